This is an optimization exercise on Yosys and OpenROAD, whose aim is small area and a short achievable clock period, not a production implementation. RTL that was checked went through simulation tests only; none was proved equivalent to the original. The runs stand in the order in which they began. Some may have run side by side, so a run need not build on the results above it, and the first need not be the original design. Some runs may be left out. An edit can pass the tests and still lose a function that they never use. The RTL of run 1 was laid out without a check of its function.

`design.v`:
```
package cpu_datapath_pkg;
    localparam int DATA_WIDTH = 32;
    localparam int N_GPR      = 4;
    localparam int N_OPS   = 13;
    localparam int OP_AND  = 0;
    localparam int OP_OR   = 1;
    localparam int OP_ADD  = 2;
    localparam int OP_SUB  = 3;
    localparam int OP_MUL  = 4;
    localparam int OP_DIV  = 5;
    localparam int OP_SHR  = 6;
    localparam int OP_SHRA = 7;
    localparam int OP_SHL  = 8;
    localparam int OP_ROR  = 9;
    localparam int OP_ROL  = 10;
    localparam int OP_NEG  = 11;
    localparam int OP_NOT  = 12;
    localparam int N_SRC      = 11;
    localparam int SRC_R0     = 0;
    localparam int SRC_R1     = 1;
    localparam int SRC_R2     = 2;
    localparam int SRC_PC     = 3;
    localparam int SRC_MDR    = 4;
    localparam int SRC_INPORT = 5;
    localparam int SRC_HI     = 6;
    localparam int SRC_LO     = 7;
    localparam int SRC_ZHI    = 8;
    localparam int SRC_ZLO    = 9;
    localparam int SRC_C      = 10;
endpackage
module cpu_alu #(
    parameter int WIDTH = cpu_datapath_pkg::DATA_WIDTH
) (
    input  logic [WIDTH-1:0]   a,
    input  logic [WIDTH-1:0]   b,
    input  logic [cpu_datapath_pkg::N_OPS-1:0]   op,
    output logic [2*WIDTH-1:0] result
);
    localparam int SHW = $clog2(WIDTH);
    logic signed [WIDTH-1:0]   a_s;
    logic signed [WIDTH-1:0]   b_s;
    logic signed [2*WIDTH-1:0] a_ext;
    logic signed [2*WIDTH-1:0] b_ext;
    logic signed [2*WIDTH-1:0] prod;
    logic        [SHW-1:0]     shamt;
    logic        [2*WIDTH-1:0] dbl_r;
    logic        [2*WIDTH-1:0] dbl_l;
    assign a_s   = a;
    assign b_s   = b;
    assign a_ext = a_s;
    assign b_ext = b_s;
    assign prod  = a_ext * b_ext;
    assign shamt = b[SHW-1:0];
    assign dbl_r = {a, a} >> shamt;
    assign dbl_l = {a, a} << shamt;
    always_comb begin
        result = '0;
        if (op[cpu_datapath_pkg::OP_AND])       result[WIDTH-1:0] = a & b;
        else if (op[cpu_datapath_pkg::OP_OR])   result[WIDTH-1:0] = a | b;
        else if (op[cpu_datapath_pkg::OP_ADD])  result[WIDTH-1:0] = a + b;
        else if (op[cpu_datapath_pkg::OP_SUB])  result[WIDTH-1:0] = a - b;
        else if (op[cpu_datapath_pkg::OP_MUL])  result = prod;
        else if (op[cpu_datapath_pkg::OP_DIV]) begin
            if (a == {1'b1, {(WIDTH-1){1'b0}}} && b == '1) begin
                result[WIDTH-1:0] = a;
            end
            else if (b != '0) begin
                result[WIDTH-1:0]       = a_s / b_s;
                result[2*WIDTH-1:WIDTH] = a_s % b_s;
            end
        end
        else if (op[cpu_datapath_pkg::OP_SHR])  result[WIDTH-1:0] = a >> shamt;
        else if (op[cpu_datapath_pkg::OP_SHRA]) result[WIDTH-1:0] = a_s >>> shamt;
        else if (op[cpu_datapath_pkg::OP_SHL])  result[WIDTH-1:0] = a << shamt;
        else if (op[cpu_datapath_pkg::OP_ROR])  result[WIDTH-1:0] = dbl_r[WIDTH-1:0];
        else if (op[cpu_datapath_pkg::OP_ROL])  result[WIDTH-1:0] = dbl_l[2*WIDTH-1:WIDTH];
        else if (op[cpu_datapath_pkg::OP_NEG])  result[WIDTH-1:0] = -b;
        else if (op[cpu_datapath_pkg::OP_NOT])  result[WIDTH-1:0] = ~b;
    end
endmodule
module cpu_datapath #(
    parameter int DATA_WIDTH = 32
) (
    input  logic                  clk,
    input  logic                  clr,
    input  logic                  R0_select,
    input  logic                  R1_select,
    input  logic                  R2_select,
    input  logic                  PC_select,
    input  logic                  MDR_select,
    input  logic                  InPort_select,
    input  logic                  HI_select,
    input  logic                  LO_select,
    input  logic                  ZHI_select,
    input  logic                  ZLO_select,
    input  logic                  C_select,
    input  logic                  PC_select_write,
    input  logic                  MDR_select_write,
    input  logic                  MAR_select_write,
    input  logic                  InPort_select_write,
    input  logic                  OutPort_select_write,
    input  logic                  HI_select_write,
    input  logic                  LO_select_write,
    input  logic                  ZHI_select_write,
    input  logic                  ZLO_select_write,
    input  logic                  C_select_write,
    input  logic                  RY_select_write,
    input  logic                  RF_enable,
    input  logic [3:0]            RF_write,
    input  logic                  AND_select,
    input  logic                  OR_select,
    input  logic                  ADD_select,
    input  logic                  SUB_select,
    input  logic                  MUL_select,
    input  logic                  DIV_select,
    input  logic                  SHR_select,
    input  logic                  SHRA_select,
    input  logic                  SHL_select,
    input  logic                  ROR_select,
    input  logic                  ROL_select,
    input  logic                  NEG_select,
    input  logic                  NOT_select,
    input  logic [DATA_WIDTH-1:0] MDR_data,
    input  logic [DATA_WIDTH-1:0] IO_data_in,
    output logic [DATA_WIDTH-1:0] IO_data_out,
    output logic [DATA_WIDTH-1:0] MAR_data
);
    logic [DATA_WIDTH-1:0]   gpr [cpu_datapath_pkg::N_GPR];
    logic [DATA_WIDTH-1:0]   pc, mdr, mar, inport, outport, hi, lo, zhi, zlo, c_reg, ry;
    logic [DATA_WIDTH-1:0]   bus;
    logic [cpu_datapath_pkg::N_SRC-1:0]        bus_sel;
    logic [DATA_WIDTH-1:0]   src_val [cpu_datapath_pkg::N_SRC];
    logic [cpu_datapath_pkg::N_OPS-1:0]        alu_op;
    logic [2*DATA_WIDTH-1:0] alu_res;
    assign bus_sel = {C_select, ZLO_select, ZHI_select, LO_select, HI_select,
                      InPort_select, MDR_select, PC_select, R2_select, R1_select,
                      R0_select};
    assign src_val[cpu_datapath_pkg::SRC_R0]     = gpr[0];
    assign src_val[cpu_datapath_pkg::SRC_R1]     = gpr[1];
    assign src_val[cpu_datapath_pkg::SRC_R2]     = gpr[2];
    assign src_val[cpu_datapath_pkg::SRC_PC]     = pc;
    assign src_val[cpu_datapath_pkg::SRC_MDR]    = mdr;
    assign src_val[cpu_datapath_pkg::SRC_INPORT] = inport;
    assign src_val[cpu_datapath_pkg::SRC_HI]     = hi;
    assign src_val[cpu_datapath_pkg::SRC_LO]     = lo;
    assign src_val[cpu_datapath_pkg::SRC_ZHI]    = zhi;
    assign src_val[cpu_datapath_pkg::SRC_ZLO]    = zlo;
    assign src_val[cpu_datapath_pkg::SRC_C]      = c_reg;
    always_comb begin
        bus = '0;
        for (int i = cpu_datapath_pkg::N_SRC - 1; i >= 0; i--) begin
            if (bus_sel[i]) bus = src_val[i];
        end
    end
    assign alu_op = {NOT_select, NEG_select, ROL_select, ROR_select, SHL_select,
                     SHRA_select, SHR_select, DIV_select, MUL_select, SUB_select,
                     ADD_select, OR_select, AND_select};
    cpu_alu #(
        .WIDTH (DATA_WIDTH)
    ) u_alu (
        .a      (ry),
        .b      (bus),
        .op     (alu_op),
        .result (alu_res)
    );
    always_ff @(posedge clk or negedge clr) begin
        if (!clr) begin
            for (int i = 0; i < cpu_datapath_pkg::N_GPR; i++) gpr[i] <= '0;
            pc      <= '0;
            mdr     <= '0;
            mar     <= '0;
            inport  <= '0;
            outport <= '0;
            hi      <= '0;
            lo      <= '0;
            zhi     <= '0;
            zlo     <= '0;
            c_reg   <= '0;
            ry      <= '0;
        end else begin
            if (PC_select_write)      pc      <= bus;
            if (MDR_select_write)     mdr     <= MDR_data;
            if (MAR_select_write)     mar     <= bus;
            if (InPort_select_write)  inport  <= IO_data_in;
            if (OutPort_select_write) outport <= bus;
            if (HI_select_write)      hi      <= bus;
            if (LO_select_write)      lo      <= bus;
            if (ZHI_select_write)     zhi     <= alu_res[2*DATA_WIDTH-1:DATA_WIDTH];
            if (ZLO_select_write)     zlo     <= alu_res[DATA_WIDTH-1:0];
            if (C_select_write)       c_reg   <= bus;
            if (RY_select_write)      ry      <= bus;
            if (RF_enable) begin
                for (int i = 0; i < cpu_datapath_pkg::N_GPR; i++) begin
                    if (RF_write[i]) gpr[i] <= bus;
                end
            end
        end
    end
    assign MAR_data    = mar;
    assign IO_data_out = outport;
endmodule
```
`run.sh`:
```
#!/bin/bash
# synth_recipe.tcl (not shown) runs the flow's synth.tcl, then flattens the netlist and writes it again
# the make line also repeats each setting of config.mk as NAME=value (left out here)
make -C /OpenROAD-flow-scripts/flow DESIGN_CONFIG=/design/flow/config.mk WORK_HOME=/design/flow/orfs CLKGATE_MAP_FILE= SYNTH_SCRIPT=/design/flow/synth_recipe.tcl finish
```
`config.mk`:
```
export PLATFORM = sky130hd
export DESIGN_NAME = cpu_datapath
export DESIGN_NICKNAME = cpu_datapath
export VERILOG_FILES = /design/flow/design.v
export SDC_FILE = /design/flow/constraint.sdc
export NUM_CORES = 4
export LEC_CHECK = 0
export CAP_MARGIN = 20
export CORE_MARGIN = 2
export CORE_UTILIZATION = 30
export SLEW_MARGIN = 20
```
`constraint.sdc`:
```
create_clock -name core_clock -period 120.0 [get_ports {clk}]
set_input_delay 24.0000 -clock core_clock [delete_from_list [all_inputs] [get_ports {clk}]]
set_output_delay 24.0000 -clock core_clock [all_outputs]
set_load 0.01 [all_outputs]
```
==> results of run 1 <==
[final cells by class]
class	instances	area share [%]
antenna	27	0.0560
clock buffer	72	1.23
clock inverter	15	0.171
inverter	1387	4.33
multi-input combinational	10100	67.8
sequential	448	9.30
tap	4366	4.53
timing repair buffer	1972	12.6
[through the flow]
stage | setup TNS, ns | utilization, % | setup slack, ns | instance area (sq um)
finish | 0 | 36.5 | 5.04 | 121000
global route | -0.258 | 36.5 | -0.0906 | 121000
CTS | 0 | 36.2 | 0.0114 | 120000
detailed placement | -0.162 | 35.7 | -0.162 | 118000
global placement | -0.253 | 35.7 | -0.198 | 118000
floorplan | 0 | - | 0.137 | 99900
[placed cells by master, fill, tap and decap left out, types with 136 or more instances in the layout]
master	Yosys	final
buf_4	3	1789
nand2_1	1710	1705
inv_1	1342	1333
nor2_1	1185	1170
fa_1	1085	1083
ha_1	817	817
a21oi_1	788	765
o21ai_0	610	592
dfrtp_1	448	440
xnor2_1	373	359
mux2_2	285	285
mux2i_1	256	254
nor3_1	221	214
nand3_1	195	192
a21o_1	174	172
xor2_1	171	171
clkdlybuf4s50_1	0	143
nor2b_1	139	136
o21a_1	145	136
[layer usage]
metal  vias up  global-route usage, %
met5         -                      0
met4        22                   17.3
met3      1422                   6.81
met2      5468                   42.1
met1     51200                   34.5
li1      45900                      -
[how the worst max path moves through the flow]
stage	end	slack (ns)
6_report	zlo[21]$_DFFE_PN0P_	5.04
3_3_place_gp	zlo[30]$_DFFE_PN0P_	-0.20
3_5_place_dp	zlo[30]$_DFFE_PN0P_	-0.16
4_1_cts	zlo[30]$_DFFE_PN0P_	0.01
2_1_floorplan	zlo[30]$_DFFE_PN0P_	0.14
5_1_grt	zlo[21]$_DFFE_PN0P_	-0.09
[cells by family (layout without fill, tap and decap cells)]
group	after synthesis	after routing
AOI/OAI and AO/OA	2984	2984
DFF	448	448
adders and majority gates	1902	1902
other	0	27
muxes	541	541
buffers and inverters	2097	3446
and+or+nand+nor	4119	4119
xor gates and xnor gates	545	545
[worst min-delay path, delay by kind of cell, from the launching register on]
kind            cells  cell delay (ns)
compound gates      1             0.06
flops               1             0.33
simple gates        1             0.04
[what timing repair did]
action,in CTS,in global routing
setup buffers,0,30
setup endpoints to repair,1,64
pin swaps,0,20
cloned,0,0
gates resized for setup,1,165
==> flow_summary.toml, run 1 <==
[yosys]
syn-instance-count = 12600
synth_most_common_cell = "nand2_1"
syn-cell-area_sq_um = 99900
ys_warn_count = 4
yosysTopAreaCell = "fa_1"
synth_edf_count = 0
muxShareOfSynthArea_pct = 5.78
yosys.area_share.xor_xnor_pct = 4.79
yosysUniqueCellTypes = 111
ys_seq_area_share_pct = 11.2
synth-seq-cells = 448
async_reset_ff_share_pct = 100
synth_fa_ha_area_share_pct = 32.0
synth_compound_area_share_pct = 19.8
synth_top_area_share_pct = 21.7
synth_comb_area_leader = "adder cells"
synthFlopType = "dfrtp_1"
synth.area.top_cells = "fa_1 (22%), dfrtp_1 (11%), ha_1 (10%)"
yosys.area_share.simple_pct = 18.5
synthTopCellsByCount = "nand2_1 (1710), inv_1 (1342), nor2_1 (1185)"
synth_area_per_cell_sq_um = 7.90

[status]
status = "finished clean"

[clock_network]
numCtsBuffers = 52
cts.sinks = 448
clock_latency_ns = 0.71
hold_buffers = 0
htree_num_levels = 2
cts_tree = "done"
cts-root-buf = "clkbuf_16"
clockBufferDepth = 3
clk_pin_slew_ns = 0.06

[cells_and_area]
drive_gt1_share_pct = 18.2
layout.cells.non_filler = 18400
regMostFlops = "gpr"
area_growth_pct = 20.8
fin_nets = 16000
fillers = 34500
seqCellArea_sq_um = 11200
multiInputGateArea_sq_um = 81800
largest_register_ffs = 96

[detailed_routing]
top_layer_used = "met5"
vias = 104000
drt_iter0_drc = 11500
routed_wirelength_microns = 475000
avgViaCountPerCell = 5.66
drc = 0
wl_per_cell_microns = 25.9
wl_met1_microns = 186000
wl_met3_microns = 49500
wl_met2_microns = 205000
firstDrtPassIters = 7
ant_nets = 0

[sta]
skew_ns = 0.0392
hold_viol_final = 0
finalCriticalPeriod_ns = 114.96
fmax_mhz = 8.70
slew-limit-headroom_pct = 11.5
final.period_utilization_pct = 95.8
hold-worst-slack_ns = 0.472
setup_violations = 0
tightestPinTransition_ns = 1.32
maxSlewViolCount = 0

[critical_path]
rr_worst_depth = 457
critPathKind = "input pin to flop"
cp_max_fo = 33
cpMaxStageDelayCell = "or4_1"
cp.required_ns = 120.58
cp_top_family = "compound AO/OA/AOI/OAI gates"
r2r_start = "zlo[23]$_DFFE_PN0P_"
r2r_slack_ns = 28.52
r2r_end = "zlo[21]$_DFFE_PN0P_"
cpMostUsedCell = "buf_4"
arrival_ns = 115.53
path_buf_inv = 74
path_depth = 459
startpoint_type = "input pin"
crit_path_end_kind = "flop"
cp-startpoint = "LO_select"
slowest_delay_ns = 0.53

[placement]
post-place-cells = 18200
portBuffers = 168
gp_congestion = 1.05
hpwl_microns = 368000

[floorplan]
fp.dieW_microns = 581
num_io_pins = 170
core.rowCount = 211
core_sq_um = 331000
initial_core_util_pct = 30.2
die_area_sq_um = 338000
dieHeight_microns = 581

[global_route]
grt_pass1_vias = 102000
grt_use_total_pct = 27.5
grt_overflow = 0
antenna_found_initial = 38
grt_max_degree = 113
grt_pass1_wl_microns = 692000

[min_path]
timing.hold.worst.start = "gpr[1][31]$_DFFE_PN0P_"
holdPathStages = 2
hold_class = "flop to flop"
whs_endpoint = "gpr[1][31]$_DFFE_PN0P_"

[flow_run]
drv_cap = 0
Power of run 1 is left out: the tool's default activity adds up to more than one toggle a clock period on the data nets, which glitch-free logic cannot reach.
==> run 2: changes to the inputs <==
--- a/design.v
+++ b/design.v
@@ -37,45 +37,298 @@
     output logic [2*WIDTH-1:0] result
 );
-    localparam int SHW = $clog2(WIDTH);
-    logic signed [WIDTH-1:0]   a_s;
-    logic signed [WIDTH-1:0]   b_s;
-    logic signed [2*WIDTH-1:0] a_ext;
-    logic signed [2*WIDTH-1:0] b_ext;
-    logic signed [2*WIDTH-1:0] prod;
-    logic        [SHW-1:0]     shamt;
-    logic        [2*WIDTH-1:0] dbl_r;
-    logic        [2*WIDTH-1:0] dbl_l;
-    assign a_s   = a;
-    assign b_s   = b;
-    assign a_ext = a_s;
-    assign b_ext = b_s;
-    assign prod  = a_ext * b_ext;
-    assign shamt = b[SHW-1:0];
-    assign dbl_r = {a, a} >> shamt;
-    assign dbl_l = {a, a} << shamt;
-    always_comb begin
-        result = '0;
-        if (op[cpu_datapath_pkg::OP_AND])       result[WIDTH-1:0] = a & b;
-        else if (op[cpu_datapath_pkg::OP_OR])   result[WIDTH-1:0] = a | b;
-        else if (op[cpu_datapath_pkg::OP_ADD])  result[WIDTH-1:0] = a + b;
-        else if (op[cpu_datapath_pkg::OP_SUB])  result[WIDTH-1:0] = a - b;
-        else if (op[cpu_datapath_pkg::OP_MUL])  result = prod;
-        else if (op[cpu_datapath_pkg::OP_DIV]) begin
-            if (a == {1'b1, {(WIDTH-1){1'b0}}} && b == '1) begin
-                result[WIDTH-1:0] = a;
-            end
-            else if (b != '0) begin
-                result[WIDTH-1:0]       = a_s / b_s;
-                result[2*WIDTH-1:WIDTH] = a_s % b_s;
+    logic [cpu_datapath_pkg::N_OPS-1:0] oh;
+    always_comb begin
+        for (int i = 0; i < cpu_datapath_pkg::N_OPS; i++) begin
+            oh[i] = op[i];
+            for (int j = 0; j < i; j++) oh[i] = oh[i] & ~op[j];
+        end
+    end
+    logic        add_inv;
+    logic [31:0] add_x, add_y, add_s;
+    logic [32:0] add_c;
+    assign add_inv = oh[cpu_datapath_pkg::OP_SUB] | oh[cpu_datapath_pkg::OP_NEG];
+    assign add_x   = oh[cpu_datapath_pkg::OP_NEG] ? 32'd0 : a;
+    assign add_y   = b ^ {32{add_inv}};
+    assign add_c[0] = add_inv;
+    always_comb begin
+        for (int i = 0; i < 32; i++) begin
+            add_s[i]   = add_x[i] ^ add_y[i] ^ add_c[i];
+            add_c[i+1] = (add_x[i] & add_y[i]) | (add_x[i] & add_c[i]) | (add_y[i] & add_c[i]);
+        end
+    end
+    logic [4:0]  shamt, rot;
+    logic        left, rotate, arith;
+    logic [31:0] r0, r1, r2, r3, r4, r5, keep, sh_res;
+    assign shamt  = b[4:0];
+    assign left   = oh[cpu_datapath_pkg::OP_SHL] | oh[cpu_datapath_pkg::OP_ROL];
+    assign rotate = oh[cpu_datapath_pkg::OP_ROR] | oh[cpu_datapath_pkg::OP_ROL];
+    assign arith  = oh[cpu_datapath_pkg::OP_SHRA] & a[31];
+    assign rot    = left ? (~shamt + 5'd1) : shamt;
+    assign r0 = a;
+    assign r1 = rot[0] ? {r0[0],    r0[31:1]}  : r0;
+    assign r2 = rot[1] ? {r1[1:0],  r1[31:2]}  : r1;
+    assign r3 = rot[2] ? {r2[3:0],  r2[31:4]}  : r2;
+    assign r4 = rot[3] ? {r3[7:0],  r3[31:8]}  : r3;
+    assign r5 = rot[4] ? {r4[15:0], r4[31:16]} : r4;
+    always_comb begin
+        for (int i = 0; i < 32; i++) begin
+            if (rotate)    keep[i] = 1'b1;
+            else if (left) keep[i] = (5'(i) >= shamt);
+            else           keep[i] = (5'(31 - i) >= shamt);
+        end
+    end
+    assign sh_res = (r5 & keep) | ({32{arith}} & ~keep);
+    logic [63:0] prod;
+    logic [31:0] quo, rem;
+    cpu_mul u_mul (.a(a), .b(b), .p(prod));
+    cpu_div u_div (.a(a), .b(b), .q(quo), .r(rem));
+    logic shift_op;
+    assign shift_op = oh[cpu_datapath_pkg::OP_SHR] | oh[cpu_datapath_pkg::OP_SHRA] |
+                      oh[cpu_datapath_pkg::OP_SHL] | oh[cpu_datapath_pkg::OP_ROR] |
+                      oh[cpu_datapath_pkg::OP_ROL];
+    always_comb begin
+        result[31:0] = ({32{oh[cpu_datapath_pkg::OP_AND]}} & (a & b))
+                     | ({32{oh[cpu_datapath_pkg::OP_OR]}}  & (a | b))
+                     | ({32{oh[cpu_datapath_pkg::OP_ADD] | oh[cpu_datapath_pkg::OP_SUB] |
+                            oh[cpu_datapath_pkg::OP_NEG]}} & add_s)
+                     | ({32{oh[cpu_datapath_pkg::OP_MUL]}} & prod[31:0])
+                     | ({32{oh[cpu_datapath_pkg::OP_DIV]}} & quo)
+                     | ({32{shift_op}} & sh_res)
+                     | ({32{oh[cpu_datapath_pkg::OP_NOT]}} & ~b);
+        result[63:32] = ({32{oh[cpu_datapath_pkg::OP_MUL]}} & prod[63:32])
+                      | ({32{oh[cpu_datapath_pkg::OP_DIV]}} & rem);
+    end
+endmodule
+module cpu_div (
+    input  logic [31:0] a,
+    input  logic [31:0] b,
+    output logic [31:0] q,
+    output logic [31:0] r
+);
+    localparam int W = 34;
+    logic        sa, sb, tneg, bz;
+    logic [31:0] am;
+    logic [31:0] aor;
+    assign sa = a[31];
+    assign sb = b[31];
+    assign tneg = sa ^ sb;
+    assign bz = (b == 32'd0);
+    assign aor[0] = 1'b0;
+    genvar j;
+    generate
+        for (j = 1; j < 32; j++) begin : g_aor
+            assign aor[j] = aor[j-1] | a[j-1];
+        end
+    endgenerate
+    assign am = a ^ ({32{sa}} & aor);
+    logic [31:0] z0, z1, z2, z3, z4;
+    logic [31:0] t0, t1, t2, t3, t4, t5;
+    logic [63:0] x0, x1, x2, x3, x4, x5;
+    logic [4:0]  k;
+    assign z0 = b ^ {32{sb}};
+    assign t0 = b;
+    assign x0 = {32'd0, am};
+    assign k[4] = (z0[30:15] == 16'd0);
+    assign z1 = k[4] ? {z0[15:0], 16'd0} : z0;
+    assign t1 = k[4] ? {t0[15:0], 16'd0} : t0;
+    assign x1 = k[4] ? {x0[47:0], 16'd0} : x0;
+    assign k[3] = (z1[30:23] == 8'd0);
+    assign z2 = k[3] ? {z1[23:0], 8'd0} : z1;
+    assign t2 = k[3] ? {t1[23:0], 8'd0} : t1;
+    assign x2 = k[3] ? {x1[55:0], 8'd0} : x1;
+    assign k[2] = (z2[30:27] == 4'd0);
+    assign z3 = k[2] ? {z2[27:0], 4'd0} : z2;
+    assign t3 = k[2] ? {t2[27:0], 4'd0} : t2;
+    assign x3 = k[2] ? {x2[59:0], 4'd0} : x2;
+    assign k[1] = (z3[30:29] == 2'd0);
+    assign z4 = k[1] ? {z3[29:0], 2'd0} : z3;
+    assign t4 = k[1] ? {t3[29:0], 2'd0} : t3;
+    assign x4 = k[1] ? {x3[61:0], 2'd0} : x3;
+    assign k[0] = (z4[30] == 1'b0);
+    assign t5 = k[0] ? {t4[30:0], 1'd0} : t4;
+    assign x5 = k[0] ? {x4[62:0], 1'd0} : x4;
+    logic [W-1:0] d;
+    logic [3:0]   idx;
+    assign d   = {{(W-32){t5[31]}}, t5};
+    assign idx = t5[29:26] ^ {4{sb}};
+    logic [W-1:0] s_v [0:16];
+    logic [W-1:0] c_v [0:16];
+    logic [31:0]  qp, qn;
+    assign s_v[0] = {2'b00, x5[63:32]};
+    assign c_v[0] = '0;
+    generate
+        for (j = 0; j < 16; j++) begin : g_stage
+            cpu_div_stage u_st (
+                .s_in  (s_v[j]),
+                .c_in  (c_v[j]),
+                .xb    (x5[31-2*j -: 2]),
+                .d     (d),
+                .idx   (idx),
+                .sb    (sb),
+                .tneg  (tneg),
+                .s_out (s_v[j+1]),
+                .c_out (c_v[j+1]),
+                .qp    (qp[31-2*j -: 2]),
+                .qn    (qn[31-2*j -: 2])
+            );
+        end
+    endgenerate
+    logic [W-1:0] rr, rr2, dmag, rc;
+    logic         rneg;
+    logic [31:0]  rm, qq;
+    logic [1:0]   qadd;
+    assign dmag = sb ? -d : d;
+    assign rr   = s_v[16] + c_v[16];
+    assign rr2  = s_v[16] + c_v[16] + dmag;
+    assign rneg = rr[W-1];
+    assign rc   = rneg ? rr2 : rr;
+    assign rm   = rc[31:0] >> k;
+    assign qadd = rneg ? (tneg ? 2'd2 : 2'd0) : 2'd1;
+    assign qq   = qp + ~qn + {30'd0, qadd};
+    assign q = bz ? 32'd0 : qq;
+    assign r = bz ? 32'd0 : (sa ? -rm : rm);
+endmodule
+module cpu_div_stage (
+    input  logic [33:0] s_in,
+    input  logic [33:0] c_in,
+    input  logic [1:0]  xb,
+    input  logic [33:0] d,
+    input  logic [3:0]  idx,
+    input  logic        sb,
+    input  logic        tneg,
+    output logic [33:0] s_out,
+    output logic [33:0] c_out,
+    output logic [1:0]  qp,
+    output logic [1:0]  qn
+);
+    logic [33:0] ys, yc, mm, m, cy;
+    logic signed [6:0] est, m2, m1, m0, mn1;
+    logic        sel2, sel1, pos, inv, nz;
+    assign ys  = {s_in[31:0], xb};
+    assign yc  = {c_in[31:0], 2'b00};
+    assign est = ys[33:27] + yc[33:27];
+    always_comb begin
+        case (idx)
+            4'd0:  m2 = 7'sd12;
+            4'd1:  m2 = 7'sd13;
+            4'd2:  m2 = 7'sd13;
+            4'd3:  m2 = 7'sd14;
+            4'd4:  m2 = 7'sd15;
+            4'd5:  m2 = 7'sd15;
+            4'd6:  m2 = 7'sd16;
+            4'd7:  m2 = 7'sd17;
+            4'd8:  m2 = 7'sd18;
+            4'd9:  m2 = 7'sd18;
+            4'd10: m2 = 7'sd19;
+            4'd11: m2 = 7'sd20;
+            4'd12: m2 = 7'sd20;
+            4'd13: m2 = 7'sd21;
+            default: m2 = 7'sd22;
+        endcase
+        mn1 = -m2 - 7'sd1;
+        m1  = (idx >= 4'd6) ? 7'sd6 : 7'sd4;
+        m0  = (idx >= 4'd6) ? -7'sd7 : -7'sd5;
+    end
+    assign pos  = (est >= m1);
+    assign sel2 = (est >= m2) | (est < mn1);
+    assign sel1 = ~sel2 & ((est >= m1) | (est < m0));
+    assign nz   = sel1 | sel2;
+    assign inv  = (pos ^ sb) & nz;
+    assign mm   = ({34{sel1}} & d) | ({34{sel2}} & {d[32:0], 1'b0});
+    assign m    = mm ^ {34{inv}};
+    assign s_out = ys ^ yc ^ m;
+    assign cy    = (ys & yc) | (ys & m) | (yc & m);
+    assign c_out = {cy[32:0], inv};
+    assign qp = (nz & (pos ^ tneg)) ? {sel2, sel1} : 2'b00;
+    assign qn = (nz & ~(pos ^ tneg)) ? {sel2, sel1} : 2'b00;
+endmodule
+module cpu_mul (
+    input  logic [31:0] a,
+    input  logic [31:0] b,
+    output logic [63:0] p
+);
+    logic [63:0] rows [0:17];
+    logic [15:0] negv;
+    genvar i;
+    generate
+        for (i = 0; i < 16; i++) begin : g_row
+            logic [32:0] pp;
+            logic [2:0]  bits;
+            if (i == 0) begin : g_b0
+                assign bits = {b[1:0], 1'b0};
+            end else begin : g_bi
+                assign bits = b[2*i+1:2*i-1];
             end
+            cpu_booth_row u_row (
+                .a   (a),
+                .bits(bits),
+                .pp  (pp),
+                .neg (negv[i])
+            );
+            assign rows[i] = {31'd0, ~pp[32], pp[31:0]} << (2 * i);
         end
-        else if (op[cpu_datapath_pkg::OP_SHR])  result[WIDTH-1:0] = a >> shamt;
-        else if (op[cpu_datapath_pkg::OP_SHRA]) result[WIDTH-1:0] = a_s >>> shamt;
-        else if (op[cpu_datapath_pkg::OP_SHL])  result[WIDTH-1:0] = a << shamt;
-        else if (op[cpu_datapath_pkg::OP_ROR])  result[WIDTH-1:0] = dbl_r[WIDTH-1:0];
-        else if (op[cpu_datapath_pkg::OP_ROL])  result[WIDTH-1:0] = dbl_l[2*WIDTH-1:WIDTH];
-        else if (op[cpu_datapath_pkg::OP_NEG])  result[WIDTH-1:0] = -b;
-        else if (op[cpu_datapath_pkg::OP_NOT])  result[WIDTH-1:0] = ~b;
+    endgenerate
+    always_comb begin
+        rows[16] = '0;
+        for (int k = 0; k < 16; k++) rows[16][2*k] = negv[k];
     end
+    assign rows[17] = 64'hAAAA_AAAB_0000_0000;
+    logic [63:0] l1 [0:11];
+    logic [63:0] l2 [0:7];
+    logic [63:0] l3 [0:5];
+    logic [63:0] l4 [0:3];
+    logic [63:0] l5 [0:2];
+    logic [63:0] l6 [0:1];
+    generate
+        for (i = 0; i < 6; i++) begin : g_l1
+            cpu_csa64 u (.x(rows[3*i]), .y(rows[3*i+1]), .z(rows[3*i+2]), .s(l1[2*i]), .c(l1[2*i+1]));
+        end
+        for (i = 0; i < 4; i++) begin : g_l2
+            cpu_csa64 u (.x(l1[3*i]), .y(l1[3*i+1]), .z(l1[3*i+2]), .s(l2[2*i]), .c(l2[2*i+1]));
+        end
+        for (i = 0; i < 2; i++) begin : g_l3
+            cpu_csa64 u (.x(l2[3*i]), .y(l2[3*i+1]), .z(l2[3*i+2]), .s(l3[2*i]), .c(l3[2*i+1]));
+        end
+        for (i = 0; i < 2; i++) begin : g_l4
+            cpu_csa64 u (.x(l3[3*i]), .y(l3[3*i+1]), .z(l3[3*i+2]), .s(l4[2*i]), .c(l4[2*i+1]));
+        end
+    endgenerate
+    assign l3[4] = l2[6];
+    assign l3[5] = l2[7];
+    cpu_csa64 u_l5 (.x(l4[0]), .y(l4[1]), .z(l4[2]), .s(l5[0]), .c(l5[1]));
+    assign l5[2] = l4[3];
+    cpu_csa64 u_l6 (.x(l5[0]), .y(l5[1]), .z(l5[2]), .s(l6[0]), .c(l6[1]));
+    logic [64:0] rc;
+    assign rc[0] = 1'b0;
+    generate
+        for (i = 0; i < 64; i++) begin : g_fa
+            assign p[i]    = l6[0][i] ^ l6[1][i] ^ rc[i];
+            assign rc[i+1] = (l6[0][i] & l6[1][i]) | (l6[0][i] & rc[i]) | (l6[1][i] & rc[i]);
+        end
+    endgenerate
+endmodule
+module cpu_booth_row (
+    input  logic [31:0] a,
+    input  logic [2:0]  bits,
+    output logic [32:0] pp,
+    output logic        neg
+);
+    logic one, two;
+    assign neg = bits[2];
+    assign one = bits[1] ^ bits[0];
+    assign two = (bits[2] & ~bits[1] & ~bits[0]) | (~bits[2] & bits[1] & bits[0]);
+    assign pp  = (({33{one}} & {a[31], a}) | ({33{two}} & {a, 1'b0})) ^ {33{neg}};
+endmodule
+module cpu_csa64 (
+    input  logic [63:0] x,
+    input  logic [63:0] y,
+    input  logic [63:0] z,
+    output logic [63:0] s,
+    output logic [63:0] c
+);
+    logic [63:0] m;
+    assign s = x ^ y ^ z;
+    assign m = (x & y) | (x & z) | (y & z);
+    assign c = {m[62:0], 1'b0};
 endmodule
 module cpu_datapath #(
@@ -147,8 +400,13 @@
     assign src_val[cpu_datapath_pkg::SRC_ZLO]    = zlo;
     assign src_val[cpu_datapath_pkg::SRC_C]      = c_reg;
+    logic [cpu_datapath_pkg::N_SRC-1:0]        bus_oh;
     always_comb begin
+        for (int i = 0; i < cpu_datapath_pkg::N_SRC; i++) begin
+            bus_oh[i] = bus_sel[i];
+            for (int j = 0; j < i; j++) bus_oh[i] = bus_oh[i] & ~bus_sel[j];
+        end
         bus = '0;
-        for (int i = cpu_datapath_pkg::N_SRC - 1; i >= 0; i--) begin
-            if (bus_sel[i]) bus = src_val[i];
+        for (int i = 0; i < cpu_datapath_pkg::N_SRC; i++) begin
+            bus = bus | ({DATA_WIDTH{bus_oh[i]}} & src_val[i]);
         end
     end
==> run 2 against run 1 <==
  * Still clean on timing, DRC and antenna
  * First-iteration DRC count up 4.8%
  * Worst hold slack better by 0.025 ns
  * Register-to-register slack better by 2.8 ns
  * Fmax up 1.8%
  * Synthesized area down 2.6%
  * Via count down 9.3%
  * Critical endpoint is now zlo[31]$_DFFE_PN0P_
  * Highest routed layer unchanged
==> flow_summary.toml, run 2 <==
[placement]
hpwl_microns = 304000
portBuffers = 168
gp_congestion = 1.01

[cells_and_area]
layout_commonest_cell = "nor2_1"
drive_gt1_share_pct = 7.30
regMostFlops = "gpr"
largest_register_ffs = 96
area_growth_pct = 8.57
fin_nets = 13400
fillers = 34400
most-common-layout-cells = "nor2_1 (1279), inv_1 (1040), a21oi_1 (1035), nand2_1 (1027), fa_1 (980)"

[floorplan]
num_io_pins = 170
die_area_sq_um = 329000
dieHeight_microns = 573
core.rowCount = 209
core_sq_um = 323000
fp.dieW_microns = 573
initial_core_util_pct = 30.1

[yosys]
synth_top_area_share_pct = 20.2
yosys.area_share.simple_pct = 13.5
syn-instance-count = 12300
async_reset_ff_share_pct = 100
synth_compound_area_share_pct = 24.8
ys_seq_area_share_pct = 11.5
yosysUniqueCellTypes = 124
ys_warn_count = 23
synth_area_per_cell_sq_um = 7.89
synthFlopType = "dfrtp_1"
muxShareOfSynthArea_pct = 4.37
yosys.area_share.xor_xnor_pct = 9.08
synth.area.top_cells = "fa_1 (20%), dfrtp_1 (12%), ha_1 (7.7%)"
synth-seq-cells = 448
synth_fa_ha_area_share_pct = 27.9
synth_edf_count = 0
synth_most_common_cell = "nor2_1"
synth_comb_area_leader = "adder cells"
synthTopCellsByCount = "nor2_1 (1313), inv_1 (1044), a21oi_1 (1040)"
syn-cell-area_sq_um = 97200
yosysTopAreaCell = "fa_1"

[sta]
setup_violations = 0
finalCriticalPeriod_ns = 112.97
fin_tns_setup_ns = 0
fmax_mhz = 8.85
rsz0062_at_grt = "no"
tightestPinTransition_ns = 1.30
slew-limit-headroom_pct = 12.5
maxSlewViolCount = 0
final.period_utilization_pct = 94.1
skew_ns = 0.0343
hold_viol_final = 0

[critical_path]
arrival_ns = 113.55
critPathKind = "input pin to flop"
rr_worst_depth = 331
cpMostUsedCell = "a21oi_1"
cpMaxStageDelayCell = "a2111oi_0"
crit_path_end_kind = "flop"
cp_max_fo = 77
cp.required_ns = 120.58
startpoint_type = "input pin"
slowest_delay_ns = 1.00
r2r_slack_ns = 31.32

[status]
status = "finished clean"

[clock_network]
cts_setup_buffers = 0
clock_latency_ns = 0.66
hold_buffers = 0
htree_num_levels = 2
cts.sinks = 448
cts-resized-gates = 0
cts-root-buf = "clkbuf_16"
numCtsBuffers = 52
clk_pin_slew_ns = 0.06
cts_tree = "done"
clockBufferDepth = 3

[detailed_routing]
ant_nets = 0
drc = 0
firstDrtPassIters = 6
wl_per_cell_microns = 26.0
routed_wirelength_microns = 419000
vias = 94400
avgViaCountPerCell = 5.86
drt_iter0_drc = 12100

[global_route]
grt_max_degree = 164
grt_pass1_wl_microns = 622000
grt_overflow = 0
antenna_found_initial = 21
grt_pass1_vias = 90200
grt_use_total_pct = 24.7

[min_path]
hold_class = "flop to flop"
holdPathStages = 1

[flow_run]
drv_cap = 0
[run 2: changes by cell type after synthesis, sizes merged, moves of 118 or more]
cell,change
ha,-216
nor2,+121
mux2,-180
o22ai,+158
nor3,-155
a21o,-118
a221oi,+241
clkbuf,+441
xnor2,+398
a21oi,+249
nand2,-677
a22oi,+520
inv,-298
[run 2: worst max-delay path: cells and delay by family]
family	cells	cell delay, ns
AO/OA/AOI/OAI	140	28.95
XOR/XNOR	39	10.42
adder cells (fa/ha/maj)	56	23.43
buffers and inverters	39	10.64
multiplexers	10	5.15
AND/OR/NAND/NOR	50	10.50
[run 2: worst paths after layout]
| check | to | start |
|---|---|---|
| min in group asynchronous | outport[16]$_DFFE_PN0P_ | clr |
| hold / removal | inport[28]$_DFFE_PN0P_ | inport[28]$_DFFE_PN0P_ |
| setup / recovery | zlo[31]$_DFFE_PN0P_ | HI_select |
| max in group asynchronous | ry[24]$_DFFE_PN0P_ | clr |
| setup reg to reg | zlo[31]$_DFFE_PN0P_ | zhi[21]$_DFFE_PN0P_ |
| hold reg to reg | inport[28]$_DFFE_PN0P_ | inport[28]$_DFFE_PN0P_ |
[run 2: kinds of logic (layout without fill, tap and decap cells)]
logic type,after synthesis,in the layout
multiplexers,408,408
other,0,7
AND/OR/NAND/NOR,3019,3019
buffers and inverters,2251,1710
adder cells (fa/ha/maj),1582,1582
AO/OA/AOI/OAI,3613,3613
XOR/XNOR,1000,1000
flip-flops,448,448
[run 2: stage by stage]
stage	setup slack (ns)	std cells	utilization (%)	hold slack [ns]	cell area [sq um]
after global routing	1.18	16100	32.6	0.518	106000
after CTS	8.02	16100	32.6	0.503	106000
after detailed placement	7.52	16000	32.0	0.488	104000
after floorplan	14.69	12300	-	0.460	97200
after global placement	7.77	16000	32.0	0.480	104000
final	7.03	16100	32.6	0.497	106000
[run 2: final cells by class]
class / count / area [sq um] / area share, %
Clock buffer: 70 / 1460 / 1.38
Multi-Input combinational cell: 9622 / 78500 / 74.3
Antenna cell: 7 / 17.5 / 0.0166
Inverter: 1060 / 3990 / 3.78
Timing Repair Buffer: 552 / 4530 / 4.29
Tap cell: 4325 / 5410 / 5.13
Clock inverter: 28 / 465 / 0.441
Sequential cell: 448 / 11300 / 10.7
[run 2: metal layers]
| layer | part of all wire, % | vias to the layer above | GRT usage [%] |
|---|---|---|---|
| met4 | 6.5 | 22 | 13.3 |
| met5 | 0.033 | - | 0 |
| met1 | 41 | 46300 | 33.6 |
| met2 | 42 | 5555 | 36.2 |
| met3 | 11 | 1158 | 5.47 |
| li1 | - | 41400 | - |
Power of run 2 is left out for the same reason.
==> run 3: changes to the inputs <==
--- a/design.v
+++ b/design.v
@@ -122,28 +122,24 @@
     endgenerate
     assign am = a ^ ({32{sa}} & aor);
-    logic [31:0] z0, z1, z2, z3, z4;
     logic [31:0] t0, t1, t2, t3, t4, t5;
     logic [63:0] x0, x1, x2, x3, x4, x5;
+    logic [31:0] sbv;
     logic [4:0]  k;
-    assign z0 = b ^ {32{sb}};
+    assign sbv = {32{sb}};
     assign t0 = b;
     assign x0 = {32'd0, am};
-    assign k[4] = (z0[30:15] == 16'd0);
-    assign z1 = k[4] ? {z0[15:0], 16'd0} : z0;
+    assign k[4] = ((t0[30:15] ^ sbv[30:15]) == 16'd0);
     assign t1 = k[4] ? {t0[15:0], 16'd0} : t0;
     assign x1 = k[4] ? {x0[47:0], 16'd0} : x0;
-    assign k[3] = (z1[30:23] == 8'd0);
-    assign z2 = k[3] ? {z1[23:0], 8'd0} : z1;
+    assign k[3] = ((t1[30:23] ^ sbv[30:23]) == 8'd0);
     assign t2 = k[3] ? {t1[23:0], 8'd0} : t1;
     assign x2 = k[3] ? {x1[55:0], 8'd0} : x1;
-    assign k[2] = (z2[30:27] == 4'd0);
-    assign z3 = k[2] ? {z2[27:0], 4'd0} : z2;
+    assign k[2] = ((t2[30:27] ^ sbv[30:27]) == 4'd0);
     assign t3 = k[2] ? {t2[27:0], 4'd0} : t2;
     assign x3 = k[2] ? {x2[59:0], 4'd0} : x2;
-    assign k[1] = (z3[30:29] == 2'd0);
-    assign z4 = k[1] ? {z3[29:0], 2'd0} : z3;
+    assign k[1] = ((t3[30:29] ^ sbv[30:29]) == 2'd0);
     assign t4 = k[1] ? {t3[29:0], 2'd0} : t3;
     assign x4 = k[1] ? {x3[61:0], 2'd0} : x3;
-    assign k[0] = (z4[30] == 1'b0);
+    assign k[0] = (t4[30] == sb);
     assign t5 = k[0] ? {t4[30:0], 1'd0} : t4;
     assign x5 = k[0] ? {x4[62:0], 1'd0} : x4;
@@ -174,18 +170,36 @@
         end
     endgenerate
-    logic [W-1:0] rr, rr2, dmag, rc;
+    logic [W-1:0] sf, cf, e, dme, dinc, t1s, t1c, t2s, t2c, a1, a2, rsum, rc;
     logic         rneg;
     logic [31:0]  rm, qq;
     logic [1:0]   qadd;
-    assign dmag = sb ? -d : d;
-    assign rr   = s_v[16] + c_v[16];
-    assign rr2  = s_v[16] + c_v[16] + dmag;
-    assign rneg = rr[W-1];
-    assign rc   = rneg ? rr2 : rr;
-    assign rm   = rc[31:0] >> k;
+    assign sf = s_v[16];
+    assign cf = c_v[16];
+    assign e  = {W{sa}};
+    logic [W:0] dcy;
+    assign dcy[0] = sb ? ~sa : sa;
+    generate
+        for (j = 0; j < W; j++) begin : g_dinc
+            assign dinc[j]  = ~d[j] ^ dcy[j];
+            assign dcy[j+1] = ~d[j] & dcy[j];
+        end
+    endgenerate
+    assign dme = dinc ^ {W{~sb}};
+    assign rsum = sf + cf;
+    assign rneg = rsum[W-1];
+    assign t1s = sf ^ cf ^ e;
+    assign t1c = {((sf[W-2:0] & cf[W-2:0]) | (sf[W-2:0] & e[W-2:0]) | (cf[W-2:0] & e[W-2:0])), 1'b0};
+    assign t2s = sf ^ cf ^ dme;
+    assign t2c = {((sf[W-2:0] & cf[W-2:0]) | (sf[W-2:0] & dme[W-2:0]) | (cf[W-2:0] & dme[W-2:0])), 1'b0};
+    assign a1 = (t1s + t1c) ^ e;
+    assign a2 = (t2s + t2c) ^ e;
+    assign rc = rneg ? a2 : a1;
+    logic signed [W-1:0] rcs;
+    assign rcs = rc;
+    assign rm = 32'(rcs >>> k);
     assign qadd = rneg ? (tneg ? 2'd2 : 2'd0) : 2'd1;
     assign qq   = qp + ~qn + {30'd0, qadd};
     assign q = bz ? 32'd0 : qq;
-    assign r = bz ? 32'd0 : (sa ? -rm : rm);
+    assign r = bz ? 32'd0 : rm;
 endmodule
 module cpu_div_stage (
--- a/config.mk
+++ b/config.mk
@@ -6,4 +6,5 @@
 export NUM_CORES = 4
 export LEC_CHECK = 0
+export ABC_AREA = 1
 export CAP_MARGIN = 20
 export CORE_MARGIN = 2
==> run 3 against run 2 <==
  * Still clean
  * Die area decreased by 1.5%
  * Global-route usage decreased by 3.1 points
  * Fmax increased by 5.1%
  * Worst hold slack got worse by 0.013 ns
  * First-iteration DRC count decreased by 32%
  * Register-to-register slack improved by 5.7 ns
  * Via count decreased by 9.1%
  * Wire length decreased by 15%
  * Worst setup slack improved by 5.5 ns
==> flow_summary.toml, run 3 <==
[status]
status = "finished clean"

[critical_path]
crit_path_end_kind = "flop"
startpoint_type = "input pin"
cp_max_fo = 80
critPathKind = "input pin to flop"
r2r_slack_ns = 37.00
cpMaxStageDelayCell = "clkdlybuf4s50_1"
r2r_start = "inport[19]$_DFFE_PN0P_"
arrival_ns = 107.99
slowest_delay_ns = 1.00
path_buf_inv = 68
cpMostUsedCell = "nand2_1"
cp_top_family = "adder cells"
rr_worst_depth = 381
r2r_end = "zlo[31]$_DFFE_PN0P_"
cp.required_ns = 120.48

[min_path]
holdPathStages = 2
timing.hold.worst.start = "gpr[0][17]$_DFFE_PN0P_"
whs_endpoint = "gpr[0][17]$_DFFE_PN0P_"
hold_class = "flop to flop"

[sta]
fmax_mhz = 9.30
tightestPinTransition_ns = 1.13
maxSlewViolCount = 0
finalCriticalPeriod_ns = 107.52
slew-limit-headroom_pct = 23.8
skew_ns = 0.0293
rsz0062_at_grt = "no"
setup_violations = 0
final.period_utilization_pct = 89.6
fin_tns_setup_ns = 0
hold_viol_final = 0

[yosys]
synth_edf_count = 0
synthFlopType = "dfrtp_1"
syn-instance-count = 12400
ys_warn_count = 23
synth.area.top_cells = "fa_1 (22%), dfrtp_1 (12%), xor2_1 (11%)"
async_reset_ff_share_pct = 100
synth_top_area_share_pct = 21.9
yosysUniqueCellTypes = 82
synth_area_per_cell_sq_um = 7.75
ys_seq_area_share_pct = 11.7
synth-seq-cells = 448
synthTopCellsByCount = "inv_1 (1732), nand2_1 (1704), xor2_1 (1208)"
syn-cell-area_sq_um = 95800
yosysTopAreaCell = "fa_1"
synth_most_common_cell = "inv_1"

[global_route]
grt_pass1_wl_microns = 541000
grt_max_degree = 116
antenna_found_initial = 20
grt_pass1_vias = 84200
grt_use_total_pct = 21.6
grt_overflow = 0

[clock_network]
clockBufferDepth = 3
cts-root-buf = "clkbuf_16"
cts_tree = "done"
numCtsBuffers = 55
clock_latency_ns = 0.68
htree_num_levels = 2
clk_pin_slew_ns = 0.06
cts-resized-gates = 0
hold_buffers = 0
cts_setup_buffers = 0
cts.sinks = 448

[flow_run]
drv_cap = 0

[placement]
portBuffers = 168
gp_congestion = 1.00
hpwl_microns = 270000

[floorplan]
fp.dieW_microns = 569
dieHeight_microns = 569
die_area_sq_um = 324000
core.rowCount = 207
core_sq_um = 318000
initial_core_util_pct = 30.1
num_io_pins = 170

[cells_and_area]
multiInputGateArea_sq_um = 73000
area_growth_pct = 6.36
drive_gt1_share_pct = 7.88
fin_nets = 13800
seqCellArea_sq_um = 11200
largest_register_ffs = 96
layout_commonest_cell = "inv_1"
most-common-layout-cells = "inv_1 (1714), nand2_1 (1698), xor2_1 (1208), fa_1 (1046), o22ai_1 (957)"
fillers = 33900
regMostFlops = "gpr"

[detailed_routing]
firstDrtPassIters = 6
avgViaCountPerCell = 5.30
drc = 0
vias = 85800
ant_nets = 0
routed_wirelength_microns = 354000
drt_iter0_drc = 8160
wl_per_cell_microns = 21.9
==> run 3: cell types whose count changed after synthesis, sizes merged, moves of 588 or more <==
cell	previous run	this run
inv	1054	1809
o22ai	240	957
xor2	228	1213
nand2	1033	1939
nor2	1314	726
xnor2	772	68
==> run 3: cells by family (layout without fill, tap and decap cells) <==
group	after synthesis	in the layout	synth area share [%]
compound gates	2615	2615	16.1
xor+xnor	1281	1281	11.8
fa+ha+maj	1710	1710	30.5
buf+inv	2725	2358	12.2
flops	448	448	11.7
mux	50	50	0.553
other cells	0	11	0
simple gates	3526	3526	17.1
==> run 3: stage by stage <==
step	hold slack (ns)	cells	instance area (sq um)	utilization, %	worst slack [ns]
3_5_place_dp	0.473	16100	99900	31.4	12.24
4_1_cts	0.487	16200	102000	32.0	12.63
2_1_floorplan	0.453	12400	95800	-	28.11
3_3_place_gp	0.466	16100	99900	31.4	12.33
5_1_grt	0.502	16200	102000	32.1	6.22
6_report	0.483	16200	102000	32.1	12.48
==> run 3: worst max path at each step <==
stage | startpoint | to | cells after the start | slack (ns)
final | R2_select | zlo[31]$_DFFE_PN0P_ | 385 | 12.48
after floorplan | R0_select | zlo[31]$_DFFE_PN0P_ | 410 | 28.11
after global routing | R2_select | zlo[31]$_DFFE_PN0P_ | 396 | 6.22
after global placement | R2_select | zlo[31]$_DFFE_PN0P_ | 380 | 12.33
after detailed placement | R2_select | zlo[31]$_DFFE_PN0P_ | 379 | 12.24
after CTS | R2_select | zlo[31]$_DFFE_PN0P_ | 380 | 12.63
==> run 3: worst reg2reg max path: cells and delay by family (launching register included) <==
family,cells,cell delay (ns)
flops,1,0.36
compound gates,85,15.63
buf+inv,67,13.64
fa+ha+maj,59,23.84
xor+xnor,29,6.07
simple gates,141,23.34
==> run 3: layout make-up <==
| cell class | count | area share (%) |
|---|---|---|
| Sequential cell | 448 | 11.0 |
| Timing Repair Buffer | 402 | 3.37 |
| Clock inverter | 22 | 0.259 |
| Multi-Input combinational cell | 9182 | 71.7 |
| Antenna cell | 11 | 0.0270 |
| Tap cell | 4180 | 5.13 |
| Inverter | 1855 | 6.94 |
| Clock buffer | 79 | 1.58 |
==> run 3: metal layers <==
| layer | vias to the layer above | track usage (%) | part of all wire (%) |
|---|---|---|---|
| met4 | 12 | 10.5 | 5.5 |
| met2 | 3820 | 33.0 | 43 |
| met3 | 691 | 3.71 | 8.5 |
| met5 | - | 0 | 0.020 |
| li1 | 39300 | - | - |
| met1 | 41900 | 29.4 | 43 |
Power of run 3 is left out for the same reason.
==> run 4: changes to the inputs <==
--- a/design.v
+++ b/design.v
@@ -122,24 +122,47 @@
     endgenerate
     assign am = a ^ ({32{sa}} & aor);
+    logic [31:0] zl;
+    logic [4:0]  k;
+    assign zl = {b[30:0] ^ {31{sb}}, 1'b1};
+    logic [7:0]  v1;
+    logic [15:0] c1;
+    genvar g;
+    generate
+        for (g = 0; g < 8; g++) begin : g_lz4
+            logic [3:0] n;
+            assign n = zl[31-4*g -: 4];
+            assign v1[g] = |n;
+            assign c1[2*g +: 2] = n[3] ? 2'd0 : n[2] ? 2'd1 : n[1] ? 2'd2 : 2'd3;
+        end
+    endgenerate
+    logic [3:0]  v2;
+    logic [11:0] c2;
+    generate
+        for (g = 0; g < 4; g++) begin : g_lz8
+            assign v2[g] = v1[2*g] | v1[2*g+1];
+            assign c2[3*g +: 3] = v1[2*g] ? {1'b0, c1[4*g +: 2]} : {1'b1, c1[4*g+2 +: 2]};
+        end
+    endgenerate
+    logic [1:0]  v3;
+    logic [7:0]  c3;
+    generate
+        for (g = 0; g < 2; g++) begin : g_lz16
+            assign v3[g] = v2[2*g] | v2[2*g+1];
+            assign c3[4*g +: 4] = v2[2*g] ? {1'b0, c2[6*g +: 3]} : {1'b1, c2[6*g+3 +: 3]};
+        end
+    endgenerate
+    assign k = v3[0] ? {1'b0, c3[3:0]} : {1'b1, c3[7:4]};
     logic [31:0] t0, t1, t2, t3, t4, t5;
     logic [63:0] x0, x1, x2, x3, x4, x5;
-    logic [31:0] sbv;
-    logic [4:0]  k;
-    assign sbv = {32{sb}};
     assign t0 = b;
     assign x0 = {32'd0, am};
-    assign k[4] = ((t0[30:15] ^ sbv[30:15]) == 16'd0);
     assign t1 = k[4] ? {t0[15:0], 16'd0} : t0;
     assign x1 = k[4] ? {x0[47:0], 16'd0} : x0;
-    assign k[3] = ((t1[30:23] ^ sbv[30:23]) == 8'd0);
     assign t2 = k[3] ? {t1[23:0], 8'd0} : t1;
     assign x2 = k[3] ? {x1[55:0], 8'd0} : x1;
-    assign k[2] = ((t2[30:27] ^ sbv[30:27]) == 4'd0);
     assign t3 = k[2] ? {t2[27:0], 4'd0} : t2;
     assign x3 = k[2] ? {x2[59:0], 4'd0} : x2;
-    assign k[1] = ((t3[30:29] ^ sbv[30:29]) == 2'd0);
     assign t4 = k[1] ? {t3[29:0], 2'd0} : t3;
     assign x4 = k[1] ? {x3[61:0], 2'd0} : x3;
-    assign k[0] = (t4[30] == sb);
     assign t5 = k[0] ? {t4[30:0], 1'd0} : t4;
     assign x5 = k[0] ? {x4[62:0], 1'd0} : x4;
@@ -150,7 +173,15 @@
     logic [W-1:0] s_v [0:16];
     logic [W-1:0] c_v [0:16];
+    logic [16:0]  sel2_v, nz_v, pos_v;
     logic [31:0]  qp, qn;
     assign s_v[0] = {2'b00, x5[63:32]};
     assign c_v[0] = '0;
+    cpu_div_qsel u_q0 (
+        .idx  (idx),
+        .est  (x5[63:56]),
+        .sel2 (sel2_v[0]),
+        .nz   (nz_v[0]),
+        .pos  (pos_v[0])
+    );
     generate
         for (j = 0; j < 16; j++) begin : g_stage
@@ -163,8 +194,14 @@
                 .sb    (sb),
                 .tneg  (tneg),
+                .sel2  (sel2_v[j]),
+                .nz    (nz_v[j]),
+                .pos   (pos_v[j]),
                 .s_out (s_v[j+1]),
                 .c_out (c_v[j+1]),
                 .qp    (qp[31-2*j -: 2]),
-                .qn    (qn[31-2*j -: 2])
+                .qn    (qn[31-2*j -: 2]),
+                .sel2_n(sel2_v[j+1]),
+                .nz_n  (nz_v[j+1]),
+                .pos_n (pos_v[j+1])
             );
         end
@@ -211,41 +248,21 @@
     input  logic        sb,
     input  logic        tneg,
+    input  logic        sel2,
+    input  logic        nz,
+    input  logic        pos,
     output logic [33:0] s_out,
     output logic [33:0] c_out,
     output logic [1:0]  qp,
-    output logic [1:0]  qn
+    output logic [1:0]  qn,
+    output logic        sel2_n,
+    output logic        nz_n,
+    output logic        pos_n
 );
     logic [33:0] ys, yc, mm, m, cy;
-    logic signed [6:0] est, m2, m1, m0, mn1;
-    logic        sel2, sel1, pos, inv, nz;
-    assign ys  = {s_in[31:0], xb};
-    assign yc  = {c_in[31:0], 2'b00};
-    assign est = ys[33:27] + yc[33:27];
-    always_comb begin
-        case (idx)
-            4'd0:  m2 = 7'sd12;
-            4'd1:  m2 = 7'sd13;
-            4'd2:  m2 = 7'sd13;
-            4'd3:  m2 = 7'sd14;
-            4'd4:  m2 = 7'sd15;
-            4'd5:  m2 = 7'sd15;
-            4'd6:  m2 = 7'sd16;
-            4'd7:  m2 = 7'sd17;
-            4'd8:  m2 = 7'sd18;
-            4'd9:  m2 = 7'sd18;
-            4'd10: m2 = 7'sd19;
-            4'd11: m2 = 7'sd20;
-            4'd12: m2 = 7'sd20;
-            4'd13: m2 = 7'sd21;
-            default: m2 = 7'sd22;
-        endcase
-        mn1 = -m2 - 7'sd1;
-        m1  = (idx >= 4'd6) ? 7'sd6 : 7'sd4;
-        m0  = (idx >= 4'd6) ? -7'sd7 : -7'sd5;
-    end
-    assign pos  = (est >= m1);
-    assign sel2 = (est >= m2) | (est < mn1);
-    assign sel1 = ~sel2 & ((est >= m1) | (est < m0));
-    assign nz   = sel1 | sel2;
+    logic [7:0]  ea, est;
+    logic        sel1, inv;
+    assign ys   = {s_in[31:0], xb};
+    assign yc   = {c_in[31:0], 2'b00};
+    assign sel1 = nz & ~sel2;
     assign inv  = (pos ^ sb) & nz;
     assign mm   = ({34{sel1}} & d) | ({34{sel2}} & {d[32:0], 1'b0});
@@ -256,4 +273,48 @@
     assign qp = (nz & (pos ^ tneg)) ? {sel2, sel1} : 2'b00;
     assign qn = (nz & ~(pos ^ tneg)) ? {sel2, sel1} : 2'b00;
+    assign ea  = ys[31:24] + yc[31:24];
+    assign est = ea + m[31:24];
+    cpu_div_qsel u_q (
+        .idx  (idx),
+        .est  (est),
+        .sel2 (sel2_n),
+        .nz   (nz_n),
+        .pos  (pos_n)
+    );
+endmodule
+module cpu_div_qsel (
+    input  logic [3:0] idx,
+    input  logic [7:0] est,
+    output logic       sel2,
+    output logic       nz,
+    output logic       pos
+);
+    logic signed [7:0] e, m2, m1, m0, mn1;
+    assign e = est;
+    always_comb begin
+        case (idx)
+            4'd0:  m2 = 8'sd24;
+            4'd1:  m2 = 8'sd26;
+            4'd2:  m2 = 8'sd26;
+            4'd3:  m2 = 8'sd28;
+            4'd4:  m2 = 8'sd30;
+            4'd5:  m2 = 8'sd30;
+            4'd6:  m2 = 8'sd32;
+            4'd7:  m2 = 8'sd34;
+            4'd8:  m2 = 8'sd36;
+            4'd9:  m2 = 8'sd36;
+            4'd10: m2 = 8'sd38;
+            4'd11: m2 = 8'sd40;
+            4'd12: m2 = 8'sd40;
+            4'd13: m2 = 8'sd42;
+            default: m2 = 8'sd44;
+        endcase
+        mn1 = -m2 - 8'sd2;
+        m1  = (idx >= 4'd6) ? 8'sd12 : 8'sd8;
+        m0  = (idx >= 4'd6) ? -8'sd14 : -8'sd10;
+    end
+    assign pos  = (e >= m1);
+    assign sel2 = (e >= m2) | (e < mn1);
+    assign nz   = sel2 | (e >= m1) | (e < m0);
 endmodule
 module cpu_mul (
==> run 4 against run 3 <==
  * Sequential cell count unchanged
  * Die area decreased by 1.3%
  * Still clean
  * Worst setup slack improved by 2.7 ns
  * Non-clock buffer count did not move
  * Critical endpoint is now zlo[29]$_DFFE_PN0P_
  * Via count decreased by 0.29%
  * Critical path type unchanged
  * Worst hold slack worse by 0.00081 ns
  * Core utilization down 0.057 points
  * Clock-buffer cell count decreased by 5
==> flow_summary.toml, run 4 <==
[status]
status = "finished clean"

[critical_path]
cpMaxStageDelayCell = "inv_1"
cpMostUsedCell = "inv_1"
critPathKind = "input pin to flop"
cp_top_family = "adder cells"
cp.required_ns = 120.57
cp_max_fo = 126
crit_path_end_kind = "flop"
startpoint_type = "input pin"
arrival_ns = 105.43
slowest_delay_ns = 0.82
path_buf_inv = 79

[sta]
fmax_mhz = 9.54
maxSlewViolCount = 0
hold_viol_final = 0
tightestPinTransition_ns = 1.21
rsz0062_at_grt = "no"
fin_tns_setup_ns = 0
slew-limit-headroom_pct = 18.8
final.period_utilization_pct = 87.4
finalCriticalPeriod_ns = 104.86
skew_ns = 0.0404
setup_violations = 0

[cells_and_area]
fillers = 33700
most-common-layout-cells = "inv_1 (1712), nand2_1 (1712), xor2_1 (1179), o22ai_1 (1046), fa_1 (1027)"
fin_nets = 13600
largest_register_ffs = 96
regMostFlops = "gpr"
drive_gt1_share_pct = 6.43
area_growth_pct = 6.34

[yosys]
syn-cell-area_sq_um = 94500
yosysUniqueCellTypes = 87
yosysTopAreaCell = "fa_1"
synth_top_area_share_pct = 21.7
synthFlopType = "dfrtp_1"
ys_warn_count = 23
synth.area.top_cells = "fa_1 (22%), dfrtp_1 (12%), xor2_1 (11%)"
async_reset_ff_share_pct = 100
synth_most_common_cell = "nand2_1"
ys_seq_area_share_pct = 11.9
synthTopCellsByCount = "nand2_1 (1718), inv_1 (1716), xor2_1 (1181)"
synth_area_per_cell_sq_um = 7.77
syn-instance-count = 12200
synth_edf_count = 0
synth-seq-cells = 448

[global_route]
grt-busiest-layer = "met2"
grt_max_degree = 127
grt_pass1_vias = 82500
grt_overflow = 0
grt_pass1_wl_microns = 529000
antenna_found_initial = 25
grt_use_total_pct = 21.4
met3_usage_pct = 4.90
met2_usage_pct = 33.3
use_met1_pct = 28.8

[detailed_routing]
firstDrtPassIters = 7
drt_iter0_drc = 8578
ant_nets = 0
vias = 85500
avgViaCountPerCell = 5.35
routed_wirelength_microns = 351000
drc = 0
wl_per_cell_microns = 21.9

[clock_network]
cts_tree = "done"
cts_setup_buffers = 0
numCtsBuffers = 51
htree_num_levels = 2
cts-resized-gates = 0
cts-root-buf = "clkbuf_16"
clk_pin_slew_ns = 0.07
clockBufferDepth = 3
cts.sinks = 448
clock_latency_ns = 0.68
hold_buffers = 0

[flow_run]
drv_cap = 0

[floorplan]
num_io_pins = 170
initial_core_util_pct = 30.1
fp.dieW_microns = 565
core_sq_um = 314000
core.rowCount = 206
dieHeight_microns = 565
die_area_sq_um = 320000

[min_path]
hold_class = "flop to flop"

[placement]
gp_congestion = 1.01
hpwl_microns = 266000
portBuffers = 168
[run 4: changes by cell type after synthesis, moves of 30 or more]
cell / previous run / this run
a211oi_1: 16 / 60
buf_1: 102 / 132
clkbuf_1: 583 / 531
nand2_2: 144 / 93
nand3_1: 595 / 545
nand3_2: 91 / 42
nand3b_1: 9 / 42
nand4_1: 68 / 37
nor2_1: 673 / 528
o22ai_1: 957 / 1046
xnor2_1: 68 / 129
[run 4: cell families after synthesis]
kind of cell | Yosys count | synth area share, %
muxes | 45 | 0.484
AOI/OAI and AO/OA | 2755 | 17.2
xor gates and xnor gates | 1311 | 12.2
DFF | 448 | 11.9
adders and majority gates | 1705 | 30.7
other | 1 | 0.00397
and+or+nand+nor | 3192 | 15.2
buffers and inverters | 2708 | 12.3
[run 4: worst min-delay path, cell delays in order, from the launching register on]
cell	delay, ns
dfrtp_1	0.34
nand2_1	0.05
o21ai_0	0.06
[run 4: metal layers]
metal  wire [microns]  share of wire (%)
met1           147000                 42
met2           154000                 44
met3            34700                9.9
met4            14800                4.2
met5              167              0.048
[run 4: layout make-up]
cell class | count | area (sq um) | area share, %
Timing Repair Buffer | 402 | 3440 | 3.42
Antenna cell | 11 | 27.5 | 0.0274
Inverter | 1844 | 7020 | 6.98
Clock buffer | 74 | 1460 | 1.45
Multi-Input combinational cell | 9023 | 71900 | 71.5
Tap cell | 4160 | 5200 | 5.18
Clock inverter | 21 | 303 | 0.301
Sequential cell | 448 | 11200 | 11.2
[run 4: worst paths after layout]
path	startpoint	endpoint	slack, ns	cells after the start
hold / removal	gpr[2][8]$_DFFE_PN0P_	gpr[2][8]$_DFFE_PN0P_	0.48	2
max in group asynchronous	clr	ry[5]$_DFFE_PN0P_	92.99	5
min in group asynchronous	clr	inport[27]$_DFFE_PN0P_	23.38	1
setup reg to reg	gpr[1][31]$_DFFE_PN0P_	zlo[29]$_DFFE_PN0P_	39.70	381
hold reg to reg	gpr[2][8]$_DFFE_PN0P_	gpr[2][8]$_DFFE_PN0P_	0.48	2
setup / recovery	R0_select	zlo[29]$_DFFE_PN0P_	15.14	386
[run 4: per-stage QoR]
stage | worst slack (ns) | instance area (sq um) | hold WS (ns) | cells | utilization [%]
5_1_grt | 8.55 | 101000 | 0.511 | 16000 | 32.0
2_1_floorplan | 31.13 | 94600 | 0.453 | 12200 | -
3_3_place_gp | 14.95 | 98700 | 0.466 | 15900 | 31.4
4_1_cts | 15.61 | 100000 | 0.488 | 16000 | 32.0
6_report | 15.14 | 101000 | 0.483 | 16000 | 32.0
3_5_place_dp | 15.12 | 98700 | 0.473 | 15900 | 31.4
Power of run 4 is left out for the same reason.
==> run 5: changes to the inputs <==
--- a/config.mk
+++ b/config.mk
@@ -9,4 +9,4 @@
 export CAP_MARGIN = 20
 export CORE_MARGIN = 2
-export CORE_UTILIZATION = 30
+export CORE_UTILIZATION = 45
 export SLEW_MARGIN = 20
==> run 5 against run 4 <==
  * Wire length is 3.0% higher
  * Sequential share of layout area up 0.18 points
  * Via count grew 0.74%
  * Cell area shrank 1.6%
  * First-iteration DRC count is 2.8% lower
  * Cell count is 8.6% lower
  * Clock skew decreased by 0.017 ns
  * Still clean
  * Global-route usage increased by 11 points
==> flow_summary.toml, run 5 <==
[cells_and_area]
layout_commonest_cell = "nand2_1"
fin_nets = 13600
largest_register_ffs = 96
postLayoutCoreUtil_pct = 47.3
postLayoutCellArea_sq_um = 98900
fillers = 20700
layout.cells.non_filler = 14600
regMostFlops = "gpr"
drive_gt1_share_pct = 6.41
area_growth_pct = 4.65
most-common-layout-cells = "nand2_1 (1712), inv_1 (1702), xor2_1 (1179), o22ai_1 (1046), fa_1 (1027)"

[sta]
setup_violations = 0
fin_tns_setup_ns = 0
rsz0062_at_grt = "no"
maxSlewViolCount = 0
final.period_utilization_pct = 88.9
hold_viol_final = 0
skew_ns = 0.0238
slew-limit-headroom_pct = 12.7
finalCriticalPeriod_ns = 106.67
tightestPinTransition_ns = 1.30
fmax_mhz = 9.37

[yosys]
ys_warn_count = 23
synthFlopType = "dfrtp_1"
synth-seq-cells = 448
synth_area_per_cell_sq_um = 7.77
syn-cell-area_sq_um = 94500
yosysTopAreaCell = "fa_1"
synth_top_area_share_pct = 21.7
synthTopCellsByCount = "nand2_1 (1718), inv_1 (1716), xor2_1 (1181)"
synth.area.top_cells = "fa_1 (22%), dfrtp_1 (12%), xor2_1 (11%)"
syn-instance-count = 12200
async_reset_ff_share_pct = 100
yosysUniqueCellTypes = 87
synth_edf_count = 0
ys_seq_area_share_pct = 11.9
synth_most_common_cell = "nand2_1"

[global_route]
grt_use_total_pct = 32.9
grt_pass1_vias = 85400
grt_overflow = 0
antenna_found_initial = 18
grt_pass1_wl_microns = 542000
grt_max_degree = 99

[status]
status = "finished clean"

[clock_network]
hold_buffers = 0
clockBufferDepth = 3
htree_num_levels = 2
cts_tree = "done"
cts.sinks = 448
cts-root-buf = "clkbuf_16"
cts_setup_buffers = 0
clock_latency_ns = 0.64
clk_pin_slew_ns = 0.05
cts-resized-gates = 0
numCtsBuffers = 52

[critical_path]
cpMaxStageDelayCell = "clkinv_1"
slowest_delay_ns = 0.90
critPathKind = "input pin to flop"
cp_max_fo = 57
r2r_slack_ns = 37.88
path_buf_inv = 81
startpoint_type = "input pin"
crit_path_end_kind = "flop"
cpMostUsedCell = "inv_1"
r2r_start = "gpr[1][31]$_DFFE_PN0P_"
cp.required_ns = 120.51
arrival_ns = 107.18
cp_top_family = "adder cells"
r2r_end = "zlo[29]$_DFFE_PN0P_"
rr_worst_depth = 366

[floorplan]
num_io_pins = 170
core.rowCount = 168
initial_core_util_pct = 45.2
die_area_sq_um = 214000
fp.dieW_microns = 462
dieHeight_microns = 462
core_sq_um = 209000

[placement]
portBuffers = 168
post-place-cells = 14500
hpwl_microns = 279000
dpl_cell_area_sq_um = 96900
gp_congestion = 1.01

[min_path]
hold_class = "flop to flop"
holdPathStages = 2
whs_endpoint = "gpr[2][24]$_DFFE_PN0P_"
timing.hold.worst.start = "gpr[2][24]$_DFFE_PN0P_"

[flow_run]
drv_cap = 0

[detailed_routing]
vias = 86200
drc = 0
drt_iter0_drc = 8342
ant_nets = 0
wl_per_cell_microns = 24.7
routed_wirelength_microns = 361000
firstDrtPassIters = 9
avgViaCountPerCell = 5.90
==> run 5: cell count changes in the layout (fill, tap and decap cells not counted), sizes merged <==
cell / change
bufinv: +3
clkinv: +8
clkinvlp: -1
buf: -11
diode: -6
inv: -7
==> run 5: how the worst max path moves through the flow <==
stage / startpoint / to / slack, ns / depth (start not counted)
floorplan: R0_select / zlo[31]$_DFFE_PN0P_ / 31.13 / 390
global placement: R0_select / zlo[29]$_DFFE_PN0P_ / 14.77 / 375
detailed placement: R0_select / zlo[29]$_DFFE_PN0P_ / 13.82 / 375
CTS: R0_select / zlo[29]$_DFFE_PN0P_ / 14.31 / 375
global route: R0_select / zlo[29]$_DFFE_PN0P_ / 7.24 / 377
finish: R0_select / zlo[29]$_DFFE_PN0P_ / 13.33 / 371
==> run 5: cell families after synthesis <==
family,Yosys count,synth area share [%]
flops,448,11.9
fa+ha+maj,1705,30.7
xor+xnor,1311,12.2
buf+inv,2708,12.3
other cells,1,0.00397
compound gates,2755,17.2
simple gates,3192,15.2
mux,45,0.484
==> run 5: area by class of cell <==
type	instances	area (sq um)	share of cell area, %
sequential	448	11200	11.3
timing repair buffer	393	3480	3.52
tap	2805	3510	3.55
multi-input combinational	9023	71900	72.6
inverter	1844	7020	7.09
antenna	5	12.5	0.0126
clock buffer	72	1470	1.48
clock inverter	24	365	0.369
==> run 5: worst reg2reg max path: cells and delay by family, from the launching register on <==
kind / cells / cell delay, ns
simple gates: 119 / 18.04
xor+xnor: 32 / 8.21
compound gates: 79 / 17.58
buf+inv: 78 / 16.45
fa+ha+maj: 58 / 21.30
flops: 1 / 0.38
==> run 5: through the flow <==
stage | hold slack, ns | worst slack (ns)
floorplan | 0.453 | 31.13
finish | 0.485 | 13.33
detailed placement | 0.473 | 13.82
global route | 0.504 | 7.24
CTS | 0.488 | 14.31
global placement | 0.467 | 14.77
==> run 5: metal layers <==
layer | vias up | share of wire (%) | GRT usage, %
li1 | 38900 | - | -
met3 | 963 | 8.2 | 5.33
met1 | 42300 | 41 | 43.0
met4 | 14 | 6.6 | 18.3
met5 | - | 0.025 | 0
met2 | 3994 | 44 | 51.6
Power of run 5 is left out for the same reason.
==> run 6: changes to the inputs <==
--- a/design.v
+++ b/design.v
@@ -323,11 +323,12 @@
     output logic [63:0] p
 );
-    logic [63:0] rows [0:17];
+    logic [32:0] pp [0:15];
     logic [15:0] negv;
+    logic [495:0] fs, fc;
+    logic [47:0] hs, hc;
     genvar i;
     generate
         for (i = 0; i < 16; i++) begin : g_row
-            logic [32:0] pp;
-            logic [2:0]  bits;
+            logic [2:0] bits;
             if (i == 0) begin : g_b0
                 assign bits = {b[1:0], 1'b0};
@@ -335,51 +336,615 @@
                 assign bits = b[2*i+1:2*i-1];
             end
-            cpu_booth_row u_row (
-                .a   (a),
-                .bits(bits),
-                .pp  (pp),
-                .neg (negv[i])
-            );
-            assign rows[i] = {31'd0, ~pp[32], pp[31:0]} << (2 * i);
-        end
-    endgenerate
-    always_comb begin
-        rows[16] = '0;
-        for (int k = 0; k < 16; k++) rows[16][2*k] = negv[k];
-    end
-    assign rows[17] = 64'hAAAA_AAAB_0000_0000;
-    logic [63:0] l1 [0:11];
-    logic [63:0] l2 [0:7];
-    logic [63:0] l3 [0:5];
-    logic [63:0] l4 [0:3];
-    logic [63:0] l5 [0:2];
-    logic [63:0] l6 [0:1];
-    generate
-        for (i = 0; i < 6; i++) begin : g_l1
-            cpu_csa64 u (.x(rows[3*i]), .y(rows[3*i+1]), .z(rows[3*i+2]), .s(l1[2*i]), .c(l1[2*i+1]));
-        end
-        for (i = 0; i < 4; i++) begin : g_l2
-            cpu_csa64 u (.x(l1[3*i]), .y(l1[3*i+1]), .z(l1[3*i+2]), .s(l2[2*i]), .c(l2[2*i+1]));
-        end
-        for (i = 0; i < 2; i++) begin : g_l3
-            cpu_csa64 u (.x(l2[3*i]), .y(l2[3*i+1]), .z(l2[3*i+2]), .s(l3[2*i]), .c(l3[2*i+1]));
-        end
-        for (i = 0; i < 2; i++) begin : g_l4
-            cpu_csa64 u (.x(l3[3*i]), .y(l3[3*i+1]), .z(l3[3*i+2]), .s(l4[2*i]), .c(l4[2*i+1]));
-        end
-    endgenerate
-    assign l3[4] = l2[6];
-    assign l3[5] = l2[7];
-    cpu_csa64 u_l5 (.x(l4[0]), .y(l4[1]), .z(l4[2]), .s(l5[0]), .c(l5[1]));
-    assign l5[2] = l4[3];
-    cpu_csa64 u_l6 (.x(l5[0]), .y(l5[1]), .z(l5[2]), .s(l6[0]), .c(l6[1]));
-    logic [64:0] rc;
-    assign rc[0] = 1'b0;
-    generate
-        for (i = 0; i < 64; i++) begin : g_fa
-            assign p[i]    = l6[0][i] ^ l6[1][i] ^ rc[i];
-            assign rc[i+1] = (l6[0][i] & l6[1][i]) | (l6[0][i] & rc[i]) | (l6[1][i] & rc[i]);
+            cpu_booth_row u_row (.a(a), .bits(bits), .pp(pp[i]), .neg(negv[i]));
         end
     endgenerate
+    cpu_ha u_ha0 (.a(pp[0][24]), .b(pp[1][22]), .s(hs[0]), .co(hc[0]));
+    cpu_ha u_ha1 (.a(pp[0][25]), .b(pp[1][23]), .s(hs[1]), .co(hc[1]));
+    cpu_fa u_fa0 (.a(pp[0][26]), .b(pp[1][24]), .c(pp[2][22]), .s(fs[0]), .co(fc[0]));
+    cpu_ha u_ha2 (.a(pp[3][20]), .b(pp[4][18]), .s(hs[2]), .co(hc[2]));
+    cpu_fa u_fa1 (.a(pp[0][27]), .b(pp[1][25]), .c(pp[2][23]), .s(fs[1]), .co(fc[1]));
+    cpu_ha u_ha3 (.a(pp[3][21]), .b(pp[4][19]), .s(hs[3]), .co(hc[3]));
+    cpu_fa u_fa2 (.a(pp[0][28]), .b(pp[1][26]), .c(pp[2][24]), .s(fs[2]), .co(fc[2]));
+    cpu_fa u_fa3 (.a(pp[3][22]), .b(pp[4][20]), .c(pp[5][18]), .s(fs[3]), .co(fc[3]));
+    cpu_ha u_ha4 (.a(pp[6][16]), .b(pp[7][14]), .s(hs[4]), .co(hc[4]));
+    cpu_fa u_fa4 (.a(pp[0][29]), .b(pp[1][27]), .c(pp[2][25]), .s(fs[4]), .co(fc[4]));
+    cpu_fa u_fa5 (.a(pp[3][23]), .b(pp[4][21]), .c(pp[5][19]), .s(fs[5]), .co(fc[5]));
+    cpu_ha u_ha5 (.a(pp[6][17]), .b(pp[7][15]), .s(hs[5]), .co(hc[5]));
+    cpu_fa u_fa6 (.a(pp[0][30]), .b(pp[1][28]), .c(pp[2][26]), .s(fs[6]), .co(fc[6]));
+    cpu_fa u_fa7 (.a(pp[3][24]), .b(pp[4][22]), .c(pp[5][20]), .s(fs[7]), .co(fc[7]));
+    cpu_fa u_fa8 (.a(pp[6][18]), .b(pp[7][16]), .c(pp[8][14]), .s(fs[8]), .co(fc[8]));
+    cpu_ha u_ha6 (.a(pp[9][12]), .b(pp[10][10]), .s(hs[6]), .co(hc[6]));
+    cpu_fa u_fa9 (.a(pp[0][31]), .b(pp[1][29]), .c(pp[2][27]), .s(fs[9]), .co(fc[9]));
+    cpu_fa u_fa10 (.a(pp[3][25]), .b(pp[4][23]), .c(pp[5][21]), .s(fs[10]), .co(fc[10]));
+    cpu_fa u_fa11 (.a(pp[6][19]), .b(pp[7][17]), .c(pp[8][15]), .s(fs[11]), .co(fc[11]));
+    cpu_ha u_ha7 (.a(pp[9][13]), .b(pp[10][11]), .s(hs[7]), .co(hc[7]));
+    cpu_fa u_fa12 (.a(~pp[0][32]), .b(pp[1][30]), .c(pp[2][28]), .s(fs[12]), .co(fc[12]));
+    cpu_fa u_fa13 (.a(pp[3][26]), .b(pp[4][24]), .c(pp[5][22]), .s(fs[13]), .co(fc[13]));
+    cpu_fa u_fa14 (.a(pp[6][20]), .b(pp[7][18]), .c(pp[8][16]), .s(fs[14]), .co(fc[14]));
+    cpu_fa u_fa15 (.a(pp[9][14]), .b(pp[10][12]), .c(pp[11][10]), .s(fs[15]), .co(fc[15]));
+    cpu_fa u_fa16 (.a(pp[1][31]), .b(pp[2][29]), .c(pp[3][27]), .s(fs[16]), .co(fc[16]));
+    cpu_fa u_fa17 (.a(pp[4][25]), .b(pp[5][23]), .c(pp[6][21]), .s(fs[17]), .co(fc[17]));
+    cpu_fa u_fa18 (.a(pp[7][19]), .b(pp[8][17]), .c(pp[9][15]), .s(fs[18]), .co(fc[18]));
+    cpu_ha u_ha8 (.a(pp[10][13]), .b(pp[11][11]), .s(hs[8]), .co(hc[8]));
+    cpu_fa u_fa19 (.a(~pp[1][32]), .b(pp[2][30]), .c(pp[3][28]), .s(fs[19]), .co(fc[19]));
+    cpu_fa u_fa20 (.a(pp[4][26]), .b(pp[5][24]), .c(pp[6][22]), .s(fs[20]), .co(fc[20]));
+    cpu_fa u_fa21 (.a(pp[7][20]), .b(pp[8][18]), .c(pp[9][16]), .s(fs[21]), .co(fc[21]));
+    cpu_fa u_fa22 (.a(pp[2][31]), .b(pp[3][29]), .c(pp[4][27]), .s(fs[22]), .co(fc[22]));
+    cpu_fa u_fa23 (.a(pp[5][25]), .b(pp[6][23]), .c(pp[7][21]), .s(fs[23]), .co(fc[23]));
+    cpu_ha u_ha9 (.a(pp[8][19]), .b(pp[9][17]), .s(hs[9]), .co(hc[9]));
+    cpu_fa u_fa24 (.a(~pp[2][32]), .b(pp[3][30]), .c(pp[4][28]), .s(fs[24]), .co(fc[24]));
+    cpu_fa u_fa25 (.a(pp[5][26]), .b(pp[6][24]), .c(pp[7][22]), .s(fs[25]), .co(fc[25]));
+    cpu_fa u_fa26 (.a(pp[3][31]), .b(pp[4][29]), .c(pp[5][27]), .s(fs[26]), .co(fc[26]));
+    cpu_ha u_ha10 (.a(pp[6][25]), .b(pp[7][23]), .s(hs[10]), .co(hc[10]));
+    cpu_fa u_fa27 (.a(~pp[3][32]), .b(pp[4][30]), .c(pp[5][28]), .s(fs[27]), .co(fc[27]));
+    cpu_ha u_ha11 (.a(pp[4][31]), .b(pp[5][29]), .s(hs[11]), .co(hc[11]));
+    cpu_ha u_ha12 (.a(pp[0][16]), .b(pp[1][14]), .s(hs[12]), .co(hc[12]));
+    cpu_ha u_ha13 (.a(pp[0][17]), .b(pp[1][15]), .s(hs[13]), .co(hc[13]));
+    cpu_fa u_fa28 (.a(pp[0][18]), .b(pp[1][16]), .c(pp[2][14]), .s(fs[28]), .co(fc[28]));
+    cpu_ha u_ha14 (.a(pp[3][12]), .b(pp[4][10]), .s(hs[14]), .co(hc[14]));
+    cpu_fa u_fa29 (.a(pp[0][19]), .b(pp[1][17]), .c(pp[2][15]), .s(fs[29]), .co(fc[29]));
+    cpu_ha u_ha15 (.a(pp[3][13]), .b(pp[4][11]), .s(hs[15]), .co(hc[15]));
+    cpu_fa u_fa30 (.a(pp[0][20]), .b(pp[1][18]), .c(pp[2][16]), .s(fs[30]), .co(fc[30]));
+    cpu_fa u_fa31 (.a(pp[3][14]), .b(pp[4][12]), .c(pp[5][10]), .s(fs[31]), .co(fc[31]));
+    cpu_ha u_ha16 (.a(pp[6][8]), .b(pp[7][6]), .s(hs[16]), .co(hc[16]));
+    cpu_fa u_fa32 (.a(pp[0][21]), .b(pp[1][19]), .c(pp[2][17]), .s(fs[32]), .co(fc[32]));
+    cpu_fa u_fa33 (.a(pp[3][15]), .b(pp[4][13]), .c(pp[5][11]), .s(fs[33]), .co(fc[33]));
+    cpu_ha u_ha17 (.a(pp[6][9]), .b(pp[7][7]), .s(hs[17]), .co(hc[17]));
+    cpu_fa u_fa34 (.a(pp[0][22]), .b(pp[1][20]), .c(pp[2][18]), .s(fs[34]), .co(fc[34]));
+    cpu_fa u_fa35 (.a(pp[3][16]), .b(pp[4][14]), .c(pp[5][12]), .s(fs[35]), .co(fc[35]));
+    cpu_fa u_fa36 (.a(pp[6][10]), .b(pp[7][8]), .c(pp[8][6]), .s(fs[36]), .co(fc[36]));
+    cpu_ha u_ha18 (.a(pp[9][4]), .b(pp[10][2]), .s(hs[18]), .co(hc[18]));
+    cpu_fa u_fa37 (.a(pp[0][23]), .b(pp[1][21]), .c(pp[2][19]), .s(fs[37]), .co(fc[37]));
+    cpu_fa u_fa38 (.a(pp[3][17]), .b(pp[4][15]), .c(pp[5][13]), .s(fs[38]), .co(fc[38]));
+    cpu_fa u_fa39 (.a(pp[6][11]), .b(pp[7][9]), .c(pp[8][7]), .s(fs[39]), .co(fc[39]));
+    cpu_ha u_ha19 (.a(pp[9][5]), .b(pp[10][3]), .s(hs[19]), .co(hc[19]));
+    cpu_fa u_fa40 (.a(pp[2][20]), .b(pp[3][18]), .c(pp[4][16]), .s(fs[40]), .co(fc[40]));
+    cpu_fa u_fa41 (.a(pp[5][14]), .b(pp[6][12]), .c(pp[7][10]), .s(fs[41]), .co(fc[41]));
+    cpu_fa u_fa42 (.a(pp[8][8]), .b(pp[9][6]), .c(pp[10][4]), .s(fs[42]), .co(fc[42]));
+    cpu_fa u_fa43 (.a(pp[11][2]), .b(pp[12][0]), .c(negv[12]), .s(fs[43]), .co(fc[43]));
+    cpu_fa u_fa44 (.a(pp[2][21]), .b(pp[3][19]), .c(pp[4][17]), .s(fs[44]), .co(fc[44]));
+    cpu_fa u_fa45 (.a(pp[5][15]), .b(pp[6][13]), .c(pp[7][11]), .s(fs[45]), .co(fc[45]));
+    cpu_fa u_fa46 (.a(pp[8][9]), .b(pp[9][7]), .c(pp[10][5]), .s(fs[46]), .co(fc[46]));
+    cpu_fa u_fa47 (.a(pp[11][3]), .b(pp[12][1]), .c(hs[1]), .s(fs[47]), .co(fc[47]));
+    cpu_fa u_fa48 (.a(pp[5][16]), .b(pp[6][14]), .c(pp[7][12]), .s(fs[48]), .co(fc[48]));
+    cpu_fa u_fa49 (.a(pp[8][10]), .b(pp[9][8]), .c(pp[10][6]), .s(fs[49]), .co(fc[49]));
+    cpu_fa u_fa50 (.a(pp[11][4]), .b(pp[12][2]), .c(pp[13][0]), .s(fs[50]), .co(fc[50]));
+    cpu_fa u_fa51 (.a(negv[13]), .b(fs[0]), .c(hs[2]), .s(fs[51]), .co(fc[51]));
+    cpu_fa u_fa52 (.a(pp[5][17]), .b(pp[6][15]), .c(pp[7][13]), .s(fs[52]), .co(fc[52]));
+    cpu_fa u_fa53 (.a(pp[8][11]), .b(pp[9][9]), .c(pp[10][7]), .s(fs[53]), .co(fc[53]));
+    cpu_fa u_fa54 (.a(pp[11][5]), .b(pp[12][3]), .c(pp[13][1]), .s(fs[54]), .co(fc[54]));
+    cpu_fa u_fa55 (.a(fs[1]), .b(hs[3]), .c(fc[0]), .s(fs[55]), .co(fc[55]));
+    cpu_fa u_fa56 (.a(pp[8][12]), .b(pp[9][10]), .c(pp[10][8]), .s(fs[56]), .co(fc[56]));
+    cpu_fa u_fa57 (.a(pp[11][6]), .b(pp[12][4]), .c(pp[13][2]), .s(fs[57]), .co(fc[57]));
+    cpu_fa u_fa58 (.a(pp[14][0]), .b(negv[14]), .c(fs[2]), .s(fs[58]), .co(fc[58]));
+    cpu_fa u_fa59 (.a(fs[3]), .b(hs[4]), .c(fc[1]), .s(fs[59]), .co(fc[59]));
+    cpu_fa u_fa60 (.a(pp[8][13]), .b(pp[9][11]), .c(pp[10][9]), .s(fs[60]), .co(fc[60]));
+    cpu_fa u_fa61 (.a(pp[11][7]), .b(pp[12][5]), .c(pp[13][3]), .s(fs[61]), .co(fc[61]));
+    cpu_fa u_fa62 (.a(pp[14][1]), .b(fs[4]), .c(fs[5]), .s(fs[62]), .co(fc[62]));
+    cpu_fa u_fa63 (.a(hs[5]), .b(fc[2]), .c(fc[3]), .s(fs[63]), .co(fc[63]));
+    cpu_fa u_fa64 (.a(pp[11][8]), .b(pp[12][6]), .c(pp[13][4]), .s(fs[64]), .co(fc[64]));
+    cpu_fa u_fa65 (.a(pp[14][2]), .b(pp[15][0]), .c(negv[15]), .s(fs[65]), .co(fc[65]));
+    cpu_fa u_fa66 (.a(fs[6]), .b(fs[7]), .c(fs[8]), .s(fs[66]), .co(fc[66]));
+    cpu_fa u_fa67 (.a(hs[6]), .b(fc[4]), .c(fc[5]), .s(fs[67]), .co(fc[67]));
+    cpu_fa u_fa68 (.a(pp[11][9]), .b(pp[12][7]), .c(pp[13][5]), .s(fs[68]), .co(fc[68]));
+    cpu_fa u_fa69 (.a(pp[14][3]), .b(pp[15][1]), .c(fs[9]), .s(fs[69]), .co(fc[69]));
+    cpu_fa u_fa70 (.a(fs[10]), .b(fs[11]), .c(hs[7]), .s(fs[70]), .co(fc[70]));
+    cpu_fa u_fa71 (.a(fc[6]), .b(fc[7]), .c(fc[8]), .s(fs[71]), .co(fc[71]));
+    cpu_fa u_fa72 (.a(pp[12][8]), .b(pp[13][6]), .c(pp[14][4]), .s(fs[72]), .co(fc[72]));
+    cpu_fa u_fa73 (.a(pp[15][2]), .b(1'b1), .c(fs[12]), .s(fs[73]), .co(fc[73]));
+    cpu_fa u_fa74 (.a(fs[13]), .b(fs[14]), .c(fs[15]), .s(fs[74]), .co(fc[74]));
+    cpu_fa u_fa75 (.a(fc[9]), .b(fc[10]), .c(fc[11]), .s(fs[75]), .co(fc[75]));
+    cpu_fa u_fa76 (.a(pp[12][9]), .b(pp[13][7]), .c(pp[14][5]), .s(fs[76]), .co(fc[76]));
+    cpu_fa u_fa77 (.a(pp[15][3]), .b(1'b1), .c(fs[16]), .s(fs[77]), .co(fc[77]));
+    cpu_fa u_fa78 (.a(fs[17]), .b(fs[18]), .c(hs[8]), .s(fs[78]), .co(fc[78]));
+    cpu_fa u_fa79 (.a(fc[12]), .b(fc[13]), .c(fc[14]), .s(fs[79]), .co(fc[79]));
+    cpu_fa u_fa80 (.a(pp[10][14]), .b(pp[11][12]), .c(pp[12][10]), .s(fs[80]), .co(fc[80]));
+    cpu_fa u_fa81 (.a(pp[13][8]), .b(pp[14][6]), .c(pp[15][4]), .s(fs[81]), .co(fc[81]));
+    cpu_fa u_fa82 (.a(fs[19]), .b(fs[20]), .c(fs[21]), .s(fs[82]), .co(fc[82]));
+    cpu_fa u_fa83 (.a(fc[16]), .b(fc[17]), .c(fc[18]), .s(fs[83]), .co(fc[83]));
+    cpu_fa u_fa84 (.a(pp[10][15]), .b(pp[11][13]), .c(pp[12][11]), .s(fs[84]), .co(fc[84]));
+    cpu_fa u_fa85 (.a(pp[13][9]), .b(pp[14][7]), .c(pp[15][5]), .s(fs[85]), .co(fc[85]));
+    cpu_fa u_fa86 (.a(1'b1), .b(fs[22]), .c(fs[23]), .s(fs[86]), .co(fc[86]));
+    cpu_fa u_fa87 (.a(hs[9]), .b(fc[19]), .c(fc[20]), .s(fs[87]), .co(fc[87]));
+    cpu_fa u_fa88 (.a(pp[8][20]), .b(pp[9][18]), .c(pp[10][16]), .s(fs[88]), .co(fc[88]));
+    cpu_fa u_fa89 (.a(pp[11][14]), .b(pp[12][12]), .c(pp[13][10]), .s(fs[89]), .co(fc[89]));
+    cpu_fa u_fa90 (.a(pp[14][8]), .b(pp[15][6]), .c(fs[24]), .s(fs[90]), .co(fc[90]));
+    cpu_fa u_fa91 (.a(fs[25]), .b(fc[22]), .c(fc[23]), .s(fs[91]), .co(fc[91]));
+    cpu_fa u_fa92 (.a(pp[8][21]), .b(pp[9][19]), .c(pp[10][17]), .s(fs[92]), .co(fc[92]));
+    cpu_fa u_fa93 (.a(pp[11][15]), .b(pp[12][13]), .c(pp[13][11]), .s(fs[93]), .co(fc[93]));
+    cpu_fa u_fa94 (.a(pp[14][9]), .b(pp[15][7]), .c(1'b1), .s(fs[94]), .co(fc[94]));
+    cpu_fa u_fa95 (.a(fs[26]), .b(hs[10]), .c(fc[24]), .s(fs[95]), .co(fc[95]));
+    cpu_fa u_fa96 (.a(pp[6][26]), .b(pp[7][24]), .c(pp[8][22]), .s(fs[96]), .co(fc[96]));
+    cpu_fa u_fa97 (.a(pp[9][20]), .b(pp[10][18]), .c(pp[11][16]), .s(fs[97]), .co(fc[97]));
+    cpu_fa u_fa98 (.a(pp[12][14]), .b(pp[13][12]), .c(pp[14][10]), .s(fs[98]), .co(fc[98]));
+    cpu_fa u_fa99 (.a(pp[15][8]), .b(fs[27]), .c(fc[26]), .s(fs[99]), .co(fc[99]));
+    cpu_fa u_fa100 (.a(pp[6][27]), .b(pp[7][25]), .c(pp[8][23]), .s(fs[100]), .co(fc[100]));
+    cpu_fa u_fa101 (.a(pp[9][21]), .b(pp[10][19]), .c(pp[11][17]), .s(fs[101]), .co(fc[101]));
+    cpu_fa u_fa102 (.a(pp[12][15]), .b(pp[13][13]), .c(pp[14][11]), .s(fs[102]), .co(fc[102]));
+    cpu_fa u_fa103 (.a(pp[15][9]), .b(1'b1), .c(hs[11]), .s(fs[103]), .co(fc[103]));
+    cpu_fa u_fa104 (.a(~pp[4][32]), .b(pp[5][30]), .c(pp[6][28]), .s(fs[104]), .co(fc[104]));
+    cpu_fa u_fa105 (.a(pp[7][26]), .b(pp[8][24]), .c(pp[9][22]), .s(fs[105]), .co(fc[105]));
+    cpu_fa u_fa106 (.a(pp[10][20]), .b(pp[11][18]), .c(pp[12][16]), .s(fs[106]), .co(fc[106]));
+    cpu_fa u_fa107 (.a(pp[13][14]), .b(pp[14][12]), .c(pp[15][10]), .s(fs[107]), .co(fc[107]));
+    cpu_fa u_fa108 (.a(pp[5][31]), .b(pp[6][29]), .c(pp[7][27]), .s(fs[108]), .co(fc[108]));
+    cpu_fa u_fa109 (.a(pp[8][25]), .b(pp[9][23]), .c(pp[10][21]), .s(fs[109]), .co(fc[109]));
+    cpu_fa u_fa110 (.a(pp[11][19]), .b(pp[12][17]), .c(pp[13][15]), .s(fs[110]), .co(fc[110]));
+    cpu_ha u_ha20 (.a(pp[14][13]), .b(pp[15][11]), .s(hs[20]), .co(hc[20]));
+    cpu_fa u_fa111 (.a(~pp[5][32]), .b(pp[6][30]), .c(pp[7][28]), .s(fs[111]), .co(fc[111]));
+    cpu_fa u_fa112 (.a(pp[8][26]), .b(pp[9][24]), .c(pp[10][22]), .s(fs[112]), .co(fc[112]));
+    cpu_fa u_fa113 (.a(pp[11][20]), .b(pp[12][18]), .c(pp[13][16]), .s(fs[113]), .co(fc[113]));
+    cpu_fa u_fa114 (.a(pp[6][31]), .b(pp[7][29]), .c(pp[8][27]), .s(fs[114]), .co(fc[114]));
+    cpu_fa u_fa115 (.a(pp[9][25]), .b(pp[10][23]), .c(pp[11][21]), .s(fs[115]), .co(fc[115]));
+    cpu_ha u_ha21 (.a(pp[12][19]), .b(pp[13][17]), .s(hs[21]), .co(hc[21]));
+    cpu_fa u_fa116 (.a(~pp[6][32]), .b(pp[7][30]), .c(pp[8][28]), .s(fs[116]), .co(fc[116]));
+    cpu_fa u_fa117 (.a(pp[9][26]), .b(pp[10][24]), .c(pp[11][22]), .s(fs[117]), .co(fc[117]));
+    cpu_fa u_fa118 (.a(pp[7][31]), .b(pp[8][29]), .c(pp[9][27]), .s(fs[118]), .co(fc[118]));
+    cpu_ha u_ha22 (.a(pp[10][25]), .b(pp[11][23]), .s(hs[22]), .co(hc[22]));
+    cpu_fa u_fa119 (.a(~pp[7][32]), .b(pp[8][30]), .c(pp[9][28]), .s(fs[119]), .co(fc[119]));
+    cpu_ha u_ha23 (.a(pp[8][31]), .b(pp[9][29]), .s(hs[23]), .co(hc[23]));
+    cpu_ha u_ha24 (.a(pp[0][10]), .b(pp[1][8]), .s(hs[24]), .co(hc[24]));
+    cpu_ha u_ha25 (.a(pp[0][11]), .b(pp[1][9]), .s(hs[25]), .co(hc[25]));
+    cpu_fa u_fa120 (.a(pp[0][12]), .b(pp[1][10]), .c(pp[2][8]), .s(fs[120]), .co(fc[120]));
+    cpu_ha u_ha26 (.a(pp[3][6]), .b(pp[4][4]), .s(hs[26]), .co(hc[26]));
+    cpu_fa u_fa121 (.a(pp[0][13]), .b(pp[1][11]), .c(pp[2][9]), .s(fs[121]), .co(fc[121]));
+    cpu_ha u_ha27 (.a(pp[3][7]), .b(pp[4][5]), .s(hs[27]), .co(hc[27]));
+    cpu_fa u_fa122 (.a(pp[0][14]), .b(pp[1][12]), .c(pp[2][10]), .s(fs[122]), .co(fc[122]));
+    cpu_fa u_fa123 (.a(pp[3][8]), .b(pp[4][6]), .c(pp[5][4]), .s(fs[123]), .co(fc[123]));
+    cpu_ha u_ha28 (.a(pp[6][2]), .b(pp[7][0]), .s(hs[28]), .co(hc[28]));
+    cpu_fa u_fa124 (.a(pp[0][15]), .b(pp[1][13]), .c(pp[2][11]), .s(fs[124]), .co(fc[124]));
+    cpu_fa u_fa125 (.a(pp[3][9]), .b(pp[4][7]), .c(pp[5][5]), .s(fs[125]), .co(fc[125]));
+    cpu_ha u_ha29 (.a(pp[6][3]), .b(pp[7][1]), .s(hs[29]), .co(hc[29]));
+    cpu_fa u_fa126 (.a(pp[2][12]), .b(pp[3][10]), .c(pp[4][8]), .s(fs[126]), .co(fc[126]));
+    cpu_fa u_fa127 (.a(pp[5][6]), .b(pp[6][4]), .c(pp[7][2]), .s(fs[127]), .co(fc[127]));
+    cpu_fa u_fa128 (.a(pp[8][0]), .b(negv[8]), .c(hs[12]), .s(fs[128]), .co(fc[128]));
+    cpu_fa u_fa129 (.a(pp[2][13]), .b(pp[3][11]), .c(pp[4][9]), .s(fs[129]), .co(fc[129]));
+    cpu_fa u_fa130 (.a(pp[5][7]), .b(pp[6][5]), .c(pp[7][3]), .s(fs[130]), .co(fc[130]));
+    cpu_fa u_fa131 (.a(pp[8][1]), .b(hs[13]), .c(hc[12]), .s(fs[131]), .co(fc[131]));
+    cpu_fa u_fa132 (.a(pp[5][8]), .b(pp[6][6]), .c(pp[7][4]), .s(fs[132]), .co(fc[132]));
+    cpu_fa u_fa133 (.a(pp[8][2]), .b(pp[9][0]), .c(negv[9]), .s(fs[133]), .co(fc[133]));
+    cpu_fa u_fa134 (.a(fs[28]), .b(hs[14]), .c(hc[13]), .s(fs[134]), .co(fc[134]));
+    cpu_fa u_fa135 (.a(pp[5][9]), .b(pp[6][7]), .c(pp[7][5]), .s(fs[135]), .co(fc[135]));
+    cpu_fa u_fa136 (.a(pp[8][3]), .b(pp[9][1]), .c(fs[29]), .s(fs[136]), .co(fc[136]));
+    cpu_fa u_fa137 (.a(hs[15]), .b(fc[28]), .c(hc[14]), .s(fs[137]), .co(fc[137]));
+    cpu_fa u_fa138 (.a(pp[8][4]), .b(pp[9][2]), .c(pp[10][0]), .s(fs[138]), .co(fc[138]));
+    cpu_fa u_fa139 (.a(negv[10]), .b(fs[30]), .c(fs[31]), .s(fs[139]), .co(fc[139]));
+    cpu_fa u_fa140 (.a(hs[16]), .b(fc[29]), .c(hc[15]), .s(fs[140]), .co(fc[140]));
+    cpu_fa u_fa141 (.a(pp[8][5]), .b(pp[9][3]), .c(pp[10][1]), .s(fs[141]), .co(fc[141]));
+    cpu_fa u_fa142 (.a(fs[32]), .b(fs[33]), .c(hs[17]), .s(fs[142]), .co(fc[142]));
+    cpu_fa u_fa143 (.a(fc[30]), .b(fc[31]), .c(hc[16]), .s(fs[143]), .co(fc[143]));
+    cpu_fa u_fa144 (.a(pp[11][0]), .b(negv[11]), .c(fs[34]), .s(fs[144]), .co(fc[144]));
+    cpu_fa u_fa145 (.a(fs[35]), .b(fs[36]), .c(hs[18]), .s(fs[145]), .co(fc[145]));
+    cpu_fa u_fa146 (.a(fc[32]), .b(fc[33]), .c(hc[17]), .s(fs[146]), .co(fc[146]));
+    cpu_fa u_fa147 (.a(pp[11][1]), .b(fs[37]), .c(fs[38]), .s(fs[147]), .co(fc[147]));
+    cpu_fa u_fa148 (.a(fs[39]), .b(hs[19]), .c(fc[34]), .s(fs[148]), .co(fc[148]));
+    cpu_fa u_fa149 (.a(fc[35]), .b(fc[36]), .c(hc[18]), .s(fs[149]), .co(fc[149]));
+    cpu_fa u_fa150 (.a(hs[0]), .b(fs[40]), .c(fs[41]), .s(fs[150]), .co(fc[150]));
+    cpu_fa u_fa151 (.a(fs[42]), .b(fs[43]), .c(fc[37]), .s(fs[151]), .co(fc[151]));
+    cpu_fa u_fa152 (.a(fc[38]), .b(fc[39]), .c(hc[19]), .s(fs[152]), .co(fc[152]));
+    cpu_fa u_fa153 (.a(hc[0]), .b(fs[44]), .c(fs[45]), .s(fs[153]), .co(fc[153]));
+    cpu_fa u_fa154 (.a(fs[46]), .b(fs[47]), .c(fc[40]), .s(fs[154]), .co(fc[154]));
+    cpu_fa u_fa155 (.a(fc[41]), .b(fc[42]), .c(fc[43]), .s(fs[155]), .co(fc[155]));
+    cpu_fa u_fa156 (.a(hc[1]), .b(fs[48]), .c(fs[49]), .s(fs[156]), .co(fc[156]));
+    cpu_fa u_fa157 (.a(fs[50]), .b(fs[51]), .c(fc[44]), .s(fs[157]), .co(fc[157]));
+    cpu_fa u_fa158 (.a(fc[45]), .b(fc[46]), .c(fc[47]), .s(fs[158]), .co(fc[158]));
+    cpu_fa u_fa159 (.a(hc[2]), .b(fs[52]), .c(fs[53]), .s(fs[159]), .co(fc[159]));
+    cpu_fa u_fa160 (.a(fs[54]), .b(fs[55]), .c(fc[48]), .s(fs[160]), .co(fc[160]));
+    cpu_fa u_fa161 (.a(fc[49]), .b(fc[50]), .c(fc[51]), .s(fs[161]), .co(fc[161]));
+    cpu_fa u_fa162 (.a(hc[3]), .b(fs[56]), .c(fs[57]), .s(fs[162]), .co(fc[162]));
+    cpu_fa u_fa163 (.a(fs[58]), .b(fs[59]), .c(fc[52]), .s(fs[163]), .co(fc[163]));
+    cpu_fa u_fa164 (.a(fc[53]), .b(fc[54]), .c(fc[55]), .s(fs[164]), .co(fc[164]));
+    cpu_fa u_fa165 (.a(hc[4]), .b(fs[60]), .c(fs[61]), .s(fs[165]), .co(fc[165]));
+    cpu_fa u_fa166 (.a(fs[62]), .b(fs[63]), .c(fc[56]), .s(fs[166]), .co(fc[166]));
+    cpu_fa u_fa167 (.a(fc[57]), .b(fc[58]), .c(fc[59]), .s(fs[167]), .co(fc[167]));
+    cpu_fa u_fa168 (.a(hc[5]), .b(fs[64]), .c(fs[65]), .s(fs[168]), .co(fc[168]));
+    cpu_fa u_fa169 (.a(fs[66]), .b(fs[67]), .c(fc[60]), .s(fs[169]), .co(fc[169]));
+    cpu_fa u_fa170 (.a(fc[61]), .b(fc[62]), .c(fc[63]), .s(fs[170]), .co(fc[170]));
+    cpu_fa u_fa171 (.a(hc[6]), .b(fs[68]), .c(fs[69]), .s(fs[171]), .co(fc[171]));
+    cpu_fa u_fa172 (.a(fs[70]), .b(fs[71]), .c(fc[64]), .s(fs[172]), .co(fc[172]));
+    cpu_fa u_fa173 (.a(fc[65]), .b(fc[66]), .c(fc[67]), .s(fs[173]), .co(fc[173]));
+    cpu_fa u_fa174 (.a(hc[7]), .b(fs[72]), .c(fs[73]), .s(fs[174]), .co(fc[174]));
+    cpu_fa u_fa175 (.a(fs[74]), .b(fs[75]), .c(fc[68]), .s(fs[175]), .co(fc[175]));
+    cpu_fa u_fa176 (.a(fc[69]), .b(fc[70]), .c(fc[71]), .s(fs[176]), .co(fc[176]));
+    cpu_fa u_fa177 (.a(fc[15]), .b(fs[76]), .c(fs[77]), .s(fs[177]), .co(fc[177]));
+    cpu_fa u_fa178 (.a(fs[78]), .b(fs[79]), .c(fc[72]), .s(fs[178]), .co(fc[178]));
+    cpu_fa u_fa179 (.a(fc[73]), .b(fc[74]), .c(fc[75]), .s(fs[179]), .co(fc[179]));
+    cpu_fa u_fa180 (.a(hc[8]), .b(fs[80]), .c(fs[81]), .s(fs[180]), .co(fc[180]));
+    cpu_fa u_fa181 (.a(fs[82]), .b(fs[83]), .c(fc[76]), .s(fs[181]), .co(fc[181]));
+    cpu_fa u_fa182 (.a(fc[77]), .b(fc[78]), .c(fc[79]), .s(fs[182]), .co(fc[182]));
+    cpu_fa u_fa183 (.a(fc[21]), .b(fs[84]), .c(fs[85]), .s(fs[183]), .co(fc[183]));
+    cpu_fa u_fa184 (.a(fs[86]), .b(fs[87]), .c(fc[80]), .s(fs[184]), .co(fc[184]));
+    cpu_fa u_fa185 (.a(fc[81]), .b(fc[82]), .c(fc[83]), .s(fs[185]), .co(fc[185]));
+    cpu_fa u_fa186 (.a(hc[9]), .b(fs[88]), .c(fs[89]), .s(fs[186]), .co(fc[186]));
+    cpu_fa u_fa187 (.a(fs[90]), .b(fs[91]), .c(fc[84]), .s(fs[187]), .co(fc[187]));
+    cpu_fa u_fa188 (.a(fc[85]), .b(fc[86]), .c(fc[87]), .s(fs[188]), .co(fc[188]));
+    cpu_fa u_fa189 (.a(fc[25]), .b(fs[92]), .c(fs[93]), .s(fs[189]), .co(fc[189]));
+    cpu_fa u_fa190 (.a(fs[94]), .b(fs[95]), .c(fc[88]), .s(fs[190]), .co(fc[190]));
+    cpu_fa u_fa191 (.a(fc[89]), .b(fc[90]), .c(fc[91]), .s(fs[191]), .co(fc[191]));
+    cpu_fa u_fa192 (.a(hc[10]), .b(fs[96]), .c(fs[97]), .s(fs[192]), .co(fc[192]));
+    cpu_fa u_fa193 (.a(fs[98]), .b(fs[99]), .c(fc[92]), .s(fs[193]), .co(fc[193]));
+    cpu_fa u_fa194 (.a(fc[93]), .b(fc[94]), .c(fc[95]), .s(fs[194]), .co(fc[194]));
+    cpu_fa u_fa195 (.a(fc[27]), .b(fs[100]), .c(fs[101]), .s(fs[195]), .co(fc[195]));
+    cpu_fa u_fa196 (.a(fs[102]), .b(fs[103]), .c(fc[96]), .s(fs[196]), .co(fc[196]));
+    cpu_fa u_fa197 (.a(fc[97]), .b(fc[98]), .c(fc[99]), .s(fs[197]), .co(fc[197]));
+    cpu_fa u_fa198 (.a(hc[11]), .b(fs[104]), .c(fs[105]), .s(fs[198]), .co(fc[198]));
+    cpu_fa u_fa199 (.a(fs[106]), .b(fs[107]), .c(fc[100]), .s(fs[199]), .co(fc[199]));
+    cpu_fa u_fa200 (.a(fc[101]), .b(fc[102]), .c(fc[103]), .s(fs[200]), .co(fc[200]));
+    cpu_fa u_fa201 (.a(1'b1), .b(fs[108]), .c(fs[109]), .s(fs[201]), .co(fc[201]));
+    cpu_fa u_fa202 (.a(fs[110]), .b(hs[20]), .c(fc[104]), .s(fs[202]), .co(fc[202]));
+    cpu_fa u_fa203 (.a(fc[105]), .b(fc[106]), .c(fc[107]), .s(fs[203]), .co(fc[203]));
+    cpu_fa u_fa204 (.a(pp[14][14]), .b(pp[15][12]), .c(fs[111]), .s(fs[204]), .co(fc[204]));
+    cpu_fa u_fa205 (.a(fs[112]), .b(fs[113]), .c(fc[108]), .s(fs[205]), .co(fc[205]));
+    cpu_fa u_fa206 (.a(fc[109]), .b(fc[110]), .c(hc[20]), .s(fs[206]), .co(fc[206]));
+    cpu_fa u_fa207 (.a(pp[14][15]), .b(pp[15][13]), .c(1'b1), .s(fs[207]), .co(fc[207]));
+    cpu_fa u_fa208 (.a(fs[114]), .b(fs[115]), .c(hs[21]), .s(fs[208]), .co(fc[208]));
+    cpu_fa u_fa209 (.a(fc[111]), .b(fc[112]), .c(fc[113]), .s(fs[209]), .co(fc[209]));
+    cpu_fa u_fa210 (.a(pp[12][20]), .b(pp[13][18]), .c(pp[14][16]), .s(fs[210]), .co(fc[210]));
+    cpu_fa u_fa211 (.a(pp[15][14]), .b(fs[116]), .c(fs[117]), .s(fs[211]), .co(fc[211]));
+    cpu_fa u_fa212 (.a(fc[114]), .b(fc[115]), .c(hc[21]), .s(fs[212]), .co(fc[212]));
+    cpu_fa u_fa213 (.a(pp[12][21]), .b(pp[13][19]), .c(pp[14][17]), .s(fs[213]), .co(fc[213]));
+    cpu_fa u_fa214 (.a(pp[15][15]), .b(1'b1), .c(fs[118]), .s(fs[214]), .co(fc[214]));
+    cpu_fa u_fa215 (.a(hs[22]), .b(fc[116]), .c(fc[117]), .s(fs[215]), .co(fc[215]));
+    cpu_fa u_fa216 (.a(pp[10][26]), .b(pp[11][24]), .c(pp[12][22]), .s(fs[216]), .co(fc[216]));
+    cpu_fa u_fa217 (.a(pp[13][20]), .b(pp[14][18]), .c(pp[15][16]), .s(fs[217]), .co(fc[217]));
+    cpu_fa u_fa218 (.a(fs[119]), .b(fc[118]), .c(hc[22]), .s(fs[218]), .co(fc[218]));
+    cpu_fa u_fa219 (.a(pp[10][27]), .b(pp[11][25]), .c(pp[12][23]), .s(fs[219]), .co(fc[219]));
+    cpu_fa u_fa220 (.a(pp[13][21]), .b(pp[14][19]), .c(pp[15][17]), .s(fs[220]), .co(fc[220]));
+    cpu_fa u_fa221 (.a(1'b1), .b(hs[23]), .c(fc[119]), .s(fs[221]), .co(fc[221]));
+    cpu_fa u_fa222 (.a(~pp[8][32]), .b(pp[9][30]), .c(pp[10][28]), .s(fs[222]), .co(fc[222]));
+    cpu_fa u_fa223 (.a(pp[11][26]), .b(pp[12][24]), .c(pp[13][22]), .s(fs[223]), .co(fc[223]));
+    cpu_fa u_fa224 (.a(pp[14][20]), .b(pp[15][18]), .c(hc[23]), .s(fs[224]), .co(fc[224]));
+    cpu_fa u_fa225 (.a(pp[9][31]), .b(pp[10][29]), .c(pp[11][27]), .s(fs[225]), .co(fc[225]));
+    cpu_fa u_fa226 (.a(pp[12][25]), .b(pp[13][23]), .c(pp[14][21]), .s(fs[226]), .co(fc[226]));
+    cpu_ha u_ha30 (.a(pp[15][19]), .b(1'b1), .s(hs[30]), .co(hc[30]));
+    cpu_fa u_fa227 (.a(~pp[9][32]), .b(pp[10][30]), .c(pp[11][28]), .s(fs[227]), .co(fc[227]));
+    cpu_fa u_fa228 (.a(pp[12][26]), .b(pp[13][24]), .c(pp[14][22]), .s(fs[228]), .co(fc[228]));
+    cpu_fa u_fa229 (.a(pp[10][31]), .b(pp[11][29]), .c(pp[12][27]), .s(fs[229]), .co(fc[229]));
+    cpu_ha u_ha31 (.a(pp[13][25]), .b(pp[14][23]), .s(hs[31]), .co(hc[31]));
+    cpu_fa u_fa230 (.a(~pp[10][32]), .b(pp[11][30]), .c(pp[12][28]), .s(fs[230]), .co(fc[230]));
+    cpu_ha u_ha32 (.a(pp[11][31]), .b(pp[12][29]), .s(hs[32]), .co(hc[32]));
+    cpu_ha u_ha33 (.a(pp[0][6]), .b(pp[1][4]), .s(hs[33]), .co(hc[33]));
+    cpu_ha u_ha34 (.a(pp[0][7]), .b(pp[1][5]), .s(hs[34]), .co(hc[34]));
+    cpu_fa u_fa231 (.a(pp[0][8]), .b(pp[1][6]), .c(pp[2][4]), .s(fs[231]), .co(fc[231]));
+    cpu_ha u_ha35 (.a(pp[3][2]), .b(pp[4][0]), .s(hs[35]), .co(hc[35]));
+    cpu_fa u_fa232 (.a(pp[0][9]), .b(pp[1][7]), .c(pp[2][5]), .s(fs[232]), .co(fc[232]));
+    cpu_ha u_ha36 (.a(pp[3][3]), .b(pp[4][1]), .s(hs[36]), .co(hc[36]));
+    cpu_fa u_fa233 (.a(pp[2][6]), .b(pp[3][4]), .c(pp[4][2]), .s(fs[233]), .co(fc[233]));
+    cpu_fa u_fa234 (.a(pp[5][0]), .b(negv[5]), .c(hs[24]), .s(fs[234]), .co(fc[234]));
+    cpu_fa u_fa235 (.a(pp[2][7]), .b(pp[3][5]), .c(pp[4][3]), .s(fs[235]), .co(fc[235]));
+    cpu_fa u_fa236 (.a(pp[5][1]), .b(hs[25]), .c(hc[24]), .s(fs[236]), .co(fc[236]));
+    cpu_fa u_fa237 (.a(pp[5][2]), .b(pp[6][0]), .c(negv[6]), .s(fs[237]), .co(fc[237]));
+    cpu_fa u_fa238 (.a(fs[120]), .b(hs[26]), .c(hc[25]), .s(fs[238]), .co(fc[238]));
+    cpu_fa u_fa239 (.a(pp[5][3]), .b(pp[6][1]), .c(fs[121]), .s(fs[239]), .co(fc[239]));
+    cpu_fa u_fa240 (.a(hs[27]), .b(fc[120]), .c(hc[26]), .s(fs[240]), .co(fc[240]));
+    cpu_fa u_fa241 (.a(negv[7]), .b(fs[122]), .c(fs[123]), .s(fs[241]), .co(fc[241]));
+    cpu_fa u_fa242 (.a(hs[28]), .b(fc[121]), .c(hc[27]), .s(fs[242]), .co(fc[242]));
+    cpu_fa u_fa243 (.a(fs[124]), .b(fs[125]), .c(hs[29]), .s(fs[243]), .co(fc[243]));
+    cpu_fa u_fa244 (.a(fc[122]), .b(fc[123]), .c(hc[28]), .s(fs[244]), .co(fc[244]));
+    cpu_fa u_fa245 (.a(fs[126]), .b(fs[127]), .c(fs[128]), .s(fs[245]), .co(fc[245]));
+    cpu_fa u_fa246 (.a(fc[124]), .b(fc[125]), .c(hc[29]), .s(fs[246]), .co(fc[246]));
+    cpu_fa u_fa247 (.a(fs[129]), .b(fs[130]), .c(fs[131]), .s(fs[247]), .co(fc[247]));
+    cpu_fa u_fa248 (.a(fc[126]), .b(fc[127]), .c(fc[128]), .s(fs[248]), .co(fc[248]));
+    cpu_fa u_fa249 (.a(fs[132]), .b(fs[133]), .c(fs[134]), .s(fs[249]), .co(fc[249]));
+    cpu_fa u_fa250 (.a(fc[129]), .b(fc[130]), .c(fc[131]), .s(fs[250]), .co(fc[250]));
+    cpu_fa u_fa251 (.a(fs[135]), .b(fs[136]), .c(fs[137]), .s(fs[251]), .co(fc[251]));
+    cpu_fa u_fa252 (.a(fc[132]), .b(fc[133]), .c(fc[134]), .s(fs[252]), .co(fc[252]));
+    cpu_fa u_fa253 (.a(fs[138]), .b(fs[139]), .c(fs[140]), .s(fs[253]), .co(fc[253]));
+    cpu_fa u_fa254 (.a(fc[135]), .b(fc[136]), .c(fc[137]), .s(fs[254]), .co(fc[254]));
+    cpu_fa u_fa255 (.a(fs[141]), .b(fs[142]), .c(fs[143]), .s(fs[255]), .co(fc[255]));
+    cpu_fa u_fa256 (.a(fc[138]), .b(fc[139]), .c(fc[140]), .s(fs[256]), .co(fc[256]));
+    cpu_fa u_fa257 (.a(fs[144]), .b(fs[145]), .c(fs[146]), .s(fs[257]), .co(fc[257]));
+    cpu_fa u_fa258 (.a(fc[141]), .b(fc[142]), .c(fc[143]), .s(fs[258]), .co(fc[258]));
+    cpu_fa u_fa259 (.a(fs[147]), .b(fs[148]), .c(fs[149]), .s(fs[259]), .co(fc[259]));
+    cpu_fa u_fa260 (.a(fc[144]), .b(fc[145]), .c(fc[146]), .s(fs[260]), .co(fc[260]));
+    cpu_fa u_fa261 (.a(fs[150]), .b(fs[151]), .c(fs[152]), .s(fs[261]), .co(fc[261]));
+    cpu_fa u_fa262 (.a(fc[147]), .b(fc[148]), .c(fc[149]), .s(fs[262]), .co(fc[262]));
+    cpu_fa u_fa263 (.a(fs[153]), .b(fs[154]), .c(fs[155]), .s(fs[263]), .co(fc[263]));
+    cpu_fa u_fa264 (.a(fc[150]), .b(fc[151]), .c(fc[152]), .s(fs[264]), .co(fc[264]));
+    cpu_fa u_fa265 (.a(fs[156]), .b(fs[157]), .c(fs[158]), .s(fs[265]), .co(fc[265]));
+    cpu_fa u_fa266 (.a(fc[153]), .b(fc[154]), .c(fc[155]), .s(fs[266]), .co(fc[266]));
+    cpu_fa u_fa267 (.a(fs[159]), .b(fs[160]), .c(fs[161]), .s(fs[267]), .co(fc[267]));
+    cpu_fa u_fa268 (.a(fc[156]), .b(fc[157]), .c(fc[158]), .s(fs[268]), .co(fc[268]));
+    cpu_fa u_fa269 (.a(fs[162]), .b(fs[163]), .c(fs[164]), .s(fs[269]), .co(fc[269]));
+    cpu_fa u_fa270 (.a(fc[159]), .b(fc[160]), .c(fc[161]), .s(fs[270]), .co(fc[270]));
+    cpu_fa u_fa271 (.a(fs[165]), .b(fs[166]), .c(fs[167]), .s(fs[271]), .co(fc[271]));
+    cpu_fa u_fa272 (.a(fc[162]), .b(fc[163]), .c(fc[164]), .s(fs[272]), .co(fc[272]));
+    cpu_fa u_fa273 (.a(fs[168]), .b(fs[169]), .c(fs[170]), .s(fs[273]), .co(fc[273]));
+    cpu_fa u_fa274 (.a(fc[165]), .b(fc[166]), .c(fc[167]), .s(fs[274]), .co(fc[274]));
+    cpu_fa u_fa275 (.a(fs[171]), .b(fs[172]), .c(fs[173]), .s(fs[275]), .co(fc[275]));
+    cpu_fa u_fa276 (.a(fc[168]), .b(fc[169]), .c(fc[170]), .s(fs[276]), .co(fc[276]));
+    cpu_fa u_fa277 (.a(fs[174]), .b(fs[175]), .c(fs[176]), .s(fs[277]), .co(fc[277]));
+    cpu_fa u_fa278 (.a(fc[171]), .b(fc[172]), .c(fc[173]), .s(fs[278]), .co(fc[278]));
+    cpu_fa u_fa279 (.a(fs[177]), .b(fs[178]), .c(fs[179]), .s(fs[279]), .co(fc[279]));
+    cpu_fa u_fa280 (.a(fc[174]), .b(fc[175]), .c(fc[176]), .s(fs[280]), .co(fc[280]));
+    cpu_fa u_fa281 (.a(fs[180]), .b(fs[181]), .c(fs[182]), .s(fs[281]), .co(fc[281]));
+    cpu_fa u_fa282 (.a(fc[177]), .b(fc[178]), .c(fc[179]), .s(fs[282]), .co(fc[282]));
+    cpu_fa u_fa283 (.a(fs[183]), .b(fs[184]), .c(fs[185]), .s(fs[283]), .co(fc[283]));
+    cpu_fa u_fa284 (.a(fc[180]), .b(fc[181]), .c(fc[182]), .s(fs[284]), .co(fc[284]));
+    cpu_fa u_fa285 (.a(fs[186]), .b(fs[187]), .c(fs[188]), .s(fs[285]), .co(fc[285]));
+    cpu_fa u_fa286 (.a(fc[183]), .b(fc[184]), .c(fc[185]), .s(fs[286]), .co(fc[286]));
+    cpu_fa u_fa287 (.a(fs[189]), .b(fs[190]), .c(fs[191]), .s(fs[287]), .co(fc[287]));
+    cpu_fa u_fa288 (.a(fc[186]), .b(fc[187]), .c(fc[188]), .s(fs[288]), .co(fc[288]));
+    cpu_fa u_fa289 (.a(fs[192]), .b(fs[193]), .c(fs[194]), .s(fs[289]), .co(fc[289]));
+    cpu_fa u_fa290 (.a(fc[189]), .b(fc[190]), .c(fc[191]), .s(fs[290]), .co(fc[290]));
+    cpu_fa u_fa291 (.a(fs[195]), .b(fs[196]), .c(fs[197]), .s(fs[291]), .co(fc[291]));
+    cpu_fa u_fa292 (.a(fc[192]), .b(fc[193]), .c(fc[194]), .s(fs[292]), .co(fc[292]));
+    cpu_fa u_fa293 (.a(fs[198]), .b(fs[199]), .c(fs[200]), .s(fs[293]), .co(fc[293]));
+    cpu_fa u_fa294 (.a(fc[195]), .b(fc[196]), .c(fc[197]), .s(fs[294]), .co(fc[294]));
+    cpu_fa u_fa295 (.a(fs[201]), .b(fs[202]), .c(fs[203]), .s(fs[295]), .co(fc[295]));
+    cpu_fa u_fa296 (.a(fc[198]), .b(fc[199]), .c(fc[200]), .s(fs[296]), .co(fc[296]));
+    cpu_fa u_fa297 (.a(fs[204]), .b(fs[205]), .c(fs[206]), .s(fs[297]), .co(fc[297]));
+    cpu_fa u_fa298 (.a(fc[201]), .b(fc[202]), .c(fc[203]), .s(fs[298]), .co(fc[298]));
+    cpu_fa u_fa299 (.a(fs[207]), .b(fs[208]), .c(fs[209]), .s(fs[299]), .co(fc[299]));
+    cpu_fa u_fa300 (.a(fc[204]), .b(fc[205]), .c(fc[206]), .s(fs[300]), .co(fc[300]));
+    cpu_fa u_fa301 (.a(fs[210]), .b(fs[211]), .c(fs[212]), .s(fs[301]), .co(fc[301]));
+    cpu_fa u_fa302 (.a(fc[207]), .b(fc[208]), .c(fc[209]), .s(fs[302]), .co(fc[302]));
+    cpu_fa u_fa303 (.a(fs[213]), .b(fs[214]), .c(fs[215]), .s(fs[303]), .co(fc[303]));
+    cpu_fa u_fa304 (.a(fc[210]), .b(fc[211]), .c(fc[212]), .s(fs[304]), .co(fc[304]));
+    cpu_fa u_fa305 (.a(fs[216]), .b(fs[217]), .c(fs[218]), .s(fs[305]), .co(fc[305]));
+    cpu_fa u_fa306 (.a(fc[213]), .b(fc[214]), .c(fc[215]), .s(fs[306]), .co(fc[306]));
+    cpu_fa u_fa307 (.a(fs[219]), .b(fs[220]), .c(fs[221]), .s(fs[307]), .co(fc[307]));
+    cpu_fa u_fa308 (.a(fc[216]), .b(fc[217]), .c(fc[218]), .s(fs[308]), .co(fc[308]));
+    cpu_fa u_fa309 (.a(fs[222]), .b(fs[223]), .c(fs[224]), .s(fs[309]), .co(fc[309]));
+    cpu_fa u_fa310 (.a(fc[219]), .b(fc[220]), .c(fc[221]), .s(fs[310]), .co(fc[310]));
+    cpu_fa u_fa311 (.a(fs[225]), .b(fs[226]), .c(hs[30]), .s(fs[311]), .co(fc[311]));
+    cpu_fa u_fa312 (.a(fc[222]), .b(fc[223]), .c(fc[224]), .s(fs[312]), .co(fc[312]));
+    cpu_fa u_fa313 (.a(pp[15][20]), .b(fs[227]), .c(fs[228]), .s(fs[313]), .co(fc[313]));
+    cpu_fa u_fa314 (.a(fc[225]), .b(fc[226]), .c(hc[30]), .s(fs[314]), .co(fc[314]));
+    cpu_fa u_fa315 (.a(pp[15][21]), .b(1'b1), .c(fs[229]), .s(fs[315]), .co(fc[315]));
+    cpu_fa u_fa316 (.a(hs[31]), .b(fc[227]), .c(fc[228]), .s(fs[316]), .co(fc[316]));
+    cpu_fa u_fa317 (.a(pp[13][26]), .b(pp[14][24]), .c(pp[15][22]), .s(fs[317]), .co(fc[317]));
+    cpu_fa u_fa318 (.a(fs[230]), .b(fc[229]), .c(hc[31]), .s(fs[318]), .co(fc[318]));
+    cpu_fa u_fa319 (.a(pp[13][27]), .b(pp[14][25]), .c(pp[15][23]), .s(fs[319]), .co(fc[319]));
+    cpu_fa u_fa320 (.a(1'b1), .b(hs[32]), .c(fc[230]), .s(fs[320]), .co(fc[320]));
+    cpu_fa u_fa321 (.a(~pp[11][32]), .b(pp[12][30]), .c(pp[13][28]), .s(fs[321]), .co(fc[321]));
+    cpu_fa u_fa322 (.a(pp[14][26]), .b(pp[15][24]), .c(hc[32]), .s(fs[322]), .co(fc[322]));
+    cpu_fa u_fa323 (.a(pp[12][31]), .b(pp[13][29]), .c(pp[14][27]), .s(fs[323]), .co(fc[323]));
+    cpu_ha u_ha37 (.a(pp[15][25]), .b(1'b1), .s(hs[37]), .co(hc[37]));
+    cpu_fa u_fa324 (.a(~pp[12][32]), .b(pp[13][30]), .c(pp[14][28]), .s(fs[324]), .co(fc[324]));
+    cpu_ha u_ha38 (.a(pp[13][31]), .b(pp[14][29]), .s(hs[38]), .co(hc[38]));
+    cpu_ha u_ha39 (.a(pp[0][4]), .b(pp[1][2]), .s(hs[39]), .co(hc[39]));
+    cpu_ha u_ha40 (.a(pp[0][5]), .b(pp[1][3]), .s(hs[40]), .co(hc[40]));
+    cpu_fa u_fa325 (.a(pp[2][2]), .b(pp[3][0]), .c(negv[3]), .s(fs[325]), .co(fc[325]));
+    cpu_fa u_fa326 (.a(pp[2][3]), .b(pp[3][1]), .c(hs[34]), .s(fs[326]), .co(fc[326]));
+    cpu_fa u_fa327 (.a(negv[4]), .b(fs[231]), .c(hs[35]), .s(fs[327]), .co(fc[327]));
+    cpu_fa u_fa328 (.a(fs[232]), .b(hs[36]), .c(fc[231]), .s(fs[328]), .co(fc[328]));
+    cpu_fa u_fa329 (.a(fs[233]), .b(fs[234]), .c(fc[232]), .s(fs[329]), .co(fc[329]));
+    cpu_fa u_fa330 (.a(fs[235]), .b(fs[236]), .c(fc[233]), .s(fs[330]), .co(fc[330]));
+    cpu_fa u_fa331 (.a(fs[237]), .b(fs[238]), .c(fc[235]), .s(fs[331]), .co(fc[331]));
+    cpu_fa u_fa332 (.a(fs[239]), .b(fs[240]), .c(fc[237]), .s(fs[332]), .co(fc[332]));
+    cpu_fa u_fa333 (.a(fs[241]), .b(fs[242]), .c(fc[239]), .s(fs[333]), .co(fc[333]));
+    cpu_fa u_fa334 (.a(fs[243]), .b(fs[244]), .c(fc[241]), .s(fs[334]), .co(fc[334]));
+    cpu_fa u_fa335 (.a(fs[245]), .b(fs[246]), .c(fc[243]), .s(fs[335]), .co(fc[335]));
+    cpu_fa u_fa336 (.a(fs[247]), .b(fs[248]), .c(fc[245]), .s(fs[336]), .co(fc[336]));
+    cpu_fa u_fa337 (.a(fs[249]), .b(fs[250]), .c(fc[247]), .s(fs[337]), .co(fc[337]));
+    cpu_fa u_fa338 (.a(fs[251]), .b(fs[252]), .c(fc[249]), .s(fs[338]), .co(fc[338]));
+    cpu_fa u_fa339 (.a(fs[253]), .b(fs[254]), .c(fc[251]), .s(fs[339]), .co(fc[339]));
+    cpu_fa u_fa340 (.a(fs[255]), .b(fs[256]), .c(fc[253]), .s(fs[340]), .co(fc[340]));
+    cpu_fa u_fa341 (.a(fs[257]), .b(fs[258]), .c(fc[255]), .s(fs[341]), .co(fc[341]));
+    cpu_fa u_fa342 (.a(fs[259]), .b(fs[260]), .c(fc[257]), .s(fs[342]), .co(fc[342]));
+    cpu_fa u_fa343 (.a(fs[261]), .b(fs[262]), .c(fc[259]), .s(fs[343]), .co(fc[343]));
+    cpu_fa u_fa344 (.a(fs[263]), .b(fs[264]), .c(fc[261]), .s(fs[344]), .co(fc[344]));
+    cpu_fa u_fa345 (.a(fs[265]), .b(fs[266]), .c(fc[263]), .s(fs[345]), .co(fc[345]));
+    cpu_fa u_fa346 (.a(fs[267]), .b(fs[268]), .c(fc[265]), .s(fs[346]), .co(fc[346]));
+    cpu_fa u_fa347 (.a(fs[269]), .b(fs[270]), .c(fc[267]), .s(fs[347]), .co(fc[347]));
+    cpu_fa u_fa348 (.a(fs[271]), .b(fs[272]), .c(fc[269]), .s(fs[348]), .co(fc[348]));
+    cpu_fa u_fa349 (.a(fs[273]), .b(fs[274]), .c(fc[271]), .s(fs[349]), .co(fc[349]));
+    cpu_fa u_fa350 (.a(fs[275]), .b(fs[276]), .c(fc[273]), .s(fs[350]), .co(fc[350]));
+    cpu_fa u_fa351 (.a(fs[277]), .b(fs[278]), .c(fc[275]), .s(fs[351]), .co(fc[351]));
+    cpu_fa u_fa352 (.a(fs[279]), .b(fs[280]), .c(fc[277]), .s(fs[352]), .co(fc[352]));
+    cpu_fa u_fa353 (.a(fs[281]), .b(fs[282]), .c(fc[279]), .s(fs[353]), .co(fc[353]));
+    cpu_fa u_fa354 (.a(fs[283]), .b(fs[284]), .c(fc[281]), .s(fs[354]), .co(fc[354]));
+    cpu_fa u_fa355 (.a(fs[285]), .b(fs[286]), .c(fc[283]), .s(fs[355]), .co(fc[355]));
+    cpu_fa u_fa356 (.a(fs[287]), .b(fs[288]), .c(fc[285]), .s(fs[356]), .co(fc[356]));
+    cpu_fa u_fa357 (.a(fs[289]), .b(fs[290]), .c(fc[287]), .s(fs[357]), .co(fc[357]));
+    cpu_fa u_fa358 (.a(fs[291]), .b(fs[292]), .c(fc[289]), .s(fs[358]), .co(fc[358]));
+    cpu_fa u_fa359 (.a(fs[293]), .b(fs[294]), .c(fc[291]), .s(fs[359]), .co(fc[359]));
+    cpu_fa u_fa360 (.a(fs[295]), .b(fs[296]), .c(fc[293]), .s(fs[360]), .co(fc[360]));
+    cpu_fa u_fa361 (.a(fs[297]), .b(fs[298]), .c(fc[295]), .s(fs[361]), .co(fc[361]));
+    cpu_fa u_fa362 (.a(fs[299]), .b(fs[300]), .c(fc[297]), .s(fs[362]), .co(fc[362]));
+    cpu_fa u_fa363 (.a(fs[301]), .b(fs[302]), .c(fc[299]), .s(fs[363]), .co(fc[363]));
+    cpu_fa u_fa364 (.a(fs[303]), .b(fs[304]), .c(fc[301]), .s(fs[364]), .co(fc[364]));
+    cpu_fa u_fa365 (.a(fs[305]), .b(fs[306]), .c(fc[303]), .s(fs[365]), .co(fc[365]));
+    cpu_fa u_fa366 (.a(fs[307]), .b(fs[308]), .c(fc[305]), .s(fs[366]), .co(fc[366]));
+    cpu_fa u_fa367 (.a(fs[309]), .b(fs[310]), .c(fc[307]), .s(fs[367]), .co(fc[367]));
+    cpu_fa u_fa368 (.a(fs[311]), .b(fs[312]), .c(fc[309]), .s(fs[368]), .co(fc[368]));
+    cpu_fa u_fa369 (.a(fs[313]), .b(fs[314]), .c(fc[311]), .s(fs[369]), .co(fc[369]));
+    cpu_fa u_fa370 (.a(fs[315]), .b(fs[316]), .c(fc[313]), .s(fs[370]), .co(fc[370]));
+    cpu_fa u_fa371 (.a(fs[317]), .b(fs[318]), .c(fc[315]), .s(fs[371]), .co(fc[371]));
+    cpu_fa u_fa372 (.a(fs[319]), .b(fs[320]), .c(fc[317]), .s(fs[372]), .co(fc[372]));
+    cpu_fa u_fa373 (.a(fs[321]), .b(fs[322]), .c(fc[319]), .s(fs[373]), .co(fc[373]));
+    cpu_fa u_fa374 (.a(fs[323]), .b(hs[37]), .c(fc[321]), .s(fs[374]), .co(fc[374]));
+    cpu_fa u_fa375 (.a(pp[15][26]), .b(fs[324]), .c(fc[323]), .s(fs[375]), .co(fc[375]));
+    cpu_fa u_fa376 (.a(pp[15][27]), .b(1'b1), .c(hs[38]), .s(fs[376]), .co(fc[376]));
+    cpu_fa u_fa377 (.a(~pp[13][32]), .b(pp[14][30]), .c(pp[15][28]), .s(fs[377]), .co(fc[377]));
+    cpu_ha u_ha41 (.a(pp[14][31]), .b(pp[15][29]), .s(hs[41]), .co(hc[41]));
+    cpu_ha u_ha42 (.a(pp[0][2]), .b(pp[1][0]), .s(hs[42]), .co(hc[42]));
+    cpu_ha u_ha43 (.a(pp[0][3]), .b(pp[1][1]), .s(hs[43]), .co(hc[43]));
+    cpu_fa u_fa378 (.a(pp[2][0]), .b(negv[2]), .c(hs[39]), .s(fs[378]), .co(fc[378]));
+    cpu_fa u_fa379 (.a(pp[2][1]), .b(hs[40]), .c(hc[39]), .s(fs[379]), .co(fc[379]));
+    cpu_fa u_fa380 (.a(hs[33]), .b(fs[325]), .c(hc[40]), .s(fs[380]), .co(fc[380]));
+    cpu_fa u_fa381 (.a(hc[33]), .b(fs[326]), .c(fc[325]), .s(fs[381]), .co(fc[381]));
+    cpu_fa u_fa382 (.a(hc[34]), .b(fs[327]), .c(fc[326]), .s(fs[382]), .co(fc[382]));
+    cpu_fa u_fa383 (.a(hc[35]), .b(fs[328]), .c(fc[327]), .s(fs[383]), .co(fc[383]));
+    cpu_fa u_fa384 (.a(hc[36]), .b(fs[329]), .c(fc[328]), .s(fs[384]), .co(fc[384]));
+    cpu_fa u_fa385 (.a(fc[234]), .b(fs[330]), .c(fc[329]), .s(fs[385]), .co(fc[385]));
+    cpu_fa u_fa386 (.a(fc[236]), .b(fs[331]), .c(fc[330]), .s(fs[386]), .co(fc[386]));
+    cpu_fa u_fa387 (.a(fc[238]), .b(fs[332]), .c(fc[331]), .s(fs[387]), .co(fc[387]));
+    cpu_fa u_fa388 (.a(fc[240]), .b(fs[333]), .c(fc[332]), .s(fs[388]), .co(fc[388]));
+    cpu_fa u_fa389 (.a(fc[242]), .b(fs[334]), .c(fc[333]), .s(fs[389]), .co(fc[389]));
+    cpu_fa u_fa390 (.a(fc[244]), .b(fs[335]), .c(fc[334]), .s(fs[390]), .co(fc[390]));
+    cpu_fa u_fa391 (.a(fc[246]), .b(fs[336]), .c(fc[335]), .s(fs[391]), .co(fc[391]));
+    cpu_fa u_fa392 (.a(fc[248]), .b(fs[337]), .c(fc[336]), .s(fs[392]), .co(fc[392]));
+    cpu_fa u_fa393 (.a(fc[250]), .b(fs[338]), .c(fc[337]), .s(fs[393]), .co(fc[393]));
+    cpu_fa u_fa394 (.a(fc[252]), .b(fs[339]), .c(fc[338]), .s(fs[394]), .co(fc[394]));
+    cpu_fa u_fa395 (.a(fc[254]), .b(fs[340]), .c(fc[339]), .s(fs[395]), .co(fc[395]));
+    cpu_fa u_fa396 (.a(fc[256]), .b(fs[341]), .c(fc[340]), .s(fs[396]), .co(fc[396]));
+    cpu_fa u_fa397 (.a(fc[258]), .b(fs[342]), .c(fc[341]), .s(fs[397]), .co(fc[397]));
+    cpu_fa u_fa398 (.a(fc[260]), .b(fs[343]), .c(fc[342]), .s(fs[398]), .co(fc[398]));
+    cpu_fa u_fa399 (.a(fc[262]), .b(fs[344]), .c(fc[343]), .s(fs[399]), .co(fc[399]));
+    cpu_fa u_fa400 (.a(fc[264]), .b(fs[345]), .c(fc[344]), .s(fs[400]), .co(fc[400]));
+    cpu_fa u_fa401 (.a(fc[266]), .b(fs[346]), .c(fc[345]), .s(fs[401]), .co(fc[401]));
+    cpu_fa u_fa402 (.a(fc[268]), .b(fs[347]), .c(fc[346]), .s(fs[402]), .co(fc[402]));
+    cpu_fa u_fa403 (.a(fc[270]), .b(fs[348]), .c(fc[347]), .s(fs[403]), .co(fc[403]));
+    cpu_fa u_fa404 (.a(fc[272]), .b(fs[349]), .c(fc[348]), .s(fs[404]), .co(fc[404]));
+    cpu_fa u_fa405 (.a(fc[274]), .b(fs[350]), .c(fc[349]), .s(fs[405]), .co(fc[405]));
+    cpu_fa u_fa406 (.a(fc[276]), .b(fs[351]), .c(fc[350]), .s(fs[406]), .co(fc[406]));
+    cpu_fa u_fa407 (.a(fc[278]), .b(fs[352]), .c(fc[351]), .s(fs[407]), .co(fc[407]));
+    cpu_fa u_fa408 (.a(fc[280]), .b(fs[353]), .c(fc[352]), .s(fs[408]), .co(fc[408]));
+    cpu_fa u_fa409 (.a(fc[282]), .b(fs[354]), .c(fc[353]), .s(fs[409]), .co(fc[409]));
+    cpu_fa u_fa410 (.a(fc[284]), .b(fs[355]), .c(fc[354]), .s(fs[410]), .co(fc[410]));
+    cpu_fa u_fa411 (.a(fc[286]), .b(fs[356]), .c(fc[355]), .s(fs[411]), .co(fc[411]));
+    cpu_fa u_fa412 (.a(fc[288]), .b(fs[357]), .c(fc[356]), .s(fs[412]), .co(fc[412]));
+    cpu_fa u_fa413 (.a(fc[290]), .b(fs[358]), .c(fc[357]), .s(fs[413]), .co(fc[413]));
+    cpu_fa u_fa414 (.a(fc[292]), .b(fs[359]), .c(fc[358]), .s(fs[414]), .co(fc[414]));
+    cpu_fa u_fa415 (.a(fc[294]), .b(fs[360]), .c(fc[359]), .s(fs[415]), .co(fc[415]));
+    cpu_fa u_fa416 (.a(fc[296]), .b(fs[361]), .c(fc[360]), .s(fs[416]), .co(fc[416]));
+    cpu_fa u_fa417 (.a(fc[298]), .b(fs[362]), .c(fc[361]), .s(fs[417]), .co(fc[417]));
+    cpu_fa u_fa418 (.a(fc[300]), .b(fs[363]), .c(fc[362]), .s(fs[418]), .co(fc[418]));
+    cpu_fa u_fa419 (.a(fc[302]), .b(fs[364]), .c(fc[363]), .s(fs[419]), .co(fc[419]));
+    cpu_fa u_fa420 (.a(fc[304]), .b(fs[365]), .c(fc[364]), .s(fs[420]), .co(fc[420]));
+    cpu_fa u_fa421 (.a(fc[306]), .b(fs[366]), .c(fc[365]), .s(fs[421]), .co(fc[421]));
+    cpu_fa u_fa422 (.a(fc[308]), .b(fs[367]), .c(fc[366]), .s(fs[422]), .co(fc[422]));
+    cpu_fa u_fa423 (.a(fc[310]), .b(fs[368]), .c(fc[367]), .s(fs[423]), .co(fc[423]));
+    cpu_fa u_fa424 (.a(fc[312]), .b(fs[369]), .c(fc[368]), .s(fs[424]), .co(fc[424]));
+    cpu_fa u_fa425 (.a(fc[314]), .b(fs[370]), .c(fc[369]), .s(fs[425]), .co(fc[425]));
+    cpu_fa u_fa426 (.a(fc[316]), .b(fs[371]), .c(fc[370]), .s(fs[426]), .co(fc[426]));
+    cpu_fa u_fa427 (.a(fc[318]), .b(fs[372]), .c(fc[371]), .s(fs[427]), .co(fc[427]));
+    cpu_fa u_fa428 (.a(fc[320]), .b(fs[373]), .c(fc[372]), .s(fs[428]), .co(fc[428]));
+    cpu_fa u_fa429 (.a(fc[322]), .b(fs[374]), .c(fc[373]), .s(fs[429]), .co(fc[429]));
+    cpu_fa u_fa430 (.a(hc[37]), .b(fs[375]), .c(fc[374]), .s(fs[430]), .co(fc[430]));
+    cpu_fa u_fa431 (.a(fc[324]), .b(fs[376]), .c(fc[375]), .s(fs[431]), .co(fc[431]));
+    cpu_fa u_fa432 (.a(hc[38]), .b(fs[377]), .c(fc[376]), .s(fs[432]), .co(fc[432]));
+    cpu_fa u_fa433 (.a(1'b1), .b(hs[41]), .c(fc[377]), .s(fs[433]), .co(fc[433]));
+    cpu_fa u_fa434 (.a(~pp[14][32]), .b(pp[15][30]), .c(hc[41]), .s(fs[434]), .co(fc[434]));
+    cpu_ha u_ha44 (.a(pp[15][31]), .b(1'b1), .s(hs[44]), .co(hc[44]));
+    cpu_ha u_ha45 (.a(pp[0][0]), .b(negv[0]), .s(hs[45]), .co(hc[45]));
+    assign p[0] = hs[45];
+    cpu_ha u_ha46 (.a(pp[0][1]), .b(hc[45]), .s(hs[46]), .co(hc[46]));
+    assign p[1] = hs[46];
+    cpu_fa u_fa435 (.a(negv[1]), .b(hs[42]), .c(hc[46]), .s(fs[435]), .co(fc[435]));
+    assign p[2] = fs[435];
+    cpu_fa u_fa436 (.a(hs[43]), .b(hc[42]), .c(fc[435]), .s(fs[436]), .co(fc[436]));
+    assign p[3] = fs[436];
+    cpu_fa u_fa437 (.a(fs[378]), .b(hc[43]), .c(fc[436]), .s(fs[437]), .co(fc[437]));
+    assign p[4] = fs[437];
+    cpu_fa u_fa438 (.a(fs[379]), .b(fc[378]), .c(fc[437]), .s(fs[438]), .co(fc[438]));
+    assign p[5] = fs[438];
+    cpu_fa u_fa439 (.a(fs[380]), .b(fc[379]), .c(fc[438]), .s(fs[439]), .co(fc[439]));
+    assign p[6] = fs[439];
+    cpu_fa u_fa440 (.a(fs[381]), .b(fc[380]), .c(fc[439]), .s(fs[440]), .co(fc[440]));
+    assign p[7] = fs[440];
+    cpu_fa u_fa441 (.a(fs[382]), .b(fc[381]), .c(fc[440]), .s(fs[441]), .co(fc[441]));
+    assign p[8] = fs[441];
+    cpu_fa u_fa442 (.a(fs[383]), .b(fc[382]), .c(fc[441]), .s(fs[442]), .co(fc[442]));
+    assign p[9] = fs[442];
+    cpu_fa u_fa443 (.a(fs[384]), .b(fc[383]), .c(fc[442]), .s(fs[443]), .co(fc[443]));
+    assign p[10] = fs[443];
+    cpu_fa u_fa444 (.a(fs[385]), .b(fc[384]), .c(fc[443]), .s(fs[444]), .co(fc[444]));
+    assign p[11] = fs[444];
+    cpu_fa u_fa445 (.a(fs[386]), .b(fc[385]), .c(fc[444]), .s(fs[445]), .co(fc[445]));
+    assign p[12] = fs[445];
+    cpu_fa u_fa446 (.a(fs[387]), .b(fc[386]), .c(fc[445]), .s(fs[446]), .co(fc[446]));
+    assign p[13] = fs[446];
+    cpu_fa u_fa447 (.a(fs[388]), .b(fc[387]), .c(fc[446]), .s(fs[447]), .co(fc[447]));
+    assign p[14] = fs[447];
+    cpu_fa u_fa448 (.a(fs[389]), .b(fc[388]), .c(fc[447]), .s(fs[448]), .co(fc[448]));
+    assign p[15] = fs[448];
+    cpu_fa u_fa449 (.a(fs[390]), .b(fc[389]), .c(fc[448]), .s(fs[449]), .co(fc[449]));
+    assign p[16] = fs[449];
+    cpu_fa u_fa450 (.a(fs[391]), .b(fc[390]), .c(fc[449]), .s(fs[450]), .co(fc[450]));
+    assign p[17] = fs[450];
+    cpu_fa u_fa451 (.a(fs[392]), .b(fc[391]), .c(fc[450]), .s(fs[451]), .co(fc[451]));
+    assign p[18] = fs[451];
+    cpu_fa u_fa452 (.a(fs[393]), .b(fc[392]), .c(fc[451]), .s(fs[452]), .co(fc[452]));
+    assign p[19] = fs[452];
+    cpu_fa u_fa453 (.a(fs[394]), .b(fc[393]), .c(fc[452]), .s(fs[453]), .co(fc[453]));
+    assign p[20] = fs[453];
+    cpu_fa u_fa454 (.a(fs[395]), .b(fc[394]), .c(fc[453]), .s(fs[454]), .co(fc[454]));
+    assign p[21] = fs[454];
+    cpu_fa u_fa455 (.a(fs[396]), .b(fc[395]), .c(fc[454]), .s(fs[455]), .co(fc[455]));
+    assign p[22] = fs[455];
+    cpu_fa u_fa456 (.a(fs[397]), .b(fc[396]), .c(fc[455]), .s(fs[456]), .co(fc[456]));
+    assign p[23] = fs[456];
+    cpu_fa u_fa457 (.a(fs[398]), .b(fc[397]), .c(fc[456]), .s(fs[457]), .co(fc[457]));
+    assign p[24] = fs[457];
+    cpu_fa u_fa458 (.a(fs[399]), .b(fc[398]), .c(fc[457]), .s(fs[458]), .co(fc[458]));
+    assign p[25] = fs[458];
+    cpu_fa u_fa459 (.a(fs[400]), .b(fc[399]), .c(fc[458]), .s(fs[459]), .co(fc[459]));
+    assign p[26] = fs[459];
+    cpu_fa u_fa460 (.a(fs[401]), .b(fc[400]), .c(fc[459]), .s(fs[460]), .co(fc[460]));
+    assign p[27] = fs[460];
+    cpu_fa u_fa461 (.a(fs[402]), .b(fc[401]), .c(fc[460]), .s(fs[461]), .co(fc[461]));
+    assign p[28] = fs[461];
+    cpu_fa u_fa462 (.a(fs[403]), .b(fc[402]), .c(fc[461]), .s(fs[462]), .co(fc[462]));
+    assign p[29] = fs[462];
+    cpu_fa u_fa463 (.a(fs[404]), .b(fc[403]), .c(fc[462]), .s(fs[463]), .co(fc[463]));
+    assign p[30] = fs[463];
+    cpu_fa u_fa464 (.a(fs[405]), .b(fc[404]), .c(fc[463]), .s(fs[464]), .co(fc[464]));
+    assign p[31] = fs[464];
+    cpu_fa u_fa465 (.a(fs[406]), .b(fc[405]), .c(fc[464]), .s(fs[465]), .co(fc[465]));
+    assign p[32] = fs[465];
+    cpu_fa u_fa466 (.a(fs[407]), .b(fc[406]), .c(fc[465]), .s(fs[466]), .co(fc[466]));
+    assign p[33] = fs[466];
+    cpu_fa u_fa467 (.a(fs[408]), .b(fc[407]), .c(fc[466]), .s(fs[467]), .co(fc[467]));
+    assign p[34] = fs[467];
+    cpu_fa u_fa468 (.a(fs[409]), .b(fc[408]), .c(fc[467]), .s(fs[468]), .co(fc[468]));
+    assign p[35] = fs[468];
+    cpu_fa u_fa469 (.a(fs[410]), .b(fc[409]), .c(fc[468]), .s(fs[469]), .co(fc[469]));
+    assign p[36] = fs[469];
+    cpu_fa u_fa470 (.a(fs[411]), .b(fc[410]), .c(fc[469]), .s(fs[470]), .co(fc[470]));
+    assign p[37] = fs[470];
+    cpu_fa u_fa471 (.a(fs[412]), .b(fc[411]), .c(fc[470]), .s(fs[471]), .co(fc[471]));
+    assign p[38] = fs[471];
+    cpu_fa u_fa472 (.a(fs[413]), .b(fc[412]), .c(fc[471]), .s(fs[472]), .co(fc[472]));
+    assign p[39] = fs[472];
+    cpu_fa u_fa473 (.a(fs[414]), .b(fc[413]), .c(fc[472]), .s(fs[473]), .co(fc[473]));
+    assign p[40] = fs[473];
+    cpu_fa u_fa474 (.a(fs[415]), .b(fc[414]), .c(fc[473]), .s(fs[474]), .co(fc[474]));
+    assign p[41] = fs[474];
+    cpu_fa u_fa475 (.a(fs[416]), .b(fc[415]), .c(fc[474]), .s(fs[475]), .co(fc[475]));
+    assign p[42] = fs[475];
+    cpu_fa u_fa476 (.a(fs[417]), .b(fc[416]), .c(fc[475]), .s(fs[476]), .co(fc[476]));
+    assign p[43] = fs[476];
+    cpu_fa u_fa477 (.a(fs[418]), .b(fc[417]), .c(fc[476]), .s(fs[477]), .co(fc[477]));
+    assign p[44] = fs[477];
+    cpu_fa u_fa478 (.a(fs[419]), .b(fc[418]), .c(fc[477]), .s(fs[478]), .co(fc[478]));
+    assign p[45] = fs[478];
+    cpu_fa u_fa479 (.a(fs[420]), .b(fc[419]), .c(fc[478]), .s(fs[479]), .co(fc[479]));
+    assign p[46] = fs[479];
+    cpu_fa u_fa480 (.a(fs[421]), .b(fc[420]), .c(fc[479]), .s(fs[480]), .co(fc[480]));
+    assign p[47] = fs[480];
+    cpu_fa u_fa481 (.a(fs[422]), .b(fc[421]), .c(fc[480]), .s(fs[481]), .co(fc[481]));
+    assign p[48] = fs[481];
+    cpu_fa u_fa482 (.a(fs[423]), .b(fc[422]), .c(fc[481]), .s(fs[482]), .co(fc[482]));
+    assign p[49] = fs[482];
+    cpu_fa u_fa483 (.a(fs[424]), .b(fc[423]), .c(fc[482]), .s(fs[483]), .co(fc[483]));
+    assign p[50] = fs[483];
+    cpu_fa u_fa484 (.a(fs[425]), .b(fc[424]), .c(fc[483]), .s(fs[484]), .co(fc[484]));
+    assign p[51] = fs[484];
+    cpu_fa u_fa485 (.a(fs[426]), .b(fc[425]), .c(fc[484]), .s(fs[485]), .co(fc[485]));
+    assign p[52] = fs[485];
+    cpu_fa u_fa486 (.a(fs[427]), .b(fc[426]), .c(fc[485]), .s(fs[486]), .co(fc[486]));
+    assign p[53] = fs[486];
+    cpu_fa u_fa487 (.a(fs[428]), .b(fc[427]), .c(fc[486]), .s(fs[487]), .co(fc[487]));
+    assign p[54] = fs[487];
+    cpu_fa u_fa488 (.a(fs[429]), .b(fc[428]), .c(fc[487]), .s(fs[488]), .co(fc[488]));
+    assign p[55] = fs[488];
+    cpu_fa u_fa489 (.a(fs[430]), .b(fc[429]), .c(fc[488]), .s(fs[489]), .co(fc[489]));
+    assign p[56] = fs[489];
+    cpu_fa u_fa490 (.a(fs[431]), .b(fc[430]), .c(fc[489]), .s(fs[490]), .co(fc[490]));
+    assign p[57] = fs[490];
+    cpu_fa u_fa491 (.a(fs[432]), .b(fc[431]), .c(fc[490]), .s(fs[491]), .co(fc[491]));
+    assign p[58] = fs[491];
+    cpu_fa u_fa492 (.a(fs[433]), .b(fc[432]), .c(fc[491]), .s(fs[492]), .co(fc[492]));
+    assign p[59] = fs[492];
+    cpu_fa u_fa493 (.a(fs[434]), .b(fc[433]), .c(fc[492]), .s(fs[493]), .co(fc[493]));
+    assign p[60] = fs[493];
+    cpu_fa u_fa494 (.a(hs[44]), .b(fc[434]), .c(fc[493]), .s(fs[494]), .co(fc[494]));
+    assign p[61] = fs[494];
+    cpu_fa u_fa495 (.a(~pp[15][32]), .b(hc[44]), .c(fc[494]), .s(fs[495]), .co(fc[495]));
+    assign p[62] = fs[495];
+    cpu_ha u_ha47 (.a(1'b1), .b(fc[495]), .s(hs[47]), .co(hc[47]));
+    assign p[63] = hs[47];
 endmodule
 module cpu_booth_row (
@@ -395,15 +960,11 @@
     assign pp  = (({33{one}} & {a[31], a}) | ({33{two}} & {a, 1'b0})) ^ {33{neg}};
 endmodule
-module cpu_csa64 (
-    input  logic [63:0] x,
-    input  logic [63:0] y,
-    input  logic [63:0] z,
-    output logic [63:0] s,
-    output logic [63:0] c
-);
-    logic [63:0] m;
-    assign s = x ^ y ^ z;
-    assign m = (x & y) | (x & z) | (y & z);
-    assign c = {m[62:0], 1'b0};
+module cpu_fa (input logic a, input logic b, input logic c, output logic s, output logic co);
+    assign s  = a ^ b ^ c;
+    assign co = (a & b) | (a & c) | (b & c);
+endmodule
+module cpu_ha (input logic a, input logic b, output logic s, output logic co);
+    assign s  = a ^ b;
+    assign co = a & b;
 endmodule
 module cpu_datapath #(
--- a/config.mk
+++ b/config.mk
@@ -9,4 +9,4 @@
 export CAP_MARGIN = 20
 export CORE_MARGIN = 2
-export CORE_UTILIZATION = 45
+export CORE_UTILIZATION = 30
 export SLEW_MARGIN = 20
==> run 6 against run 5 <==
  * Still clean on timing, DRC and antenna
  * Clock-buffer cell count shrank 2
  * Die area increased by 47%
  * Wire length fell by 1.3%
  * Non-clock buffer count up 19
  * Critical path depth shrank 7
  * Synthesized area is 1.8% lower
==> flow_summary.toml, run 6 <==
[floorplan]
core_sq_um = 308000
num_io_pins = 170
fp.dieW_microns = 560
dieHeight_microns = 560
die_area_sq_um = 314000
initial_core_util_pct = 30.1
core.rowCount = 204

[cells_and_area]
most-common-layout-cells = "nand2_1 (1629), inv_1 (1606), xor2_1 (1207), o22ai_1 (1029), fa_1 (1008)"
drive_gt1_share_pct = 7.59
layout_commonest_cell = "nand2_1"
largest_register_ffs = 96
area_growth_pct = 6.50
fin_nets = 13200
regMostFlops = "gpr"

[global_route]
use_met1_pct = 30.5
grt_overflow = 0
grt_pass1_wl_microns = 535000
grt_pass1_vias = 80800
antenna_found_initial = 23
met3_usage_pct = 5.84
grt-busiest-layer = "met2"
grt_use_total_pct = 22.2
met2_usage_pct = 32.5
grt_max_degree = 111

[status]
status = "finished clean"

[critical_path]
cpMostUsedCell = "inv_1"
cp_max_fo = 73
r2r_slack_ns = 34.88
cp.required_ns = 120.52
r2r_end = "zlo[31]$_DFFE_PN0P_"
cpMaxStageDelayCell = "xor2_1"
arrival_ns = 110.07
r2r_start = "gpr[0][31]$_DFFE_PN0P_"
crit_path_end_kind = "flop"
slowest_delay_ns = 0.76
critPathKind = "input pin to flop"
startpoint_type = "input pin"
rr_worst_depth = 360

[min_path]
holdPathStages = 2
whs_endpoint = "gpr[2][5]$_DFFE_PN0P_"
timing.hold.worst.start = "gpr[2][5]$_DFFE_PN0P_"
hold_class = "flop to flop"

[detailed_routing]
drt_iter0_drc = 9573
wl_per_cell_microns = 22.7
ant_nets = 0
avgViaCountPerCell = 5.36
firstDrtPassIters = 7
vias = 84100
drc = 0
routed_wirelength_microns = 356000

[flow_run]
drv_cap = 0

[placement]
gp_congestion = 1.01
hpwl_microns = 266000
portBuffers = 168

[clock_network]
clock_latency_ns = 0.67
cts_setup_buffers = 0
clk_pin_slew_ns = 0.07
clockBufferDepth = 3
cts-root-buf = "clkbuf_16"
numCtsBuffers = 52
cts.sinks = 448
cts-resized-gates = 0
hold_buffers = 0
cts_tree = "done"
htree_num_levels = 2

[sta]
tightestPinTransition_ns = 1.35
slew-limit-headroom_pct = 9.68
finalCriticalPeriod_ns = 109.55
final.period_utilization_pct = 91.3
hold_viol_final = 0
fin_tns_setup_ns = 0
hold-worst-slack_ns = 0.489
fmax_mhz = 9.13
setup_violations = 0
maxSlewViolCount = 0
rsz0062_at_grt = "no"
skew_ns = 0.0240

[yosys]
synth_area_per_cell_sq_um = 7.79
ys_seq_area_share_pct = 12.1
synthFlopType = "dfrtp_1"
async_reset_ff_share_pct = 100
yosysUniqueCellTypes = 87
syn-instance-count = 11900
ys_warn_count = 12
yosysTopAreaCell = "fa_1"
synth_edf_count = 0
syn-cell-area_sq_um = 92800
synth_top_area_share_pct = 21.7
synth.area.top_cells = "fa_1 (22%), dfrtp_1 (12%), xor2_1 (11%)"
synth_most_common_cell = "nand2_1"
synth-seq-cells = 448
synthTopCellsByCount = "nand2_1 (1632), inv_1 (1619), xor2_1 (1209)"
==> run 6: changes by cell type in the layout (fill, tap and decap cells not counted), sizes merged, moves of 25 or more <==
| cell | before | now |
|---|---|---|
| inv | 1790 | 1697 |
| nand3b | 42 | 17 |
| xnor2 | 129 | 99 |
| nor2 | 548 | 597 |
| a211oi | 63 | 38 |
| o21ai | 791 | 763 |
| ha | 678 | 590 |
| nand3 | 590 | 556 |
| nand2 | 1886 | 1859 |
| xor2 | 1182 | 1210 |
==> run 6: critical path: cells and delay by family <==
family                     cells  cell delay [ns]
and+or+nand+nor              119            23.91
adders and majority gates     57            20.32
AOI/OAI and AO/OA             82            16.00
buffers and inverters         74            15.88
xor gates and xnor gates      32             9.19
==> run 6: final cells by class <==
class / instances / area, sq um
Tap cell: 4120 / 5150
Multi-Input combinational cell: 8883 / 70600
Timing Repair Buffer: 412 / 3500
Fill cell: 33200 / 210000
Antenna cell: 11 / 27.5
Clock buffer: 70 / 1450
Inverter: 1735 / 6580
Clock inverter: 24 / 325
Sequential cell: 448 / 11200
==> run 6: worst max path at each step <==
stage,from,depth (start not counted),to
6_report,R0_select,364,zlo[31]$_DFFE_PN0P_
3_5_place_dp,R1_select,360,zlo[31]$_DFFE_PN0P_
3_3_place_gp,R1_select,358,zlo[31]$_DFFE_PN0P_
4_1_cts,R1_select,360,zlo[31]$_DFFE_PN0P_
2_1_floorplan,R0_select,390,zlo[31]$_DFFE_PN0P_
5_1_grt,R0_select,363,zlo[31]$_DFFE_PN0P_
==> run 6: kinds of logic after synthesis <==
kind of cell | share of synthesized area (%)
and+or+nand+nor | 15.3
AOI/OAI and AO/OA | 17.6
buffers and inverters | 12.1
adders and majority gates | 29.7
xor gates and xnor gates | 12.4
DFF | 12.1
muxes | 0.771
other | 0.00404
==> run 6: metal layers <==
metal / share of wire [%] / up-vias
met5: 0.067 / -
met4: 5.3 / 18
met3: 10 / 903
met2: 42 / 4108
met1: 42 / 40900
li1: - / 38200
==> run 6: through the flow <==
stage | cells | utilization (%) | setup slack, ns | cell area [sq um]
6_report | 15700 | 32.1 | 10.45 | 98800
5_1_grt | 15700 | 32.0 | 3.81 | 98800
4_1_cts | 15700 | 32.0 | 10.73 | 98800
3_5_place_dp | 15600 | 31.5 | 10.18 | 97000
3_3_place_gp | 15600 | 31.5 | 10.64 | 97000
2_1_floorplan | 11900 | - | 32.02 | 92800
Power of run 6 is left out for the same reason.
==> run 7: changes to the inputs <==
--- a/design.v
+++ b/design.v
@@ -223,5 +223,5 @@
     endgenerate
     assign dme = dinc ^ {W{~sb}};
-    assign rsum = sf + cf;
+    cpu_add34 u_rsum (.x(sf), .y(cf), .ci(1'b0), .s(rsum));
     assign rneg = rsum[W-1];
     assign t1s = sf ^ cf ^ e;
@@ -229,6 +229,9 @@
     assign t2s = sf ^ cf ^ dme;
     assign t2c = {((sf[W-2:0] & cf[W-2:0]) | (sf[W-2:0] & dme[W-2:0]) | (cf[W-2:0] & dme[W-2:0])), 1'b0};
-    assign a1 = (t1s + t1c) ^ e;
-    assign a2 = (t2s + t2c) ^ e;
+    logic [W-1:0] a1s, a2s;
+    cpu_add34 u_a1 (.x(t1s), .y(t1c), .ci(1'b0), .s(a1s));
+    cpu_add34 u_a2 (.x(t2s), .y(t2c), .ci(1'b0), .s(a2s));
+    assign a1 = a1s ^ e;
+    assign a2 = a2s ^ e;
     assign rc = rneg ? a2 : a1;
     logic signed [W-1:0] rcs;
@@ -236,5 +239,10 @@
     assign rm = 32'(rcs >>> k);
     assign qadd = rneg ? (tneg ? 2'd2 : 2'd0) : 2'd1;
-    assign qq   = qp + ~qn + {30'd0, qadd};
+    logic [31:0] q3s, q3c, qnn, qk;
+    assign qnn = ~qn;
+    assign qk  = {30'd0, qadd[1], 1'b0};
+    assign q3s = qp ^ qnn ^ qk;
+    assign q3c = {(qp[30:0] & qnn[30:0]) | (qp[30:0] & qk[30:0]) | (qnn[30:0] & qk[30:0]), 1'b0};
+    cpu_add32 u_qq (.x(q3s), .y(q3c), .ci(qadd[0]), .s(qq));
     assign q = bz ? 32'd0 : qq;
     assign r = bz ? 32'd0 : rm;
@@ -318,4 +326,84 @@
     assign nz   = sel2 | (e >= m1) | (e < m0);
 endmodule
+module cpu_add34 (
+    input  logic [33:0] x,
+    input  logic [33:0] y,
+    input  logic        ci,
+    output logic [33:0] s
+);
+    logic [33:0] g0, p0;
+    logic [33:0] g1, p1;
+    logic [33:0] g2, p2;
+    logic [33:0] g3, p3;
+    logic [33:0] g4, p4;
+    logic [33:0] g5, p5;
+    logic [33:0] g6, p6;
+    logic [33:0] g7, p7;
+    logic [33:0] g8, p8;
+    logic [33:0] g9, p9;
+    assign g0 = x & y;
+    assign p0 = x ^ y;
+    assign g1 = g0 | (34'h2aaaaaaaa & p0 & (g0 << 1));
+    assign p1 = p0 & (~34'h2aaaaaaaa | (p0 << 1));
+    assign g2 = g1 | (34'h88888888 & p1 & (g1 << 2));
+    assign p2 = p1 & (~34'h88888888 | (p1 << 2));
+    assign g3 = g2 | (34'h80808080 & p2 & (g2 << 4));
+    assign p3 = p2 & (~34'h80808080 | (p2 << 4));
+    assign g4 = g3 | (34'h80008000 & p3 & (g3 << 8));
+    assign p4 = p3 & (~34'h80008000 | (p3 << 8));
+    assign g5 = g4 | (34'h80000000 & p4 & (g4 << 16));
+    assign p5 = p4 & (~34'h80000000 | (p4 << 16));
+    assign g6 = g5 | (34'h800000 & p5 & (g5 << 8));
+    assign p6 = p5 & (~34'h800000 | (p5 << 8));
+    assign g7 = g6 | (34'h8080800 & p6 & (g6 << 4));
+    assign p7 = p6 & (~34'h8080800 | (p6 << 4));
+    assign g8 = g7 | (34'h222222220 & p7 & (g7 << 2));
+    assign p8 = p7 & (~34'h222222220 | (p7 << 2));
+    assign g9 = g8 | (34'h155555554 & p8 & (g8 << 1));
+    assign p9 = p8 & (~34'h155555554 | (p8 << 1));
+    logic [34:0] c;
+    assign c = {g9 | (p9 & {34{ci}}), ci};
+    assign s = p0 ^ c[33:0];
+endmodule
+module cpu_add32 (
+    input  logic [31:0] x,
+    input  logic [31:0] y,
+    input  logic        ci,
+    output logic [31:0] s
+);
+    logic [31:0] g0, p0;
+    logic [31:0] g1, p1;
+    logic [31:0] g2, p2;
+    logic [31:0] g3, p3;
+    logic [31:0] g4, p4;
+    logic [31:0] g5, p5;
+    logic [31:0] g6, p6;
+    logic [31:0] g7, p7;
+    logic [31:0] g8, p8;
+    logic [31:0] g9, p9;
+    assign g0 = x & y;
+    assign p0 = x ^ y;
+    assign g1 = g0 | (32'haaaaaaaa & p0 & (g0 << 1));
+    assign p1 = p0 & (~32'haaaaaaaa | (p0 << 1));
+    assign g2 = g1 | (32'h88888888 & p1 & (g1 << 2));
+    assign p2 = p1 & (~32'h88888888 | (p1 << 2));
+    assign g3 = g2 | (32'h80808080 & p2 & (g2 << 4));
+    assign p3 = p2 & (~32'h80808080 | (p2 << 4));
+    assign g4 = g3 | (32'h80008000 & p3 & (g3 << 8));
+    assign p4 = p3 & (~32'h80008000 | (p3 << 8));
+    assign g5 = g4 | (32'h80000000 & p4 & (g4 << 16));
+    assign p5 = p4 & (~32'h80000000 | (p4 << 16));
+    assign g6 = g5 | (32'h800000 & p5 & (g5 << 8));
+    assign p6 = p5 & (~32'h800000 | (p5 << 8));
+    assign g7 = g6 | (32'h8080800 & p6 & (g6 << 4));
+    assign p7 = p6 & (~32'h8080800 | (p6 << 4));
+    assign g8 = g7 | (32'h22222220 & p7 & (g7 << 2));
+    assign p8 = p7 & (~32'h22222220 | (p7 << 2));
+    assign g9 = g8 | (32'h55555554 & p8 & (g8 << 1));
+    assign p9 = p8 & (~32'h55555554 | (p8 << 1));
+    logic [32:0] c;
+    assign c = {g9 | (p9 & {32{ci}}), ci};
+    assign s = p0 ^ c[31:0];
+endmodule
 module cpu_mul (
     input  logic [31:0] a,
==> run 7 against run 6 <==
  * Clock skew is 0.014 ns higher
  * Sequential share of layout area hardly changed
  * Non-clock buffer count is 3 lower
  * Critical path depth is 7 higher
  * Core utilization hardly changed
  * Wire length is 1.4% higher
  * Synthesized cell count is 0.59% lower
  * Clock-buffer cell count is 6 higher
  * Worst hold slack worse by 0.0051 ns
  * Fmax is 7.5% higher
  * Cell count is 0.60% lower
==> flow_summary.toml, run 7 <==
[status]
status = "finished clean"

[global_route]
grt_use_total_pct = 22.4
grt_overflow = 0
grt_pass1_vias = 81500
antenna_found_initial = 10
grt_pass1_wl_microns = 539000
grt_max_degree = 123

[sta]
setup_slack_ns = 18.12
fmax_mhz = 9.82
rsz0062_at_grt = "no"
tightestPinTransition_ns = 1.14
setup_violations = 0
finalCriticalPeriod_ns = 101.88
slew-limit-headroom_pct = 24.1
skew_ns = 0.0378
final.period_utilization_pct = 84.9
maxSlewViolCount = 0
hold_viol_final = 0
fin_tns_setup_ns = 0

[yosys]
synthFlopType = "dfrtp_1"
syn-instance-count = 11800
synth_fa_ha_area_share_pct = 30.6
synth_top_area_share_pct = 22.6
ys_seq_area_share_pct = 12.1
muxShareOfSynthArea_pct = 0.779
synthTopCellsByCount = "nand2_1 (1921), inv_1 (1484), xor2_1 (1196)"
synth_most_common_cell = "nand2_1"
syn-cell-area_sq_um = 93000
synth-seq-cells = 448
yosys.area_share.xor_xnor_pct = 11.8
yosys.area_share.simple_pct = 16.5
synth.area.top_cells = "fa_1 (23%), dfrtp_1 (12%), xor2_1 (11%)"
synth_compound_area_share_pct = 16.6
ys_warn_count = 12
yosysUniqueCellTypes = 94
async_reset_ff_share_pct = 100
synth_edf_count = 0
synth_area_per_cell_sq_um = 7.85
synth_comb_area_leader = "adder cells"
yosysTopAreaCell = "fa_1"

[detailed_routing]
firstDrtPassIters = 6
routed_wirelength_microns = 361000
ant_nets = 0
wl_per_cell_microns = 23.2
drt_iter0_drc = 10600
vias = 84600
drc = 0
avgViaCountPerCell = 5.42

[floorplan]
dieHeight_microns = 561
die_area_sq_um = 314000
num_io_pins = 170
fp.dieW_microns = 561
core.rowCount = 204
initial_core_util_pct = 30.1
core_sq_um = 309000

[cells_and_area]
regMostFlops = "gpr"
seqCellArea_sq_um = 11200
fillers = 32900
layout_commonest_cell = "nand2_1"
largest_register_ffs = 96
area_growth_pct = 6.42
postLayoutCoreUtil_pct = 32.1
fin_nets = 13200
drive_gt1_share_pct = 7.66
layout.cells.non_filler = 15600
most-common-layout-cells = "nand2_1 (1917), inv_1 (1465), xor2_1 (1193), fa_1 (1049), o22ai_1 (969)"
multiInputGateArea_sq_um = 71200

[clock_network]
clockBufferDepth = 3
clk_pin_slew_ns = 0.06
htree_num_levels = 2
cts-root-buf = "clkbuf_16"
cts.sinks = 448
cts-resized-gates = 0
hold_buffers = 0
cts_tree = "done"
numCtsBuffers = 51
cts_setup_buffers = 0
clock_latency_ns = 0.67

[critical_path]
cpMaxStageDelayCell = "clkinv_1"
crit_path_end_kind = "flop"
slowest_delay_ns = 0.86
critPathKind = "input pin to flop"
startpoint_type = "input pin"
cp_max_fo = 73
arrival_ns = 102.41
cpMostUsedCell = "nand2_1"
cp.required_ns = 120.53

[placement]
gp_congestion = 1.00
hpwl_microns = 261000
pre_cts_ws_ns = 18.59
portBuffers = 168
post-place-cells = 15500

[min_path]
hold_class = "flop to flop"

[flow_run]
drv_cap = 0
run 7: cell types whose count changed in the layout (fill, tap and decap cells not counted), moves of 30 or more:
cell	previous run	this run
inv_1	1606	1465
nand3b_1	15	47
a221oi_1	43	12
a22oi_1	6	36
nand2_2	159	125
o21ai_0	692	789
fa_1	1008	1049
nand3_1	485	547
a21oi_1	571	340
nor2_1	566	430
xnor2_1	97	59
o22ai_1	1029	969
nand2_1	1629	1917
run 7: worst max-delay path: cells and delay by family:
kind	cells	cell delay, ns
AOI/OAI and AO/OA	73	12.91
adders and majority gates	55	19.91
and+or+nand+nor	140	18.95
xor gates and xnor gates	33	8.75
buffers and inverters	70	17.31
run 7: kinds of logic after synthesis:
| group | Yosys count |
|---|---|
| adder cells (fa/ha/maj) | 1643 |
| AO/OA/AOI/OAI | 2575 |
| flip-flops | 448 |
| other | 1 |
| XOR/XNOR | 1256 |
| buffers and inverters | 2475 |
| AND/OR/NAND/NOR | 3374 |
| multiplexers | 68 |
run 7: final cells by class:
class | count | area share [%]
inverter | 1601 | 6.17
timing repair buffer | 409 | 3.53
multi-input combinational | 8931 | 72.0
antenna | 8 | 0.0202
sequential | 448 | 11.3
clock inverter | 15 | 0.243
clock buffer | 76 | 1.50
tap | 4120 | 5.21
run 7: stage by stage:
| stage | hold slack, ns | area [sq um] |
|---|---|---|
| 3_3_place_gp | 0.465 | 97200 |
| 2_1_floorplan | 0.453 | 93000 |
| 3_5_place_dp | 0.472 | 97200 |
| 4_1_cts | 0.486 | 98900 |
| 6_report | 0.484 | 98900 |
| 5_1_grt | 0.499 | 98900 |
run 7: routing by layer:
layer | up-vias | track usage, % | share of wire, %
li1 | 37900 | - | -
met1 | 41100 | 30.2 | 41
met2 | 4589 | 33.3 | 42
met3 | 940 | 5.50 | 11
met4 | 10 | 10.9 | 6.0
met5 | - | 0.0452 | 0.015
run 7: path summary, 6_finish.rpt:
path | start | end | slack (ns) | cells after the start
worst min-delay path | outport[9]$_DFFE_PN0P_ | outport[9]$_DFFE_PN0P_ | 0.48 | 2
worst max register to register | gpr[2][25]$_DFFE_PN0P_ | zhi[19]$_DFFE_PN0P_ | 42.98 | 370
worst min register to register | outport[9]$_DFFE_PN0P_ | outport[9]$_DFFE_PN0P_ | 0.48 | 2
worst max-delay path | R0_select | zhi[19]$_DFFE_PN0P_ | 18.12 | 371
min in group asynchronous | clr | mdr[20]$_DFFE_PN0P_ | 23.41 | 1
max in group asynchronous | clr | ry[3]$_DFFE_PN0P_ | 94.33 | 3
Power of run 7 is left out for the same reason.
==> run 8: changes to the inputs <==
--- a/design.v
+++ b/design.v
@@ -274,6 +274,8 @@
     assign sel1 = nz & ~sel2;
     assign inv  = (pos ^ sb) & nz;
-    assign mm   = ({34{sel1}} & d) | ({34{sel2}} & {d[32:0], 1'b0});
-    assign m    = mm ^ {34{inv}};
+    logic [33:0] dx;
+    assign dx   = d ^ {34{sb}};
+    assign mm   = ({34{sel1}} & dx) | ({34{sel2}} & {dx[32:0], sb});
+    assign m    = mm ^ {34{pos}};
     assign s_out = ys ^ yc ^ m;
     assign cy    = (ys & yc) | (ys & m) | (yc & m);
==> run 8 against run 7 <==
  * Critical endpoint is now zhi[7]$_DFFE_PN0P_
  * Synthesized area increased by 0.23%
  * Global-route usage increased by 0.77 points
  * Synthesized cell count rose by 0.75%
==> flow_summary.toml, run 8 <==
[critical_path]
startpoint_type = "input pin"
path_buf_inv = 82
r2r_start = "gpr[0][31]$_DFFE_PN0P_"
cp_top_family = "simple AND/OR/NAND/NOR gates"
cpMaxStageDelayCell = "clkinv_1"
rr_worst_depth = 402
cp_max_fo = 58
r2r_slack_ns = 41.51
cpMostUsedCell = "inv_1"
r2r_end = "zhi[7]$_DFFE_PN0P_"
crit_path_end_kind = "flop"
cp.required_ns = 120.55
slowest_delay_ns = 0.66
critPathKind = "input pin to flop"
arrival_ns = 103.80

[sta]
final.period_utilization_pct = 86.0
hold_viol_final = 0
finalCriticalPeriod_ns = 103.24
tightestPinTransition_ns = 1.21
fin_tns_setup_ns = 0
setup_violations = 0
rsz0062_at_grt = "no"
skew_ns = 0.0743
slew-limit-headroom_pct = 18.2
fmax_mhz = 9.69
maxSlewViolCount = 0

[clock_network]
numCtsBuffers = 53
cts-root-buf = "clkbuf_16"
htree_num_levels = 2
clk_pin_slew_ns = 0.06
clockBufferDepth = 3
hold_buffers = 0
cts.sinks = 448
cts_tree = "done"
cts_setup_buffers = 0
cts-resized-gates = 0
clock_latency_ns = 0.70

[yosys]
async_reset_ff_share_pct = 100
yosysUniqueCellTypes = 82
ys_warn_count = 12
synthTopCellsByCount = "nand2_1 (1747), inv_1 (1639), xor2_1 (1102)"
synth_most_common_cell = "nand2_1"
synth-seq-cells = 448
synthFlopType = "dfrtp_1"
syn-cell-area_sq_um = 93200
syn-instance-count = 11900
yosysTopAreaCell = "fa_1"
synth_edf_count = 0
synth_top_area_share_pct = 22.6
synth.area.top_cells = "fa_1 (23%), dfrtp_1 (12%), xor2_1 (10%)"
synth_area_per_cell_sq_um = 7.81
ys_seq_area_share_pct = 12.0

[cells_and_area]
drive_gt1_share_pct = 6.91
seqCellArea_sq_um = 11200
multiInputGateArea_sq_um = 70800
postLayoutCoreUtil_pct = 32.1
most-common-layout-cells = "nand2_1 (1743), inv_1 (1632), xor2_1 (1099), o22ai_1 (1056), fa_1 (1050)"
fillers = 33200
layout_commonest_cell = "nand2_1"
area_growth_pct = 6.34
layout.cells.non_filler = 15700
fin_nets = 13300
largest_register_ffs = 96
regMostFlops = "gpr"

[floorplan]
core_sq_um = 309000
fp.dieW_microns = 561
core.rowCount = 204
num_io_pins = 170
initial_core_util_pct = 30.2
dieHeight_microns = 561
die_area_sq_um = 315000

[detailed_routing]
avgViaCountPerCell = 5.45
routed_wirelength_microns = 372000
ant_nets = 0
drt_iter0_drc = 10100
vias = 85600
drc = 0
firstDrtPassIters = 9
wl_per_cell_microns = 23.7

[placement]
portBuffers = 168
post-place-cells = 15600
gp_congestion = 1.01
hpwl_microns = 272000

[min_path]
holdPathStages = 2
hold_class = "flop to flop"
whs_endpoint = "gpr[2][24]$_DFFE_PN0P_"
timing.hold.worst.start = "gpr[2][24]$_DFFE_PN0P_"

[global_route]
grt_overflow = 0
grt_pass1_vias = 83000
antenna_found_initial = 17
grt_pass1_wl_microns = 555000
grt_max_degree = 135
grt_use_total_pct = 23.2

[status]
status = "finished clean"

[flow_run]
drv_cap = 0
-- run 8: changes by cell type in the layout (fill, tap and decap cells not counted), sizes merged, moves of 19 or more --
cell    change
mux2       -32
a21oi      +47
o22ai      +87
xnor2     +113
o221ai     +19
a22oi      -34
xor2       -87
a22o       -26
nor2       +36
mux2i      +23
inv       +151
nand2     -189
nand3      +26
-- run 8: how the worst max path moves through the flow --
stage / slack (ns) / start / endpoint / depth (start not counted)
after floorplan: 34.82 / R0_select / zhi[31]$_DFFE_PN0P_ / 393
after detailed placement: 16.25 / R0_select / zhi[7]$_DFFE_PN0P_ / 402
after global placement: 16.70 / R0_select / zhi[24]$_DFFE_PN0P_ / 401
after CTS: 16.68 / R0_select / zhi[7]$_DFFE_PN0P_ / 402
final: 16.76 / R0_select / zhi[7]$_DFFE_PN0P_ / 403
after global routing: 9.79 / R0_select / zhi[7]$_DFFE_PN0P_ / 399
-- run 8: metrics by stage --
stage,hold slack (ns),worst slack (ns),area [sq um]
after detailed placement,0.474,16.25,97300
after global routing,0.521,9.79,99100
after global placement,0.467,16.70,97300
after floorplan,0.453,34.82,93200
final,0.484,16.76,99100
after CTS,0.489,16.68,99000
-- run 8: area by class of cell --
| cell class | count | area share (%) |
|---|---|---|
| Tap cell | 4120 | 5.20 |
| Clock inverter | 14 | 0.273 |
| Timing Repair Buffer | 420 | 3.58 |
| Sequential cell | 448 | 11.3 |
| Multi-Input combinational cell | 8876 | 71.4 |
| Clock buffer | 77 | 1.52 |
| Inverter | 1738 | 6.65 |
| Antenna cell | 12 | 0.0303 |
-- run 8: routing by layer --
layer	global-route usage [%]	up-vias	wire length, microns
met5	0	-	46
met4	9.83	8	18900
li1	-	38100	-
met3	5.23	984	39100
met2	35.4	4502	160000
met1	31.3	41900	154000
-- run 8: logic make-up after synthesis --
logic type / after synthesis / share of synthesized area, %
simple gates: 3245 / 15.8
compound gates: 2634 / 16.6
buf+inv: 2619 / 12.2
fa+ha+maj: 1641 / 30.5
xor+xnor: 1282 / 12.1
flops: 448 / 12.0
mux: 59 / 0.638
other cells: 1 / 0.00402
-- run 8: tightest hold or removal path, delay by kind of cell (launching register included) --
family | cells | cell delay, ns
DFF | 1 | 0.34
and+or+nand+nor | 1 | 0.05
AOI/OAI and AO/OA | 1 | 0.05
Power of run 8 is left out for the same reason.

static timing again, ports no longer ideal:
Ports are ideal in the flow. The routed layouts listed here were re-timed in OpenROAD.
Step 1, drivers: a clkbuf_16 drives clk and a buf_2 each remaining input, both assumed.
Step 2 times the ports against the registers' clock, not the clock port: input delays grow and output delays shrink by t, the midpoint of the rising clock arrivals with the driver on.
Slacks: no drivers / after step 1 / after step 2; pairs: no drivers / after step 1.
| run | t (ns) | slack for setup (ns) | worst register clock-pin slew, ns | worst slew at a driven data input, ns |
|---|---|---|---|---|
| run 1 | 0.766 | 5.043 / 5.077 / 4.311 | 0.07 / 0.07 | 0.19 |
| run 2 | 0.702 | 7.028 / 7.024 / 6.323 | 0.07 / 0.07 | 0.21 |
| run 3 | 0.736 | 12.482 / 12.516 / 11.779 | 0.07 / 0.07 | 0.24 |
| run 4 | 0.725 | 15.140 / 15.176 / 14.451 | 0.08 / 0.08 | 0.17 |
| run 5 | 0.689 | 13.326 / 13.358 / 12.669 | 0.08 / 0.08 | 0.11 |
| run 6 | 0.744 | 10.452 / 10.508 / 9.764 | 0.07 / 0.07 | 0.17 |
| run 7 | 0.722 | 18.118 / 18.166 / 17.444 | 0.08 / 0.08 | 0.13 |
| run 8 | 0.726 | 16.756 / 16.781 / 16.056 | 0.06 / 0.06 | 0.14 |
After both steps setup and hold are still met in every run listed. For run 1, which loses most, drivers alone change the setup slack by +0.034 ns; drivers and shift together by -0.732 ns.
